Background: an optimization exercise with open tools, aiming at small area. Do not read the settings as production practice. At most, simulation tests tie the RTL to the original design; equivalence was not proved. Runs are listed by start time; runs that overlapped did not see each other's results, and the first one shown may already differ from the original design. Some runs may be left out. An edit can pass the tests and still lose a function that they never use. No functional check of the RTL was part of runs 2, 6, 10, 12 and 14. Power figures rest on the tool's default switching activity, not on a simulated workload.

$ cat flow/constraint.sdc
create_clock -name core_clock -period 5.0 [get_ports {clk}]
set_input_delay 1.0000 -clock core_clock [delete_from_list [all_inputs] [get_ports {clk}]]
set_output_delay 1.0000 -clock core_clock [all_outputs]
set_load 0.01 [all_outputs]
$ cat flow/standard.sh
#!/bin/bash
# synth_recipe.tcl (not shown) runs the flow's synth.tcl, then flattens the netlist and writes it again
# the make line also repeats each setting of config.mk as NAME=value (left out here)
make -C /OpenROAD-flow-scripts/flow DESIGN_CONFIG=/design/flow/config.mk WORK_HOME=/design/flow/orfs CLKGATE_MAP_FILE= SYNTH_SCRIPT=/design/flow/synth_recipe.tcl "${@:-finish}"
$ cat flow/flow/ties.tcl
# Let the constant-0 output ports of two neighbouring characters share a single
# tie cell. repair_tie_fanout gives every constant port a tie cell of its own;
# here the ports line<n>[8i+k] of characters 2j and 2j+1 (n = 1, 2) are put on
# the net of one of them and the other tie cells are deleted.
read_db $::env(RESULTS)/3_place.odb
set block [ord::get_db_block]
array set keep {}
set removed 0
foreach inst [$block getInsts] {
  if {[[$inst getMaster] getName] ne "sky130_fd_sc_hd__conb_1"} { continue }
  set net [[$inst findITerm LO] getNet]
  if {$net eq "NULL"} { continue }
  set bterms [$net getBTerms]
  if {[llength $bterms] != 1 || [llength [$net getITerms]] != 1} { continue }
  set bt [lindex $bterms 0]
  if {![regexp {^(line[12])\[(\d+)\]$} [$bt getName] -> ln bit]} { continue }
  set key "$ln/[expr {$bit / 16}]"
  if {![info exists keep($key)]} {
    set keep($key) $net
    continue
  }
  $bt disconnect
  $bt connect $keep($key)
  odb::dbInst_destroy $inst
  odb::dbNet_destroy $net
  incr removed
}
puts "ties.tcl: removed $removed tie cells, [array size keep] kept"
write_db $::env(RESULTS)/3_place.odb
$ cat flow/config.mk
export PLATFORM = sky130hd
export DESIGN_NAME = knob_calc_top
export DESIGN_NICKNAME = knob_calc_top
export VERILOG_FILES = /design/flow/design.v
export SDC_FILE = /design/flow/constraint.sdc
export NUM_CORES = 4
export LEC_CHECK = 0
export CAP_MARGIN = 20
export CORE_MARGIN = 2
export CORE_UTILIZATION = 40
export SLEW_MARGIN = 20
$ cat flow/flow/run.sh
#!/bin/bash
# Layout flow: the standard flow (standard.sh), with
#  - smaller port buffers and a clock tree without dummy loads (ORFS env knobs),
#  - the constant-0 output ports of two characters sharing one tie cell
#    (flow/ties.tcl, run on the placed design before clock tree synthesis).
# Each tool's output goes to a log file of its own in the work folder.
set -euo pipefail
W=$(pwd)
export RESULTS=$W/orfs/results/$FLOW_PLATFORM/knob_calc_top/base
export BUFFER_PORTS_ARGS="-buffer_cell sky130_fd_sc_hd__buf_1"
export CTS_ARGS="-sink_clustering_enable -repair_clock_nets -dont_use_dummy_load $(cat $W/flow/cts_args.txt)"
bash standard.sh place > $W/log_standard_place.log 2>&1
openroad -no_init -exit $W/flow/ties.tcl > $W/log_ties.log 2>&1
bash standard.sh > $W/log_standard_finish.log 2>&1
$ cat flow/design.v
`timescale 1ns/1ps
`default_nettype none
module knob_calc_top (
        input  logic         clk,
        input  logic         reset,
        input  logic         rot,
        input  logic [3:0]   bits,
        output logic [127:0] line1,
        output logic [127:0] line2
);
        logic        rot_q;
        logic [3:0]  c;
        logic [2:0]  opcode;
        logic [3:0]  lo;
        logic [4:0]  addr;
        logic [15:0] tmp_a;      
        logic [15:0] tmp_b;      
        logic        pend;       
        logic        wr_pend;    
        logic        disp_q;
        logic [2:0]  p;
        logic        clr;
        logic [15:0] l1;
        logic [15:0] l2;
        logic        shown;
        logic [15:0] ring [4][8];
        wire turn = rot & ~rot_q;
        wire op_write  = (opcode == 3'd0);
        wire op_read   = (opcode == 3'd1);
        wire op_pair   = (opcode == 3'd2);
        wire op_sub    = (opcode == 3'd6);
        wire op_shift  = (opcode == 3'd7);
        wire op_addsub = (opcode == 3'd5) || op_sub;
        logic [3:0] c_last;
        always_comb begin
                case (opcode)
                        3'd1:    c_last = 4'd4;
                        3'd2:    c_last = 4'd6;
                        3'd7:    c_last = 4'd7;
                        default: c_last = 4'd8;
                endcase
        end
        wire t_lo   = turn && !op_write && ((c == 4'd1) || (c == 4'd3 && !op_read) || (c == 4'd5 && op_addsub))
                   || turn && op_write && (c == 4'd1);
        wire t_hi   = turn && !op_write && ((c == 4'd2) || (c == 4'd4 && !op_read) || (c == 4'd6 && op_addsub))
                   || turn && op_write && (c == 4'd2);
        wire t_read = t_hi && ((c == 4'd2 && !op_write) || (c == 4'd4 && (op_pair || op_addsub)));
        wire t_data = turn && op_write && (c >= 4'd3) && (c <= 4'd6);
        wire t_shft = turn && op_shift && (c == 4'd5);
        wire t_add  = turn && op_addsub && (c == 4'd7);
        wire t_wr   = (turn && op_write && (c == 4'd6)) || t_shft || t_add;
        wire second = c[2] && (c[1] || c[0]);
        wire        rmatch = (addr[1:0] == p[1:0]);
        wire        tap4 = addr[2] ^ p[2];
        wire [15:0] rraw = tap4 ? ring[addr[4:3]][4] : ring[addr[4:3]][0];
        wire [15:0] rv = clr ? 16'h0000 : rraw;
        wire        cap = pend && rmatch;
        wire        cap_a = cap && (op_pair ? !second : second);
        wire        cap_b = cap && !cap_a;
        wire [15:0] sum = op_sub ? tmp_b - tmp_a : tmp_b + tmp_a;
        wire        wnow = wr_pend && (addr[2:0] == p);
        wire [15:0] wdata = clr ? 16'h0000 : tmp_b;
        always_ff @(posedge clk) begin
                for (int r = 0; r < 4; r++) begin
                        for (int k = 0; k < 7; k++)
                                ring[r][k] <= ring[r][k+1];
                        ring[r][7] <= (clr || (wnow && addr[4:3] == r[1:0])) ? wdata : ring[r][0];
                end
        end
        always_ff @(posedge clk) begin
                if (reset) begin
                        rot_q   <= 1'b0;
                        c       <= 4'd0;
                        pend    <= 1'b0;
                        wr_pend <= 1'b0;
                        disp_q  <= 1'b0;
                        p       <= 3'd0;
                        clr     <= 1'b1;
                end else begin
                        rot_q  <= rot;
                        disp_q <= 1'b0;
                        p      <= p + 3'd1;
                        if (p == 3'd7)
                                clr <= 1'b0;
                        if (cap)
                                pend <= 1'b0;
                        if (t_read)
                                pend <= 1'b1;
                        if (wnow)
                                wr_pend <= 1'b0;
                        if (t_wr)
                                wr_pend <= 1'b1;
                        if (turn) begin
                                if (c == 4'd0) begin
                                        if (bits[2:0] != 3'd3 && bits[2:0] != 3'd4)
                                                c <= 4'd1;
                                end else if (c == c_last) begin
                                        c      <= 4'd0;
                                        disp_q <= 1'b1;
                                end else begin
                                        c <= c + 4'd1;
                                end
                        end
                end
        end
        always_ff @(posedge clk) begin
                if (turn && c == 4'd0)
                        opcode <= bits[2:0];
                if (t_lo)
                        lo <= bits;
                if (t_hi)
                        addr <= {bits[0], lo};
                if (cap_a)
                        tmp_a <= rv;
                if (cap_b)
                        tmp_b <= rv;
                else if (t_add)
                        tmp_b <= sum;
                else if (t_shft)
                        tmp_b <= tmp_b << bits;
                else if (t_data)
                        tmp_b <= {bits, tmp_b[15:4]};
        end
        always_ff @(posedge clk) begin
                if (reset) begin
                        l1    <= 16'h0000;
                        l2    <= 16'h0000;
                        shown <= 1'b0;
                end else if (disp_q) begin
                        l1    <= op_pair ? tmp_a : {11'd0, addr};
                        l2    <= tmp_b;
                        shown <= 1'b1;
                end
        end
        for (genvar i = 0; i < 16; i++) begin : g_char
                assign line1[i*8 +: 8] = {2'b00, shown, shown, 3'b000, l1[i]};
                assign line2[i*8 +: 8] = {2'b00, shown, shown, 3'b000, l2[i]};
        end
endmodule
`default_nettype wire
$ cat flow/flow/cts_args.txt
-sink_clustering_size 20 -sink_clustering_max_diameter 60 -buf_list sky130_fd_sc_hd__clkbuf_8
==> impl_metrics.json, run 1 <==
{
  "grtUsageTotal_pct": 16.3,
  "cap_violations": 0,
  "ioPinCount": 263,
  "cts_setup_buffers": 0,
  "drtAntennaViolNets": 0,
  "areaGrowthSynthToFinish_pct": -0.239,
  "gp_congestion": 0.852,
  "hpwl_um": 24300,
  "drc_errors": 0,
  "min_period_ns": 3.63,
  "worstPathCellList": "or4_4 > or4_4 > o31ai_1 > xor2_1 > ha_1 > a21oi_1 > nor2b_1 > o31ai_1 > nand2_1 > xnor2_1 > a21oi_1",
  "p_leak_nw": 6.97,
  "swShare_pct": 21.6,
  "die_w_um": 224,
  "synthCells": 1567,
  "fin_util_pct": 40.4,
  "critPathSlowestCell": "or4_4",
  "syn_area_um2": 19400,
  "avgSynthCellArea_um2": 12.4,
  "synth-edff-count": 44,
  "start_util_pct": 40.5,
  "synth_ff_type": "dfxtp_1",
  "grt_overflow_total": 0,
  "cts-resized-gates": 0,
  "yosysTopAreaCellShare_pct": 57.6,
  "p_total_mw": 7.17,
  "htreeDepth": 2,
  "holdPathStages": 0,
  "drive_gt1_share_pct": 7.76,
  "path_max_fanout": 9,
  "finalSetupViolCount": 0,
  "whs_ns": 0.235,
  "r2r-start": "tmp_a[4]$_DFFE_PP_",
  "finClkSkew_ns": 0.0934,
  "vias": 10100,
  "tightest_slew_ns": 0.998,
  "yosysTopAreaCell": "dfxtp_1",
  "die_area_um2": 50200,
  "yosys_warnings": 2,
  "cts_hold_buf": 0,
  "place_area_um2": 19300,
  "rsz0062_at_grt": "false",
  "io_buffers": 102,
  "final_net_count": 1476,
  "nFillCells": 4483,
  "setup.worst_path.end_class": "flop",
  "fmax_ghz": 0.275,
  "critPathMaxStageDelay_ns": 0.58,
  "async_flop_share_pct": 0,
  "grt_pass1_vias": 9776,
  "seqPwrFrac_pct": 67.8,
  "clkSlewWorstSetupHoldPaths_ns": 0.11,
  "wl_per_cell_um": 20.0,
  "cts_sinks": 601,
  "reg2reg_depth": 11,
  "worstPathRequired_ns": 5.27,
  "tritoncts": "done",
  "rows": 80,
  "hold_end": "ring[17][2]$_DFF_P_",
  "p_per_area_nw_per_um2": 371,
  "grt_max_degree": 66,
  "ys_seq_area_share_pct": 64.4,
  "clockBufferDepth": 3,
  "p_int_mw": 5.62,
  "relSlewSlack_pct": 33.5,
  "first_pass_iters": 5,
  "critPathLaunchType": "flop",
  "clkPwrFrac_pct": 28.5,
  "yosysUniqueCellTypes": 66,
  "vias_per_cell": 4.91,
  "fin_setup_tns_ns": 0,
  "p_switching_mw": 1.55,
  "drt_iter0_markers": 665,
  "core_um2": 47700,
  "min_from": "ring[18][2]$_DFF_P_",
  "min_period_over_period_pct": 72.7,
  "synthTopCellsByArea": "dfxtp_1, buf_4, edfxtp_1",
  "design_area_um2": 19300,
  "ys_ff_latch": 601,
  "yosysMostFrequentCell": "dfxtp_1",
  "worstSetupPathType": "reg2reg",
  "die_height_um": 224,
  "ys_top_cells_by_count": "dfxtp_1, buf_4, nor2_1, mux2i_1, a21oi_1",
  "antenna_found_initial": 1,
  "rrSetupSlack_ns": 1.37,
  "arrival_ns": 3.91,
  "r2r_end": "tmp_b[14]$_DFFE_PP_",
  "hold_violations": 0,
  "root_buffer": "clkbuf_8",
  "grt_pass1_wl_um": 61000,
  "numCtsBuffers": 39,
  "peakVddDrop_mv": 0.155,
  "hold_class": "reg2reg",
  "drt_wl_total_um": 41200,
  "insertion_delay_ns": 0.62,
  "comb_power_share_pct": 3.7,
  "outcome": "complete, no violations",
  "maxSlewViolCount": 0
}
how the worst max path moves through the flow:
stage | endpoint | from | cells past startpoint
floorplan | tmp_b[11]$_DFFE_PP_ | tmp_a[4]$_DFFE_PP_ | 11
global placement | tmp_b[11]$_DFFE_PP_ | tmp_a[4]$_DFFE_PP_ | 11
detailed placement | tmp_b[11]$_DFFE_PP_ | tmp_a[4]$_DFFE_PP_ | 11
CTS | tmp_b[14]$_DFFE_PP_ | tmp_a[4]$_DFFE_PP_ | 11
global route | tmp_b[14]$_DFFE_PP_ | tmp_a[4]$_DFFE_PP_ | 11
finish | tmp_b[14]$_DFFE_PP_ | tmp_a[4]$_DFFE_PP_ | 11
power by group through the flow:
stage / combinational [mW] / clock [mW] / sequential, mW
final: 0.264 / 2.05 / 4.86
after global routing: 0.282 / 2.30 / 4.87
after CTS: 0.237 / 2.14 / 4.86
after detailed placement: 0.235 / 0 / 4.97
after global placement: 0.234 / 0 / 4.97
after floorplan: 0.288 / 0 / 4.96
stage by stage:
| step | setup WS (ns) | cells |
|---|---|---|
| after floorplan | 1.68 | 1726 |
| after global placement | 1.50 | 2164 |
| after detailed placement | 1.48 | 2164 |
| after CTS | 1.41 | 2059 |
| after global routing | 1.18 | 2060 |
| final | 1.37 | 2060 |
critical path, delay by kind of cell (launching register included):
kind	cells	cell delay (ns)
simple gates	4	1.24
compound gates	4	0.87
flops	1	0.50
xor+xnor	2	0.35
fa+ha+maj	1	0.35
cell usage in the layout (no fill, tap or decap), drive strengths merged, types with 2 or more instances in the layout:
| cell | count |
|---|---|
| a211oi | 10 |
| a21o | 8 |
| a21oi | 71 |
| a221oi | 4 |
| a222oi | 2 |
| a22oi | 6 |
| a31oi | 8 |
| and2 | 3 |
| and3 | 5 |
| buf | 116 |
| clkbuf | 39 |
| conb | 16 |
| dfxtp | 557 |
| edfxtp | 44 |
| ha | 22 |
| inv | 11 |
| mux2 | 7 |
| mux2i | 103 |
| mux4 | 34 |
| nand2 | 62 |
| nand2b | 22 |
| nand3 | 22 |
| nand4 | 4 |
| nor2 | 134 |
| nor2b | 16 |
| nor3 | 3 |
| o2111ai | 2 |
| o211ai | 5 |
| o21a | 6 |
| o21ai | 25 |
| o22ai | 4 |
| o31a | 2 |
| o31ai | 6 |
| o41ai | 3 |
| or2 | 2 |
| or3 | 5 |
| or4 | 3 |
| xnor2 | 14 |
| xor2 | 21 |
layer usage:
layer / GRT usage, % / vias to the layer above / part of all wire [%]
li1: - / 4752 / -
met1: 21.2 / 4903 / 44
met2: 26.5 / 382 / 46
met3: 2.86 / 79 / 5.7
met4: 7.51 / 0 / 4.2
met5: 0 / - / 0
kinds of logic (layout without fill, tap and decap cells):
logic type | after synthesis | in the layout | share of synthesized area (%)
DFF | 601 | 601 | 64.4
adders and majority gates | 23 | 23 | 1.53
AOI/OAI and AO/OA | 172 | 172 | 5.57
buffers and inverters | 304 | 166 | 10.4
and+or+nand+nor | 287 | 287 | 6.79
xor gates and xnor gates | 35 | 35 | 1.62
other | 1 | 17 | 0.0194
muxes | 144 | 144 | 9.69
state kept, by name, indices dropped and copies added (netlist names), 3 cells and up:
| name | count |
|---|---|
| lo | 4 |
| tmp_a | 16 |
| l2 | 16 |
| ring | 512 |
| addr | 5 |
| l1 | 16 |
| p | 3 |
| c | 4 |
| opcode | 3 |
| tmp_b | 16 |
final cells by class:
type / instances / area (um2) / share of cell area [%]
tap: 615 / 769 / 3.98
timing repair buffer: 116 / 502 / 2.60
antenna: 1 / 2.50 / 0.0130
multi-input combinational: 677 / 4980 / 25.8
inverter: 11 / 41.3 / 0.214
clock buffer: 39 / 537 / 2.78
sequential: 601 / 12500 / 64.6
==> run 2, diff against run 1 <==
--- a/flow/design.v
+++ b/flow/design.v
@@ -57,7 +57,14 @@
         wire        cap = pend && rmatch;
         wire        cap_a = cap && (op_pair ? !second : second);
         wire        cap_b = cap && !cap_a;
-        wire [15:0] sum = op_sub ? tmp_b - tmp_a : tmp_b + tmp_a;
+        logic [15:0] sum;
+        logic [16:0] cy;
+        assign cy[0] = op_sub;
+        for (genvar i = 0; i < 16; i++) begin : g_add
+                wire bb = tmp_a[i] ^ op_sub;
+                assign sum[i]  = tmp_b[i] ^ bb ^ cy[i];
+                assign cy[i+1] = (tmp_b[i] & bb) | (cy[i] & (tmp_b[i] ^ bb));
+        end
         wire        wnow = wr_pend && (addr[2:0] == p);
         wire [15:0] wdata = clr ? 16'h0000 : tmp_b;
         always_ff @(posedge clk) begin
==> run 2 against run 1 <==
  * Non-clock buffer count grew 26
  * Worst hold slack gained 0.070 ns
  * Routed wire length shrank 3.4%
  * Setup slack lost 3.5 ns
  * Now fails the layout checks on negative setup slack
  * Register-to-register slack lost 3.5 ns
  * Largest cell class unchanged
  * Clock power shrank 2%
  * First-iteration DRC count shrank 12%
==> impl_metrics.json, run 2 <==
{
  "tightest_slew_ns": 0.974,
  "layout_commonest_cell": "dfxtp_1",
  "drive_gt1_share_pct": 11.8,
  "busiest_layer": "met2",
  "path_max_fanout": 3,
  "ioPinCount": 263,
  "min_period_ns": 7.13,
  "peakVddDrop_mv": 0.134,
  "htreeDepth": 2,
  "antenna_found_initial": 1,
  "met2_usage_pct": 26.3,
  "drt_wl_total_um": 39800,
  "io_buffers": 102,
  "finClkSkew_ns": 0.0681,
  "grtUsageTotal_pct": 15.5,
  "root_buffer": "clkbuf_8",
  "critPathMaxStageDelay_ns": 0.40,
  "final_cell_mix": "dfxtp_1, nor2_1, mux2i_1",
  "synth_ff_type": "dfxtp_1",
  "areaGrowthSynthToFinish_pct": 0.156,
  "final_net_count": 1418,
  "check.faults": "negative setup slack",
  "cts_sinks": 601,
  "cap_violations": 0,
  "outcome": "failed layout checks",
  "finalSetupViolCount": 6,
  "vias_per_cell": 4.78,
  "grt_pass1_vias": 9304,
  "synthTopCellsByArea": "dfxtp_1, buf_4, edfxtp_1",
  "muxShareOfSynthArea_pct": 10.8,
  "pre_cts_ws_ns": -2.24,
  "dpl.cell_count": 2110,
  "rows": 80,
  "die_area_um2": 50000,
  "critPathLaunchType": "flop",
  "critPathSlowestCell": "edfxtp_1",
  "ys_ff_latch": 601,
  "yosysMostFrequentCell": "dfxtp_1",
  "relSlewSlack_pct": 35.1,
  "numCtsBuffers": 36,
  "synthCells": 1494,
  "yosys_warnings": 2,
  "synthSimpleGateAreaFrac_pct": 6.51,
  "hold_violations": 0,
  "synth_compound_area_share_pct": 3.55,
  "synth-edff-count": 44,
  "core_um2": 47600,
  "gp_congestion": 0.842,
  "hpwl_um": 23100,
  "maxSlewViolCount": 0,
  "grt_overflow_total": 0,
  "whs_ns": 0.305,
  "path_common_cell": "fa_2",
  "yosysTopAreaCell": "dfxtp_1",
  "yosysUniqueCellTypes": 70,
  "cp_top_family": "adder cells",
  "ys_top_cells_by_count": "dfxtp_1, buf_4, nor2_1, mux2i_1, nand2_1",
  "fin_cells": 2005,
  "setup_slack_ns": -2.13,
  "insertion_delay_ns": 0.60,
  "grt_max_degree": 66,
  "clkSlewWorstSetupHoldPaths_ns": 0.11,
  "syn_area_um2": 19300,
  "arrival_ns": 7.39,
  "avgSynthCellArea_um2": 12.9,
  "worstPathRequired_ns": 5.27,
  "worstSetupPathType": "reg2reg",
  "wl_per_cell_um": 19.8,
  "drt_iter0_markers": 583,
  "die_height_um": 224,
  "async_flop_share_pct": 0,
  "worstPathCellList": "nand3b_1 > nor2_4 > a21oi_2 > fa_2 > fa_2 > fa_2 > fa_2 > fa_2 > fa_2 > fa_2 > fa_2 > fa_2 > fa_2 > fa_2 > inv_2 > fa_1 > inv_2 > fa_2 > fa_2 > xnor3_1 > xor2_1 > nor2_1 > a311oi_2 > a21oi_1",
  "largest_reg_flops": 512,
  "regMostFlops": "ring",
  "rsz0062_at_grt": "true",
  "die_w_um": 224,
  "min_period_over_period_pct": 143,
  "gr-usage-met1_pct": 19.2,
  "start_util_pct": 40.5,
  "yosysTopAreaCellShare_pct": 57.8,
  "p_leak_nw": 7.01,
  "grt_pass1_wl_um": 58300,
  "synth-xor-area-share_pct": 1.34,
  "grt_util_met3_pct": 2.68,
  "fmax_ghz": 0.140,
  "drtAntennaViolNets": 0,
  "ys_seq_area_share_pct": 64.7,
  "drc_errors": 0,
  "hold_class": "reg2reg",
  "first_pass_iters": 7,
  "tritoncts": "done",
  "fin_setup_tns_ns": -7.74,
  "p_per_area_nw_per_um2": 366,
  "synth_fa_ha_area_share_pct": 1.84,
  "vias": 9583,
  "clockBufferDepth": 3,
  "cp_num_buf_inv": 2,
  "synth_comb_area_leader": "buffers and inverters",
  "setup.worst_path.end_class": "flop"
}
## run 2: metrics by stage
step	utilization, %	area, um2	power [mW]
floorplan	-	20000	5.22
global route	40.5	19300	7.34
CTS	40.5	19300	7.11
finish	40.5	19300	7.07
detailed placement	40.6	19300	5.16
global placement	40.6	19300	5.16
## run 2: layout make-up
cell class | instances | area [um2]
clock buffer | 36 | 495
inverter | 21 | 78.8
multi-input combinational | 589 | 4790
fill | 4433 | 28300
antenna | 1 | 2.50
timing repair buffer | 142 | 698
sequential | 601 | 12500
tap | 615 | 769
## run 2: metal layers
layer / up-vias / part of all wire [%]
li1: 4479 / -
met1: 4655 / 43
met2: 364 / 47
met3: 85 / 5.5
met4: 0 / 4.6
met5: - / 0
## run 2: cells by family after synthesis
group / count (synthesis)
and+or+nand+nor: 264
xor gates and xnor gates: 25
other: 1
AOI/OAI and AO/OA: 110
muxes: 154
DFF: 601
buffers and inverters: 319
adders and majority gates: 20
## run 2: path summary, 6_finish.rpt
kind,endpoint,startpoint,depth (start not counted),slack (ns)
worst max-delay path,tmp_b[15]$_DFFE_PP_,opcode[0]$_DFFE_PP_,24,-2.13
worst min-delay path,ring[5][0]$_DFF_P_,ring[6][0]$_DFF_P_,0,0.31
worst max register to register,tmp_b[15]$_DFFE_PP_,opcode[0]$_DFFE_PP_,24,-2.13
worst min register to register,ring[5][0]$_DFF_P_,ring[6][0]$_DFF_P_,0,0.31
## run 2: repair_timing
item / in CTS / in global routing
hold buffers: 0 / 0
cloned: 0 / 0
endpoints found under the hold margin: 0 / 0
endpoints found under the setup margin: 7 / 7
setup buffers: 2 / 0
resized for setup: 3 / 3
## run 2: power breakdown
group | total, mW | internal [mW] | leakage, nW | switching (mW)
clock network | 2.00 | 0.656 | 0.259 | 1.34
logic | 0.228 | 0.0584 | 1.88 | 0.170
registers | 4.85 | 4.84 | 4.87 | 0.00704
==> run 3, diff against run 2 <==
--- a/flow/design.v
+++ b/flow/design.v
@@ -57,14 +57,7 @@
         wire        cap = pend && rmatch;
         wire        cap_a = cap && (op_pair ? !second : second);
         wire        cap_b = cap && !cap_a;
-        logic [15:0] sum;
-        logic [16:0] cy;
-        assign cy[0] = op_sub;
-        for (genvar i = 0; i < 16; i++) begin : g_add
-                wire bb = tmp_a[i] ^ op_sub;
-                assign sum[i]  = tmp_b[i] ^ bb ^ cy[i];
-                assign cy[i+1] = (tmp_b[i] & bb) | (cy[i] & (tmp_b[i] ^ bb));
-        end
+        wire [15:0] sum = op_sub ? tmp_b - tmp_a : tmp_b + tmp_a;
         wire        wnow = wr_pend && (addr[2:0] == p);
         wire [15:0] wdata = clr ? 16'h0000 : tmp_b;
         always_ff @(posedge clk) begin
==> flow/flow/cts_args.txt (replaced) <==
-sink_clustering_size 20 -sink_clustering_max_diameter 60 -buf_list sky130_fd_sc_hd__clkbuf_4 sky130_fd_sc_hd__clkbuf_8
--- a/flow/config.mk
+++ b/flow/config.mk
@@ -5,7 +5,7 @@
 export SDC_FILE = /design/flow/constraint.sdc
 export NUM_CORES = 4
 export LEC_CHECK = 0
-export CAP_MARGIN = 20
+export CAP_MARGIN = 0
 export CORE_MARGIN = 2
 export CORE_UTILIZATION = 40
-export SLEW_MARGIN = 20
+export SLEW_MARGIN = 0
==> run 3 against run 2 <==
  * The run now fails in 4_1_cts
  * Area after synthesis up 0.38%
  * Synthesized cell count up 4.9%
==> impl_metrics.json, run 3 <==
{
  "synthCells": 1567,
  "gp_congestion": 0.852,
  "start_util_pct": 40.5,
  "rows": 80,
  "synth-edff-count": 44,
  "yosysTopAreaCell": "dfxtp_1",
  "ys_top_cells_by_count": "dfxtp_1, buf_4, nor2_1, mux2i_1, a21oi_1",
  "ys_ff_latch": 601,
  "async_flop_share_pct": 0,
  "hpwl_um": 24300,
  "pre_cts_ws_ns": 1.48,
  "avgSynthCellArea_um2": 12.4,
  "syn_area_um2": 19400,
  "error": "[ERROR STA-0564] clock_tree_synthesis positional arguments not supported.",
  "synthTopCellsByArea": "dfxtp_1, buf_4, edfxtp_1",
  "yosys_warnings": 2,
  "stop_stage": "4_1_cts",
  "outcome": "aborted with a tool error",
  "yosysTopAreaCellShare_pct": 57.6,
  "yosysUniqueCellTypes": 66,
  "io_buffers": 102,
  "ioPinCount": 263,
  "die_w_um": 224,
  "die_height_um": 224,
  "yosysMostFrequentCell": "dfxtp_1",
  "ys_seq_area_share_pct": 64.4,
  "synth_ff_type": "dfxtp_1"
}
==> run 3: cell families after synthesis <==
logic type / share of synthesized area [%]
AO/OA/AOI/OAI: 5.57
multiplexers: 9.69
flip-flops: 64.4
AND/OR/NAND/NOR: 6.79
adder cells (fa/ha/maj): 1.53
XOR/XNOR: 1.62
buffers and inverters: 10.4
other: 0.0194
==> run 3: how the worst min path moves through the flow <==
stage                          to  depth (start not counted)
3_5_place_dp   ring[8][1]$_DFF_P_                          0
3_3_place_gp   ring[2][2]$_DFF_P_                          0
2_1_floorplan  ring[0][0]$_DFF_P_                          0
==> run 3: stage by stage <==
step	total power [mW]	utilization, %	std cells	instance area, um2
after floorplan	5.25	-	1726	20000
after global placement	5.20	40.4	2164	19300
after detailed placement	5.21	40.4	2164	19300
==> run 3: power groups by stage <==
stage / logic, mW / registers [mW] / clock network, mW
2_1_floorplan: 0.288 / 4.96 / 0
3_3_place_gp: 0.234 / 4.97 / 0
3_5_place_dp: 0.235 / 4.97 / 0
==> run 4, diff against run 3 <==
==> flow/flow/cts_args.txt (replaced) <==
-sink_clustering_size 20 -sink_clustering_max_diameter 60 -buf_list {sky130_fd_sc_hd__clkbuf_4 sky130_fd_sc_hd__clkbuf_8}
==> run 4 against run 3 <==
  * Now clean on timing, DRC and antenna
  * Synthesized cell count is the same
  * Area after synthesis is the same
==> impl_metrics.json, run 4 <==
{
  "largest_reg_flops": 512,
  "gp_congestion": 0.852,
  "fmax_ghz": 0.275,
  "die_area_um2": 50200,
  "drive_gt1_share_pct": 7.76,
  "tritoncts": "done",
  "p_leak_nw": 6.97,
  "finClkSkew_ns": 0.0934,
  "setup.worst_path.end_class": "flop",
  "hold_violations": 0,
  "nFillCells": 4483,
  "avgSynthCellArea_um2": 12.4,
  "first_pass_iters": 5,
  "ys_ff_latch": 601,
  "syn_area_um2": 19400,
  "rsz0062_at_grt": "false",
  "grt_max_degree": 66,
  "die_height_um": 224,
  "fin_setup_tns_ns": 0,
  "synth_ff_type": "dfxtp_1",
  "root_buffer": "clkbuf_8",
  "grt_pass1_vias": 9776,
  "drtAntennaViolNets": 0,
  "async_flop_share_pct": 0,
  "p_total_mw": 7.17,
  "synthCells": 1567,
  "start_util_pct": 40.5,
  "antenna_found_initial": 1,
  "critPathLaunchType": "flop",
  "ys_seq_area_share_pct": 64.4,
  "synth-edff-count": 44,
  "maxSlewViolCount": 0,
  "yosysMostFrequentCell": "dfxtp_1",
  "final_net_count": 1476,
  "insertion_delay_ns": 0.62,
  "p_int_mw": 5.62,
  "final_cell_mix": "dfxtp_1, nor2_1, mux2i_1",
  "htreeDepth": 2,
  "vias": 10100,
  "grtUsageTotal_pct": 16.3,
  "cap_violations": 0,
  "die_w_um": 224,
  "clockBufferDepth": 3,
  "worstSetupPathType": "reg2reg",
  "p_switching_mw": 1.55,
  "ys_top_cells_by_count": "dfxtp_1, buf_4, nor2_1, mux2i_1, a21oi_1",
  "hpwl_um": 24300,
  "vias_per_cell": 4.91,
  "rows": 80,
  "clkPwrFrac_pct": 28.5,
  "io_buffers": 102,
  "grt_pass1_wl_um": 61000,
  "path_max_fanout": 9,
  "synthTopCellsByArea": "dfxtp_1, buf_4, edfxtp_1",
  "yosysUniqueCellTypes": 66,
  "relSlewSlack_pct": 25.6,
  "clkSlewWorstSetupHoldPaths_ns": 0.11,
  "fin_util_pct": 40.4,
  "grt_overflow_total": 0,
  "finalSetupViolCount": 0,
  "min_period_over_period_pct": 72.7,
  "p_per_area_nw_per_um2": 371,
  "outcome": "complete, no violations",
  "hold_class": "reg2reg",
  "peakVddDrop_mv": 0.155,
  "worstPathRequired_ns": 5.27,
  "drt_iter0_markers": 665,
  "drc_errors": 0,
  "yosysTopAreaCell": "dfxtp_1",
  "cts_sinks": 601,
  "swShare_pct": 21.6,
  "ioPinCount": 263,
  "seqPwrFrac_pct": 67.8,
  "comb_power_share_pct": 3.7,
  "min_period_ns": 3.64,
  "drt_wl_total_um": 41200,
  "regMostFlops": "ring",
  "areaGrowthSynthToFinish_pct": -0.239,
  "arrival_ns": 3.91,
  "cts_setup_buffers": 0,
  "cts_hold_buf": 0,
  "layout_commonest_cell": "dfxtp_1",
  "tightest_slew_ns": 1.12,
  "cts-resized-gates": 0,
  "yosys_warnings": 2,
  "wl_per_cell_um": 20.0,
  "numCtsBuffers": 39,
  "yosysTopAreaCellShare_pct": 57.6,
  "core_um2": 47700
}
-- run 4: logic make-up (layout without fill, tap and decap cells) --
logic type      Yosys count  after routing  synth area share (%)
compound gates          172            172                  5.57
xor+xnor                 35             35                  1.62
fa+ha+maj                23             23                  1.53
buf+inv                 304            166                  10.4
flops                   601            601                  64.4
mux                     144            144                  9.69
other cells               1             17                0.0194
simple gates            287            287                  6.79
-- run 4: layout make-up --
type,count,area (um2),area share (%)
well taps,615,769,3.98
diodes,1,2.50,0.0130
inverters,11,41.3,0.214
flip-flops and latches,601,12500,64.6
repair buffers,116,502,2.60
multi-input cells,677,4980,25.8
clock buffers,39,537,2.78
-- run 4: power by group through the flow --
stage          clock (mW)  combinational [mW]  sequential (mW)
3_3_place_gp            0               0.234             4.97
2_1_floorplan           0               0.288             4.96
3_5_place_dp            0               0.235             4.97
5_1_grt              2.30               0.282             4.87
6_report             2.05               0.264             4.86
4_1_cts              2.14               0.237             4.86
-- run 4: final timing paths --
kind	start	endpoint	slack, ns	cells after the start
setup / recovery	tmp_a[4]$_DFFE_PP_	tmp_b[14]$_DFFE_PP_	1.36	11
setup reg to reg	tmp_a[4]$_DFFE_PP_	tmp_b[14]$_DFFE_PP_	1.36	11
hold / removal	ring[18][2]$_DFF_P_	ring[17][2]$_DFF_P_	0.24	0
hold reg to reg	ring[18][2]$_DFF_P_	ring[17][2]$_DFF_P_	0.24	0
-- run 4: metal layers --
metal | vias up | share of wire [%] | track usage, %
met2 | 382 | 46 | 26.5
met5 | - | 0 | 0
met3 | 79 | 5.7 | 2.86
li1 | 4752 | - | -
met1 | 4906 | 44 | 21.2
met4 | 0 | 4.2 | 7.51
-- run 4: worst max-delay path, cell delays in order, from the launching register on --
cell      delay (ns)
edfxtp_1        0.50
or4_4           0.58
or4_4           0.48
o31ai_1         0.30
xor2_1          0.21
ha_1            0.35
a21oi_1         0.30
nor2b_1         0.08
o31ai_1         0.19
nand2_1         0.10
xnor2_1         0.14
a21oi_1         0.08
-- run 4: per-stage QoR --
step | instances | cell area [um2] | hold WS (ns) | setup WS, ns
floorplan | 1726 | 20000 | 0.310 | 1.68
global placement | 2164 | 19300 | 0.310 | 1.50
detailed placement | 2164 | 19300 | 0.312 | 1.48
CTS | 2059 | 19300 | 0.224 | 1.41
global route | 2060 | 19300 | 0.227 | 1.18
finish | 2060 | 19300 | 0.235 | 1.36
==> run 5, diff against run 4 <==
==> flow/flow/cts_args.txt (replaced) <==
-sink_clustering_size 16 -sink_clustering_max_diameter 40 -buf_list {sky130_fd_sc_hd__clkbuf_4 sky130_fd_sc_hd__clkbuf_8}
--- a/flow/config.mk
+++ b/flow/config.mk
@@ -5,7 +5,8 @@
 export SDC_FILE = /design/flow/constraint.sdc
 export NUM_CORES = 4
 export LEC_CHECK = 0
-export CAP_MARGIN = 0
+export CAP_MARGIN = 20
 export CORE_MARGIN = 2
-export CORE_UTILIZATION = 40
-export SLEW_MARGIN = 0
+export CORE_UTILIZATION = 65
+export PLACE_DENSITY = 0.75
+export SLEW_MARGIN = 20
==> run 5 against run 4 <==
  * Core utilization up 25 points
  * Setup slack better by 0.00095 ns
  * Via count up 1.4%
  * Sequential power about the same
  * Clock skew down 0.025 ns
  * Combinational power down 3%
  * Non-clock buffer count up 1
  * Clock power up 13%
  * Global-route usage up 9.4 points
  * Critical path type unchanged
  * Largest cell class unchanged
  * Largest power group unchanged
  * Highest routed layer unchanged
==> impl_metrics.json, run 5 <==
{
  "p_total_mw": 7.43,
  "layout_commonest_cell": "dfxtp_1",
  "grtUsageTotal_pct": 25.7,
  "ioPinCount": 263,
  "root_buffer": "clkbuf_8",
  "yosysMostFrequentCell": "dfxtp_1",
  "min_period_over_period_pct": 72.7,
  "holdPathStages": 0,
  "hpwl_um": 23600,
  "hold_class": "reg2reg",
  "comb_power_share_pct": 3.5,
  "final_cell_mix": "dfxtp_1, nor2_1, mux2i_1",
  "grt_pass1_vias": 10100,
  "setup.worst_path.end_class": "flop",
  "fin_util_pct": 65.1,
  "critPathLaunchType": "flop",
  "avgSynthCellArea_um2": 12.4,
  "regMostFlops": "ring",
  "drt_wl_total_um": 39700,
  "clockBufferDepth": 3,
  "hold_violations": 0,
  "synth-edff-count": 44,
  "rrSetupSlack_ns": 1.37,
  "drc_errors": 0,
  "worstSetupPathType": "reg2reg",
  "ys_ff_latch": 601,
  "diodes": 0,
  "relSlewSlack_pct": 31.8,
  "yosysTopAreaCellShare_pct": 57.6,
  "die_w_um": 177,
  "yosysTopAreaCell": "dfxtp_1",
  "critPathSlowestCell": "or4_4",
  "swShare_pct": 21.4,
  "synthTopCellsByArea": "dfxtp_1, buf_4, edfxtp_1",
  "cap_violations": 0,
  "clkSlewWorstSetupHoldPaths_ns": 0.09,
  "yosysUniqueCellTypes": 66,
  "htreeDepth": 2,
  "grt_pass1_wl_um": 60000,
  "finClkSkew_ns": 0.0686,
  "vias": 10300,
  "async_flop_share_pct": 0,
  "cts-resized-gates": 0,
  "insertion_delay_ns": 0.61,
  "largest_reg_flops": 512,
  "wl_per_cell_um": 21.5,
  "r2r_end": "tmp_b[11]$_DFFE_PP_",
  "p_per_area_nw_per_um2": 387,
  "peakVddDrop_mv": 0.266,
  "antenna_found_initial": 0,
  "worstPathRequired_ns": 5.29,
  "grt_max_degree": 66,
  "reg2reg_depth": 11,
  "grt_overflow_total": 0,
  "syn_area_um2": 19400,
  "final_net_count": 1490,
  "drt_iter0_markers": 864,
  "start_util_pct": 65.7,
  "yosys_warnings": 2,
  "cts_sinks": 601,
  "clkPwrFrac_pct": 31.1,
  "r2r-start": "tmp_a[4]$_DFFE_PP_",
  "ys_top_cells_by_count": "dfxtp_1, buf_4, nor2_1, mux2i_1, a21oi_1",
  "cts_hold_buf": 0,
  "die_height_um": 177,
  "rows": 63,
  "numCtsBuffers": 52,
  "vias_per_cell": 5.55,
  "io_buffers": 102,
  "gp_congestion": 0.957,
  "ys_seq_area_share_pct": 64.4,
  "maxSlewViolCount": 0,
  "core_um2": 29500,
  "hold_end": "ring[12][6]$_DFF_P_",
  "min_from": "ring[13][6]$_DFF_P_",
  "cts_setup_buffers": 0,
  "finalSetupViolCount": 0,
  "arrival_ns": 3.92,
  "synth_ff_type": "dfxtp_1",
  "drtAntennaViolNets": 0,
  "seqPwrFrac_pct": 65.5,
  "p_switching_mw": 1.59,
  "p_int_mw": 5.84,
  "fmax_ghz": 0.275,
  "tritoncts": "done",
  "worstPathCellList": "or4_4 > or4_4 > o21ai_1 > xor2_1 > ha_1 > a21o_1 > nand2b_1 > or4_1 > o311a_1 > nand3_1 > o21ai_1",
  "fin_setup_tns_ns": 0,
  "path_max_fanout": 6,
  "tightest_slew_ns": 1.02,
  "synthCells": 1567,
  "rsz0062_at_grt": "false",
  "die_area_um2": 31200,
  "drive_gt1_share_pct": 8.50,
  "first_pass_iters": 5,
  "areaGrowthSynthToFinish_pct": -0.847,
  "outcome": "complete, no violations",
  "critPathMaxStageDelay_ns": 0.57,
  "p_leak_nw": 7.05,
  "min_period_ns": 3.63
}
## run 5: kinds of logic (layout without fill, tap and decap cells)
logic type	after synthesis	count (layout)	share of synthesized area, %
buf+inv	304	180	10.4
flops	601	601	64.4
other cells	1	16	0.0194
xor+xnor	35	35	1.62
compound gates	172	172	5.57
fa+ha+maj	23	23	1.53
simple gates	287	287	6.79
mux	144	144	9.69
## run 5: critical path: cells and delay by family, from the launching register on
| kind | cells | cell delay, ns |
|---|---|---|
| AO/OA/AOI/OAI | 4 | 0.57 |
| XOR/XNOR | 1 | 0.19 |
| adder cells (fa/ha/maj) | 1 | 0.33 |
| flip-flops | 1 | 0.48 |
| AND/OR/NAND/NOR | 5 | 1.78 |
## run 5: cell type report
class	count	area, um2
Multi-Input combinational cell	677	4970
Inverter	11	41.3
Timing Repair Buffer	117	497
Tap cell	390	488
Fill cell	2230	10300
Clock buffer	52	716
Sequential cell	601	12500
## run 5: metrics by stage
stage,instance area (um2),hold WS [ns],cells,setup slack (ns)
floorplan,20000,0.310,1726,1.68
global placement,19000,0.310,1940,1.52
detailed placement,19000,0.312,1940,1.45
CTS,19200,0.293,1848,1.36
global route,19200,0.285,1848,1.15
finish,19200,0.291,1848,1.37
## run 5: per-layer routing
layer | up-vias | wire, um | track usage (%)
met1 | 4991 | 17500 | 34.3
met5 | - | 0 | 0
met2 | 406 | 18100 | 41.4
met3 | 78 | 2580 | 4.87
li1 | 4784 | - | -
met4 | 0 | 1500 | 10.4
## run 5: how the worst max path moves through the flow
stage,slack [ns],endpoint,start,depth (start not counted)
2_1_floorplan,1.68,tmp_b[11]$_DFFE_PP_,tmp_a[4]$_DFFE_PP_,11
3_3_place_gp,1.52,tmp_b[11]$_DFFE_PP_,tmp_a[4]$_DFFE_PP_,11
3_5_place_dp,1.45,tmp_b[11]$_DFFE_PP_,tmp_a[4]$_DFFE_PP_,11
4_1_cts,1.36,tmp_b[11]$_DFFE_PP_,tmp_a[4]$_DFFE_PP_,11
5_1_grt,1.15,tmp_b[14]$_DFFE_PP_,tmp_a[4]$_DFFE_PP_,11
6_report,1.37,tmp_b[11]$_DFFE_PP_,tmp_a[4]$_DFFE_PP_,11
## run 5: power by group through the flow
stage               Combinational [mW]  Sequential, mW  Clock [mW]
floorplan                        0.288            4.96           0
finish                           0.257            4.86        2.31
CTS                              0.231            4.86        2.35
global placement                 0.228            4.97           0
global route                     0.276            4.86        2.52
detailed placement               0.230            4.97           0
==> run 6, diff against run 5 <==
--- a/flow/design.v
+++ b/flow/design.v
@@ -40,15 +40,13 @@
                         default: c_last = 4'd8;
                 endcase
         end
-        wire t_lo   = turn && !op_write && ((c == 4'd1) || (c == 4'd3 && !op_read) || (c == 4'd5 && op_addsub))
-                   || turn && op_write && (c == 4'd1);
         wire t_hi   = turn && !op_write && ((c == 4'd2) || (c == 4'd4 && !op_read) || (c == 4'd6 && op_addsub))
                    || turn && op_write && (c == 4'd2);
         wire t_read = t_hi && ((c == 4'd2 && !op_write) || (c == 4'd4 && (op_pair || op_addsub)));
-        wire t_data = turn && op_write && (c >= 4'd3) && (c <= 4'd6);
+        wire t_data = turn && op_write && (c >= 4'd4) && (c <= 4'd7);
         wire t_shft = turn && op_shift && (c == 4'd5);
         wire t_add  = turn && op_addsub && (c == 4'd7);
-        wire t_wr   = (turn && op_write && (c == 4'd6)) || t_shft || t_add;
+        wire t_wr   = (turn && op_write && (c == 4'd7)) || t_shft || t_add;
         wire second = c[2] && (c[1] || c[0]);
         wire        rmatch = (addr[1:0] == p[1:0]);
         wire        tap4 = addr[2] ^ p[2];
@@ -59,12 +57,11 @@
         wire        cap_b = cap && !cap_a;
         wire [15:0] sum = op_sub ? tmp_b - tmp_a : tmp_b + tmp_a;
         wire        wnow = wr_pend && (addr[2:0] == p);
-        wire [15:0] wdata = clr ? 16'h0000 : tmp_b;
         always_ff @(posedge clk) begin
                 for (int r = 0; r < 4; r++) begin
                         for (int k = 0; k < 7; k++)
                                 ring[r][k] <= ring[r][k+1];
-                        ring[r][7] <= (clr || (wnow && addr[4:3] == r[1:0])) ? wdata : ring[r][0];
+                        ring[r][7] <= (clr || (wnow && addr[4:3] == r[1:0])) ? tmp_b : ring[r][0];
                 end
         end
         always_ff @(posedge clk) begin
@@ -106,20 +103,24 @@
         always_ff @(posedge clk) begin
                 if (turn && c == 4'd0)
                         opcode <= bits[2:0];
-                if (t_lo)
+                if (turn)
                         lo <= bits;
                 if (t_hi)
                         addr <= {bits[0], lo};
                 if (cap_a)
                         tmp_a <= rv;
-                if (cap_b)
+        end
+        always_ff @(posedge clk) begin
+                if (reset)
+                        tmp_b <= 16'h0000;
+                else if (cap_b)
                         tmp_b <= rv;
                 else if (t_add)
                         tmp_b <= sum;
                 else if (t_shft)
                         tmp_b <= tmp_b << bits;
                 else if (t_data)
-                        tmp_b <= {bits, tmp_b[15:4]};
+                        tmp_b <= {lo, tmp_b[15:4]};
         end
         always_ff @(posedge clk) begin
                 if (reset) begin
==> flow/flow/cts_args.txt (replaced) <==
-sink_clustering_size 20 -sink_clustering_max_diameter 60 -buf_list sky130_fd_sc_hd__clkbuf_8
--- a/flow/config.mk
+++ b/flow/config.mk
@@ -7,6 +7,5 @@
 export LEC_CHECK = 0
 export CAP_MARGIN = 20
 export CORE_MARGIN = 2
-export CORE_UTILIZATION = 65
-export PLACE_DENSITY = 0.75
+export CORE_UTILIZATION = 40
 export SLEW_MARGIN = 20
==> run 6 against run 5 <==
  * Still clean
  * Critical path type unchanged
  * Clock power fell by 9.5%
  * Die area rose by 63%
  * Setup slack improved by 0.14 ns
  * Global-route usage fell by 8.7 points
  * Combinational power fell by 18%
  * Via count rose by 1.3%
  * Area after synthesis rose by 1.2%
  * Sequential power barely moved
  * Sequential share of layout area fell by 1.9 points
  * Cell area rose by 1.6%
  * Flip-flop and latch count did not move
  * Register-to-register slack improved by 0.14 ns
==> impl_metrics.json, run 6 <==
{
  "min_period_over_period_pct": 69.9,
  "cts-resized-gates": 0,
  "grt_max_degree": 66,
  "setup_slack_ns": 1.51,
  "fin_setup_tns_ns": 0,
  "gp_congestion": 0.933,
  "tritoncts": "done",
  "arrival_ns": 3.94,
  "cap_violations": 0,
  "fmax_ghz": 0.286,
  "htreeDepth": 2,
  "setup.worst_path.end_class": "flop",
  "grt_pass1_wl_um": 64100,
  "numCtsBuffers": 40,
  "grt_overflow_total": 0,
  "antenna_found_initial": 3,
  "worstSetupPathType": "reg2reg",
  "drc_errors": 0,
  "grt_pass1_vias": 10200,
  "ys_top_cells_by_count": "dfxtp_1, buf_4, mux2_2, nand2_1, nor2_1",
  "die_w_um": 225,
  "yosysMostFrequentCell": "dfxtp_1",
  "grtUsageTotal_pct": 16.9,
  "vias_per_cell": 5.06,
  "critPathLaunchType": "flop",
  "layout_commonest_cell": "dfxtp_1",
  "die_height_um": 225,
  "finalSetupViolCount": 0,
  "hpwl_um": 26800,
  "tightest_slew_ns": 0.957,
  "peakVddDrop_mv": 0.142,
  "synthTopCellsByArea": "dfxtp_1, buf_4, mux4_2",
  "clockBufferDepth": 3,
  "worstPathRequired_ns": 5.45,
  "ioPinCount": 263,
  "path_max_fanout": 7,
  "largest_reg_flops": 512,
  "yosys_warnings": 2,
  "first_pass_iters": 5,
  "ys_ff_latch": 601,
  "synthCells": 1547,
  "cts_hold_buf": 0,
  "finClkSkew_ns": 0.0762,
  "yosysUniqueCellTypes": 82,
  "insertion_delay_ns": 0.61,
  "rsz0062_at_grt": "false",
  "final_cell_mix": "dfxtp_1, buf_1, mux2_2",
  "rows": 81,
  "drive_gt1_share_pct": 13.7,
  "die_area_um2": 50800,
  "p_leak_nw": 7.30,
  "nFillCells": 4545,
  "final_net_count": 1464,
  "synth_ff_type": "dfxtp_1",
  "min_period_ns": 3.49,
  "hold_violations": 0,
  "drtAntennaViolNets": 0,
  "yosysTopAreaCellShare_pct": 58.5,
  "syn_area_um2": 19600,
  "relSlewSlack_pct": 36.2,
  "yosysTopAreaCell": "dfxtp_1",
  "cts_sinks": 601,
  "avgSynthCellArea_um2": 12.7,
  "maxSlewViolCount": 0,
  "p_per_area_nw_per_um2": 366,
  "drt_iter0_markers": 570,
  "ys_seq_area_share_pct": 62.8,
  "regMostFlops": "ring",
  "core_um2": 48600,
  "outcome": "complete, no violations",
  "async_flop_share_pct": 0,
  "pre_cts_ws_ns": 1.46,
  "hold_class": "reg2reg",
  "areaGrowthSynthToFinish_pct": -0.428,
  "wl_per_cell_um": 21.1,
  "io_buffers": 102,
  "clkSlewWorstSetupHoldPaths_ns": 0.11,
  "root_buffer": "clkbuf_8",
  "vias": 10400,
  "drt_wl_total_um": 43300,
  "cts_setup_buffers": 0,
  "synth-edff-count": 28,
  "start_util_pct": 40.3
}
-- run 6: changes by cell type in the layout (fill, tap and decap cells not counted), moves of 10 or more --
cell      before  now
edfxtp_1      44   28
dfxtp_1      554  571
nor3_1         2   12
nor2_1       132   61
a21oi_1       70   60
a22o_1         0   10
inv_1         11   21
mux2i_1      103   34
xnor2_1       12   22
mux2_2         7   72
clkbuf_8      52   40
xor2_1        21    5
-- run 6: kinds of logic (layout without fill, tap and decap cells) --
group                      count (synthesis)  count (layout)  share of synthesized area [%]
buffers and inverters                    315             185                           10.9
DFF                                      601             601                           62.8
and+or+nand+nor                          230             230                           5.77
other                                      1              17                         0.0191
xor gates and xnor gates                  29              29                           1.37
AOI/OAI and AO/OA                        200             200                           7.01
adders and majority gates                 23              23                           1.51
muxes                                    148             148                           10.6
-- run 6: cell type report --
type                       instances  area (um2)  share of cell area [%]
antenna                            1        2.50                  0.0128
clock buffer                      40         551                    2.82
inverter                          22        82.6                   0.423
multi-input combinational        646        5230                    26.8
sequential                       601       12300                    63.1
tap                              622         778                    3.99
timing repair buffer             123         556                    2.85
-- run 6: critical path, stage by stage (launching register included) --
cell and delay, ns:
edfxtp_1 0.45, inv_1 0.09, ha_1 0.16, nand2b_1 0.07, or4_1 0.43, nor2_1 0.24
a21oi_1 0.13, xnor2_1 0.14, ha_1 0.40, o211ai_1 0.14, or2_2 0.32, o21a_1 0.24
a41oi_1 0.26, mux2i_1 0.24, o22ai_1 0.10
-- run 6: final timing paths --
check | from | to | slack [ns] | depth (start not counted)
setup / recovery | tmp_a[0]$_DFFE_PP_ | tmp_b[13]$_SDFFE_PP0P_ | 1.51 | 14
setup reg to reg | tmp_a[0]$_DFFE_PP_ | tmp_b[13]$_SDFFE_PP0P_ | 1.51 | 14
hold / removal | ring[6][6]$_DFF_P_ | ring[5][6]$_DFF_P_ | 0.29 | 0
hold reg to reg | ring[6][6]$_DFF_P_ | ring[5][6]$_DFF_P_ | 0.29 | 0
-- run 6: metrics by stage --
stage	cell area, um2	hold slack (ns)	instances	total power [mW]	utilization [%]
finish	19500	0.288	2055	7.14	40.1
global route	19500	0.296	2055	7.39	40.1
CTS	19500	0.300	2053	7.19	40.1
detailed placement	19500	0.312	2157	5.14	40.0
global placement	19500	0.310	2157	5.13	40.0
floorplan	20200	0.310	1706	5.20	-
-- run 6: power breakdown --
group / switching, mW / internal, mW / leakage, nW
logic: 0.164 / 0.0454 / 2.11
clock network: 1.36 / 0.724 / 0.288
registers: 0.0134 / 4.83 / 4.90
-- run 6: layer usage --
layer  wire length (um)  global-route usage, %
met2              20700                   29.0
met1              18400                   21.0
met3               2760                   3.69
met4               1370                   5.96
met5                 13                      0
==> run 7, diff against run 6 <==
==> flow/design.v: back to that of run 1 <==
--- a/flow/flow/ties.tcl
+++ b/flow/flow/ties.tcl
@@ -1,6 +1,6 @@
-# Let the constant-0 output ports of two neighbouring characters share a single
+# Let the constant-0 output ports of eight neighbouring characters share a single
 # tie cell. repair_tie_fanout gives every constant port a tie cell of its own;
-# here the ports line<n>[8i+k] of characters 2j and 2j+1 (n = 1, 2) are put on
+# here the ports line<n>[8i+k] of characters 8j to 8j+7 (n = 1, 2) are put on
 # the net of one of them and the other tie cells are deleted.
 read_db $::env(RESULTS)/3_place.odb
 set block [ord::get_db_block]
@@ -14,7 +14,7 @@
   if {[llength $bterms] != 1 || [llength [$net getITerms]] != 1} { continue }
   set bt [lindex $bterms 0]
   if {![regexp {^(line[12])\[(\d+)\]$} [$bt getName] -> ln bit]} { continue }
-  set key "$ln/[expr {$bit / 16}]"
+  set key "$ln/[expr {$bit / 64}]"
   if {![info exists keep($key)]} {
     set keep($key) $net
     continue
--- a/flow/config.mk
+++ b/flow/config.mk
@@ -8,4 +8,5 @@
 export CAP_MARGIN = 20
 export CORE_MARGIN = 2
 export CORE_UTILIZATION = 40
+export GPL_TIMING_DRIVEN = 0
 export SLEW_MARGIN = 20
==> run 7 against run 6 <==
  * Clock skew rose by 0.046 ns
  * Highest routed layer is now met4
  * Global-route usage fell by 0.62 points
  * First-iteration DRC count rose by 5.8%
  * Flip-flop and latch count did not move
  * Sequential power barely moved
  * Cell area rose by 11%
  * Final cell count rose by 21%
  * Critical path depth fell by 2
  * Largest power group unchanged
  * Die area fell by 1.2%
  * Via count rose by 7.1%
  * Non-clock buffer count rose by 273
==> impl_metrics.json, run 7 <==
{
  "drive_gt1_share_pct": 17.8,
  "wl_per_cell_um": 16.7,
  "start_util_pct": 40.5,
  "drt_iter0_markers": 603,
  "fmax_ghz": 0.257,
  "grt_pass1_vias": 10500,
  "async_flop_share_pct": 0,
  "peakVddDrop_mv": 0.154,
  "nFillCells": 4401,
  "critPathLaunchType": "flop",
  "vias_per_cell": 4.48,
  "regMostFlops": "ring",
  "hpwl_um": 29800,
  "p_leak_nw": 8.71,
  "yosysTopAreaCellShare_pct": 57.6,
  "holdPathStages": 0,
  "setup.worst_path.end_class": "flop",
  "rsz0062_at_grt": "false",
  "synthTopCellsByArea": "dfxtp_1, buf_4, edfxtp_1",
  "htreeDepth": 2,
  "grt_overflow_total": 0,
  "gp_congestion": 0.885,
  "largest_reg_flops": 512,
  "yosysUniqueCellTypes": 66,
  "tritoncts": "done",
  "maxSlewViolCount": 0,
  "first_pass_iters": 5,
  "yosys_warnings": 2,
  "yosysMostFrequentCell": "dfxtp_1",
  "p_per_area_nw_per_um2": 336,
  "ioPinCount": 263,
  "p_switching_mw": 1.57,
  "reg2reg_depth": 12,
  "final_net_count": 1900,
  "drtAntennaViolNets": 0,
  "cap_violations": 0,
  "arrival_ns": 4.15,
  "min_period_over_period_pct": 77.9,
  "worstPathRequired_ns": 5.26,
  "synth_ff_type": "dfxtp_1",
  "io_buffers": 101,
  "root_buffer": "clkbuf_8",
  "min_period_ns": 3.89,
  "p_int_mw": 5.71,
  "layout_commonest_cell": "dfxtp_1",
  "yosysTopAreaCell": "dfxtp_1",
  "grt_pass1_wl_um": 62100,
  "hold_class": "reg2reg",
  "place_area_um2": 21100,
  "die_height_um": 224,
  "numCtsBuffers": 39,
  "rows": 80,
  "ys_seq_area_share_pct": 64.4,
  "comb_power_share_pct": 4.9,
  "clockBufferDepth": 3,
  "synthCells": 1567,
  "ys_ff_latch": 601,
  "relSlewSlack_pct": 26.5,
  "clkPwrFrac_pct": 28.3,
  "finClkSkew_ns": 0.122,
  "cts_hold_buf": 0,
  "diodes": 0,
  "vias": 11100,
  "avgSynthCellArea_um2": 12.4,
  "seqPwrFrac_pct": 66.7,
  "final_cell_mix": "dfxtp_1, buf_4, conb_1",
  "die_w_um": 224,
  "cts_sinks": 601,
  "worstSetupPathType": "reg2reg",
  "outcome": "complete, no violations",
  "grt_max_degree": 45,
  "ys_top_cells_by_count": "dfxtp_1, buf_4, nor2_1, mux2i_1, a21oi_1",
  "clkSlewWorstSetupHoldPaths_ns": 0.10,
  "cts-resized-gates": 0,
  "insertion_delay_ns": 0.65,
  "die_area_um2": 50200,
  "hold_violations": 0,
  "synth-edff-count": 44,
  "core_um2": 47700,
  "syn_area_um2": 19400,
  "path_max_fanout": 9,
  "swShare_pct": 21.5,
  "pre_cts_ws_ns": 1.23,
  "design_area_um2": 21700,
  "setup_slack_ns": 1.11,
  "drt_wl_total_um": 41500,
  "fin_setup_tns_ns": 0,
  "areaGrowthSynthToFinish_pct": 12.0,
  "antenna_found_initial": 0,
  "tightest_slew_ns": 1.09,
  "cts_setup_buffers": 0,
  "grtUsageTotal_pct": 16.3,
  "finalSetupViolCount": 0,
  "drc_errors": 0,
  "whs_ns": 0.302
}
## run 7: metrics by stage
step,cells,utilization [%],power (mW)
6_report,2483,45.4,7.27
5_1_grt,2483,45.4,7.55
4_1_cts,2483,45.4,7.34
3_5_place_dp,2444,44.3,5.31
3_3_place_gp,2442,44.2,5.31
2_1_floorplan,1726,-,5.25
## run 7: cell type report
class,count,area (um2),share of cell area [%]
buffer,293,1960,9.06
timing repair buffer,103,404,1.86
multi-input combinational,821,5490,25.3
clock buffer,39,537,2.48
sequential,601,12500,57.5
inverter,11,41.3,0.190
tap,615,769,3.55
## run 7: logic make-up (layout without fill, tap and decap cells)
kind of cell	count (synthesis)	count (layout)	synth area share (%)
xor+xnor	35	35	1.62
flops	601	601	64.4
compound gates	172	172	5.57
simple gates	287	287	6.79
buf+inv	304	446	10.4
mux	144	144	9.69
fa+ha+maj	23	23	1.53
other cells	1	160	0.0194
## run 7: worst paths after layout
path                            start                  end  slack (ns)
hold reg to reg   ring[15][1]$_DFF_P_  ring[14][1]$_DFF_P_        0.30
hold / removal    ring[15][1]$_DFF_P_  ring[14][1]$_DFF_P_        0.30
setup reg to reg   tmp_a[4]$_DFFE_PP_  tmp_b[14]$_DFFE_PP_        1.11
setup / recovery   tmp_a[4]$_DFFE_PP_  tmp_b[14]$_DFFE_PP_        1.11
## run 7: metal layers
| layer | GRT usage, % | wire [um] | vias to the layer above | part of all wire (%) |
|---|---|---|---|---|
| met3 | 2.62 | 2560 | 68 | 6.2 |
| met1 | 21.9 | 19000 | 5232 | 46 |
| met2 | 26.4 | 18700 | 374 | 45 |
| li1 | - | - | 5457 | - |
| met5 | 0 | 0 | - | 0 |
| met4 | 6.28 | 1210 | 0 | 2.9 |
## run 7: power groups by stage
stage | clock network (mW) | logic [mW] | registers (mW)
floorplan | 0 | 0.288 | 4.96
global placement | 0 | 0.346 | 4.96
detailed placement | 0 | 0.348 | 4.96
CTS | 2.14 | 0.349 | 4.85
global route | 2.31 | 0.390 | 4.86
finish | 2.06 | 0.359 | 4.85
## run 7: critical path: stages (launching register included)
cell and delay [ns]:
edfxtp_1 0.49, or4_4 0.57, or4_4 0.49, o31ai_1 0.31, xor2_1 0.25, ha_1 0.26
clkbuf_1 0.20, a21oi_1 0.31, nor2b_1 0.08, o31ai_1 0.20, nand2_1 0.09, xnor2_1 0.21
a21oi_1 0.09
==> run 8, diff against run 7 <==
--- a/flow/flow/run.sh
+++ b/flow/flow/run.sh
@@ -1,7 +1,7 @@
 #!/bin/bash
 # Layout flow: the standard flow (standard.sh), with
 #  - smaller port buffers and a clock tree without dummy loads (ORFS env knobs),
-#  - the constant-0 output ports of two characters sharing one tie cell
+#  - the constant-0 output ports of eight characters sharing one tie cell
 #    (flow/ties.tcl, run on the placed design before clock tree synthesis).
 # Each tool's output goes to a log file of its own in the work folder.
 set -euo pipefail
--- a/flow/config.mk
+++ b/flow/config.mk
@@ -8,5 +8,4 @@
 export CAP_MARGIN = 20
 export CORE_MARGIN = 2
 export CORE_UTILIZATION = 40
-export GPL_TIMING_DRIVEN = 0
 export SLEW_MARGIN = 20
==> run 8 against run 7 <==
  * Register-to-register slack better by 0.27 ns
  * Clock power about the same
  * Sequential power about the same
  * Highest routed layer unchanged
==> impl_metrics.json, run 8 <==
{
  "grt_max_degree": 66,
  "final_cell_mix": "dfxtp_1, nor2_1, mux2i_1",
  "ys_ff_latch": 601,
  "start_util_pct": 40.5,
  "cts_sinks": 601,
  "antenna_found_initial": 1,
  "grt_pass1_vias": 9667,
  "drtAntennaViolNets": 0,
  "cap_violations": 0,
  "cts_hold_buf": 0,
  "synthCells": 1567,
  "hold_violations": 0,
  "holdPathStages": 0,
  "io_buffers": 102,
  "grt_overflow_total": 0,
  "ioPinCount": 263,
  "syn_area_um2": 19400,
  "reg2reg_depth": 11,
  "design_area_um2": 19300,
  "arrival_ns": 3.89,
  "areaGrowthSynthToFinish_pct": -0.472,
  "min_period_ns": 3.62,
  "clockBufferDepth": 3,
  "insertion_delay_ns": 0.62,
  "ys_seq_area_share_pct": 64.4,
  "regMostFlops": "ring",
  "ys_top_cells_by_count": "dfxtp_1, buf_4, nor2_1, mux2i_1, a21oi_1",
  "first_pass_iters": 5,
  "rows": 80,
  "critPathLaunchType": "flop",
  "yosysTopAreaCell": "dfxtp_1",
  "rsz0062_at_grt": "false",
  "gp_congestion": 0.852,
  "synth_comb_area_leader": "buffers and inverters",
  "p_leak_nw": 6.93,
  "synthSimpleGateAreaFrac_pct": 6.79,
  "vias_per_cell": 4.88,
  "die_area_um2": 50200,
  "htreeDepth": 2,
  "largest_reg_flops": 512,
  "peakVddDrop_mv": 0.155,
  "finalSetupViolCount": 0,
  "synth_compound_area_share_pct": 5.57,
  "worstSetupPathType": "reg2reg",
  "core_um2": 47700,
  "yosysMostFrequentCell": "dfxtp_1",
  "yosysTopAreaCellShare_pct": 57.6,
  "tightest_slew_ns": 0.983,
  "worstPathRequired_ns": 5.27,
  "maxSlewViolCount": 0,
  "clkSlewWorstSetupHoldPaths_ns": 0.11,
  "setup.worst_path.end_class": "flop",
  "cts_setup_buffers": 0,
  "min_period_over_period_pct": 72.4,
  "avgSynthCellArea_um2": 12.4,
  "vias": 9986,
  "hold_end": "ring[17][2]$_DFF_P_",
  "finClkSkew_ns": 0.0948,
  "synth_fa_ha_area_share_pct": 1.53,
  "drive_gt1_share_pct": 7.82,
  "synth-xor-area-share_pct": 1.62,
  "yosysUniqueCellTypes": 66,
  "min_from": "ring[18][2]$_DFF_P_",
  "die_height_um": 224,
  "muxShareOfSynthArea_pct": 9.69,
  "synth_ff_type": "dfxtp_1",
  "numCtsBuffers": 39,
  "final_net_count": 1464,
  "path_max_fanout": 9,
  "root_buffer": "clkbuf_8",
  "async_flop_share_pct": 0,
  "grt_pass1_wl_um": 57400,
  "relSlewSlack_pct": 34.5,
  "r2r-start": "tmp_a[4]$_DFFE_PP_",
  "place_area_um2": 19300,
  "synthTopCellsByArea": "dfxtp_1, buf_4, edfxtp_1",
  "layout_commonest_cell": "dfxtp_1",
  "cts-resized-gates": 0,
  "drt_wl_total_um": 37500,
  "rrSetupSlack_ns": 1.38,
  "grtUsageTotal_pct": 15.0,
  "fmax_ghz": 0.276,
  "tritoncts": "done",
  "yosys_warnings": 2,
  "drc_errors": 0,
  "die_w_um": 224,
  "wl_per_cell_um": 18.3,
  "hold_class": "reg2reg",
  "hpwl_um": 24300,
  "synth-edff-count": 44,
  "fin_setup_tns_ns": 0,
  "outcome": "complete, no violations",
  "drt_iter0_markers": 569,
  "p_per_area_nw_per_um2": 371,
  "r2r_end": "tmp_b[14]$_DFFE_PP_"
}
## run 8: report_power, final
| part | internal [mW] | switching [mW] | leakage (nW) | total, mW |
|---|---|---|---|---|
| Clock | 0.706 | 1.34 | 0.280 | 2.05 |
| Combinational | 0.0684 | 0.174 | 1.77 | 0.243 |
| Sequential | 4.85 | 0.0159 | 4.87 | 4.86 |
| Total | 5.62 | 1.53 | 6.93 | 7.15 |
## run 8: how the worst max path moves through the flow
stage	from	endpoint	slack [ns]	cells past startpoint
after floorplan	tmp_a[4]$_DFFE_PP_	tmp_b[11]$_DFFE_PP_	1.68	11
after global placement	tmp_a[4]$_DFFE_PP_	tmp_b[11]$_DFFE_PP_	1.50	11
after detailed placement	tmp_a[4]$_DFFE_PP_	tmp_b[11]$_DFFE_PP_	1.48	11
after CTS	tmp_a[4]$_DFFE_PP_	tmp_b[14]$_DFFE_PP_	1.41	11
after global routing	tmp_a[4]$_DFFE_PP_	tmp_b[14]$_DFFE_PP_	1.18	11
final	tmp_a[4]$_DFFE_PP_	tmp_b[14]$_DFFE_PP_	1.38	11
## run 8: metrics by stage
stage	power (mW)	hold slack [ns]	util (%)	setup WS, ns	instances
after floorplan	5.25	0.310	-	1.68	1726
after global placement	5.20	0.310	40.4	1.50	2164
after detailed placement	5.21	0.312	40.4	1.48	2164
after CTS	7.24	0.224	40.3	1.41	2047
after global routing	7.44	0.227	40.4	1.18	2048
final	7.15	0.234	40.4	1.38	2048
## run 8: cell families after synthesis
| group | after synthesis |
|---|---|
| other | 1 |
| AOI/OAI and AO/OA | 172 |
| xor gates and xnor gates | 35 |
| DFF | 601 |
| muxes | 144 |
| and+or+nand+nor | 287 |
| buffers and inverters | 304 |
| adders and majority gates | 23 |
## run 8: final cells by class
class	count	area [um2]
flip-flops and latches	601	12500
repair buffers	116	502
clock buffers	39	537
well taps	615	769
inverters	11	41.3
diodes	1	2.50
fillers	4481	28500
multi-input cells	665	4940
## run 8: layer usage
metal | part of all wire, % | vias to the layer above | wire, um | GRT usage (%)
met4 | 2.3 | 0 | 881 | 4.86
li1 | - | 4735 | - | -
met5 | 0 | - | 0 | 0
met3 | 4.6 | 59 | 1740 | 2.28
met2 | 45 | 329 | 17000 | 24.1
met1 | 48 | 4863 | 17900 | 20.7
## run 8: worst max-delay path: stages, from the launching register on
cell	delay [ns]
edfxtp_1	0.49
or4_4	0.58
or4_4	0.48
o31ai_1	0.30
xor2_1	0.21
ha_1	0.35
a21oi_1	0.29
nor2b_1	0.08
o31ai_1	0.19
nand2_1	0.10
xnor2_1	0.14
a21oi_1	0.08
==> run 9, diff against run 8 <==
--- a/flow/config.mk
+++ b/flow/config.mk
@@ -5,6 +5,7 @@
 export SDC_FILE = /design/flow/constraint.sdc
 export NUM_CORES = 4
 export LEC_CHECK = 0
+export ABC_AREA = 1
 export CAP_MARGIN = 20
 export CORE_MARGIN = 2
 export CORE_UTILIZATION = 40
==> run 9 against run 8 <==
  * Still clean on timing, DRC and antenna
  * Final cell count rose by 20%
  * Synthesized cell count grew 25%
  * Via count rose by 19%
  * Fmax is 11% higher
  * Setup slack improved by 0.37 ns
  * Core utilization barely moved
  * Critical path depth fell by 2
  * Register-to-register slack better by 0.37 ns
  * Cell area is 0.36% higher
  * Sequential power hardly changed
  * Clock power about the same
==> impl_metrics.json, run 9 <==
{
  "place_area_um2": 19400,
  "min_period_ns": 3.25,
  "rsz0062_at_grt": "false",
  "core_um2": 47900,
  "fin_util_pct": 40.3,
  "relSlewSlack_pct": 21.6,
  "critical_path.endpoint": "tmp_b[14]$_DFFE_PP_",
  "r2r_end": "tmp_b[14]$_DFFE_PP_",
  "grt_max_degree": 66,
  "ioPinCount": 263,
  "root_buffer": "clkbuf_8",
  "cts-resized-gates": 0,
  "synth_ff_type": "dfxtp_1",
  "yosys_warnings": 2,
  "arrival_ns": 3.57,
  "vias": 11900,
  "rrSetupSlack_ns": 1.75,
  "r2r-start": "c[0]$_SDFFE_PP0P_",
  "yosysMostFrequentCell": "dfxtp_1",
  "clockBufferDepth": 3,
  "largest_reg_flops": 512,
  "areaGrowthSynthToFinish_pct": -1.01,
  "grt_util_met3_pct": 3.31,
  "finClkSkew_ns": 0.0896,
  "synthTopCellsByArea": "dfxtp_1, buf_4, nand2_1",
  "drt_iter0_markers": 800,
  "drc_errors": 0,
  "cts_setup_buffers": 0,
  "grt_pass1_wl_um": 67500,
  "async_flop_share_pct": 0,
  "drive_gt1_share_pct": 4.58,
  "ys_ff_latch": 601,
  "fin_setup_tns_ns": 0,
  "worstSetupPathType": "reg2reg",
  "design_area_um2": 19300,
  "yosysTopAreaCell": "dfxtp_1",
  "rows": 80,
  "start_util_pct": 40.7,
  "p_leak_nw": 7.83,
  "die_area_um2": 50600,
  "p_per_area_nw_per_um2": 372,
  "setup.worst_path.end_class": "flop",
  "ys_seq_area_share_pct": 63.8,
  "cts_hold_buf": 0,
  "final_cell_mix": "dfxtp_1, nand2_1, inv_1",
  "cts_sinks": 601,
  "hold_class": "reg2reg",
  "io_buffers": 102,
  "finalSetupViolCount": 0,
  "maxSlewViolCount": 0,
  "nFillCells": 4625,
  "die_w_um": 225,
  "worstPathRequired_ns": 5.32,
  "insertion_delay_ns": 0.63,
  "yosysTopAreaCellShare_pct": 57.1,
  "clkSlewWorstSetupHoldPaths_ns": 0.12,
  "met2_usage_pct": 29.0,
  "numCtsBuffers": 39,
  "gp_congestion": 0.951,
  "final_net_count": 1866,
  "busiest_layer": "met2",
  "drtAntennaViolNets": 0,
  "syn_area_um2": 19500,
  "vias_per_cell": 4.85,
  "cap_violations": 0,
  "path_max_fanout": 20,
  "antenna_found_initial": 1,
  "drt_wl_total_um": 44600,
  "avgSynthCellArea_um2": 9.96,
  "fmax_ghz": 0.308,
  "min_period_over_period_pct": 65.0,
  "grt_overflow_total": 0,
  "grt_pass1_vias": 11300,
  "synthCells": 1961,
  "gr-usage-met1_pct": 23.3,
  "grtUsageTotal_pct": 17.6,
  "layout_commonest_cell": "dfxtp_1",
  "die_height_um": 225,
  "first_pass_iters": 7,
  "hpwl_um": 30300,
  "htreeDepth": 2,
  "p_total_mw": 7.20,
  "outcome": "complete, no violations",
  "reg2reg_depth": 9,
  "hold_violations": 0,
  "synth-edff-count": 44,
  "critPathLaunchType": "flop",
  "peakVddDrop_mv": 0.138,
  "wl_per_cell_um": 18.2,
  "diodes": 0,
  "ys_top_cells_by_count": "dfxtp_1, nand2_1, buf_4, inv_1, o21ai_0",
  "tightest_slew_ns": 1.18,
  "regMostFlops": "ring",
  "crit_path_start": "c[0]$_SDFFE_PP0P_",
  "tritoncts": "done",
  "yosysUniqueCellTypes": 54
}
==> run 9: cell types whose count changed in the layout (fill, tap and decap cells not counted), moves of 15 or more <==
| cell | before | now |
|---|---|---|
| a21oi_1 | 70 | 94 |
| inv_1 | 11 | 159 |
| mux2i_1 | 103 | 0 |
| mux4_2 | 34 | 0 |
| nand2_1 | 62 | 394 |
| nand2b_1 | 22 | 0 |
| nand3_1 | 22 | 83 |
| nor2_1 | 132 | 72 |
| nor2b_1 | 15 | 0 |
| o21ai_0 | 19 | 117 |
==> run 9: cell families (layout without fill, tap and decap cells) <==
family	Yosys count	count (layout)	share of synthesized area [%]
buffers and inverters	449	319	13.4
DFF	601	601	63.8
adders and majority gates	23	23	1.51
AOI/OAI and AO/OA	272	272	7.70
xor gates and xnor gates	19	19	0.852
other	1	4	0.0192
and+or+nand+nor	596	596	12.7
==> run 9: area by class of cell <==
class / instances / area (um2) / share of cell area (%)
well taps: 615 / 769 / 3.98
inverters: 171 / 642 / 3.32
multi-input cells: 914 / 4480 / 23.2
flip-flops and latches: 601 / 12500 / 64.5
clock buffers: 39 / 537 / 2.78
repair buffers: 109 / 435 / 2.25
==> run 9: where the power goes <==
part	internal, mW	switching, mW
Sequential	4.86	0.0155
Clock	0.706	1.37
Combinational	0.0535	0.192
==> run 9: worst min-delay path by stage <==
stage	start	endpoint	slack [ns]	cells after the start
after floorplan	ring[1][0]$_DFF_P_	ring[0][0]$_DFF_P_	0.31	0
after global placement	ring[3][3]$_DFF_P_	ring[2][3]$_DFF_P_	0.31	0
after detailed placement	ring[1][12]$_DFF_P_	ring[0][12]$_DFF_P_	0.31	0
after CTS	ring[26][4]$_DFF_P_	ring[25][4]$_DFF_P_	0.31	0
after global routing	ring[31][0]$_DFF_P_	ring[30][0]$_DFF_P_	0.31	0
final	ring[14][13]$_DFF_P_	ring[13][13]$_DFF_P_	0.31	0
==> run 9: critical path, stage by stage (launching register included) <==
cell	delay, ns
dfxtp_1	0.42
inv_1	0.15
ha_1	0.25
nor2_1	0.15
xor2_1	0.27
nand3_1	0.84
nand4_1	0.30
buf_4	0.32
o21ai_1	0.18
inv_1	0.14
==> run 9: per-layer routing <==
layer	part of all wire, %	wire [um]
met5	0	0
met4	3.2	1420
met3	6.3	2810
met2	45	20200
met1	45	20200
==> run 9: metrics by stage <==
step                cells  setup WS (ns)  hold slack, ns
finish               2449           1.75           0.314
global route         2449           1.46           0.315
CTS                  2449           1.78           0.312
detailed placement   2566           1.59           0.312
global placement     2566           1.54           0.310
floorplan            2120           2.33           0.310
==> run 10, diff against run 9 <==
--- a/flow/design.v
+++ b/flow/design.v
@@ -57,7 +57,7 @@
         wire        cap = pend && rmatch;
         wire        cap_a = cap && (op_pair ? !second : second);
         wire        cap_b = cap && !cap_a;
-        wire [15:0] sum = op_sub ? tmp_b - tmp_a : tmp_b + tmp_a;
+        wire [15:0] sum = tmp_b + (tmp_a ^ {16{op_sub}}) + {15'd0, op_sub};
         wire        wnow = wr_pend && (addr[2:0] == p);
         wire [15:0] wdata = clr ? 16'h0000 : tmp_b;
         always_ff @(posedge clk) begin
--- a/flow/config.mk
+++ b/flow/config.mk
@@ -5,7 +5,6 @@
 export SDC_FILE = /design/flow/constraint.sdc
 export NUM_CORES = 4
 export LEC_CHECK = 0
-export ABC_AREA = 1
 export CAP_MARGIN = 20
 export CORE_MARGIN = 2
 export CORE_UTILIZATION = 40
==> run 10 against run 9 <==
  * First-iteration DRC count down 18%
  * Power down 0.67%
  * Global-route usage down 2.9 points
  * Sequential power about the same
  * Still clean on timing, DRC and antenna
  * Final cell count down 18%
  * Clock skew down 0.0067 ns
  * Via count down 17%
  * Critical endpoint is now tmp_b[12]$_DFFE_PP_
==> impl_metrics.json, run 10 <==
{
  "outcome": "complete, no violations",
  "critPathMaxStageDelay_ns": 0.55,
  "yosysMostFrequentCell": "dfxtp_1",
  "grt_pass1_vias": 9530,
  "die_area_um2": 50200,
  "fmax_ghz": 0.285,
  "diodes": 0,
  "p_total_mw": 7.15,
  "ys_seq_area_share_pct": 64.4,
  "r2r-start": "opcode[1]$_DFFE_PP_",
  "drt_wl_total_um": 37400,
  "clkSlewWorstSetupHoldPaths_ns": 0.11,
  "synthTopCellsByArea": "dfxtp_1, buf_4, edfxtp_1",
  "tritoncts": "done",
  "cts_setup_buffers": 0,
  "fin_setup_tns_ns": 0,
  "crit_path_start": "opcode[1]$_DFFE_PP_",
  "insertion_delay_ns": 0.60,
  "hpwl_um": 24000,
  "min_period_over_period_pct": 70.3,
  "htreeDepth": 2,
  "clockBufferDepth": 3,
  "swShare_pct": 21.4,
  "ys_ff_latch": 601,
  "grt_pass1_wl_um": 57100,
  "synth-edff-count": 44,
  "vias_per_cell": 4.87,
  "worstPathCellList": "nor2b_1 > nand2_1 > buf_4 > xnor2_1 > ha_1 > a21o_1 > a21oi_1 > o21ai_1 > a31o_2 > o311a_1 > a211oi_1",
  "p_switching_mw": 1.53,
  "yosysTopAreaCell": "dfxtp_1",
  "hold_violations": 0,
  "finalSetupViolCount": 0,
  "multi_input_area_um2": 4850,
  "syn_area_um2": 19400,
  "maxSlewViolCount": 0,
  "async_flop_share_pct": 0,
  "hold_class": "reg2reg",
  "tightest_slew_ns": 1.05,
  "seqCellArea_um2": 12500,
  "rsz0062_at_grt": "false",
  "seqPwrFrac_pct": 68.0,
  "regMostFlops": "ring",
  "synth_ff_type": "dfxtp_1",
  "wl_per_cell_um": 18.5,
  "peakVddDrop_mv": 0.147,
  "numCtsBuffers": 39,
  "arrival_ns": 3.92,
  "first_pass_iters": 5,
  "avgSynthCellArea_um2": 12.6,
  "layout_commonest_cell": "dfxtp_1",
  "start_util_pct": 40.6,
  "worstSetupPathType": "reg2reg",
  "ioPinCount": 263,
  "cap_violations": 0,
  "die_w_um": 224,
  "drc_errors": 0,
  "antenna_found_initial": 0,
  "cts_hold_buf": 0,
  "critPathLaunchType": "flop",
  "worstPathRequired_ns": 5.41,
  "core_um2": 47700,
  "drtAntennaViolNets": 0,
  "cts-resized-gates": 0,
  "ys_top_cells_by_count": "dfxtp_1, buf_4, nor2_1, mux2i_1, nand2_1",
  "relSlewSlack_pct": 29.8,
  "io_buffers": 102,
  "p_int_mw": 5.62,
  "finClkSkew_ns": 0.0828,
  "p_per_area_nw_per_um2": 373,
  "comb_power_share_pct": 3.4,
  "synthCells": 1536,
  "yosys_warnings": 2,
  "setup.worst_path.end_class": "flop",
  "vias": 9835,
  "cts_sinks": 601,
  "yosysTopAreaCellShare_pct": 57.6,
  "yosysUniqueCellTypes": 74,
  "clkPwrFrac_pct": 28.6,
  "p_leak_nw": 6.90,
  "critPathSlowestCell": "edfxtp_1",
  "rrSetupSlack_ns": 1.49,
  "path_max_fanout": 12,
  "rows": 80,
  "nFillCells": 4445,
  "gp_congestion": 0.935,
  "root_buffer": "clkbuf_8",
  "drive_gt1_share_pct": 8.62,
  "die_height_um": 224,
  "min_period_ns": 3.51,
  "areaGrowthSynthToFinish_pct": -0.930,
  "final_cell_mix": "dfxtp_1, nor2_1, buf_1",
  "drt_iter0_markers": 660,
  "grt_overflow_total": 0,
  "grt_max_degree": 73,
  "grtUsageTotal_pct": 14.8,
  "largest_reg_flops": 512,
  "final_net_count": 1436,
  "min_from": "ring[11][4]$_DFF_P_"
}
## run 10: layout make-up
| type | count | share of cell area, % |
|---|---|---|
| repair buffers | 115 | 2.58 |
| inverters | 15 | 0.293 |
| well taps | 615 | 4.01 |
| clock buffers | 39 | 2.80 |
| flip-flops and latches | 601 | 65.0 |
| multi-input cells | 634 | 25.3 |
## run 10: per-layer routing
metal / GRT usage, % / vias to the layer above / share of wire, % / routed length (um)
li1: - / 4646 / - / -
met1: 19.8 / 4771 / 46 / 17200
met2: 24.8 / 361 / 47 / 17600
met3: 2.09 / 57 / 4.5 / 1700
met4: 4.47 / 0 / 2.4 / 892
met5: 0 / - / 0 / 0
## run 10: cell families (layout without fill, tap and decap cells)
logic type	Yosys count	count (layout)	share of synthesized area, %
AO/OA/AOI/OAI	146	146	4.96
buffers and inverters	304	169	10.8
adder cells (fa/ha/maj)	23	23	1.52
flip-flops	601	601	64.4
multiplexers	141	141	9.72
other	1	4	0.0194
XOR/XNOR	34	34	1.62
AND/OR/NAND/NOR	286	286	6.94
## run 10: worst max-delay path: cells and delay by family, from the launching register on
kind            cells  cell delay [ns]
fa+ha+maj           1             0.31
simple gates        2             0.60
compound gates      6             1.41
flops               1             0.55
buf+inv             1             0.34
xor+xnor            1             0.19
## run 10: final timing paths
| kind | to | cells after the start |
|---|---|---|
| setup reg to reg | tmp_b[12]$_DFFE_PP_ | 11 |
| hold reg to reg | ring[10][4]$_DFF_P_ | 0 |
| setup / recovery | tmp_b[12]$_DFFE_PP_ | 11 |
| hold / removal | ring[10][4]$_DFF_P_ | 0 |
## run 10: power by group through the flow
stage | logic (mW) | clock network [mW] | registers [mW]
final | 0.243 | 2.05 | 4.86
after global routing | 0.264 | 2.30 | 4.86
after global placement | 0.232 | 0 | 4.97
after floorplan | 0.292 | 0 | 4.96
after detailed placement | 0.234 | 0 | 4.97
after CTS | 0.235 | 2.13 | 4.86
## run 10: stage by stage
step | util (%) | std cells | cell area, um2 | hold WS [ns] | worst slack [ns]
finish | 40.2 | 2019 | 19200 | 0.270 | 1.49
floorplan | - | 1695 | 20000 | 0.310 | 1.19
global route | 40.2 | 2019 | 19200 | 0.259 | 1.29
CTS | 40.2 | 2019 | 19200 | 0.269 | 1.43
global placement | 40.3 | 2136 | 19200 | 0.310 | 1.43
detailed placement | 40.3 | 2136 | 19200 | 0.312 | 1.44
==> run 11, diff against run 10 <==
--- a/flow/design.v
+++ b/flow/design.v
@@ -57,7 +57,7 @@
         wire        cap = pend && rmatch;
         wire        cap_a = cap && (op_pair ? !second : second);
         wire        cap_b = cap && !cap_a;
-        wire [15:0] sum = tmp_b + (tmp_a ^ {16{op_sub}}) + {15'd0, op_sub};
+        wire [15:0] sum = op_sub ? tmp_b - tmp_a : tmp_b + tmp_a;
         wire        wnow = wr_pend && (addr[2:0] == p);
         wire [15:0] wdata = clr ? 16'h0000 : tmp_b;
         always_ff @(posedge clk) begin
==> flow/flow/cts_args.txt (replaced) <==
-sink_clustering_size 36 -sink_clustering_max_diameter 80 -buf_list sky130_fd_sc_hd__clkbuf_16
==> run 11 against run 10 <==
  * Die area hardly changed
  * Routed wire length shrank 0.50%
  * Worst hold slack lost 0.00065 ns
  * Core utilization is 0.40 points higher
  * Critical path depth unchanged
  * Sequential share of layout area shrank 0.64 points
  * Fmax down 2.5%
  * First-iteration DRC count decreased by 1.5%
  * Area after synthesis about the same
==> impl_metrics.json, run 11 <==
{
  "outcome": "complete, no violations",
  "grt_overflow_total": 0,
  "comb_power_share_pct": 3.3,
  "syn_area_um2": 19400,
  "htreeDepth": 1,
  "pre_cts_ws_ns": 1.48,
  "rrSetupSlack_ns": 1.39,
  "hold_end": "ring[22][15]$_DFF_P_",
  "synth-edff-count": 44,
  "synth_ff_type": "dfxtp_1",
  "cp_top_family": "simple AND/OR/NAND/NOR gates",
  "final_net_count": 1451,
  "layout_commonest_cell": "dfxtp_1",
  "async_flop_share_pct": 0,
  "yosysMostFrequentCell": "dfxtp_1",
  "gp_congestion": 0.852,
  "numCtsBuffers": 26,
  "finClkSkew_ns": 0.0688,
  "first_pass_iters": 5,
  "critPathSlowestCell": "or4_4",
  "die_height_um": 224,
  "core_um2": 47700,
  "worstSetupPathType": "reg2reg",
  "min_from": "ring[23][15]$_DFF_P_",
  "synthCells": 1567,
  "vias_per_cell": 4.86,
  "die_area_um2": 50200,
  "cts_sinks": 601,
  "wl_met1_um": 17800,
  "hold_violations": 0,
  "min_period_ns": 3.61,
  "wl_met3_um": 1580,
  "largest_reg_flops": 512,
  "clkPwrFrac_pct": 30.8,
  "synthTopCellsByArea": "dfxtp_1, buf_4, edfxtp_1",
  "final_cell_mix": "dfxtp_1, nor2_1, mux2i_1",
  "grt_max_degree": 66,
  "maxSlewViolCount": 0,
  "hold_class": "reg2reg",
  "peakVddDrop_mv": 0.219,
  "p_switching_mw": 1.53,
  "rows": 80,
  "p_leak_nw": 6.97,
  "drc_errors": 0,
  "design_area_um2": 19400,
  "clkSlewWorstSetupHoldPaths_ns": 0.12,
  "io_buffers": 102,
  "r2r_end": "tmp_b[14]$_DFFE_PP_",
  "ys_seq_area_share_pct": 64.4,
  "worstPathCellList": "or4_4 > or4_4 > o31ai_1 > xor2_1 > ha_1 > a21oi_1 > nor2b_1 > o31ai_1 > nand2_1 > xnor2_1 > a21oi_1",
  "yosys_warnings": 2,
  "fmax_ghz": 0.277,
  "cts-resized-gates": 0,
  "worstPathRequired_ns": 5.28,
  "grtUsageTotal_pct": 14.7,
  "yosysTopAreaCellShare_pct": 57.6,
  "avgSynthCellArea_um2": 12.4,
  "seqCellArea_um2": 12500,
  "critPathLaunchType": "flop",
  "start_util_pct": 40.5,
  "cts_setup_buffers": 0,
  "grt_pass1_wl_um": 57100,
  "die_w_um": 224,
  "p_int_mw": 5.85,
  "finalSetupViolCount": 0,
  "fin_setup_tns_ns": 0,
  "tightest_slew_ns": 1.01,
  "rsz0062_at_grt": "false",
  "yosysTopAreaCell": "dfxtp_1",
  "cp_num_buf_inv": 0,
  "holdPathStages": 0,
  "drive_gt1_share_pct": 6.98,
  "hpwl_um": 24300,
  "swShare_pct": 20.8,
  "cts_hold_buf": 0,
  "setup.worst_path.end_class": "flop",
  "yosysUniqueCellTypes": 66,
  "cap_violations": 0,
  "ys_top_cells_by_count": "dfxtp_1, buf_4, nor2_1, mux2i_1, a21oi_1",
  "wl_per_cell_um": 18.3,
  "place_area_um2": 19300,
  "insertion_delay_ns": 0.59,
  "multi_input_area_um2": 4940,
  "drt_iter0_markers": 650,
  "setup_slack_ns": 1.39,
  "ioPinCount": 263,
  "areaGrowthSynthToFinish_pct": 0.103,
  "critPathMaxStageDelay_ns": 0.58,
  "clockBufferDepth": 3,
  "tritoncts": "done",
  "path_max_fanout": 9,
  "nFillCells": 4471,
  "regMostFlops": "ring",
  "ys_ff_latch": 601,
  "p_per_area_nw_per_um2": 381,
  "drtAntennaViolNets": 0,
  "seqPwrFrac_pct": 65.9,
  "route.met2.wl_um": 17000,
  "antenna_found_initial": 0,
  "grt_pass1_vias": 9549,
  "r2r-start": "tmp_a[4]$_DFFE_PP_",
  "vias": 9878,
  "diodes": 0,
  "arrival_ns": 3.88,
  "routed.top_layer": "met4",
  "reg2reg_depth": 11,
  "root_buffer": "clkbuf_16",
  "min_period_over_period_pct": 72.1,
  "relSlewSlack_pct": 32.8,
  "drt_wl_total_um": 37200
}
## run 11: changes by cell type after synthesis, sizes merged, moves of 7 or more
cell,delta
xnor2,-10
buf,-13
clkbuf,+17
a21oi,+14
xor2,+11
o21ai,+7
nand2,-13
## run 11: per-stage QoR
step	util (%)	hold slack (ns)	total power [mW]	std cells
finish	40.6	0.269	7.38	2034
global route	40.6	0.271	7.66	2034
CTS	40.6	0.273	7.45	2034
detailed placement	40.4	0.312	5.21	2164
global placement	40.4	0.310	5.20	2164
floorplan	-	0.310	5.25	1726
## run 11: area by class of cell
class / count / area share, %
clock buffer: 26 / 3.36
inverter: 11 / 0.213
multi-input combinational: 665 / 25.5
sequential: 601 / 64.4
tap: 615 / 3.97
timing repair buffer: 116 / 2.59
## run 11: kinds of logic (layout without fill, tap and decap cells)
family	Yosys count	in the layout	synth area share (%)
flip-flops	601	601	64.4
buffers and inverters	304	153	10.4
AND/OR/NAND/NOR	287	287	6.79
AO/OA/AOI/OAI	172	172	5.57
multiplexers	144	144	9.69
XOR/XNOR	35	35	1.62
adder cells (fa/ha/maj)	23	23	1.53
other	1	4	0.0194
## run 11: worst max-delay path by stage
stage	from	endpoint	slack, ns	cells past startpoint
floorplan	tmp_a[4]$_DFFE_PP_	tmp_b[11]$_DFFE_PP_	1.68	11
global placement	tmp_a[4]$_DFFE_PP_	tmp_b[11]$_DFFE_PP_	1.50	11
detailed placement	tmp_a[4]$_DFFE_PP_	tmp_b[11]$_DFFE_PP_	1.48	11
CTS	tmp_a[4]$_DFFE_PP_	tmp_b[14]$_DFFE_PP_	1.42	11
global route	opcode[1]$_DFFE_PP_	tmp_b[15]$_DFFE_PP_	1.19	12
finish	tmp_a[4]$_DFFE_PP_	tmp_b[14]$_DFFE_PP_	1.39	11
## run 11: power groups by stage
stage	Clock (mW)	Combinational, mW	Sequential, mW
final	2.27	0.244	4.86
after floorplan	0	0.288	4.96
after detailed placement	0	0.235	4.97
after global placement	0	0.234	4.97
after global routing	2.53	0.266	4.87
after CTS	2.35	0.236	4.86
## run 11: routing by layer
| metal | GRT usage [%] | vias up |
|---|---|---|
| met5 | 0 | - |
| met4 | 3.70 | 0 |
| met3 | 1.89 | 44 |
| met2 | 24.0 | 312 |
| met1 | 20.8 | 4806 |
| li1 | - | 4716 |
## run 11: worst register-to-register path: cells and delay by family, from the launching register on
kind / cells / cell delay, ns
XOR/XNOR: 2 / 0.35
AO/OA/AOI/OAI: 4 / 0.87
flip-flops: 1 / 0.49
adder cells (fa/ha/maj): 1 / 0.35
AND/OR/NAND/NOR: 4 / 1.24
==> run 12, diff against run 11 <==
--- a/flow/design.v
+++ b/flow/design.v
@@ -40,8 +40,6 @@
                         default: c_last = 4'd8;
                 endcase
         end
-        wire t_lo   = turn && !op_write && ((c == 4'd1) || (c == 4'd3 && !op_read) || (c == 4'd5 && op_addsub))
-                   || turn && op_write && (c == 4'd1);
         wire t_hi   = turn && !op_write && ((c == 4'd2) || (c == 4'd4 && !op_read) || (c == 4'd6 && op_addsub))
                    || turn && op_write && (c == 4'd2);
         wire t_read = t_hi && ((c == 4'd2 && !op_write) || (c == 4'd4 && (op_pair || op_addsub)));
@@ -106,7 +104,7 @@
         always_ff @(posedge clk) begin
                 if (turn && c == 4'd0)
                         opcode <= bits[2:0];
-                if (t_lo)
+                if (turn)
                         lo <= bits;
                 if (t_hi)
                         addr <= {bits[0], lo};
==> flow/flow/cts_args.txt (replaced) <==
-sink_clustering_size 20 -sink_clustering_max_diameter 60 -buf_list sky130_fd_sc_hd__clkbuf_8
==> run 12 against run 11 <==
  * Routed wire length is 2.1% lower
  * Setup slack worse by 0.22 ns
  * Clock power is 9.3% lower
  * Highest routed layer unchanged
==> impl_metrics.json, run 12 <==
{
  "outcome": "complete, no violations",
  "vias_per_cell": 4.85,
  "finalSetupViolCount": 0,
  "wl_per_cell_um": 17.9,
  "crit_path_start": "tmp_a[1]$_DFFE_PP_",
  "async_flop_share_pct": 0,
  "min_period_ns": 3.82,
  "synthCells": 1560,
  "holdPathStages": 0,
  "grt_max_degree": 66,
  "r2r-start": "tmp_a[1]$_DFFE_PP_",
  "ys_seq_area_share_pct": 64.2,
  "hpwl_um": 23300,
  "r2r_end": "tmp_b[15]$_DFFE_PP_",
  "yosysMostFrequentCell": "dfxtp_1",
  "grt_util_met3_pct": 2.55,
  "htreeDepth": 2,
  "setup.worst_path.end_class": "flop",
  "gr-usage-met1_pct": 19.9,
  "core_um2": 47800,
  "reg2reg_depth": 14,
  "drt_wl_total_um": 36500,
  "relSlewSlack_pct": 30.7,
  "muxShareOfSynthArea_pct": 9.73,
  "ys_top_cells_by_count": "dfxtp_1, buf_4, nor2_1, mux2i_1, nand2_1",
  "rrSetupSlack_ns": 1.18,
  "rsz0062_at_grt": "false",
  "drtAntennaViolNets": 0,
  "hold_end": "ring[29][8]$_DFF_P_",
  "final_net_count": 1456,
  "insertion_delay_ns": 0.59,
  "synth_comb_area_leader": "buffers and inverters",
  "peakVddDrop_mv": 0.171,
  "final_cell_mix": "dfxtp_1, nor2_1, mux2i_1, buf_1, nand2_1",
  "yosysTopAreaCellShare_pct": 57.4,
  "cp_num_buf_inv": 1,
  "clockBufferDepth": 3,
  "synthTopCellsByArea": "dfxtp_1, buf_4, edfxtp_1",
  "p_per_area_nw_per_um2": 372,
  "hold_violations": 0,
  "synth-xor-area-share_pct": 1.68,
  "fmax_ghz": 0.262,
  "grtUsageTotal_pct": 14.4,
  "avgSynthCellArea_um2": 12.4,
  "grt_overflow_total": 0,
  "worstPathCellList": "inv_1 > ha_1 > nor2b_1 > nand2_1 > or4_1 > o31ai_1 > xor2_1 > ha_1 > and3_1 > a221oi_1 > o221ai_1 > xnor3_1 > a221oi_2 > a21o_1",
  "synth_ff_type": "dfxtp_1",
  "fin_setup_tns_ns": 0,
  "nFillCells": 4468,
  "drc_errors": 0,
  "busiest_layer": "met2",
  "vias": 9890,
  "syn_area_um2": 19400,
  "cts-resized-gates": 0,
  "die_area_um2": 50300,
  "antenna_found_initial": 0,
  "p_leak_nw": 7.00,
  "die_height_um": 224,
  "critPathMaxStageDelay_ns": 0.48,
  "areaGrowthSynthToFinish_pct": -1.04,
  "diodes": 0,
  "cp_top_family": "compound AO/OA/AOI/OAI gates",
  "cap_violations": 0,
  "maxSlewViolCount": 0,
  "cts_sinks": 601,
  "hold_class": "reg2reg",
  "gp_congestion": 0.881,
  "min_from": "ring[30][8]$_DFF_P_",
  "synth_fa_ha_area_share_pct": 1.52,
  "root_buffer": "clkbuf_8",
  "yosysTopAreaCell": "dfxtp_1",
  "die_w_um": 224,
  "cts_setup_buffers": 0,
  "start_util_pct": 40.6,
  "fin_util_pct": 40.2,
  "critPathSlowestCell": "or4_1",
  "met2_usage_pct": 23.5,
  "ys_ff_latch": 601,
  "rows": 80,
  "synth-edff-count": 44,
  "finClkSkew_ns": 0.0802,
  "ioPinCount": 263,
  "tightest_slew_ns": 1.04,
  "largest_reg_flops": 512,
  "drive_gt1_share_pct": 8.29,
  "yosysUniqueCellTypes": 76,
  "grt_pass1_vias": 9565,
  "clkSlewWorstSetupHoldPaths_ns": 0.11,
  "worstPathRequired_ns": 5.44,
  "cts_hold_buf": 0,
  "synth_compound_area_share_pct": 5.07,
  "regMostFlops": "ring",
  "path_max_fanout": 6,
  "synthSimpleGateAreaFrac_pct": 6.91,
  "tritoncts": "done",
  "numCtsBuffers": 40,
  "drt_iter0_markers": 756,
  "worstSetupPathType": "reg2reg",
  "layout_commonest_cell": "dfxtp_1",
  "min_period_over_period_pct": 76.4,
  "yosys_warnings": 2,
  "arrival_ns": 4.26,
  "critPathLaunchType": "flop",
  "path_common_cell": "ha_1",
  "first_pass_iters": 5,
  "grt_pass1_wl_um": 56200,
  "io_buffers": 102
}
-- run 12: cell count changes after synthesis, sizes merged, moves of 4 or more --
cell / before / now
nand2: 62 / 76
o21a: 6 / 2
xor2: 21 / 14
xnor2: 14 / 19
nor3: 3 / 9
nand2b: 22 / 13
o21ai: 25 / 15
clkbuf: 46 / 33
or3: 5 / 1
a22oi: 6 / 2
nor2b: 16 / 10
buf: 247 / 258
-- run 12: kinds of logic after synthesis --
| kind of cell | count (synthesis) |
|---|---|
| AND/OR/NAND/NOR | 297 |
| adder cells (fa/ha/maj) | 23 |
| other | 1 |
| flip-flops | 601 |
| multiplexers | 143 |
| buffers and inverters | 306 |
| XOR/XNOR | 34 |
| AO/OA/AOI/OAI | 155 |
-- run 12: metrics by stage --
stage / worst slack [ns] / cells / hold slack, ns / instance area (um2) / power [mW]
after floorplan: 1.53 / 1719 / 0.310 / 20000 / 5.24
after global placement: 1.25 / 2155 / 0.310 / 19200 / 5.18
after detailed placement: 1.21 / 2155 / 0.312 / 19200 / 5.18
after CTS: 1.22 / 2039 / 0.296 / 19200 / 7.23
after global routing: 0.859 / 2039 / 0.290 / 19200 / 7.43
final: 1.18 / 2039 / 0.303 / 19200 / 7.15
-- run 12: report_power, final --
group	total [mW]	switching (mW)	internal [mW]
clock	2.06	1.34	0.724
combinational	0.226	0.165	0.0614
sequential	4.86	0.0122	4.84
-- run 12: how the worst max path moves through the flow --
stage                                endpoint  slack, ns  depth (start not counted)
after floorplan           tmp_b[15]$_DFFE_PP_       1.53                         14
after global placement    tmp_b[15]$_DFFE_PP_       1.25                         14
after detailed placement  tmp_b[15]$_DFFE_PP_       1.21                         14
after CTS                 tmp_b[15]$_DFFE_PP_       1.22                         14
after global routing      tmp_b[15]$_DFFE_PP_       0.86                         12
final                     tmp_b[15]$_DFFE_PP_       1.18                         14
-- run 12: layout make-up --
| type | instances | area (um2) | area share (%) |
|---|---|---|---|
| Tap cell | 615 | 769 | 4.00 |
| Multi-Input combinational cell | 656 | 4870 | 25.4 |
| Clock buffer | 40 | 551 | 2.87 |
| Timing Repair Buffer | 113 | 492 | 2.56 |
| Inverter | 14 | 52.6 | 0.274 |
| Sequential cell | 601 | 12500 | 64.9 |
-- run 12: worst register-to-register path: stages (launching register included) --
cell      delay, ns
edfxtp_1       0.43
inv_1          0.10
ha_1           0.15
nor2b_1        0.23
nand2_1        0.12
or4_1          0.48
o31ai_1        0.26
xor2_1         0.20
ha_1           0.32
and3_1         0.23
a221oi_1       0.28
o221ai_1       0.16
xnor3_1        0.38
a221oi_2       0.27
a21o_1         0.11
-- run 12: routing by layer --
metal  wire, um  vias up
li1           -     4702
met4        648        0
met3       2000       48
met5          0        -
met1      17100     4783
met2      16700      357
==> run 13, diff against run 12 <==
--- a/flow/design.v
+++ b/flow/design.v
@@ -55,7 +55,7 @@
         wire        cap = pend && rmatch;
         wire        cap_a = cap && (op_pair ? !second : second);
         wire        cap_b = cap && !cap_a;
-        wire [15:0] sum = op_sub ? tmp_b - tmp_a : tmp_b + tmp_a;
+        wire [15:0] sum = tmp_b + (tmp_a ^ {16{op_sub}}) + {15'd0, op_sub};
         wire        wnow = wr_pend && (addr[2:0] == p);
         wire [15:0] wdata = clr ? 16'h0000 : tmp_b;
         always_ff @(posedge clk) begin
==> run 13 against run 12 <==
  * Clock skew fell by 0.0017 ns
  * Combinational power about the same
  * Sequential share of layout area up 0.34 points
  * Cell area fell by 0.54%
  * Die area down 0.90%
  * Clock-buffer cell count increased by 1
  * Final cell count fell by 0.98%
  * Worst hold slack worse by 0.036 ns
==> impl_metrics.json, run 13 <==
{
  "rows": 80,
  "drt_iter0_markers": 979,
  "grt_pass1_wl_um": 57100,
  "insertion_delay_ns": 0.62,
  "worstSetupPathType": "reg2reg",
  "grtUsageTotal_pct": 15.1,
  "yosysMostFrequentCell": "dfxtp_1",
  "holdPathStages": 0,
  "min_from": "ring[2][8]$_DFF_P_",
  "critPathLaunchType": "flop",
  "largest_reg_flops": 512,
  "final_cell_mix": "dfxtp_1, nor2_1, mux2i_1, buf_1, a21oi_1",
  "finClkSkew_ns": 0.0786,
  "cts-resized-gates": 0,
  "drc_errors": 0,
  "synthCells": 1535,
  "place_area_um2": 19100,
  "async_flop_share_pct": 0,
  "cts_hold_buf": 0,
  "drive_gt1_share_pct": 8.33,
  "fmax_ghz": 0.288,
  "worstPathRequired_ns": 5.37,
  "p_leak_nw": 6.93,
  "yosysUniqueCellTypes": 64,
  "dpl.cell_count": 2134,
  "fin_cells": 2019,
  "ys_ff_latch": 601,
  "setup_slack_ns": 1.53,
  "hpwl_um": 24300,
  "first_pass_iters": 6,
  "p_total_mw": 7.17,
  "worstPathCellList": "nand3b_1 > buf_4 > xnor2_1 > ha_1 > a31oi_2 > o221ai_4 > and4_4 > o31ai_2 > a21oi_1 > or4_1 > and3_1",
  "path_max_fanout": 17,
  "numCtsBuffers": 41,
  "antenna_found_initial": 1,
  "min_period_ns": 3.47,
  "rrSetupSlack_ns": 1.53,
  "tightest_slew_ns": 1.00,
  "clockBufferDepth": 3,
  "r2r_end": "tmp_b[15]$_DFFE_PP_",
  "final_net_count": 1436,
  "synth_ff_type": "dfxtp_1",
  "maxSlewViolCount": 0,
  "p_per_area_nw_per_um2": 375,
  "design_area_um2": 19100,
  "ys_seq_area_share_pct": 64.8,
  "cap_violations": 0,
  "ioPinCount": 263,
  "htreeDepth": 2,
  "finalSetupViolCount": 0,
  "peakVddDrop_mv": 0.147,
  "avgSynthCellArea_um2": 12.5,
  "grt_max_degree": 66,
  "drtAntennaViolNets": 0,
  "grt_overflow_total": 0,
  "cts_sinks": 601,
  "layout_commonest_cell": "dfxtp_1",
  "syn_area_um2": 19200,
  "reg2reg_depth": 11,
  "core_um2": 47600,
  "areaGrowthSynthToFinish_pct": -0.663,
  "grt_pass1_vias": 9532,
  "r2r-start": "opcode[0]$_DFFE_PP_",
  "hold_class": "reg2reg",
  "wl_per_cell_um": 18.6,
  "vias_per_cell": 4.82,
  "synthTopCellsByArea": "dfxtp_1, buf_4, edfxtp_1",
  "relSlewSlack_pct": 32.9,
  "arrival_ns": 3.84,
  "regMostFlops": "ring",
  "min_period_over_period_pct": 69.5,
  "hold_end": "ring[1][8]$_DFF_P_",
  "critPathSlowestCell": "edfxtp_1",
  "yosys_warnings": 2,
  "pre_cts_ws_ns": 1.53,
  "fin_setup_tns_ns": 0,
  "die_height_um": 223,
  "start_util_pct": 40.4,
  "hold_violations": 0,
  "die_w_um": 223,
  "io_buffers": 102,
  "root_buffer": "clkbuf_8",
  "gp_congestion": 0.891,
  "die_area_um2": 49900,
  "tritoncts": "done",
  "ys_top_cells_by_count": "dfxtp_1, buf_4, nor2_1, mux2i_1, a21oi_1",
  "setup.worst_path.end_class": "flop",
  "synth-edff-count": 44,
  "diodes": 0,
  "vias": 9728,
  "yosysTopAreaCell": "dfxtp_1",
  "clkSlewWorstSetupHoldPaths_ns": 0.11,
  "outcome": "complete, no violations",
  "yosysTopAreaCellShare_pct": 58.0,
  "critPathMaxStageDelay_ns": 0.58,
  "rsz0062_at_grt": "false",
  "cts_setup_buffers": 0,
  "drt_wl_total_um": 37500
}
[run 13: cell count changes in the layout (fill, tap and decap cells not counted), moves of 4 or more]
cell,delta
nand2_1,-13
o21ai_0,+7
buf_4,+6
nand3_1,+6
a21oi_1,-5
nor2_1,-5
a31oi_1,-4
o21ai_1,-4
xnor2_1,+4
[run 13: final cells by class]
class / count / area [um2]
sequential: 601 / 12500
multi-input combinational: 629 / 4730
fill: 4500 / 28500
timing repair buffer: 118 / 517
clock buffer: 41 / 564
inverter: 15 / 56.3
tap: 615 / 769
[run 13: worst max-delay path by stage]
stage	start	end	slack (ns)	cells past startpoint
6_report	opcode[0]$_DFFE_PP_	tmp_b[15]$_DFFE_PP_	1.53	11
5_1_grt	opcode[0]$_DFFE_PP_	tmp_b[15]$_DFFE_PP_	1.39	11
4_1_cts	opcode[0]$_DFFE_PP_	tmp_b[15]$_DFFE_PP_	1.53	11
3_5_place_dp	opcode[0]$_DFFE_PP_	tmp_b[15]$_DFFE_PP_	1.53	11
3_3_place_gp	opcode[0]$_DFFE_PP_	tmp_b[15]$_DFFE_PP_	1.61	11
2_1_floorplan	opcode[2]$_DFFE_PP_	tmp_b[15]$_DFFE_PP_	1.69	12
[run 13: logic make-up after synthesis]
logic type / Yosys count / synth area share, %
simple gates: 279 / 6.60
mux: 142 / 9.76
other cells: 1 / 0.0195
buf+inv: 308 / 10.8
flops: 601 / 64.8
xor+xnor: 35 / 1.63
fa+ha+maj: 23 / 1.53
compound gates: 146 / 4.86
[run 13: where the power goes]
| part | switching (mW) | total, mW | internal, mW |
|---|---|---|---|
| combinational | 0.165 | 0.225 | 0.0600 |
| clock | 1.35 | 2.09 | 0.740 |
| sequential | 0.0133 | 4.86 | 4.84 |
| total | 1.53 | 7.17 | 5.64 |
[run 13: per-stage QoR]
| stage | hold slack [ns] | util [%] |
|---|---|---|
| after floorplan | 0.310 | - |
| after global placement | 0.310 | 40.2 |
| after detailed placement | 0.312 | 40.2 |
| after CTS | 0.271 | 40.1 |
| after global routing | 0.271 | 40.1 |
| final | 0.267 | 40.1 |
[run 13: metal layers]
layer  track usage (%)  up-vias  share of wire (%)
met4              5.46        2                2.7
met5                 0        -              0.021
met1              20.5     4629                 46
met2              23.7      409                 44
li1                  -     4617                  -
met3              3.29       71                6.6
[run 13: worst max-delay path: cells and delay by family (launching register included)]
kind,cells,cell delay [ns]
AOI/OAI and AO/OA,4,0.72
xor gates and xnor gates,1,0.28
DFF,1,0.58
buffers and inverters,1,0.25
and+or+nand+nor,4,1.11
adders and majority gates,1,0.32
==> run 14, diff against run 13 <==
--- a/flow/design.v
+++ b/flow/design.v
@@ -49,9 +49,8 @@
         wire t_wr   = (turn && op_write && (c == 4'd6)) || t_shft || t_add;
         wire second = c[2] && (c[1] || c[0]);
         wire        rmatch = (addr[1:0] == p[1:0]);
-        wire        tap4 = addr[2] ^ p[2];
-        wire [15:0] rraw = tap4 ? ring[addr[4:3]][4] : ring[addr[4:3]][0];
-        wire [15:0] rv = clr ? 16'h0000 : rraw;
+        wire        tap4 = (addr[2] ^ p[2]) || clr;
+        wire [15:0] rv = tap4 ? ring[addr[4:3]][4] : ring[addr[4:3]][0];
         wire        cap = pend && rmatch;
         wire        cap_a = cap && (op_pair ? !second : second);
         wire        cap_b = cap && !cap_a;
==> run 14 against run 13 <==
  * Still clean
  * Cell area rose by 0.11%
  * Flip-flop and latch count did not move
  * Clock power fell by 2%
  * Combinational power barely moved
  * Die area rose by 0.49%
  * Routed wire length fell by 1.9%
  * Synthesized cell count fell by 2.3%
  * Critical path depth fell by 1
  * Core utilization barely moved
  * Critical path type unchanged
  * Largest cell class unchanged
==> impl_metrics.json, run 14 <==
{
  "syn_area_um2": 19300,
  "start_util_pct": 40.5,
  "grt_max_degree": 67,
  "fmax_ghz": 0.248,
  "die_height_um": 224,
  "p_int_mw": 5.62,
  "cts_setup_buffers": 0,
  "r2r_end": "tmp_b[12]$_DFFE_PP_",
  "tightest_slew_ns": 1.07,
  "drive_gt1_share_pct": 10.1,
  "ys_top_cells_by_count": "dfxtp_1, buf_4, nor2_1, mux2i_1",
  "rows": 80,
  "drc_errors": 0,
  "die_w_um": 224,
  "insertion_delay_ns": 0.61,
  "yosysMostFrequentCell": "dfxtp_1",
  "critPathMaxStageDelay_ns": 0.66,
  "pre_cts_ws_ns": 1.09,
  "min_period_over_period_pct": 80.7,
  "rrSetupSlack_ns": 0.97,
  "wl_met3_um": 1710,
  "grt_pass1_wl_um": 56600,
  "synthCells": 1499,
  "final_net_count": 1394,
  "drt_iter0_markers": 539,
  "tritoncts": "done",
  "clockBufferDepth": 3,
  "ys_seq_area_share_pct": 64.5,
  "worstPathRequired_ns": 5.36,
  "outcome": "complete, no violations",
  "yosysTopAreaCellShare_pct": 57.7,
  "vias_per_cell": 4.85,
  "hold_violations": 0,
  "final_cell_mix": "dfxtp_1, nor2_1, buf_1",
  "peakVddDrop_mv": 0.160,
  "grt_pass1_vias": 9441,
  "comb_power_share_pct": 3.2,
  "root_buffer": "clkbuf_8",
  "route.met2.wl_um": 17200,
  "htreeDepth": 2,
  "cts_sinks": 601,
  "cap_violations": 0,
  "p_per_area_nw_per_um2": 373,
  "yosysTopAreaCell": "dfxtp_1",
  "regMostFlops": "ring",
  "drtAntennaViolNets": 0,
  "finalSetupViolCount": 0,
  "critPathLaunchType": "flop",
  "cts-resized-gates": 0,
  "relSlewSlack_pct": 28.4,
  "hpwl_um": 23300,
  "ys_ff_latch": 601,
  "p_leak_nw": 6.94,
  "synth_ff_type": "dfxtp_1",
  "grt_overflow_total": 0,
  "critical_path.endpoint": "tmp_b[12]$_DFFE_PP_",
  "synthTopCellsByArea": "dfxtp_1, buf_4, edfxtp_1",
  "gp_congestion": 0.894,
  "worstPathCellList": "nor2b_1 > nand2_1 > xnor2_1 > fa_1 > a211oi_1 > o21ai_1 > o31ai_1 > o21ai_0 > xnor2_1 > a211oi_1",
  "crit_path_start": "opcode[1]$_DFFE_PP_",
  "io_buffers": 102,
  "fin_util_pct": 40.1,
  "drt_wl_total_um": 36800,
  "min_period_ns": 4.03,
  "maxSlewViolCount": 0,
  "critPathSlowestCell": "edfxtp_1",
  "reg2reg_depth": 10,
  "antenna_found_initial": 0,
  "wl_per_cell_um": 18.6,
  "largest_reg_flops": 512,
  "r2r-start": "opcode[1]$_DFFE_PP_",
  "diodes": 0,
  "cts_hold_buf": 0,
  "clkSlewWorstSetupHoldPaths_ns": 0.11,
  "core_um2": 47700,
  "worstSetupPathType": "reg2reg",
  "place_area_um2": 19200,
  "yosys_warnings": 2,
  "vias": 9580,
  "path_max_fanout": 16,
  "finClkSkew_ns": 0.0795,
  "die_area_um2": 50100,
  "ioPinCount": 263,
  "hold_class": "reg2reg",
  "grtUsageTotal_pct": 14.8,
  "synth-edff-count": 44,
  "swShare_pct": 21.2,
  "wl_met1_um": 17100,
  "async_flop_share_pct": 0,
  "first_pass_iters": 7,
  "clkPwrFrac_pct": 28.7,
  "seqPwrFrac_pct": 68.2,
  "p_switching_mw": 1.51,
  "numCtsBuffers": 39,
  "routed.top_layer": "met4",
  "fin_setup_tns_ns": 0,
  "layout_commonest_cell": "dfxtp_1",
  "areaGrowthSynthToFinish_pct": -1.05,
  "setup_slack_ns": 0.967,
  "setup.worst_path.end_class": "flop",
  "yosysUniqueCellTypes": 75,
  "rsz0062_at_grt": "false",
  "arrival_ns": 4.39,
  "design_area_um2": 19100,
  "avgSynthCellArea_um2": 12.9
}
## run 14: changes by cell type in the layout (fill, tap and decap cells not counted), moves of 7 or more
cell	change
mux2_2	+13
buf_4	-7
a21oi_1	-28
nand2_1	-18
nand3_1	-7
nor2_1	-8
o21ai_1	+8
## run 14: kinds of logic after synthesis
group	count (synthesis)	synth area share [%]
AND/OR/NAND/NOR	253	6.35
XOR/XNOR	35	1.62
adder cells (fa/ha/maj)	23	1.53
other	1	0.0194
flip-flops	601	64.5
multiplexers	157	10.8
buffers and inverters	299	10.6
AO/OA/AOI/OAI	130	4.63
## run 14: final cells by class
cell class                 count  area (um2)
sequential                   601       12500
multi-input combinational    602        4860
clock buffer                  39         537
fill                        4446       28600
tap                          615         769
timing repair buffer         110         445
inverter                      10        37.5
## run 14: power groups by stage
stage / combinational, mW / clock (mW) / sequential, mW
after floorplan: 0.286 / 0 / 4.96
after global placement: 0.215 / 0 / 4.97
after detailed placement: 0.216 / 0 / 4.97
after CTS: 0.217 / 2.14 / 4.86
after global routing: 0.246 / 2.32 / 4.86
final: 0.225 / 2.04 / 4.86
## run 14: how the worst min path moves through the flow
stage                               from              endpoint  depth (start not counted)
floorplan             ring[1][0]$_DFF_P_    ring[0][0]$_DFF_P_                          0
global placement     ring[2][13]$_DFF_P_   ring[1][13]$_DFF_P_                          0
detailed placement  ring[17][13]$_DFF_P_  ring[16][13]$_DFF_P_                          0
CTS                 ring[13][13]$_DFF_P_  ring[12][13]$_DFF_P_                          0
global route        ring[22][13]$_DFF_P_  ring[21][13]$_DFF_P_                          0
finish              ring[22][13]$_DFF_P_  ring[21][13]$_DFF_P_                          0
## run 14: per-stage QoR
step | instances | hold slack, ns | power (mW)
2_1_floorplan | 1658 | 0.310 | 5.25
3_3_place_gp | 2094 | 0.310 | 5.18
3_5_place_dp | 2094 | 0.312 | 5.19
4_1_cts | 1977 | 0.257 | 7.22
5_1_grt | 1977 | 0.261 | 7.43
6_report | 1977 | 0.257 | 7.13
## run 14: critical path, delay by kind of cell (launching register included)
family / cells / cell delay [ns]
simple gates: 2 / 0.79
fa+ha+maj: 1 / 0.51
compound gates: 5 / 1.34
xor+xnor: 2 / 0.52
flops: 1 / 0.66
## run 14: metal layers
layer	GRT usage [%]	vias up
li1	-	4514
met1	20.0	4672
met2	24.6	335
met3	2.30	59
met4	4.19	0
met5	0	-
==> run 15, diff against run 14 <==
--- a/flow/design.v
+++ b/flow/design.v
@@ -49,8 +49,9 @@
         wire t_wr   = (turn && op_write && (c == 4'd6)) || t_shft || t_add;
         wire second = c[2] && (c[1] || c[0]);
         wire        rmatch = (addr[1:0] == p[1:0]);
-        wire        tap4 = (addr[2] ^ p[2]) || clr;
-        wire [15:0] rv = tap4 ? ring[addr[4:3]][4] : ring[addr[4:3]][0];
+        wire        tap4 = addr[2] ^ p[2];
+        wire [15:0] rraw = tap4 ? ring[addr[4:3]][4] : ring[addr[4:3]][0];
+        wire [15:0] rv = clr ? 16'h0000 : rraw;
         wire        cap = pend && rmatch;
         wire        cap_a = cap && (op_pair ? !second : second);
         wire        cap_b = cap && !cap_a;
==> flow/flow/cts_args.txt (replaced) <==
-sink_clustering_size 22 -sink_clustering_max_diameter 60 -buf_list sky130_fd_sc_hd__clkbuf_8
==> run 15 against run 14 <==
  * Non-clock buffer count is 8 higher
  * Flip-flop and latch count stayed put
  * Critical path type unchanged
  * Sequential share of layout area is 0.25 points higher
  * Cell area is 0.40% lower
  * Still clean
  * Fmax is 17% higher
  * Critical endpoint is now tmp_b[15]$_DFFE_PP_
  * Final cell count is 1.9% higher
  * Power is 0.47% lower
  * Critical path depth is 1 higher
==> impl_metrics.json, run 15 <==
{
  "grt_overflow_total": 0,
  "p_total_mw": 7.10,
  "clkSlewWorstSetupHoldPaths_ns": 0.12,
  "fin_setup_tns_ns": 0,
  "peakVddDrop_mv": 0.139,
  "tritoncts": "done",
  "finalSetupViolCount": 0,
  "synth_compound_area_share_pct": 4.86,
  "start_util_pct": 40.4,
  "fmax_ghz": 0.289,
  "synthCells": 1535,
  "grt_max_degree": 66,
  "vias_per_cell": 4.81,
  "first_pass_iters": 7,
  "rows": 80,
  "drt_wl_total_um": 37400,
  "holdPathStages": 0,
  "r2r-start": "opcode[0]$_DFFE_PP_",
  "muxShareOfSynthArea_pct": 9.76,
  "die_w_um": 223,
  "multi_input_area_um2": 4730,
  "maxSlewViolCount": 0,
  "fin_util_pct": 40.0,
  "avgSynthCellArea_um2": 12.5,
  "yosys_warnings": 2,
  "whs_ns": 0.285,
  "ys_ff_latch": 601,
  "setup_slack_ns": 1.54,
  "p_per_area_nw_per_um2": 372,
  "cts-resized-gates": 0,
  "ioPinCount": 263,
  "synth_fa_ha_area_share_pct": 1.53,
  "outcome": "complete, no violations",
  "clockBufferDepth": 3,
  "min_period_ns": 3.46,
  "ys_seq_area_share_pct": 64.8,
  "hpwl_um": 24300,
  "yosysTopAreaCell": "dfxtp_1",
  "p_leak_nw": 6.90,
  "insertion_delay_ns": 0.60,
  "hold_class": "reg2reg",
  "critPathLaunchType": "flop",
  "hold_violations": 0,
  "drtAntennaViolNets": 0,
  "synth-edff-count": 44,
  "final_net_count": 1432,
  "largest_reg_flops": 512,
  "yosysMostFrequentCell": "dfxtp_1",
  "synth-xor-area-share_pct": 1.63,
  "io_buffers": 102,
  "routed.top_layer": "met5",
  "cap_violations": 0,
  "tightest_slew_ns": 1.01,
  "wl_per_cell_um": 18.5,
  "areaGrowthSynthToFinish_pct": -0.950,
  "arrival_ns": 3.80,
  "layout_commonest_cell": "dfxtp_1",
  "rsz0062_at_grt": "false",
  "numCtsBuffers": 37,
  "htreeDepth": 2,
  "grt_pass1_wl_um": 56900,
  "antenna_found_initial": 1,
  "synthTopCellsByArea": "dfxtp_1, buf_4, edfxtp_1",
  "core_um2": 47600,
  "diodes": 0,
  "ys_top_cells_by_count": "dfxtp_1, buf_4, nor2_1, mux2i_1, a21oi_1",
  "die_area_um2": 49900,
  "cts_setup_buffers": 0,
  "min_period_over_period_pct": 69.1,
  "pre_cts_ws_ns": 1.53,
  "cts_hold_buf": 0,
  "reg2reg_depth": 11,
  "grtUsageTotal_pct": 15.0,
  "route.met2.wl_um": 16300,
  "async_flop_share_pct": 0,
  "gp_congestion": 0.891,
  "r2r_end": "tmp_b[15]$_DFFE_PP_",
  "drive_gt1_share_pct": 8.07,
  "synthSimpleGateAreaFrac_pct": 6.60,
  "cts_sinks": 601,
  "setup.worst_path.end_class": "flop",
  "final_cell_mix": "dfxtp_1, nor2_1, mux2i_1, buf_1, a21oi_1",
  "vias": 9686,
  "drc_errors": 0,
  "seqCellArea_um2": 12500,
  "root_buffer": "clkbuf_8",
  "hold_end": "ring[21][5]$_DFF_P_",
  "regMostFlops": "ring",
  "worstPathRequired_ns": 5.34,
  "grt_pass1_vias": 9454,
  "wl_met3_um": 2690,
  "relSlewSlack_pct": 32.2,
  "die_height_um": 223,
  "finClkSkew_ns": 0.0834,
  "wl_met1_um": 17200,
  "min_from": "ring[22][5]$_DFF_P_",
  "synth_ff_type": "dfxtp_1",
  "yosysUniqueCellTypes": 64,
  "path_max_fanout": 17,
  "worstSetupPathType": "reg2reg",
  "rrSetupSlack_ns": 1.54,
  "yosysTopAreaCellShare_pct": 58.0,
  "drt_iter0_markers": 882,
  "nFillCells": 4486,
  "synth_comb_area_leader": "buffers and inverters",
  "syn_area_um2": 19200
}
[run 15: cell count changes after synthesis, moves of 6 or more]
cell / previous run / this run
o21ai_1: 8 / 0
nand3_1: 20 / 28
clkbuf_1: 33 / 39
buf_4: 230 / 236
xnor2_1: 27 / 21
nor2_1: 121 / 129
nand2_1: 44 / 62
mux2_2: 18 / 5
a21oi_1: 38 / 66
xor2_1: 7 / 13
[run 15: worst max-delay path by stage]
stage                   startpoint                   to  cells past startpoint
6_report       opcode[0]$_DFFE_PP_  tmp_b[15]$_DFFE_PP_                     11
5_1_grt        opcode[0]$_DFFE_PP_   tmp_b[8]$_DFFE_PP_                     11
4_1_cts        opcode[0]$_DFFE_PP_  tmp_b[15]$_DFFE_PP_                     11
3_5_place_dp   opcode[0]$_DFFE_PP_  tmp_b[15]$_DFFE_PP_                     11
3_3_place_gp   opcode[0]$_DFFE_PP_  tmp_b[15]$_DFFE_PP_                     11
2_1_floorplan  opcode[2]$_DFFE_PP_  tmp_b[15]$_DFFE_PP_                     12
[run 15: layout make-up]
class	instances	share of cell area [%]
Sequential cell	601	65.5
Multi-Input combinational cell	629	24.8
Tap cell	615	4.04
Timing Repair Buffer	118	2.71
Clock buffer	37	2.67
Inverter	15	0.295
[run 15: power by group]
part / total (mW) / switching [mW] / internal (mW)
Combinational: 0.225 / 0.165 / 0.0600
Sequential: 4.86 / 0.0132 / 4.85
Clock: 2.01 / 1.34 / 0.673
Total: 7.10 / 1.52 / 5.58
[run 15: layer usage]
layer,up-vias,track usage [%]
met3,60,3.42
met1,4586,20.5
met2,430,23.1
met5,-,0
met4,2,5.74
li1,4608,-
[run 15: cell families (layout without fill, tap and decap cells)]
group	after synthesis	after routing
flops	601	601
buf+inv	308	170
simple gates	279	279
other cells	1	4
fa+ha+maj	23	23
mux	142	142
xor+xnor	35	35
compound gates	146	146
[run 15: critical path: stages, from the launching register on]
cell and delay (ns):
edfxtp_1 0.57, nand3b_1 0.24, buf_4 0.25, xnor2_1 0.28, ha_1 0.32, a31oi_2 0.22, o221ai_4 0.15, and4_4 0.22
o31ai_2 0.22, a21oi_1 0.13, or4_1 0.48, and3_1 0.18
[run 15: per-stage QoR]
stage | cells | area, um2
2_1_floorplan | 1694 | 19800
3_3_place_gp | 2134 | 19100
3_5_place_dp | 2134 | 19100
4_1_cts | 2015 | 19100
5_1_grt | 2015 | 19100
6_report | 2015 | 19100
==> run 16, diff against run 15 <==
==> flow/flow/cts_args.txt (replaced) <==
-sink_clustering_size 22 -sink_clustering_max_diameter 50 -buf_list sky130_fd_sc_hd__clkbuf_8
--- a/flow/config.mk
+++ b/flow/config.mk
@@ -7,5 +7,6 @@
 export LEC_CHECK = 0
 export CAP_MARGIN = 20
 export CORE_MARGIN = 2
-export CORE_UTILIZATION = 40
+export CORE_UTILIZATION = 65
+export PLACE_DENSITY = 0.75
 export SLEW_MARGIN = 20
==> run 16 against run 15 <==
  * Fmax down 7.9%
  * Area after synthesis unchanged
  * Worst hold slack better by 0.0091 ns
  * Clock skew down 0.012 ns
  * Synthesized cell count unchanged
  * Sequential power about the same
  * Non-clock buffer count up 1
  * Setup slack worse by 0.30 ns
  * Via count up 1.4%
==> impl_metrics.json, run 16 <==
{
  "outcome": "complete, no violations",
  "regMostFlops": "ring",
  "avgSynthCellArea_um2": 12.5,
  "hold_class": "reg2reg",
  "critPathLaunchType": "flop",
  "wl_per_cell_um": 19.9,
  "p_leak_nw": 6.93,
  "whs_ns": 0.294,
  "io_buffers": 102,
  "clockBufferDepth": 3,
  "hold_violations": 0,
  "synthSimpleGateAreaFrac_pct": 6.60,
  "drt_iter0_markers": 837,
  "path_max_fanout": 12,
  "insertion_delay_ns": 0.58,
  "largest_reg_flops": 512,
  "fin_setup_tns_ns": 0,
  "drt_wl_total_um": 35500,
  "final_net_count": 1436,
  "synth_fa_ha_area_share_pct": 1.53,
  "tritoncts": "done",
  "ys_top_cells_by_count": "dfxtp_1, buf_4, nor2_1, mux2i_1, a21oi_1",
  "gp_congestion": 0.941,
  "maxSlewViolCount": 0,
  "fmax_ghz": 0.266,
  "ys_ff_latch": 601,
  "worstPathRequired_ns": 5.29,
  "synth-edff-count": 44,
  "yosys_warnings": 2,
  "relSlewSlack_pct": 26.6,
  "grtUsageTotal_pct": 23.3,
  "worstSetupPathType": "reg2reg",
  "ioPinCount": 263,
  "cts_setup_buffers": 0,
  "min_period_ns": 3.75,
  "yosysTopAreaCell": "dfxtp_1",
  "setup.worst_path.end_class": "flop",
  "syn_area_um2": 19200,
  "hpwl_um": 23100,
  "core_um2": 28900,
  "areaGrowthSynthToFinish_pct": -2.20,
  "synth_compound_area_share_pct": 4.86,
  "synthCells": 1535,
  "drive_gt1_share_pct": 8.33,
  "die_height_um": 176,
  "async_flop_share_pct": 0,
  "die_w_um": 176,
  "grt_max_degree": 82,
  "first_pass_iters": 6,
  "p_per_area_nw_per_um2": 378,
  "peakVddDrop_mv": 0.213,
  "cts_hold_buf": 0,
  "place_area_um2": 18800,
  "finalSetupViolCount": 0,
  "final_cell_mix": "dfxtp_1, nor2_1, mux2i_1, buf_1, a21oi_1",
  "rows": 62,
  "ys_seq_area_share_pct": 64.8,
  "grt_pass1_vias": 9575,
  "antenna_found_initial": 0,
  "numCtsBuffers": 40,
  "grt_overflow_total": 0,
  "arrival_ns": 4.04,
  "yosysTopAreaCellShare_pct": 58.0,
  "synth-xor-area-share_pct": 1.63,
  "htreeDepth": 2,
  "rsz0062_at_grt": "false",
  "tightest_slew_ns": 1.09,
  "design_area_um2": 18800,
  "drc_errors": 0,
  "layout_commonest_cell": "dfxtp_1",
  "synth_ff_type": "dfxtp_1",
  "vias": 9825,
  "clkSlewWorstSetupHoldPaths_ns": 0.12,
  "cts-resized-gates": 0,
  "yosysUniqueCellTypes": 64,
  "muxShareOfSynthArea_pct": 9.76,
  "p_total_mw": 7.11,
  "synth_comb_area_leader": "buffers and inverters",
  "grt_pass1_wl_um": 54900,
  "diodes": 0,
  "drtAntennaViolNets": 0,
  "die_area_um2": 31000,
  "cts_sinks": 601,
  "root_buffer": "clkbuf_8",
  "min_period_over_period_pct": 75.1,
  "finClkSkew_ns": 0.0712,
  "rrSetupSlack_ns": 1.25,
  "start_util_pct": 66.5,
  "cap_violations": 0,
  "synthTopCellsByArea": "dfxtp_1, buf_4, edfxtp_1",
  "yosysMostFrequentCell": "dfxtp_1",
  "vias_per_cell": 5.49
}
run 16: layout make-up:
class | count | area (um2)
Timing Repair Buffer | 119 | 524
Multi-Input combinational cell | 629 | 4730
Fill cell | 2193 | 10100
Inverter | 15 | 56.3
Sequential cell | 601 | 12500
Clock buffer | 40 | 551
Tap cell | 384 | 480
run 16: final timing paths:
path / depth (start not counted) / endpoint / startpoint
worst max-delay path: 10 / tmp_b[15]$_DFFE_PP_ / opcode[0]$_DFFE_PP_
worst max register to register: 10 / tmp_b[15]$_DFFE_PP_ / opcode[0]$_DFFE_PP_
worst min-delay path: 0 / ring[5][14]$_DFF_P_ / ring[6][14]$_DFF_P_
worst min register to register: 0 / ring[5][14]$_DFF_P_ / ring[6][14]$_DFF_P_
run 16: kinds of logic (layout without fill, tap and decap cells):
| logic type | Yosys count | count (layout) |
|---|---|---|
| fa+ha+maj | 23 | 23 |
| other cells | 1 | 4 |
| simple gates | 279 | 279 |
| buf+inv | 308 | 174 |
| compound gates | 146 | 146 |
| mux | 142 | 142 |
| xor+xnor | 35 | 35 |
| flops | 601 | 601 |
run 16: layer usage:
metal	wire length, um	global-route usage, %
met1	16000	32.6
met2	15900	36.6
met3	2390	4.31
met4	1160	8.20
met5	0	0
run 16: worst max-delay path, cell delays in order (launching register included):
cell and delay, ns:
edfxtp_1 0.57, nand3b_1 0.59, xnor2_1 0.46, ha_1 0.32, a31oi_2 0.23, o221ai_4 0.16
and4_4 0.24, o31ai_2 0.21, a21oi_1 0.11, or4_1 0.47, and3_1 0.18
run 16: where the power goes:
| part | total, mW | switching, mW | internal, mW |
|---|---|---|---|
| registers | 4.86 | 0.0119 | 4.84 |
| clock network | 2.04 | 1.31 | 0.723 |
| logic | 0.222 | 0.162 | 0.0599 |
| total | 7.11 | 1.49 | 5.63 |
run 16: stage by stage:
step | instances | setup WS, ns | util [%]
finish | 1788 | 1.25 | 65.0
CTS | 1788 | 1.30 | 65.0
detailed placement | 1904 | 1.30 | 65.1
global route | 1788 | 1.13 | 65.0
global placement | 1904 | 1.42 | 65.1
floorplan | 1694 | 1.69 | -
==> run 17, diff against run 16 <==
--- a/flow/design.v
+++ b/flow/design.v
@@ -43,26 +43,24 @@
         wire t_hi   = turn && !op_write && ((c == 4'd2) || (c == 4'd4 && !op_read) || (c == 4'd6 && op_addsub))
                    || turn && op_write && (c == 4'd2);
         wire t_read = t_hi && ((c == 4'd2 && !op_write) || (c == 4'd4 && (op_pair || op_addsub)));
-        wire t_data = turn && op_write && (c >= 4'd3) && (c <= 4'd6);
+        wire t_data = turn && op_write && (c >= 4'd4) && (c <= 4'd7);
         wire t_shft = turn && op_shift && (c == 4'd5);
         wire t_add  = turn && op_addsub && (c == 4'd7);
-        wire t_wr   = (turn && op_write && (c == 4'd6)) || t_shft || t_add;
+        wire t_wr   = (turn && op_write && (c == 4'd7)) || t_shft || t_add;
         wire second = c[2] && (c[1] || c[0]);
         wire        rmatch = (addr[1:0] == p[1:0]);
-        wire        tap4 = addr[2] ^ p[2];
-        wire [15:0] rraw = tap4 ? ring[addr[4:3]][4] : ring[addr[4:3]][0];
-        wire [15:0] rv = clr ? 16'h0000 : rraw;
+        wire        tap4 = (addr[2] ^ p[2]) || clr;
+        wire [15:0] rv = tap4 ? ring[addr[4:3]][4] : ring[addr[4:3]][0];
         wire        cap = pend && rmatch;
         wire        cap_a = cap && (op_pair ? !second : second);
         wire        cap_b = cap && !cap_a;
         wire [15:0] sum = tmp_b + (tmp_a ^ {16{op_sub}}) + {15'd0, op_sub};
         wire        wnow = wr_pend && (addr[2:0] == p);
-        wire [15:0] wdata = clr ? 16'h0000 : tmp_b;
         always_ff @(posedge clk) begin
                 for (int r = 0; r < 4; r++) begin
                         for (int k = 0; k < 7; k++)
                                 ring[r][k] <= ring[r][k+1];
-                        ring[r][7] <= (clr || (wnow && addr[4:3] == r[1:0])) ? wdata : ring[r][0];
+                        ring[r][7] <= (clr || (wnow && addr[4:3] == r[1:0])) ? tmp_b : ring[r][0];
                 end
         end
         always_ff @(posedge clk) begin
@@ -110,14 +108,18 @@
                         addr <= {bits[0], lo};
                 if (cap_a)
                         tmp_a <= rv;
-                if (cap_b)
+        end
+        always_ff @(posedge clk) begin
+                if (reset)
+                        tmp_b <= 16'h0000;
+                else if (cap_b)
                         tmp_b <= rv;
                 else if (t_add)
                         tmp_b <= sum;
                 else if (t_shft)
                         tmp_b <= tmp_b << bits;
                 else if (t_data)
-                        tmp_b <= {bits, tmp_b[15:4]};
+                        tmp_b <= {lo, tmp_b[15:4]};
         end
         always_ff @(posedge clk) begin
                 if (reset) begin
==> flow/flow/cts_args.txt (replaced) <==
-sink_clustering_size 20 -sink_clustering_max_diameter 60 -buf_list sky130_fd_sc_hd__clkbuf_8
--- a/flow/config.mk
+++ b/flow/config.mk
@@ -7,6 +7,5 @@
 export LEC_CHECK = 0
 export CAP_MARGIN = 20
 export CORE_MARGIN = 2
-export CORE_UTILIZATION = 65
-export PLACE_DENSITY = 0.75
+export CORE_UTILIZATION = 40
 export SLEW_MARGIN = 20
==> run 17 against run 16 <==
  * Worst hold slack got worse by 0.023 ns
  * Setup slack got worse by 0.016 ns
  * Sequential power about the same
  * Critical path depth unchanged
  * Routed wire length rose by 3.1%
  * Clock-buffer cell count down 1
  * Largest power group unchanged
  * Clock skew down 0.0033 ns
  * Core utilization down 25 points
  * Combinational power shrank about 20%
==> impl_metrics.json, run 17 <==
{
  "outcome": "complete, no violations",
  "synthCells": 1475,
  "path_max_fanout": 13,
  "rows": 80,
  "yosysUniqueCellTypes": 72,
  "finClkSkew_ns": 0.0679,
  "min_period_ns": 3.77,
  "drt_iter0_markers": 566,
  "ys_seq_area_share_pct": 64.0,
  "clockBufferDepth": 3,
  "wl_met3_um": 1940,
  "io_buffers": 102,
  "place_area_um2": 19100,
  "wl_per_cell_um": 18.7,
  "yosys_warnings": 2,
  "cts-resized-gates": 0,
  "ys_ff_latch": 601,
  "fin_cells": 1954,
  "fin_setup_tns_ns": 0,
  "async_flop_share_pct": 0,
  "dpl.cell_count": 2071,
  "finalSetupViolCount": 0,
  "insertion_delay_ns": 0.58,
  "avgSynthCellArea_um2": 13.0,
  "gp_congestion": 0.905,
  "yosysTopAreaCellShare_pct": 59.6,
  "p_leak_nw": 7.30,
  "regMostFlops": "ring",
  "final_cell_mix": "dfxtp_1, buf_1, mux2_2",
  "min_period_over_period_pct": 75.4,
  "grtUsageTotal_pct": 14.6,
  "worstPathRequired_ns": 5.44,
  "cap_violations": 0,
  "ioPinCount": 263,
  "syn_area_um2": 19200,
  "drt_wl_total_um": 36600,
  "maxSlewViolCount": 0,
  "relSlewSlack_pct": 28.1,
  "multi_input_area_um2": 4860,
  "drc_errors": 0,
  "setup.worst_path.end_class": "flop",
  "layout_commonest_cell": "dfxtp_1",
  "synthTopCellsByArea": "dfxtp_1, buf_4, mux2_2",
  "drive_gt1_share_pct": 14.3,
  "cts_hold_buf": 0,
  "grt_overflow_total": 0,
  "largest_reg_flops": 512,
  "yosysTopAreaCell": "dfxtp_1",
  "first_pass_iters": 5,
  "die_w_um": 223,
  "synth-edff-count": 28,
  "htreeDepth": 2,
  "wl_met1_um": 17200,
  "routed.top_layer": "met5",
  "synth_ff_type": "dfxtp_1",
  "cts_setup_buffers": 0,
  "tritoncts": "done",
  "hpwl_um": 23300,
  "hold_violations": 0,
  "worstSetupPathType": "reg2reg",
  "die_height_um": 223,
  "fmax_ghz": 0.265,
  "final_net_count": 1371,
  "peakVddDrop_mv": 0.268,
  "ys_top_cells_by_count": "dfxtp_1, buf_4, mux2_2, nor2_1, a21oi_1",
  "drtAntennaViolNets": 0,
  "rsz0062_at_grt": "false",
  "diodes": 0,
  "critPathLaunchType": "flop",
  "hold_class": "reg2reg",
  "grt_max_degree": 66,
  "setup_slack_ns": 1.23,
  "grt_pass1_wl_um": 56200,
  "p_per_area_nw_per_um2": 371,
  "core_um2": 47600,
  "die_area_um2": 49900,
  "seqCellArea_um2": 12300,
  "yosysMostFrequentCell": "dfxtp_1",
  "start_util_pct": 40.4,
  "antenna_found_initial": 2,
  "areaGrowthSynthToFinish_pct": -1.13,
  "grt_pass1_vias": 9437,
  "tightest_slew_ns": 1.08,
  "cts_sinks": 601,
  "design_area_um2": 19000,
  "numCtsBuffers": 39,
  "pre_cts_ws_ns": 1.15,
  "root_buffer": "clkbuf_8",
  "vias_per_cell": 4.89,
  "arrival_ns": 4.21,
  "vias": 9560,
  "nFillCells": 4499,
  "route.met2.wl_um": 16700,
  "clkSlewWorstSetupHoldPaths_ns": 0.11
}
run 17: cell types whose count changed after synthesis, moves of 18 or more:
cell,change
mux2_2,+81
nor2_1,-68
nand2_1,-19
mux2i_1,-73
a21oi_1,-18
run 17: worst max-delay path, cell delays in order (launching register included):
cell,delay (ns)
edfxtp_1,0.56
and3b_1,0.59
buf_4,0.32
xor2_1,0.17
ha_1,0.32
a211oi_1,0.38
o211ai_1,0.21
a2111o_1,0.42
a31oi_1,0.20
xor2_1,0.08
a2111oi_0,0.37
run 17: per-stage QoR:
stage / total power [mW] / hold WS [ns] / utilization (%)
floorplan: 5.19 / 0.310 / -
global route: 7.33 / 0.269 / 39.9
CTS: 7.14 / 0.272 / 39.9
finish: 7.06 / 0.271 / 39.9
global placement: 5.12 / 0.310 / 40.0
detailed placement: 5.12 / 0.312 / 40.0
run 17: path summary, 6_finish.rpt:
| check | from | end | slack, ns | cells after the start |
|---|---|---|---|---|
| worst max-delay path | opcode[0]$_DFFE_PP_ | tmp_b[12]$_SDFFE_PP0P_ | 1.23 | 10 |
| worst min register to register | ring[7][15]$_DFF_P_ | ring[6][15]$_DFF_P_ | 0.27 | 0 |
| worst max register to register | opcode[0]$_DFFE_PP_ | tmp_b[12]$_SDFFE_PP0P_ | 1.23 | 10 |
| worst min-delay path | ring[7][15]$_DFF_P_ | ring[6][15]$_DFF_P_ | 0.27 | 0 |
run 17: cells by family after synthesis:
logic type	after synthesis	synth area share, %
buf+inv	309	11.0
flops	601	64.0
xor+xnor	34	1.55
other cells	1	0.0195
simple gates	200	5.08
mux	157	11.6
fa+ha+maj	23	1.53
compound gates	150	5.28
run 17: layout make-up:
class,instances,area share [%]
flip-flops and latches,601,64.7
multi-input cells,568,25.5
well taps,615,4.04
clock buffers,39,2.82
repair buffers,117,2.61
inverters,14,0.276
run 17: layer usage:
| layer | vias up | global-route usage [%] |
|---|---|---|
| li1 | 4479 | - |
| met1 | 4669 | 20.1 |
| met2 | 347 | 23.4 |
| met3 | 61 | 2.74 |
| met4 | 4 | 4.13 |
| met5 | - | 0 |
run 17: report_power, final:
group | total [mW] | internal [mW] | switching, mW
registers | 4.84 | 4.83 | 0.0126
clock network | 2.04 | 0.706 | 1.34
logic | 0.178 | 0.0422 | 0.136
==> run 18, diff against run 17 <==
==> flow/flow/cts_args.txt (replaced) <==
-sink_clustering_size 21 -sink_clustering_max_diameter 60 -buf_list sky130_fd_sc_hd__clkbuf_8
==> run 18 against run 17 <==
  * Global-route usage is essentially flat
  * Clock-buffer cell count decreased by 1
  * Highest routed layer unchanged
  * First-iteration DRC count grew 7.8%
  * Critical endpoint unchanged
  * Sequential share of layout area about the same
  * Sequential power about the same
  * Largest power group unchanged
==> impl_metrics.json, run 18 <==
{
  "outcome": "complete, no violations",
  "core_um2": 47600,
  "tightest_slew_ns": 1.06,
  "clkSlewWorstSetupHoldPaths_ns": 0.11,
  "ys_ff_latch": 601,
  "seqCellArea_um2": 12300,
  "rsz0062_at_grt": "false",
  "grtUsageTotal_pct": 14.5,
  "grt_max_degree": 66,
  "yosysUniqueCellTypes": 72,
  "hpwl_um": 23300,
  "place_area_um2": 19100,
  "synth_ff_type": "dfxtp_1",
  "worstPathCellList": "and3b_1 > buf_4 > xor2_1 > ha_1 > a211oi_1 > o211ai_1 > a2111o_1 > a31oi_1 > xor2_1 > a2111oi_0",
  "fin_setup_tns_ns": 0,
  "worstPathRequired_ns": 5.45,
  "arrival_ns": 4.22,
  "drive_gt1_share_pct": 14.3,
  "hold_violations": 0,
  "p_per_area_nw_per_um2": 370,
  "rows": 80,
  "critPathLaunchType": "flop",
  "synthTopCellsByArea": "dfxtp_1, buf_4, mux2_2",
  "path_common_cell": "xor2_1",
  "drt_iter0_markers": 610,
  "grt_pass1_vias": 9451,
  "ioPinCount": 263,
  "htreeDepth": 2,
  "critPathMaxStageDelay_ns": 0.59,
  "min_period_ns": 3.77,
  "critPathSlowestCell": "and3b_1",
  "ys_seq_area_share_pct": 64.0,
  "gp_congestion": 0.905,
  "diodes": 0,
  "multi_input_area_um2": 4860,
  "nFillCells": 4490,
  "grt_pass1_wl_um": 55900,
  "hold_class": "reg2reg",
  "insertion_delay_ns": 0.60,
  "design_area_um2": 19000,
  "maxSlewViolCount": 0,
  "start_util_pct": 40.4,
  "peakVddDrop_mv": 0.283,
  "tritoncts": "done",
  "grt_overflow_total": 0,
  "clockBufferDepth": 3,
  "first_pass_iters": 5,
  "async_flop_share_pct": 0,
  "drt_wl_total_um": 36500,
  "synth-edff-count": 28,
  "min_period_over_period_pct": 75.4,
  "vias_per_cell": 4.88,
  "finalSetupViolCount": 0,
  "synthCells": 1475,
  "die_height_um": 223,
  "final_net_count": 1370,
  "regMostFlops": "ring",
  "cts-resized-gates": 0,
  "areaGrowthSynthToFinish_pct": -1.20,
  "die_area_um2": 49900,
  "yosysTopAreaCell": "dfxtp_1",
  "drtAntennaViolNets": 0,
  "cts_sinks": 601,
  "ys_top_cells_by_count": "dfxtp_1, buf_4, mux2_2, nor2_1, a21oi_1",
  "cts_hold_buf": 0,
  "finClkSkew_ns": 0.0784,
  "worstSetupPathType": "reg2reg",
  "die_w_um": 223,
  "io_buffers": 102,
  "yosys_warnings": 2,
  "fmax_ghz": 0.265,
  "path_max_fanout": 13,
  "wl_per_cell_um": 18.7,
  "avgSynthCellArea_um2": 13.0,
  "fin_util_pct": 39.9,
  "drc_errors": 0,
  "layout_commonest_cell": "dfxtp_1",
  "yosysTopAreaCellShare_pct": 59.6,
  "numCtsBuffers": 38,
  "setup.worst_path.end_class": "flop",
  "final_cell_mix": "dfxtp_1, buf_1, mux2_2",
  "largest_reg_flops": 512,
  "cap_violations": 0,
  "yosysMostFrequentCell": "dfxtp_1",
  "syn_area_um2": 19200,
  "vias": 9537,
  "antenna_found_initial": 2,
  "root_buffer": "clkbuf_8",
  "relSlewSlack_pct": 29.3,
  "p_leak_nw": 7.29,
  "cts_setup_buffers": 0
}
==> run 18: path summary, 6_finish.rpt <==
check,cells after the start,start,end,slack [ns]
setup / recovery,10,opcode[0]$_DFFE_PP_,tmp_b[12]$_SDFFE_PP0P_,1.23
hold / removal,0,ring[7][15]$_DFF_P_,ring[6][15]$_DFF_P_,0.27
setup reg to reg,10,opcode[0]$_DFFE_PP_,tmp_b[12]$_SDFFE_PP0P_,1.23
hold reg to reg,0,ring[7][15]$_DFF_P_,ring[6][15]$_DFF_P_,0.27
==> run 18: critical path, delay by kind of cell (launching register included) <==
family	cells	cell delay, ns
compound gates	5	1.58
simple gates	1	0.59
flops	1	0.57
buf+inv	1	0.32
fa+ha+maj	1	0.32
xor+xnor	2	0.25
==> run 18: report_power, final <==
group / switching (mW) / internal, mW / total (mW)
Clock: 1.33 / 0.689 / 2.02
Sequential: 0.0127 / 4.83 / 4.84
Combinational: 0.136 / 0.0421 / 0.178
==> run 18: cell type report <==
cell class	count	area share, %
sequential	601	64.8
timing repair buffer	117	2.61
inverter	14	0.276
multi-input combinational	568	25.5
clock buffer	38	2.75
tap	615	4.05
==> run 18: kinds of logic after synthesis <==
group,after synthesis,synth area share (%)
muxes,157,11.6
and+or+nand+nor,200,5.08
xor gates and xnor gates,34,1.55
other,1,0.0195
adders and majority gates,23,1.53
DFF,601,64.0
buffers and inverters,309,11.0
AOI/OAI and AO/OA,150,5.28
==> run 18: per-stage QoR <==
step                      setup slack [ns]  instances  power (mW)  hold slack [ns]
after global routing                 0.963       1953        7.29            0.265
after floorplan                       1.65       1634        5.19            0.310
final                                 1.23       1953        7.03            0.269
after CTS                             1.22       1953        7.11            0.266
after detailed placement              1.15       2071        5.12            0.312
after global placement                1.21       2071        5.12            0.310
==> run 18: metal layers <==
layer | global-route usage, % | wire length, um | vias to the layer above | part of all wire, %
met2 | 23.4 | 16400 | 346 | 45
met4 | 4.56 | 919 | 4 | 2.5
li1 | - | - | 4473 | -
met1 | 20.0 | 17300 | 4639 | 47
met3 | 2.57 | 1780 | 75 | 4.9
met5 | 0 | 31 | - | 0.085

[port drivers added, routing unchanged]
The flow's constraints put no driver on any port. The routed layouts listed below were extracted and timed again, unchanged, in two steps.
Step 1: set_driving_cell puts a clkbuf_16 on clk and a buf_2 on each other input, an assumption about the parent block.
Step 2 adds t to the input delays and takes it off the output delays; t is the mean of the earliest and latest rising clock arrival at the registers after step 1. Input paths then give back, and output paths get back, about the clock's delay inside the block.
Three values: no drivers, after step 1, after step 2; two values: the first two.
| run | shift t [ns] | slack for setup (ns) | latest minus earliest clock arrival (ns) | worst data-port slew with drivers (ns) | cell pins on the clock port's net |
|---|---|---|---|---|---|
| run 1 | 0.623 | 1.365 / 1.365 / 1.365 | 0.099 / 0.099 | 0.03 | 1 |
| run 2 | 0.613 | -2.126 / -2.126 / -2.126 | 0.072 / 0.071 | 0.08 | 1 |
| run 4 | 0.623 | 1.365 / 1.365 / 1.365 | 0.099 / 0.099 | 0.03 | 1 |
| run 5 | 0.618 | 1.366 / 1.366 / 1.366 | 0.069 / 0.070 | 0.04 | 1 |
| run 6 | 0.631 | 1.505 / 1.505 / 1.505 | 0.085 / 0.085 | 0.07 | 1 |
| run 7 | 0.639 | 1.106 / 1.106 / 1.106 | 0.122 / 0.122 | 0.04 | 1 |
| run 8 | 0.624 | 1.381 / 1.381 / 1.381 | 0.100 / 0.100 | 0.03 | 1 |
| run 9 | 0.639 | 1.751 / 1.751 / 1.462 | 0.090 / 0.089 | 0.06 | 1 |
| run 10 | 0.604 | 1.485 / 1.485 / 1.485 | 0.084 / 0.084 | 0.08 | 1 |
| run 11 | 0.613 | 1.394 / 1.394 / 1.394 | 0.071 / 0.071 | 0.03 | 1 |
| run 12 | 0.607 | 1.178 / 1.178 / 1.178 | 0.080 / 0.081 | 0.06 | 1 |
| run 13 | 0.635 | 1.525 / 1.525 / 1.525 | 0.082 / 0.083 | 0.10 | 1 |
| run 14 | 0.625 | 0.967 / 0.967 / 0.967 | 0.080 / 0.079 | 0.07 | 1 |
| run 15 | 0.615 | 1.543 / 1.543 / 1.539 | 0.085 / 0.085 | 0.10 | 1 |
| run 16 | 0.588 | 1.247 / 1.247 / 1.247 | 0.076 / 0.075 | 0.07 | 1 |
| run 17 | 0.604 | 1.231 / 1.231 / 0.998 | 0.085 / 0.085 | 0.11 | 1 |
| run 18 | 0.610 | 1.228 / 1.228 / 1.033 | 0.079 / 0.080 | 0.11 | 1 |
The setup slack of run 9, which loses most, moves by 0.000 ns with the drivers and by -0.289 ns with both steps.
